Source: an optimization exercise on an open RTL-to-GDS flow (aim: a short achievable clock period and few clock cycles). Production flows keep margins and buffers that such runs may drop.
The RTL was checked by simulation tests, not by an equivalence proof against the original design.
The runs stand in the order in which they began. Some may have run side by side, so a run need not build on the results above it, and the first need not be the original design.
Not every run is shown, and edits may drop behaviour that the tests do not exercise.
Power figures rest on the tool's default switching activity, not on a simulated workload.

**flow/config.mk**
```make
export PLATFORM = sky130hd
export DESIGN_NAME = cpu_top
export DESIGN_NICKNAME = cpu_top
export VERILOG_FILES = /design/flow/design.v
export SDC_FILE = /design/flow/constraint.sdc
export NUM_CORES = 4
export LEC_CHECK = 0
export CAP_MARGIN = 20
export CORE_MARGIN = 2
export CORE_UTILIZATION = 40
export SLEW_MARGIN = 20
```
**flow/constraint.sdc**
```tcl
create_clock -name core_clock -period 5.0 [get_ports {clk}]
set_input_delay 1.0000 -clock core_clock [delete_from_list [all_inputs] [get_ports {clk}]]
set_output_delay 1.0000 -clock core_clock [all_outputs]
set_load 0.01 [all_outputs]
```
**flow/design.v**
```verilog
`timescale 1ns/1ps
package cpu_pkg;
    localparam int XLEN       = 16;
    localparam int REG_ADDR_W = 3;
    localparam int NUM_REGS   = 8;
    localparam int IMM_W      = 4;
    typedef enum logic [1:0] {
        CLASS_MEM  = 2'b00,
        CLASS_ALU  = 2'b01,
        CLASS_JUMP = 2'b10,
        CLASS_NOP  = 2'b11
    } instr_class_t;
    typedef enum logic [2:0] {
        ADD, SUB, AND, OR, XOR, SHL, SHR, SLT
    } alu_op_t;
    typedef enum logic [2:0] {
        J_NEVER, J_ALWAYS, J_ZERO, J_NONZERO, J_NEG
    } jump_cond_t;
    localparam logic [2:0] MEM_LOAD  = 3'd0;
    localparam logic [2:0] MEM_STORE = 3'd1;
    typedef struct packed {
        instr_class_t          cls;
        logic                  form;
        logic [2:0]            op;
        logic [REG_ADDR_W-1:0] dst;
        logic [REG_ADDR_W-1:0] rs1;
        logic [REG_ADDR_W-1:0] rs2;
        logic                  unused;
    } instr_reg_t;
    typedef struct packed {
        instr_class_t          cls;
        logic                  form;
        logic [2:0]            op;
        logic [REG_ADDR_W-1:0] dst;
        logic [REG_ADDR_W-1:0] rs1;
        logic [IMM_W-1:0]      imm;
    } instr_imm_t;
    typedef union packed {
        instr_reg_t r;
        instr_imm_t i;
    } instr_word_t;
    typedef enum logic [2:0] {
        ST_IDLE, ST_FETCH, ST_DECODE, ST_REG_READ,
        ST_EXECUTE, ST_MEMORY, ST_MEM_WAIT, ST_WRITEBACK
    } stage_t;
endpackage
`timescale 1ns/1ps
module cpu_sequencer (
    input  logic   clk,
    input  logic   rst,
    output cpu_pkg::stage_t stage,
    output logic   fetch_en,
    output logic   decode_en,
    output logic   read_en,
    output logic   exec_en,
    output logic   mem_en,
    output logic   wb_en
);
    always_ff @(posedge clk or posedge rst) begin
        if (rst) begin
            stage <= cpu_pkg::ST_IDLE;
        end else begin
            case (stage)
                cpu_pkg::ST_IDLE:      stage <= cpu_pkg::ST_FETCH;
                cpu_pkg::ST_FETCH:     stage <= cpu_pkg::ST_DECODE;
                cpu_pkg::ST_DECODE:    stage <= cpu_pkg::ST_REG_READ;
                cpu_pkg::ST_REG_READ:  stage <= cpu_pkg::ST_EXECUTE;
                cpu_pkg::ST_EXECUTE:   stage <= cpu_pkg::ST_MEMORY;
                cpu_pkg::ST_MEMORY:    stage <= cpu_pkg::ST_MEM_WAIT;
                cpu_pkg::ST_MEM_WAIT:  stage <= cpu_pkg::ST_WRITEBACK;
                cpu_pkg::ST_WRITEBACK: stage <= cpu_pkg::ST_IDLE;
                default:      stage <= cpu_pkg::ST_IDLE;
            endcase
        end
    end
    assign fetch_en  = (stage == cpu_pkg::ST_FETCH);
    assign decode_en = (stage == cpu_pkg::ST_DECODE);
    assign read_en   = (stage == cpu_pkg::ST_REG_READ);
    assign exec_en   = (stage == cpu_pkg::ST_EXECUTE);
    assign mem_en    = (stage == cpu_pkg::ST_MEMORY);
    assign wb_en     = (stage == cpu_pkg::ST_WRITEBACK);
endmodule
`timescale 1ns/1ps
module instr_decoder (
    input  logic                  clk,
    input  logic                  rst,
    input  logic                  fetch_en,
    input  logic                  decode_en,
    input  logic [cpu_pkg::XLEN-1:0]       instr_in,
    output logic [cpu_pkg::REG_ADDR_W-1:0] rs1,
    output logic [cpu_pkg::REG_ADDR_W-1:0] rs2_sel,
    output logic [cpu_pkg::REG_ADDR_W-1:0] dst,
    output logic [cpu_pkg::XLEN-1:0]       imm_se,
    output logic                  use_imm,
    output cpu_pkg::alu_op_t               alu_op,
    output cpu_pkg::jump_cond_t            jump_cond,
    output logic                  imm_jump,
    output logic                  mem_write,
    output logic                  mem_load,
    output logic                  reg_write
);
    cpu_pkg::instr_word_t  word_q;
    cpu_pkg::instr_class_t cls;
    logic [2:0]   op;
    logic         is_load;
    logic         is_store;
    logic         imm_form;
    cpu_pkg::alu_op_t      alu_op_d;
    cpu_pkg::jump_cond_t   jump_cond_d;
    always_ff @(posedge clk) begin
        if (fetch_en) begin
            word_q <= instr_in;
        end
    end
    assign cls      = word_q.r.cls;
    assign op       = word_q.r.op;
    assign is_load  = (cls == cpu_pkg::CLASS_MEM) && (op == cpu_pkg::MEM_LOAD);
    assign is_store = (cls == cpu_pkg::CLASS_MEM) && (op == cpu_pkg::MEM_STORE);
    assign imm_form = word_q.r.form || is_store;
    always_comb begin
        alu_op_d    = cpu_pkg::ADD;
        jump_cond_d = cpu_pkg::J_NEVER;
        if (cls == cpu_pkg::CLASS_ALU) begin
            alu_op_d = cpu_pkg::alu_op_t'(op);
        end
        if ((cls == cpu_pkg::CLASS_JUMP) && (op <= cpu_pkg::J_NEG)) begin
            jump_cond_d = cpu_pkg::jump_cond_t'(op);
        end
    end
    always_ff @(posedge clk) begin
        if (decode_en) begin
            rs1     <= word_q.r.rs1;
            dst     <= word_q.r.dst;
            rs2_sel <= is_store ? word_q.r.dst : word_q.r.rs2;
            imm_se  <= imm_form ? {{(cpu_pkg::XLEN-cpu_pkg::IMM_W){word_q.i.imm[cpu_pkg::IMM_W-1]}}, word_q.i.imm} : '0;
        end
    end
    always_ff @(posedge clk or posedge rst) begin
        if (rst) begin
            use_imm   <= 1'b0;
            alu_op    <= cpu_pkg::ADD;
            jump_cond <= cpu_pkg::J_NEVER;
            imm_jump  <= 1'b0;
            mem_write <= 1'b0;
            mem_load  <= 1'b0;
            reg_write <= 1'b0;
        end else if (decode_en) begin
            use_imm   <= imm_form;
            alu_op    <= alu_op_d;
            jump_cond <= jump_cond_d;
            imm_jump  <= (cls == cpu_pkg::CLASS_JUMP) && word_q.i.form;
            mem_write <= is_store;
            mem_load  <= is_load;
            reg_write <= (cls == cpu_pkg::CLASS_ALU) || is_load;
        end
    end
endmodule
`timescale 1ns/1ps
module register_file (
    input  logic                  clk,
    input  logic                  rst,
    input  logic                  read_en,
    input  logic                  wb_en,
    input  logic                  reg_write,
    input  logic [cpu_pkg::REG_ADDR_W-1:0] rs1,
    input  logic [cpu_pkg::REG_ADDR_W-1:0] rs2_sel,
    input  logic [cpu_pkg::REG_ADDR_W-1:0] dst,
    input  logic [cpu_pkg::XLEN-1:0]       wb_data,
    output logic [cpu_pkg::XLEN-1:0]       operand_a,
    output logic [cpu_pkg::XLEN-1:0]       operand_b
);
    logic [cpu_pkg::XLEN-1:0] regs [cpu_pkg::NUM_REGS];
    always_ff @(posedge clk or posedge rst) begin
        if (rst) begin
            for (int i = 0; i < cpu_pkg::NUM_REGS; i++) begin
                regs[i] <= '0;
            end
        end else if (wb_en && reg_write) begin
            regs[dst] <= wb_data;
        end
    end
    always_ff @(posedge clk) begin
        if (read_en) begin
            operand_a <= regs[rs1];
            operand_b <= regs[rs2_sel];
        end
    end
endmodule
`timescale 1ns/1ps
module alu (
    input  logic            clk,
    input  logic            rst,
    input  logic            exec_en,
    input  logic [cpu_pkg::XLEN-1:0] operand_a,
    input  logic [cpu_pkg::XLEN-1:0] operand_b,
    input  logic [cpu_pkg::XLEN-1:0] imm_se,
    input  logic            use_imm,
    input  cpu_pkg::alu_op_t         alu_op,
    output logic [cpu_pkg::XLEN-1:0] alu_result
);
    logic [cpu_pkg::XLEN-1:0] in_b;
    logic [cpu_pkg::XLEN-1:0] result_d;
    assign in_b = use_imm ? imm_se : operand_b;
    always_comb begin
        case (alu_op)
            cpu_pkg::ADD:     result_d = operand_a + in_b;
            cpu_pkg::SUB:     result_d = operand_a - in_b;
            cpu_pkg::AND:     result_d = operand_a & in_b;
            cpu_pkg::OR:      result_d = operand_a | in_b;
            cpu_pkg::XOR:     result_d = operand_a ^ in_b;
            cpu_pkg::SHL:     result_d = operand_a << in_b[3:0];
            cpu_pkg::SHR:     result_d = operand_a >> in_b[3:0];
            cpu_pkg::SLT:     result_d = ($signed(operand_a) < $signed(in_b)) ? cpu_pkg::XLEN'(1) : '0;
            default: result_d = '0;
        endcase
    end
    always_ff @(posedge clk or posedge rst) begin
        if (rst) begin
            alu_result <= '0;
        end else if (exec_en) begin
            alu_result <= result_d;
        end
    end
endmodule
`timescale 1ns/1ps
module pc_unit (
    input  logic            clk,
    input  logic            rst,
    input  logic            exec_en,
    input  logic            wb_en,
    input  logic [cpu_pkg::XLEN-1:0] operand_a,
    input  logic [cpu_pkg::XLEN-1:0] operand_b,
    input  logic [cpu_pkg::XLEN-1:0] imm_se,
    input  logic            imm_jump,
    input  cpu_pkg::jump_cond_t      jump_cond,
    output logic [cpu_pkg::XLEN-1:0] pc
);
    logic            take_jump;
    logic            cond_met;
    logic [cpu_pkg::XLEN-1:0] target;
    always_comb begin
        case (jump_cond)
            cpu_pkg::J_ALWAYS:  cond_met = 1'b1;
            cpu_pkg::J_ZERO:    cond_met = (operand_a == '0);
            cpu_pkg::J_NONZERO: cond_met = (operand_a != '0);
            cpu_pkg::J_NEG:     cond_met = operand_a[cpu_pkg::XLEN-1];
            default:   cond_met = 1'b0;
        endcase
    end
    always_ff @(posedge clk or posedge rst) begin
        if (rst) begin
            take_jump <= 1'b0;
            target    <= '0;
            pc        <= '0;
        end else begin
            if (exec_en) begin
                take_jump <= cond_met;
                target    <= imm_jump ? (pc + imm_se) : operand_b;
            end
            if (wb_en) begin
                pc <= take_jump ? target : (pc + cpu_pkg::XLEN'(1));
            end
        end
    end
endmodule
`timescale 1ns/1ps
module memory_port (
    input  logic            clk,
    input  logic            rst,
    input  logic            mem_en,
    input  logic            mem_write,
    input  logic            mem_load,
    input  logic [cpu_pkg::XLEN-1:0] alu_result,
    input  logic [cpu_pkg::XLEN-1:0] operand_b,
    input  logic [cpu_pkg::XLEN-1:0] pmem_data_in,
    output logic [cpu_pkg::XLEN-1:0] pmem_addr_out,
    output logic [cpu_pkg::XLEN-1:0] pmem_data_out,
    output logic            pmem_write,
    output logic [cpu_pkg::XLEN-1:0] wb_data
);
    always_ff @(posedge clk or posedge rst) begin
        if (rst) begin
            pmem_addr_out <= '0;
            pmem_data_out <= '0;
            pmem_write    <= 1'b0;
        end else begin
            pmem_write <= mem_en && mem_write;
            if (mem_en) begin
                pmem_addr_out <= alu_result;
                pmem_data_out <= operand_b;
            end
        end
    end
    assign wb_data = mem_load ? pmem_data_in : alu_result;
endmodule
`timescale 1ns/1ps
module cpu_top (
    input  logic            clk,
    input  logic            rst,
    input  logic [cpu_pkg::XLEN-1:0] instr_in,
    input  logic [cpu_pkg::XLEN-1:0] pmem_data_in,
    output logic [cpu_pkg::XLEN-1:0] pc,
    output logic [cpu_pkg::XLEN-1:0] pmem_data_out,
    output logic [cpu_pkg::XLEN-1:0] pmem_addr_out,
    output logic            pmem_write
);
    cpu_pkg::stage_t                stage;
    logic                  fetch_en;
    logic                  decode_en;
    logic                  read_en;
    logic                  exec_en;
    logic                  mem_en;
    logic                  wb_en;
    logic [cpu_pkg::REG_ADDR_W-1:0] rs1;
    logic [cpu_pkg::REG_ADDR_W-1:0] rs2_sel;
    logic [cpu_pkg::REG_ADDR_W-1:0] dst;
    logic [cpu_pkg::XLEN-1:0]       imm_se;
    logic                  use_imm;
    cpu_pkg::alu_op_t               alu_op;
    cpu_pkg::jump_cond_t            jump_cond;
    logic                  imm_jump;
    logic                  mem_write;
    logic                  mem_load;
    logic                  reg_write;
    logic [cpu_pkg::XLEN-1:0]       operand_a;
    logic [cpu_pkg::XLEN-1:0]       operand_b;
    logic [cpu_pkg::XLEN-1:0]       alu_result;
    logic [cpu_pkg::XLEN-1:0]       wb_data;
    cpu_sequencer i_cpu_sequencer (
        .clk       (clk),
        .rst       (rst),
        .stage     (stage),
        .fetch_en  (fetch_en),
        .decode_en (decode_en),
        .read_en   (read_en),
        .exec_en   (exec_en),
        .mem_en    (mem_en),
        .wb_en     (wb_en)
    );
    instr_decoder i_instr_decoder (
        .clk       (clk),
        .rst       (rst),
        .fetch_en  (fetch_en),
        .decode_en (decode_en),
        .instr_in  (instr_in),
        .rs1       (rs1),
        .rs2_sel   (rs2_sel),
        .dst       (dst),
        .imm_se    (imm_se),
        .use_imm   (use_imm),
        .alu_op    (alu_op),
        .jump_cond (jump_cond),
        .imm_jump  (imm_jump),
        .mem_write (mem_write),
        .mem_load  (mem_load),
        .reg_write (reg_write)
    );
    register_file i_register_file (
        .clk       (clk),
        .rst       (rst),
        .read_en   (read_en),
        .wb_en     (wb_en),
        .reg_write (reg_write),
        .rs1       (rs1),
        .rs2_sel   (rs2_sel),
        .dst       (dst),
        .wb_data   (wb_data),
        .operand_a (operand_a),
        .operand_b (operand_b)
    );
    alu i_alu (
        .clk        (clk),
        .rst        (rst),
        .exec_en    (exec_en),
        .operand_a  (operand_a),
        .operand_b  (operand_b),
        .imm_se     (imm_se),
        .use_imm    (use_imm),
        .alu_op     (alu_op),
        .alu_result (alu_result)
    );
    pc_unit i_pc_unit (
        .clk       (clk),
        .rst       (rst),
        .exec_en   (exec_en),
        .wb_en     (wb_en),
        .operand_a (operand_a),
        .operand_b (operand_b),
        .imm_se    (imm_se),
        .imm_jump  (imm_jump),
        .jump_cond (jump_cond),
        .pc        (pc)
    );
    memory_port i_memory_port (
        .clk           (clk),
        .rst           (rst),
        .mem_en        (mem_en),
        .mem_write     (mem_write),
        .mem_load      (mem_load),
        .alu_result    (alu_result),
        .operand_b     (operand_b),
        .pmem_data_in  (pmem_data_in),
        .pmem_addr_out (pmem_addr_out),
        .pmem_data_out (pmem_data_out),
        .pmem_write    (pmem_write),
        .wb_data       (wb_data)
    );
endmodule
```
**flow/run.sh**
```bash
#!/bin/bash
# synth_recipe.tcl (not shown) runs the flow's synth.tcl, then flattens the netlist and writes it again
# the make line also repeats each setting of config.mk as NAME=value (left out here)
make -C /OpenROAD-flow-scripts/flow DESIGN_CONFIG=/design/flow/config.mk WORK_HOME=/design/flow/orfs CLKGATE_MAP_FILE= SYNTH_SCRIPT=/design/flow/synth_recipe.tcl finish
```
==> results.json, run 1 <==
{
  "worst-slew-pin-transition_ns": 1.069,
  "cts_tree": "done",
  "synth_compound_area_frac": 0.2076,
  "synth_comb_area_leader": "compound AO/OA/AOI/OAI gates",
  "reg2regPathDepth": 11,
  "cts_sinks": 285,
  "pwr-share-seq": 0.430,
  "crit_top_cell": "a21oi_1",
  "cts_max_level": 2,
  "final_cells": 2578,
  "coreArea_um2": 43080,
  "synthMuxAreaShare": 0.1007,
  "grt_pass1_vias": 14560,
  "pwr-share-clk": 0.392,
  "swShare": 0.2972,
  "overflow": 0,
  "synth_fa_ha_area_frac": 0.05789,
  "max_slew_margin": 0.2669,
  "r2r-start": "i_instr_decoder.imm_se[3]",
  "synth-async-reset-ratio": 0.7860,
  "grt_pass1_wl_um": 91560,
  "cts_resized": 0,
  "dp_cells": 2514,
  "rrSetupSlack_ns": 1.01,
  "dr.pass1.iters": 5,
  "crit_path_end_kind": "flop",
  "syn_avg_cell_area_um2": 9.035,
  "drc": 0,
  "holdPathEnd": "i_instr_decoder.rs1[1]",
  "pwr-share-comb": 0.179,
  "syn_inst": 1933,
  "die_area_um2": 45350,
  "start_util": 0.4054,
  "ios": 83,
  "outcome": "finished clean",
  "worstSkewPairLatency_ns": 0.57,
  "critPathRequiredTime_ns": 5.43,
  "max_stage_delay_ns": 0.70,
  "rsz0062_at_grt": "no",
  "min_from": "i_instr_decoder.word_q[5]",
  "ir_drop_uv": 215.2,
  "layout_common_cells": "nor2_1, a21oi_1, dfrtp_1",
  "place_congestion": 1.001,
  "critPathKind": "flop to flop",
  "io_buffers": 82,
  "hold_path_class": "flop to flop",
  "drtAntennaViolNets": 0,
  "via_count": 15230,
  "grt_antenna_before_repair": 1,
  "grtUsageTotal": 0.2701,
  "hold_viol": 0,
  "grt_max_degree": 80,
  "cp.arrival_ns": 4.42,
  "p_per_area_nw_per_um2": 330.4,
  "nets": 2079,
  "final-max-slew-violation-count": 0,
  "setup_viol_count_final": 0,
  "maxCapViolations": 0,
  "cts_setup_buffers": 0,
  "fin_crit_sh": 0.7986,
  "switchingPower_w": 0.001972,
  "yosys_warnings": 7,
  "synth_top_area_frac": 0.3210,
  "ys_ff_latch": 285,
  "cpMaxStageDelayCell": "edfxtp_1",
  "cts_root_buf": "clkbuf_16",
  "crit-reg2reg-capture": "i_alu.alu_result[15]",
  "critical_path.max_fanout": 14,
  "syn_area_um2": 17460,
  "hpwlAfterDp_um": 42200,
  "fp.dieW_um": 213.0,
  "fin_worst_skew_ns": 0.02721,
  "critPathLaunchType": "flop",
  "cts_made_buffers": 34,
  "yosysTopAreaCell": "dfrtp_1",
  "p_int_w": 0.004664,
  "worstPathCellList": "and2_1 -> a21oi_1 -> ha_1 -> a21oi_1 -> o211ai_1 -> a31o_2 -> a211oi_1 -> nor4_1 -> o2111a_1 -> nor3_1 -> o21ai_1",
  "finalSetupTns_ns": 0,
  "drt_iter0_drc": 1362,
  "synthTopCellsByArea": "dfrtp_1, edfxtp_1, a21oi_1, nor2_1, ha_1",
  "rows": 76,
  "synth-xor-area-share": 0.01605,
  "fmax_ghz": 0.2504,
  "area_growth_pct": 14.99,
  "post-route-min-period_ns": 3.993,
  "clkTransAtPathRegs_ns": 0.06,
  "synth_edf_count": 61,
  "yosys_most_used_dff": "dfrtp_1",
  "worstHoldPathCells": 0,
  "synthSimpleGateAreaFrac": 0.1467,
  "syn_nets": 2046,
  "fin_util": 0.4662,
  "wl_per_cell_um": 23.32,
  "mostFrequentLayoutCell": "nor2_1",
  "ys_types": 75,
  "vias_per_cell": 5.909,
  "ctsHoldBuffers": 0,
  "ys_seq_area_frac": 0.4258,
  "die_h_um": 213.0,
  "leakage_nw": 7.975,
  "clockBufferDepth": 3,
  "drive_gt1_frac": 0.09488,
  "wl_um": 60110
}
## state kept, by name, indices dropped and copies added (netlist names), 3 cells and up
name                         count
i_register_file.regs           128
i_alu.alu_result                16
i_instr_decoder.word_q          16
i_memory_port.pmem_addr_out     16
i_memory_port.pmem_data_out     16
i_pc_unit.pc                    16
i_pc_unit.target                16
i_register_file.operand_a       16
i_register_file.operand_b       16
i_instr_decoder.imm_se           4
i_cpu_sequencer.stage            3
i_instr_decoder.alu_op           3
i_instr_decoder.dst              3
i_instr_decoder.jump_cond        3
i_instr_decoder.rs1              3
i_instr_decoder.rs2_sel          3
## worst max-delay path by stage
stage                                          from                    to  slack [ns]  depth (start not counted)
after floorplan                                 rst   i_alu.alu_result[0]        1.08                          1
after global placement    i_instr_decoder.imm_se[3]  i_alu.alu_result[15]        1.16                         11
after detailed placement  i_instr_decoder.imm_se[3]  i_alu.alu_result[15]        1.10                         11
after CTS                 i_instr_decoder.imm_se[3]  i_alu.alu_result[15]        1.06                         11
after global routing      i_instr_decoder.imm_se[3]  i_alu.alu_result[15]        0.78                         11
final                     i_instr_decoder.imm_se[3]  i_alu.alu_result[15]        1.01                         11
## logic make-up (layout without fill, tap and decap cells)
kind of cell / Yosys count / in the layout
xor gates and xnor gates: 32 / 32
and+or+nand+nor: 588 / 588
buffers and inverters: 205 / 264
AOI/OAI and AO/OA: 599 / 599
other: 0 / 1
muxes: 145 / 145
DFF: 285 / 285
adders and majority gates: 79 / 79
## synthesized netlist by cell type, drive strengths merged (4+ instances only)
library cell	instances
a2111oi	4
a211oi	21
a21boi	5
a21o	8
a21oi	241
a221oi	23
a22o	14
a22oi	13
a311oi	6
a31oi	25
and2	4
and3	14
buf	24
clkbuf	98
dfrtp	224
edfxtp	61
ha	76
inv	80
mux2	53
mux2i	73
mux4	19
nand2	154
nand2b	14
nand3	36
nand4	4
nor2	266
nor2b	25
nor3	36
nor3b	4
nor4	11
o211ai	25
o21a	6
o21ai	141
o221ai	5
o22a	4
o22ai	19
o31ai	9
o32ai	4
or3	9
xnor2	18
xor2	14
## power groups by stage
stage          Combinational [W]  Clock (W)  Sequential [W]
5_1_grt                  0.00132    0.00275         0.00288
6_report                 0.00119    0.00260         0.00285
4_1_cts                  0.00118    0.00265         0.00285
3_3_place_gp             0.00116          0         0.00289
3_5_place_dp             0.00118          0         0.00289
2_1_floorplan           0.000738          0         0.00280
## final cells by class
class	instances	area [µm²]
fillers	4135	22990
multi-input cells	1443	9298
flip-flops and latches	285	7437
repair buffers	119	1136
clock buffers	42	932.1
well taps	585	732.0
inverters	83	315.3
clock inverters	20	230.2
diodes	1	2.502
## layer usage
metal  vias to the layer above  global-route usage  share of wire
met2                       555              0.4369           0.47
met3                       120             0.03662          0.063
met5                         -                   0              0
met1                      7525              0.3640           0.43
met4                         0              0.1150          0.041
li1                       7033                   -              -
## critical path, delay by kind of cell, from the launching register on
family	cells	cell delay, ns
adder cells (fa/ha/maj)	1	0.43
AND/OR/NAND/NOR	3	0.91
flip-flops	1	0.70
AO/OA/AOI/OAI	7	1.82
## through the flow
step           setup WS (ns)  hold WS [ns]  total power [W]  area, µm²
3_5_place_dp           1.098        0.4045         0.004068      18900
4_1_cts                1.063        0.4181         0.006677      20060
6_report               1.007        0.4169         0.006636      20080
3_3_place_gp           1.161        0.4050         0.004048      18900
5_1_grt               0.7800        0.4222         0.006944      20080
2_1_floorplan          1.076        0.4003         0.003540      17470
Testbench counts, summed over its fixed seeds: cycles 225,880.
==> inputs of run 2 (changes only) <==
==> flow/design.v (replaced) <==
`timescale 1ns/1ps
package cpu_pkg;
    localparam int XLEN       = 16;
    localparam int REG_ADDR_W = 3;
    localparam int NUM_REGS   = 8;
    localparam int IMM_W      = 4;
    typedef enum logic [1:0] {
        CLASS_MEM  = 2'b00,
        CLASS_ALU  = 2'b01,
        CLASS_JUMP = 2'b10,
        CLASS_NOP  = 2'b11
    } instr_class_t;
    typedef enum logic [2:0] {
        ADD, SUB, AND, OR, XOR, SHL, SHR, SLT
    } alu_op_t;
    typedef enum logic [2:0] {
        J_NEVER, J_ALWAYS, J_ZERO, J_NONZERO, J_NEG
    } jump_cond_t;
    localparam logic [2:0] MEM_LOAD  = 3'd0;
    localparam logic [2:0] MEM_STORE = 3'd1;
    typedef struct packed {
        instr_class_t          cls;
        logic                  form;
        logic [2:0]            op;
        logic [REG_ADDR_W-1:0] dst;
        logic [REG_ADDR_W-1:0] rs1;
        logic [REG_ADDR_W-1:0] rs2;
        logic                  unused;
    } instr_reg_t;
    typedef struct packed {
        instr_class_t          cls;
        logic                  form;
        logic [2:0]            op;
        logic [REG_ADDR_W-1:0] dst;
        logic [REG_ADDR_W-1:0] rs1;
        logic [IMM_W-1:0]      imm;
    } instr_imm_t;
    typedef union packed {
        instr_reg_t r;
        instr_imm_t i;
    } instr_word_t;
    typedef enum logic [2:0] {
        ST_IDLE, ST_FETCH, ST_DECODE, ST_REG_READ,
        ST_EXECUTE, ST_MEMORY, ST_MEM_WAIT, ST_WRITEBACK
    } stage_t;
endpackage
`timescale 1ns/1ps
module alu (
    input  logic [cpu_pkg::XLEN-1:0] a,
    input  logic [cpu_pkg::XLEN-1:0] b,
    input  logic [2:0]               op,
    output logic [cpu_pkg::XLEN-1:0] y
);
    always_comb begin
        case (op)
            3'd0:    y = a + b;
            3'd1:    y = a - b;
            3'd2:    y = a & b;
            3'd3:    y = a | b;
            3'd4:    y = a ^ b;
            3'd5:    y = a << b[3:0];
            3'd6:    y = a >> b[3:0];
            default: y = ($signed(a) < $signed(b)) ? cpu_pkg::XLEN'(1) : '0;
        endcase
    end
endmodule
`timescale 1ns/1ps
module cpu_top (
    input  logic            clk,
    input  logic            rst,
    input  logic [cpu_pkg::XLEN-1:0] instr_in,
    input  logic [cpu_pkg::XLEN-1:0] pmem_data_in,
    output logic [cpu_pkg::XLEN-1:0] pc,
    output logic [cpu_pkg::XLEN-1:0] pmem_data_out,
    output logic [cpu_pkg::XLEN-1:0] pmem_addr_out,
    output logic            pmem_write
);
    localparam int BTB_N = 16;
    logic [15:0] fpc;                  
    logic        d_valid;              
    logic [15:0] d_pc;
    logic        use_replay;
    logic [15:0] replay;
    logic        e_valid;
    logic [15:0] e_pc;
    logic [15:0] e_pc1;                
    logic [15:0] e_pred;               
    logic [15:0] e_jtgt;               
    logic        e_alu, e_ld, e_st, e_jmp, e_jform;
    logic        e_c_always, e_c_zero, e_c_nz, e_c_neg;
    logic [2:0]  e_op;
    logic [2:0]  e_dst;
    logic [15:0] opa, opb, sdata;
    logic        w_ld;
    logic [2:0]  w_dst;
    logic [15:0] regs [8];
    logic [BTB_N-1:0] bt_v;
    logic [11:0] bt_tag [BTB_N];
    logic [15:0] bt_tgt [BTB_N];
    logic [15:0] iw;
    logic [1:0]  cls;
    logic        form;
    logic [2:0]  op, dst, rs1, rs2, rb;
    logic [3:0]  imm;
    logic [15:0] imm_se;
    logic        is_alu, is_ld, is_st, is_jmp, immf, uses_a, uses_b;
    logic [15:0] alu_y;
    logic        e_wr;
    logic [15:0] va, vb;
    logic        stall;
    assign iw     = use_replay ? replay : instr_in;
    assign cls    = iw[15:14];
    assign form   = iw[13];
    assign op     = iw[12:10];
    assign dst    = iw[9:7];
    assign rs1    = iw[6:4];
    assign rs2    = iw[3:1];
    assign imm    = iw[3:0];
    assign imm_se = {{12{imm[3]}}, imm};
    assign is_alu = (cls == 2'b01);
    assign is_ld  = (cls == 2'b00) && (op == 3'd0);
    assign is_st  = (cls == 2'b00) && (op == 3'd1);
    assign is_jmp = (cls == 2'b10);
    assign immf   = form || is_st;
    assign rb     = is_st ? dst : rs2;
    assign uses_a = is_alu || is_ld || is_st || (is_jmp && (op >= 3'd2) && (op <= 3'd4));
    assign uses_b = is_st || (!form && (is_alu || is_ld || (is_jmp && (op >= 3'd1) && (op <= 3'd4))));
    assign e_wr = e_valid && e_alu;
    always_comb begin
        if (e_wr && (e_dst == rs1))      va = alu_y;
        else if (w_ld && (w_dst == rs1)) va = pmem_data_in;
        else                             va = regs[rs1];
        if (e_wr && (e_dst == rb))       vb = alu_y;
        else if (w_ld && (w_dst == rb))  vb = pmem_data_in;
        else                             vb = regs[rb];
    end
    assign stall = d_valid && e_valid && e_ld &&
                   ((uses_a && (rs1 == e_dst)) || (uses_b && (rb == e_dst)));
    alu i_alu (.a(opa), .b(opb), .op(e_op), .y(alu_y));
    logic zero, take, mm_seq, mm_jt, mm_rt, mispred;
    logic [15:0] jtgt, actual;
    assign zero    = (opa == 16'h0);
    assign take    = e_jmp && (e_c_always || (e_c_zero && zero) || (e_c_nz && !zero) ||
                               (e_c_neg && opa[15]));
    assign jtgt    = e_jform ? e_jtgt : sdata;
    assign actual  = take ? jtgt : e_pc1;
    assign mm_seq  = (e_pc1 != e_pred);
    assign mm_jt   = (e_jtgt != e_pred);
    assign mm_rt   = (sdata != e_pred);
    assign mispred = e_valid && (take ? (e_jform ? mm_jt : mm_rt) : mm_seq);
    assign pmem_addr_out = opa + opb;
    assign pmem_data_out = sdata;
    assign pmem_write    = e_valid && e_st;
    logic [3:0]  bidx;
    logic        bhit;
    logic [15:0] fpc_n;
    assign bidx = fpc[3:0];
    assign bhit = bt_v[bidx] && (bt_tag[bidx] == fpc[15:4]);
    always_comb begin
        if (mispred)   fpc_n = actual;
        else if (stall) fpc_n = fpc;
        else if (bhit) fpc_n = bt_tgt[bidx];
        else           fpc_n = fpc + 16'd1;
    end
    assign pc = fpc;
    always_ff @(posedge clk or posedge rst) begin
        if (rst) begin
            fpc        <= '0;
            d_valid    <= 1'b0;
            use_replay <= 1'b0;
            e_valid    <= 1'b0;
            w_ld       <= 1'b0;
            bt_v       <= '0;
            for (int i = 0; i < 8; i++) regs[i] <= '0;
        end else begin
            fpc        <= fpc_n;
            d_valid    <= !mispred;
            use_replay <= stall && !mispred;
            e_valid    <= d_valid && !stall && !mispred;
            w_ld       <= e_valid && e_ld;
            for (int i = 0; i < 8; i++) begin
                if (e_wr && (e_dst == 3'(i)))      regs[i] <= alu_y;
                else if (w_ld && (w_dst == 3'(i))) regs[i] <= pmem_data_in;
            end
            if (e_valid && e_jmp) begin
                if (take) begin
                    bt_v[e_pc[3:0]] <= 1'b1;
                end else begin
                    bt_v[e_pc[3:0]] <= 1'b0;
                end
            end
        end
    end
    always_ff @(posedge clk) begin
        replay <= iw;
        if (!stall) d_pc <= fpc;
        e_pc    <= d_pc;
        e_pc1   <= d_pc + 16'd1;
        e_pred  <= fpc;
        e_jtgt  <= d_pc + imm_se;
        e_alu   <= is_alu;
        e_ld    <= is_ld;
        e_st    <= is_st;
        e_jmp   <= is_jmp;
        e_jform <= form;
        e_c_always <= (op == 3'd1);
        e_c_zero   <= (op == 3'd2);
        e_c_nz     <= (op == 3'd3);
        e_c_neg    <= (op == 3'd4);
        e_op    <= is_alu ? op : 3'd0;
        e_dst   <= dst;
        opa     <= va;
        opb     <= immf ? imm_se : vb;
        sdata   <= vb;
        w_dst   <= e_dst;
        if (e_valid && e_jmp && take) begin
            bt_tag[e_pc[3:0]] <= e_pc[15:4];
            bt_tgt[e_pc[3:0]] <= jtgt;
        end
    end
endmodule
==> results.json, run 2 <==
{
  "max_slew_margin": 0.2448,
  "critPathLaunchType": "flop",
  "p_int_w": 0.01612,
  "grtUsageTotal": 0.2409,
  "stdcell_area_um2": 43230,
  "p_per_area_nw_per_um2": 593.8,
  "cts_tree": "done",
  "area_growth_pct": 15.11,
  "rsz0062_at_grt": "no",
  "crit_path_end_kind": "primary output",
  "clockBufferDepth": 3,
  "setup_viol_count_final": 0,
  "fp.dieW_um": 310.4,
  "drc": 0,
  "worstSkewPairLatency_ns": 0.66,
  "drt_iter0_drc": 3552,
  "place_area_um2": 40390,
  "hpwlAfterDp_um": 77490,
  "ios": 83,
  "outcome": "finished clean",
  "worst-slew-pin-transition_ns": 1.125,
  "cts_setup_buffers": 0,
  "grt_pass1_vias": 25230,
  "cts_made_buffers": 81,
  "post-route-min-period_ns": 4.721,
  "synth-async-reset-ratio": 0.2130,
  "critical_path.max_fanout": 6,
  "grt_busiest_layer": "met2",
  "synth_top_area_frac": 0.3710,
  "syn_area_um2": 37560,
  "use_met3": 0.04284,
  "pwr-share-seq": 0.393,
  "start_util": 0.4030,
  "grt_max_degree": 58,
  "ir_drop_uv": 301.7,
  "multiInputGateArea_um2": 15710,
  "critPathKind": "flop to primary output",
  "die_h_um": 310.4,
  "layout_common_cells": "edfxtp_1, nand2_1, nor2_1",
  "fmax_ghz": 0.2118,
  "swShare": 0.3719,
  "fin_worst_skew_ns": 0.02976,
  "grt_util_met1": 0.3534,
  "seqCellArea_um2": 20890,
  "vias_per_cell": 5.846,
  "drtAntennaViolNets": 0,
  "critPathRequiredTime_ns": 4.00,
  "dr.pass1.iters": 6,
  "coreArea_um2": 93190,
  "yosysTopAreaCell": "edfxtp_1",
  "drive_gt1_frac": 0.1736,
  "grt_pass1_wl_um": 171100,
  "hold_path_class": "flop to flop",
  "synth_commonest_cells": "edfxtp_1, nand2_1, nor2_1",
  "io_buffers": 82,
  "cts_sinks": 770,
  "die_area_um2": 96360,
  "synthTopCellsByArea": "edfxtp_1, dfrtp_1, mux4_2, dfxtp_1, mux2i_1",
  "cts_max_level": 3,
  "finalSetupTns_ns": 0,
  "synth_most_common_cell": "edfxtp_1",
  "yosys_warnings": 3,
  "cp.arrival_ns": 3.72,
  "nets": 3307,
  "dp_slack_ns": 0.5562,
  "ys_seq_area_frac": 0.5560,
  "overflow": 0,
  "clkTransAtPathRegs_ns": 0.06,
  "largest_reg_flops": 256,
  "maxCapViolations": 0,
  "switchingPower_w": 0.009546,
  "syn_nets": 3218,
  "pwr-share-comb": 0.363,
  "via_count": 26440,
  "wl_per_cell_um": 25.80,
  "mostFrequentLayoutCell": "edfxtp_1",
  "ys_types": 84,
  "grt_antenna_before_repair": 4,
  "wl_um": 116600,
  "final-max-slew-violation-count": 0,
  "leakage_nw": 15.85,
  "pwr-share-clk": 0.245,
  "place_congestion": 0.9565,
  "cts_root_buf": "clkbuf_16",
  "syn_avg_cell_area_um2": 12.08,
  "synth_edf_count": 464,
  "yosys_most_used_dff": "edfxtp_1",
  "fin_crit_sh": 0.9442,
  "syn_inst": 3110,
  "ys_ff_latch": 770,
  "hold_viol": 0,
  "grtUsageMet2": 0.3674,
  "nFillCells": 8311,
  "setup_slack_ns": 0.2789,
  "rows": 112
}
## run 2: cell type report
| cell class | count | area share |
|---|---|---|
| Clock inverter | 42 | 0.01187 |
| Timing Repair Buffer | 216 | 0.04399 |
| Clock buffer | 109 | 0.05311 |
| Inverter | 92 | 0.008075 |
| Sequential cell | 770 | 0.4833 |
| Multi-Input combinational cell | 2038 | 0.3633 |
| Antenna cell | 1 | 0.00005789 |
| Tap cell | 1254 | 0.03629 |
## run 2: worst max-delay path, stage by stage (launching register included)
cell and delay (ns):
dfxtp_1 0.37, inv_2 0.10, ha_1 0.35, a21oi_2 0.20
o21ai_1 0.13, a2111oi_2 0.38, buf_4 0.18, o31ai_2 0.07
a31oi_1 0.19, buf_4 0.16, o21ai_1 0.08, xor2_1 0.17
buf_4 0.16, clkdlybuf4s50_1 0.53
## run 2: what timing repair did
item | CTS | global route
resized for setup | 0 | 10
hold buffers | 0 | 0
endpoints found under the setup margin | 0 | 6
## run 2: per-stage QoR
stage | util | std cells | total power [W] | hold WS, ns
6_report | 0.4639 | 4522 | 0.02567 | 0.4561
5_1_grt | 0.4639 | 4522 | 0.02692 | 0.4739
4_1_cts | 0.4636 | 4521 | 0.02562 | 0.4562
3_3_place_gp | 0.4334 | 4370 | 0.01925 | 0.4471
3_5_place_dp | 0.4334 | 4370 | 0.01929 | 0.4457
2_1_floorplan | - | 3110 | 0.01555 | 0.3290
## run 2: routing by layer
metal | up-vias | routed length (µm)
li1 | 11810 | -
met1 | 13230 | 51780
met2 | 1222 | 52350
met3 | 168 | 9734
met4 | 6 | 2745
met5 | - | 35
## run 2: logic make-up after synthesis
group,count (synthesis),share of synthesized area
flip-flops,770,0.5560
multiplexers,396,0.1559
buffers and inverters,302,0.03322
adder cells (fa/ha/maj),74,0.02525
AO/OA/AOI/OAI,670,0.1104
AND/OR/NAND/NOR,799,0.09618
XOR/XNOR,99,0.02309
## run 2: power groups by stage
| stage | logic [W] | registers (W) | clock network [W] |
|---|---|---|---|
| 5_1_grt | 0.0101 | 0.0102 | 0.00663 |
| 4_1_cts | 0.00919 | 0.0100 | 0.00639 |
| 6_report | 0.00931 | 0.0101 | 0.00628 |
| 3_5_place_dp | 0.00914 | 0.0102 | 0 |
| 3_3_place_gp | 0.00910 | 0.0102 | 0 |
| 2_1_floorplan | 0.00633 | 0.00921 | 0 |
## run 2: final timing paths
kind / slack, ns / start / to / depth (start not counted)
max: 0.28 / opb[1] / pmem_addr_out[15] / 13
min: 0.46 / e_dst[1] / w_dst[1] / 0
max reg2reg: 0.57 / use_replay / opa[0] / 10
min reg2reg: 0.46 / e_dst[1] / w_dst[1] / 0
max in group asynchronous: 3.24 / rst / fpc[1] / 3
min in group asynchronous: 0.90 / rst / regs[5][13] / 2
Testbench counts for the RTL of run 2, summed over its fixed seeds: cycles 31,089.
==> inputs of run 3 (changes only) <==
--- a/flow/design.v
+++ b/flow/design.v
@@ -77,3 +77,3 @@
 );
-    localparam int BTB_N = 16;
+    localparam int BTB_N = 4;
     logic [15:0] fpc;                  
@@ -81,5 +81,9 @@
     logic [15:0] d_pc;
-    logic        use_replay;
-    logic [15:0] replay;
-    logic        e_valid;
+    logic [15:0] d_pc1;                
+    logic [11:0] d_hi_p, d_hi_m;       
+    logic        e_valid;              
+    logic        e_park;               
+    logic        e_park1;              
+    logic [1:0]  e_cnt_a, e_cnt_b;     
+    logic        e_immf;
     logic [15:0] e_pc;
@@ -92,9 +96,16 @@
     logic [2:0]  e_dst;
+    logic [7:0]  e_wmask;              
+    logic [7:0]  e_lmask;              
     logic [15:0] opa, opb, sdata;
+    logic        m_ld;
+    logic [2:0]  m_dst;
+    logic [7:0]  m_lmask;              
     logic        w_ld;
     logic [2:0]  w_dst;
+    logic [7:0]  w_lmask;
     logic [15:0] regs [8];
     logic [BTB_N-1:0] bt_v;
-    logic [11:0] bt_tag [BTB_N];
+    logic [15:0] bt_pc  [BTB_N];
     logic [15:0] bt_tgt [BTB_N];
+    logic [1:0]  bt_rr;
     logic [15:0] iw;
@@ -107,6 +118,8 @@
     logic [15:0] alu_y;
-    logic        e_wr;
     logic [15:0] va, vb;
     logic        stall;
-    assign iw     = use_replay ? replay : instr_in;
+    logic [7:0]  pend;
+    logic [4:0]  lo_sum;
+    logic [15:0] jtgt_d;
+    assign iw     = instr_in;
     assign cls    = iw[15:14];
@@ -127,13 +140,21 @@
     assign uses_b = is_st || (!form && (is_alu || is_ld || (is_jmp && (op >= 3'd1) && (op <= 3'd4))));
-    assign e_wr = e_valid && e_alu;
-    always_comb begin
-        if (e_wr && (e_dst == rs1))      va = alu_y;
-        else if (w_ld && (w_dst == rs1)) va = pmem_data_in;
-        else                             va = regs[rs1];
-        if (e_wr && (e_dst == rb))       vb = alu_y;
-        else if (w_ld && (w_dst == rb))  vb = pmem_data_in;
-        else                             vb = regs[rb];
-    end
-    assign stall = d_valid && e_valid && e_ld &&
-                   ((uses_a && (rs1 == e_dst)) || (uses_b && (rb == e_dst)));
+    always_comb begin
+        if (e_wmask[rs1])      va = alu_y;
+        else if (w_lmask[rs1]) va = pmem_data_in;
+        else                   va = regs[rs1];
+        if (e_wmask[rb])       vb = alu_y;
+        else if (w_lmask[rb])  vb = pmem_data_in;
+        else                   vb = regs[rb];
+    end
+    assign pend  = e_lmask | (m_lmask & ~e_wmask);
+    assign stall = (uses_a && pend[rs1]) || (uses_b && pend[rb]);
+    assign lo_sum = {1'b0, d_pc[3:0]} + {1'b0, imm};
+    always_comb begin
+        jtgt_d[3:0] = lo_sum[3:0];
+        case ({imm[3], lo_sum[4]})
+            2'b01:   jtgt_d[15:4] = d_hi_p;
+            2'b10:   jtgt_d[15:4] = d_hi_m;
+            default: jtgt_d[15:4] = d_pc[15:4];
+        endcase
+    end
     alu i_alu (.a(opa), .b(opb), .op(e_op), .y(alu_y));
@@ -150,25 +171,52 @@
     assign mispred = e_valid && (take ? (e_jform ? mm_jt : mm_rt) : mm_seq);
-    assign pmem_addr_out = opa + opb;
-    assign pmem_data_out = sdata;
-    assign pmem_write    = e_valid && e_st;
-    logic [3:0]  bidx;
+    logic [BTB_N-1:0] bhit_v;
     logic        bhit;
+    logic [15:0] btgt;
+    logic [15:0] fpc1;
     logic [15:0] fpc_n;
-    assign bidx = fpc[3:0];
-    assign bhit = bt_v[bidx] && (bt_tag[bidx] == fpc[15:4]);
-    always_comb begin
-        if (mispred)   fpc_n = actual;
-        else if (stall) fpc_n = fpc;
-        else if (bhit) fpc_n = bt_tgt[bidx];
-        else           fpc_n = fpc + 16'd1;
+    always_comb begin
+        btgt = '0;
+        for (int i = 0; i < BTB_N; i++) begin
+            bhit_v[i] = bt_v[i] && (bt_pc[i] == fpc);
+            btgt = btgt | (bhit_v[i] ? bt_tgt[i] : 16'h0);
+        end
+    end
+    assign bhit = |bhit_v;
+    assign fpc1 = fpc + 16'd1;
+    always_comb begin
+        if (mispred)      fpc_n = actual;
+        else if (e_park1) fpc_n = e_pred;
+        else if (bhit)    fpc_n = btgt;
+        else              fpc_n = fpc1;
     end
     assign pc = fpc;
+    logic [BTB_N-1:0] e_hit_v;
+    logic        e_hit;
+    always_comb begin
+        for (int i = 0; i < BTB_N; i++) e_hit_v[i] = bt_v[i] && (bt_pc[i] == e_pc);
+    end
+    assign e_hit = |e_hit_v;
+    logic d_go, d_adv, d_park, p_ready;
+    assign d_go    = d_valid && !mispred && !e_park;
+    assign d_adv   = d_go && !stall;
+    assign d_park  = d_go && stall;
+    assign p_ready = (e_cnt_a <= 2'd1) && (e_cnt_b <= 2'd1);
     always_ff @(posedge clk or posedge rst) begin
         if (rst) begin
-            fpc        <= '0;
-            d_valid    <= 1'b0;
-            use_replay <= 1'b0;
-            e_valid    <= 1'b0;
-            w_ld       <= 1'b0;
-            bt_v       <= '0;
+            fpc           <= '0;
+            d_valid       <= 1'b0;
+            e_valid       <= 1'b0;
+            e_park        <= 1'b0;
+            e_park1       <= 1'b0;
+            e_wmask       <= '0;
+            e_lmask       <= '0;
+            m_ld          <= 1'b0;
+            m_lmask       <= '0;
+            w_ld          <= 1'b0;
+            w_lmask       <= '0;
+            pmem_write    <= 1'b0;
+            pmem_addr_out <= '0;
+            pmem_data_out <= '0;
+            bt_v          <= '0;
+            bt_rr         <= '0;
             for (int i = 0; i < 8; i++) regs[i] <= '0;
@@ -176,9 +224,23 @@
             fpc        <= fpc_n;
-            d_valid    <= !mispred;
-            use_replay <= stall && !mispred;
-            e_valid    <= d_valid && !stall && !mispred;
-            w_ld       <= e_valid && e_ld;
+            d_valid    <= !mispred && !e_park1;
+            e_valid    <= d_adv || (e_park && p_ready);
+            e_park     <= d_park || (e_park && !p_ready);
+            e_park1    <= d_park;
+            if (e_park) begin
+                e_wmask <= (p_ready && e_alu) ? (8'd1 << e_dst) : 8'd0;
+                e_lmask <= (p_ready && e_ld) ? (8'd1 << e_dst) : 8'd0;
+            end else begin
+                e_wmask <= (d_adv && is_alu) ? (8'd1 << dst) : 8'd0;
+                e_lmask <= (d_adv && is_ld) ? (8'd1 << dst) : 8'd0;
+            end
+            m_ld       <= e_valid && e_ld;
+            m_lmask    <= e_lmask;
+            w_ld       <= m_ld && !(|(m_lmask & e_wmask));
+            w_lmask    <= m_lmask & ~e_wmask;
+            pmem_write <= e_valid && e_st;
+            pmem_addr_out <= opa + opb;
+            pmem_data_out <= sdata;
             for (int i = 0; i < 8; i++) begin
-                if (e_wr && (e_dst == 3'(i)))      regs[i] <= alu_y;
-                else if (w_ld && (w_dst == 3'(i))) regs[i] <= pmem_data_in;
+                if (e_wmask[i])      regs[i] <= alu_y;
+                else if (w_lmask[i]) regs[i] <= pmem_data_in;
             end
@@ -186,5 +248,8 @@
                 if (take) begin
-                    bt_v[e_pc[3:0]] <= 1'b1;
+                    if (!e_hit) begin
+                        bt_v[bt_rr] <= 1'b1;
+                        bt_rr       <= bt_rr + 2'd1;
+                    end
                 end else begin
-                    bt_v[e_pc[3:0]] <= 1'b0;
+                    bt_v <= bt_v & ~e_hit_v;
                 end
@@ -194,8 +259,28 @@
     always_ff @(posedge clk) begin
-        replay <= iw;
-        if (!stall) d_pc <= fpc;
+        d_pc    <= fpc;
+        d_pc1   <= fpc1;
+        d_hi_p  <= fpc[15:4] + 12'd1;
+        d_hi_m  <= fpc[15:4] - 12'd1;
+        if (e_park) begin
+            if (e_cnt_a == 2'd1) opa <= pmem_data_in;
+            if (e_cnt_b == 2'd1) begin
+                sdata <= pmem_data_in;
+                if (!e_immf) opb <= pmem_data_in;
+            end
+            e_cnt_a <= (e_cnt_a == 2'd0) ? 2'd0 : e_cnt_a - 2'd1;
+            e_cnt_b <= (e_cnt_b == 2'd0) ? 2'd0 : e_cnt_b - 2'd1;
+        end else begin
+            opa     <= va;
+            opb     <= immf ? imm_se : vb;
+            sdata   <= vb;
+            e_cnt_a <= !uses_a ? 2'd0 : e_lmask[rs1] ? 2'd2 : pend[rs1] ? 2'd1 : 2'd0;
+            e_cnt_b <= !uses_b ? 2'd0 : e_lmask[rb] ? 2'd2 : pend[rb] ? 2'd1 : 2'd0;
+        end
+    end
+    always_ff @(posedge clk) begin
+        if (!e_park) begin
         e_pc    <= d_pc;
-        e_pc1   <= d_pc + 16'd1;
+        e_pc1   <= d_pc1;
         e_pred  <= fpc;
-        e_jtgt  <= d_pc + imm_se;
+        e_jtgt  <= jtgt_d;
         e_alu   <= is_alu;
@@ -211,9 +296,15 @@
         e_dst   <= dst;
-        opa     <= va;
-        opb     <= immf ? imm_se : vb;
-        sdata   <= vb;
-        w_dst   <= e_dst;
+        e_immf  <= immf;
+        end
+    end
+    always_ff @(posedge clk) begin
+        m_dst   <= e_dst;
+        w_dst   <= m_dst;
         if (e_valid && e_jmp && take) begin
-            bt_tag[e_pc[3:0]] <= e_pc[15:4];
-            bt_tgt[e_pc[3:0]] <= jtgt;
+            for (int i = 0; i < BTB_N; i++) begin
+                if (e_hit ? e_hit_v[i] : (bt_rr == 2'(i))) begin
+                    bt_pc[i]  <= e_pc;
+                    bt_tgt[i] <= jtgt;
+                end
+            end
         end
--- a/flow/config.mk
+++ b/flow/config.mk
@@ -7,2 +7,3 @@
 export LEC_CHECK = 0
+export ABC_CLOCK_PERIOD_IN_PS = 2400
 export CAP_MARGIN = 20
@@ -10,2 +11,3 @@
 export CORE_UTILIZATION = 40
+export SETUP_SLACK_MARGIN = 2.6
 export SLEW_MARGIN = 20
==> results.json, run 3 <==
{
  "dp_cells": 3686,
  "wl_per_cell_um": 28.06,
  "drtAntennaViolNets": 0,
  "hold_path_class": "flop to flop",
  "synth_comb_area_leader": "compound AO/OA/AOI/OAI gates",
  "max_stage_delay_ns": 0.52,
  "drc": 0,
  "syn_nets": 2867,
  "critical_path.max_fanout": 3,
  "critPathLaunchType": "flop",
  "fin_util": 0.5468,
  "dr.pass1.iters": 8,
  "fp.dieW_um": 274.6,
  "critPathKind": "flop to flop",
  "place_congestion": 0.9831,
  "hold-worst-slack_ns": 0.4020,
  "layout_common_cells": "buf_4, edfxtp_1, dfrtp_1",
  "grt_pass1_wl_um": 167200,
  "ir_drop_uv": 425.3,
  "grt_pass1_vias": 24490,
  "yosysTopAreaCell": "edfxtp_1",
  "syn_avg_cell_area_um2": 10.59,
  "fin_worst_skew_ns": 0.05971,
  "grt_antenna_before_repair": 8,
  "cts_root_buf": "clkbuf_16",
  "rows": 99,
  "leakage_nw": 15.28,
  "cts_tree": "done",
  "nets": 3250,
  "via_count": 25690,
  "yosys_most_used_dff": "edfxtp_1",
  "grt_max_degree": 67,
  "r2r-start": "opa[10]",
  "post-route-min-period_ns": 3.365,
  "cts_sinks": 534,
  "syn_area_um2": 29290,
  "critPathBufInv": 1,
  "finalSetupTns_ns": 0,
  "synth_top_area_frac": 0.2624,
  "power_w": 0.02844,
  "overflow": 0,
  "final-max-slew-violation-count": 0,
  "yosys_warnings": 5,
  "area_growth_pct": 35.74,
  "clkTransAtPathRegs_ns": 0.07,
  "worstSkewPairLatency_ns": 0.67,
  "setup_viol_count_final": 0,
  "cts_max_level": 2,
  "synth_compound_area_frac": 0.1783,
  "synth-xor-area-share": 0.06129,
  "synth_fa_ha_area_frac": 0.02939,
  "min_from": "d_pc1[9]",
  "largest_reg_flops": 128,
  "ys_types": 85,
  "cp_top_family": "multiplexers",
  "rsz0062_at_grt": "yes",
  "mostFrequentLayoutCell": "buf_4",
  "vias_per_cell": 6.179,
  "crit_path_end_kind": "flop",
  "ys_ff_latch": 534,
  "drt_iter0_drc": 3335,
  "worst-slew-pin-transition_ns": 1.016,
  "grtUsageTotal": 0.2987,
  "cp-startpoint": "opa[10]",
  "hpwlAfterDp_um": 74790,
  "start_util": 0.4029,
  "outcome": "finished clean",
  "clockBufferDepth": 3,
  "maxCapViolations": 0,
  "synth-async-reset-ratio": 0.4101,
  "critPathRequiredTime_ns": 5.35,
  "drive_gt1_frac": 0.3474,
  "synth_commonest_cells": "edfxtp_1, dfrtp_1, a21oi_1",
  "cts_made_buffers": 59,
  "max_slew_margin": 0.3172,
  "worstPathCellList": "buf_4 -> mux4_2 -> mux2_4 -> nor2b_4 -> or4_4 -> a41oi_2 -> o211ai_1 -> a41oi_4 -> mux2_4 -> a211oi_2",
  "fmax_ghz": 0.2972,
  "synthSimpleGateAreaFrac": 0.1164,
  "syn_inst": 2766,
  "die_h_um": 274.6,
  "p_per_area_nw_per_um2": 715.2,
  "synthTopCellsByArea": "edfxtp_1, dfrtp_1, xnor2_1, dfxtp_1, mux2i_1",
  "coreArea_um2": 72710,
  "cpMaxStageDelayCell": "or4_4",
  "cp.arrival_ns": 3.72,
  "io_buffers": 82,
  "fin_crit_sh": 0.6730,
  "hold_viol": 0,
  "ios": 83,
  "ys_seq_area_frac": 0.4898,
  "die_area_um2": 75410,
  "wl_um": 116700,
  "crit_top_cell": "mux2_4",
  "synthMuxAreaShare": 0.08128,
  "synth_edf_count": 256,
  "synth_most_common_cell": "edfxtp_1",
  "final_cells": 4158
}
[run 3: timing repair]
item,CTS,global route
endpoints found under the setup margin,418,378
hold buffers,0,0
gates resized for setup,559,247
cloned,14,3
pin swaps,128,138
setup buffers,258,85
[run 3: worst paths after layout]
kind | endpoint | slack (ns) | cells past startpoint
min | e_pc1[9] | 0.40 | 0
max reg2reg | opb[8] | 1.63 | 10
min reg2reg | e_pc1[9] | 0.40 | 0
max | opb[8] | 1.63 | 10
min in group asynchronous | regs[6][8] | 0.72 | 2
max in group asynchronous | e_park | 3.33 | 4
[run 3: kinds of logic (layout without fill, tap and decap cells)]
| kind of cell | Yosys count | in the layout |
|---|---|---|
| XOR/XNOR | 205 | 205 |
| adder cells (fa/ha/maj) | 67 | 67 |
| flip-flops | 534 | 534 |
| AND/OR/NAND/NOR | 672 | 672 |
| other | 0 | 1 |
| AO/OA/AOI/OAI | 784 | 784 |
| buffers and inverters | 317 | 749 |
| multiplexers | 187 | 187 |
[run 3: worst reg2reg max path, delay by kind of cell, from the launching register on]
| kind | cells | cell delay [ns] |
|---|---|---|
| DFF | 1 | 0.46 |
| muxes | 3 | 1.02 |
| and+or+nand+nor | 2 | 0.65 |
| AOI/OAI and AO/OA | 4 | 0.78 |
| buffers and inverters | 1 | 0.20 |
[run 3: area by class of cell]
| type | count | area [µm²] |
|---|---|---|
| Clock buffer | 78 | 1714 |
| Inverter | 82 | 352.8 |
| Clock inverter | 32 | 362.8 |
| Timing Repair inverter | 1 | 6.256 |
| Tap cell | 959 | 1200 |
| Timing Repair Buffer | 556 | 5579 |
| Multi-Input combinational cell | 1915 | 16170 |
| Sequential cell | 534 | 14380 |
| Antenna cell | 1 | 2.502 |
| Fill cell | 5924 | 32950 |
[run 3: metrics by stage]
step | setup slack, ns | cell area, µm²
floorplan | 1.146 | 30110
global placement | 0.4119 | 31830
detailed placement | 0.3837 | 31840
CTS | 1.743 | 37990
global route | 1.519 | 39760
finish | 1.635 | 39760
[run 3: where the power goes]
part	switching [W]	total [W]	internal, W
Sequential	0.00154	0.00808	0.00653
Clock	0.00197	0.00462	0.00264
Combinational	0.00845	0.0157	0.00729
[run 3: routing by layer]
layer / GRT usage / part of all wire / vias to the layer above
li1: - / - / 11020
met1: 0.4219 / 0.42 / 12890
met2: 0.4602 / 0.44 / 1465
met3: 0.05604 / 0.097 / 312
met4: 0.1037 / 0.040 / 0
met5: 0 / 0 / -
Testbench counts for the RTL of run 3, summed over its fixed seeds: cycles 32,199.
==> inputs of run 4 (changes only) <==
--- a/flow/design.v
+++ b/flow/design.v
@@ -50,17 +50,17 @@
     input  logic [cpu_pkg::XLEN-1:0] b,
-    input  logic [2:0]               op,
+    input  logic [7:0]               sel,
+    input  logic                     sub,    
     output logic [cpu_pkg::XLEN-1:0] y
 );
-    always_comb begin
-        case (op)
-            3'd0:    y = a + b;
-            3'd1:    y = a - b;
-            3'd2:    y = a & b;
-            3'd3:    y = a | b;
-            3'd4:    y = a ^ b;
-            3'd5:    y = a << b[3:0];
-            3'd6:    y = a >> b[3:0];
-            default: y = ($signed(a) < $signed(b)) ? cpu_pkg::XLEN'(1) : '0;
-        endcase
-    end
+    logic [15:0] sum;
+    logic        lt;
+    assign sum = a + (b ^ {16{sub}}) + {15'd0, sub};
+    assign lt  = (a[15] ^ b[15]) ? a[15] : sum[15];
+    assign y = ({16{sel[0] | sel[1]}} & sum)
+             | ({16{sel[2]}} & (a & b))
+             | ({16{sel[3]}} & (a | b))
+             | ({16{sel[4]}} & (a ^ b))
+             | ({16{sel[5]}} & (a << b[3:0]))
+             | ({16{sel[6]}} & (a >> b[3:0]))
+             | ({16{sel[7]}} & {15'd0, lt});
 endmodule
@@ -80,4 +80,3 @@
     logic        d_valid;              
-    logic [15:0] d_pc;
-    logic [15:0] d_pc1;                
+    logic [15:0] d_pc, d_pc1;          
     logic [11:0] d_hi_p, d_hi_m;       
@@ -87,4 +86,3 @@
     logic [1:0]  e_cnt_a, e_cnt_b;     
-    logic        e_immf;
-    logic [15:0] e_pc;
+    logic        e_fa, e_fb;           
     logic [15:0] e_pc1;                
@@ -92,15 +90,16 @@
     logic [15:0] e_jtgt;               
-    logic        e_alu, e_ld, e_st, e_jmp, e_jform;
+    logic        e_mm_seq;             
+    logic        e_alu, e_ld, e_st, e_jmp, e_jform, e_immf;
     logic        e_c_always, e_c_zero, e_c_nz, e_c_neg;
-    logic [2:0]  e_op;
+    logic [7:0]  e_sel;                
+    logic        e_sub;
+    logic        e_fbo;                
     logic [2:0]  e_dst;
-    logic [7:0]  e_wmask;              
+    logic [7:0]  e_amask;              
     logic [7:0]  e_lmask;              
     logic [15:0] opa, opb, sdata;
-    logic        m_ld;
-    logic [2:0]  m_dst;
+    logic [7:0]  r_mask;               
+    logic [15:0] r_res;
     logic [7:0]  m_lmask;              
-    logic        w_ld;
-    logic [2:0]  w_dst;
-    logic [7:0]  w_lmask;
+    logic [7:0]  w_lmask;              
     logic [15:0] regs [8];
@@ -110,3 +109,2 @@
     logic [1:0]  bt_rr;
-    logic [15:0] iw;
     logic [1:0]  cls;
@@ -117,16 +115,14 @@
     logic        is_alu, is_ld, is_st, is_jmp, immf, uses_a, uses_b;
-    logic [15:0] alu_y;
-    logic [15:0] va, vb;
+    logic [7:0]  e_aq, e_lq, pend;
     logic        stall;
-    logic [7:0]  pend;
+    logic [15:0] va, vb;
     logic [4:0]  lo_sum;
     logic [15:0] jtgt_d;
-    assign iw     = instr_in;
-    assign cls    = iw[15:14];
-    assign form   = iw[13];
-    assign op     = iw[12:10];
-    assign dst    = iw[9:7];
-    assign rs1    = iw[6:4];
-    assign rs2    = iw[3:1];
-    assign imm    = iw[3:0];
+    assign cls    = instr_in[15:14];
+    assign form   = instr_in[13];
+    assign op     = instr_in[12:10];
+    assign dst    = instr_in[9:7];
+    assign rs1    = instr_in[6:4];
+    assign rs2    = instr_in[3:1];
+    assign imm    = instr_in[3:0];
     assign imm_se = {{12{imm[3]}}, imm};
@@ -140,7 +136,11 @@
     assign uses_b = is_st || (!form && (is_alu || is_ld || (is_jmp && (op >= 3'd1) && (op <= 3'd4))));
+    assign e_aq  = e_valid ? e_amask : 8'h0;
+    assign e_lq  = e_valid ? e_lmask : 8'h0;
+    assign pend  = e_lq | (m_lmask & ~e_aq);
+    assign stall = (uses_a && pend[rs1]) || (uses_b && pend[rb]);
     always_comb begin
-        if (e_wmask[rs1])      va = alu_y;
+        if (r_mask[rs1])       va = r_res;
         else if (w_lmask[rs1]) va = pmem_data_in;
         else                   va = regs[rs1];
-        if (e_wmask[rb])       vb = alu_y;
+        if (r_mask[rb])        vb = r_res;
         else if (w_lmask[rb])  vb = pmem_data_in;
@@ -148,4 +148,2 @@
     end
-    assign pend  = e_lmask | (m_lmask & ~e_wmask);
-    assign stall = (uses_a && pend[rs1]) || (uses_b && pend[rb]);
     assign lo_sum = {1'b0, d_pc[3:0]} + {1'b0, imm};
@@ -159,19 +157,18 @@
     end
-    alu i_alu (.a(opa), .b(opb), .op(e_op), .y(alu_y));
-    logic zero, take, mm_seq, mm_jt, mm_rt, mispred;
-    logic [15:0] jtgt, actual;
-    assign zero    = (opa == 16'h0);
+    logic [15:0] a_x, b_x, sd_x, alu_y;
+    assign a_x  = e_fa ? r_res : opa;
+    assign b_x  = e_fbo ? r_res : opb;
+    assign sd_x = e_fb ? r_res : sdata;
+    alu i_alu (.a(a_x), .b(b_x), .sel(e_sel), .sub(e_sub), .y(alu_y));
+    logic zero, take, mm_t, mispred;
+    logic [15:0] actual;
+    assign zero    = (a_x == 16'h0);
     assign take    = e_jmp && (e_c_always || (e_c_zero && zero) || (e_c_nz && !zero) ||
-                               (e_c_neg && opa[15]));
-    assign jtgt    = e_jform ? e_jtgt : sdata;
-    assign actual  = take ? jtgt : e_pc1;
-    assign mm_seq  = (e_pc1 != e_pred);
-    assign mm_jt   = (e_jtgt != e_pred);
-    assign mm_rt   = (sdata != e_pred);
-    assign mispred = e_valid && (take ? (e_jform ? mm_jt : mm_rt) : mm_seq);
+                               (e_c_neg && a_x[15]));
+    assign mm_t    = e_jform ? (e_jtgt != e_pred) : (sd_x != e_pred);
+    assign mispred = e_valid && (take ? mm_t : e_mm_seq);
+    assign actual  = take ? (e_jform ? e_jtgt : sd_x) : e_pc1;
     logic [BTB_N-1:0] bhit_v;
     logic        bhit;
-    logic [15:0] btgt;
-    logic [15:0] fpc1;
-    logic [15:0] fpc_n;
+    logic [15:0] btgt, fpc1, fpc_n;
     always_comb begin
@@ -192,2 +189,3 @@
     assign pc = fpc;
+    logic [15:0] e_pc;
     logic [BTB_N-1:0] e_hit_v;
@@ -210,7 +208,4 @@
             e_park1       <= 1'b0;
-            e_wmask       <= '0;
-            e_lmask       <= '0;
-            m_ld          <= 1'b0;
+            r_mask        <= '0;
             m_lmask       <= '0;
-            w_ld          <= 1'b0;
             w_lmask       <= '0;
@@ -228,18 +223,10 @@
             e_park1    <= d_park;
-            if (e_park) begin
-                e_wmask <= (p_ready && e_alu) ? (8'd1 << e_dst) : 8'd0;
-                e_lmask <= (p_ready && e_ld) ? (8'd1 << e_dst) : 8'd0;
-            end else begin
-                e_wmask <= (d_adv && is_alu) ? (8'd1 << dst) : 8'd0;
-                e_lmask <= (d_adv && is_ld) ? (8'd1 << dst) : 8'd0;
-            end
-            m_ld       <= e_valid && e_ld;
-            m_lmask    <= e_lmask;
-            w_ld       <= m_ld && !(|(m_lmask & e_wmask));
-            w_lmask    <= m_lmask & ~e_wmask;
-            pmem_write <= e_valid && e_st;
-            pmem_addr_out <= opa + opb;
-            pmem_data_out <= sdata;
+            r_mask     <= e_aq;
+            m_lmask    <= e_lq;
+            w_lmask    <= m_lmask;
+            pmem_write    <= e_valid && e_st;
+            pmem_addr_out <= a_x + b_x;
+            pmem_data_out <= sd_x;
             for (int i = 0; i < 8; i++) begin
-                if (e_wmask[i])      regs[i] <= alu_y;
+                if (r_mask[i])       regs[i] <= r_res;
                 else if (w_lmask[i]) regs[i] <= pmem_data_in;
@@ -259,7 +246,13 @@
     always_ff @(posedge clk) begin
-        d_pc    <= fpc;
-        d_pc1   <= fpc1;
-        d_hi_p  <= fpc[15:4] + 12'd1;
-        d_hi_m  <= fpc[15:4] - 12'd1;
+        r_res  <= alu_y;
+        d_pc   <= fpc;
+        d_pc1  <= fpc1;
+        d_hi_p <= fpc[15:4] + 12'd1;
+        d_hi_m <= fpc[15:4] - 12'd1;
         if (e_park) begin
+            if (e_park1 && e_fa) opa <= r_res;
+            if (e_park1 && e_fb) begin
+                sdata <= r_res;
+                if (!e_immf) opb <= r_res;
+            end
             if (e_cnt_a == 2'd1) opa <= pmem_data_in;
@@ -269,4 +262,9 @@
             end
+            e_fa    <= 1'b0;
+            e_fb    <= 1'b0;
+            e_fbo   <= 1'b0;
             e_cnt_a <= (e_cnt_a == 2'd0) ? 2'd0 : e_cnt_a - 2'd1;
             e_cnt_b <= (e_cnt_b == 2'd0) ? 2'd0 : e_cnt_b - 2'd1;
+            e_amask <= e_alu ? (8'd1 << e_dst) : 8'd0;
+            e_lmask <= e_ld ? (8'd1 << e_dst) : 8'd0;
         end else begin
@@ -275,29 +273,28 @@
             sdata   <= vb;
-            e_cnt_a <= !uses_a ? 2'd0 : e_lmask[rs1] ? 2'd2 : pend[rs1] ? 2'd1 : 2'd0;
-            e_cnt_b <= !uses_b ? 2'd0 : e_lmask[rb] ? 2'd2 : pend[rb] ? 2'd1 : 2'd0;
-        end
-    end
-    always_ff @(posedge clk) begin
-        if (!e_park) begin
-        e_pc    <= d_pc;
-        e_pc1   <= d_pc1;
-        e_pred  <= fpc;
-        e_jtgt  <= jtgt_d;
-        e_alu   <= is_alu;
-        e_ld    <= is_ld;
-        e_st    <= is_st;
-        e_jmp   <= is_jmp;
-        e_jform <= form;
-        e_c_always <= (op == 3'd1);
-        e_c_zero   <= (op == 3'd2);
-        e_c_nz     <= (op == 3'd3);
-        e_c_neg    <= (op == 3'd4);
-        e_op    <= is_alu ? op : 3'd0;
-        e_dst   <= dst;
-        e_immf  <= immf;
+            e_fa    <= uses_a && e_aq[rs1];
+            e_fb    <= uses_b && e_aq[rb];
+            e_fbo   <= uses_b && e_aq[rb] && !immf;
+            e_cnt_a <= !uses_a ? 2'd0 : e_lq[rs1] ? 2'd2 : pend[rs1] ? 2'd1 : 2'd0;
+            e_cnt_b <= !uses_b ? 2'd0 : e_lq[rb] ? 2'd2 : pend[rb] ? 2'd1 : 2'd0;
+            e_amask <= is_alu ? (8'd1 << dst) : 8'd0;
+            e_lmask <= is_ld ? (8'd1 << dst) : 8'd0;
+            e_pc       <= d_pc;
+            e_pc1      <= d_pc1;
+            e_pred     <= fpc;
+            e_jtgt     <= jtgt_d;
+            e_mm_seq   <= (d_pc1 != fpc);
+            e_alu      <= is_alu;
+            e_ld       <= is_ld;
+            e_st       <= is_st;
+            e_jmp      <= is_jmp;
+            e_jform    <= form;
+            e_immf     <= immf;
+            e_c_always <= (op == 3'd1);
+            e_c_zero   <= (op == 3'd2);
+            e_c_nz     <= (op == 3'd3);
+            e_c_neg    <= (op == 3'd4);
+            e_sel      <= is_alu ? (8'd1 << op) : 8'd1;
+            e_sub      <= is_alu && ((op == 3'd1) || (op == 3'd7));
+            e_dst      <= dst;
         end
-    end
-    always_ff @(posedge clk) begin
-        m_dst   <= e_dst;
-        w_dst   <= m_dst;
         if (e_valid && e_jmp && take) begin
@@ -306,3 +303,3 @@
                     bt_pc[i]  <= e_pc;
-                    bt_tgt[i] <= jtgt;
+                    bt_tgt[i] <= actual;
                 end
==> results.json, run 4 <==
{
  "grt_max_degree": 141,
  "p_per_area_nw_per_um2": 605.6,
  "setup_viol_count_final": 0,
  "critPathLaunchType": "flop",
  "place_congestion": 0.9742,
  "wl_per_cell_um": 27.06,
  "syn_avg_cell_area_um2": 10.26,
  "syn_area_um2": 31470,
  "fin_crit_sh": 0.6487,
  "rsz0062_at_grt": "yes",
  "clockBufferDepth": 3,
  "switchingPower_w": 0.01005,
  "grtUsageTotal": 0.2787,
  "min_from": "m_lmask[7]",
  "synth_most_common_cell": "nand2_1",
  "yosys_most_used_dff": "edfxtp_1",
  "synth_edf_count": 247,
  "p_int_w": 0.01453,
  "yosys_warnings": 4,
  "grt_antenna_before_repair": 5,
  "rows": 102,
  "ctsHoldBuffers": 0,
  "max_stage_delay_ns": 0.58,
  "critPathRequiredTime_ns": 5.46,
  "fin_worst_skew_ns": 0.05568,
  "io_buffers": 82,
  "nets": 3383,
  "syn_nets": 3167,
  "ir_drop_uv": 364.7,
  "syn_inst": 3068,
  "yosysTopAreaCell": "edfxtp_1",
  "final-max-slew-violation-count": 0,
  "hpwlAfterDp_um": 74390,
  "synth_commonest_cells": "nand2_1, o21ai_0, mux2i_1",
  "drive_gt1_frac": 0.2600,
  "ys_types": 89,
  "cts_tree": "done",
  "finalSetupTns_ns": 0,
  "cp-startpoint": "e_fbo",
  "drt_iter0_drc": 3358,
  "crit_path_end_kind": "flop",
  "swShare": 0.4089,
  "cts_made_buffers": 66,
  "fmax_ghz": 0.3083,
  "cpMaxStageDelayCell": "mux4_2",
  "synthTopCellsByArea": "edfxtp_1, dfrtp_1, mux2i_1, dfxtp_1, xnor2_1",
  "grt_pass1_wl_um": 171400,
  "hold_viol": 0,
  "hold_path_class": "flop to flop",
  "post-route-min-period_ns": 3.244,
  "cts_sinks": 568,
  "fp.dieW_um": 284.5,
  "outcome": "finished clean",
  "worstPathCellList": "buf_12 -> mux2i_4 -> buf_12 -> buf_4 -> buf_4 -> mux4_2 -> mux2i_2 -> o21ai_2 -> nor4_1 -> a211oi_1",
  "cp_top_family": "multiplexers",
  "ys_ff_latch": 568,
  "critPathBufInv": 4,
  "pwr-share-clk": 0.194,
  "worstSkewPairLatency_ns": 0.65,
  "pwr-share-seq": 0.363,
  "critPathKind": "flop to flop",
  "start_util": 0.4048,
  "worst-slew-pin-transition_ns": 1.091,
  "overflow": 0,
  "cp.arrival_ns": 3.70,
  "largest_reg_flops": 128,
  "max_slew_margin": 0.2726,
  "leakage_nw": 15.22,
  "cts_max_level": 3,
  "clkTransAtPathRegs_ns": 0.06,
  "synth_top_area_frac": 0.2357,
  "maxCapViolations": 0,
  "ios": 83,
  "via_count": 26700,
  "grt_pass1_vias": 26000,
  "mostFrequentLayoutCell": "nand2_1",
  "pwr-share-comb": 0.443,
  "drc": 0,
  "critical_path.max_fanout": 28,
  "coreArea_um2": 77720,
  "layout_common_cells": "nand2_1, edfxtp_1, o21ai_0",
  "cts_root_buf": "clkbuf_16",
  "ys_seq_area_frac": 0.4735,
  "area_growth_pct": 29.03,
  "r2r-start": "e_fbo",
  "die_h_um": 284.5,
  "die_area_um2": 80920,
  "dr.pass1.iters": 6,
  "vias_per_cell": 6.095,
  "wl_um": 118500,
  "drtAntennaViolNets": 0,
  "synth-async-reset-ratio": 0.3715,
  "hold-worst-slack_ns": 0.3781
}
[run 4: repair_timing]
action | in CTS | in global routing
setup endpoints to repair | 371 | 327
cloned | 17 | 7
resized for setup | 548 | 146
setup buffers | 163 | 46
pin swaps | 120 | 74
[run 4: path summary, 6_finish.rpt]
| kind | end | slack, ns | cells past startpoint |
|---|---|---|---|
| worst max-delay path | r_res[0] | 1.76 | 10 |
| worst min-delay path | w_lmask[7] | 0.38 | 0 |
| worst max register to register | r_res[0] | 1.76 | 10 |
| worst min register to register | w_lmask[7] | 0.38 | 0 |
| max in group asynchronous | w_lmask[4] | 2.89 | 3 |
| min in group asynchronous | regs[0][6] | 0.79 | 2 |
[run 4: area by class of cell]
cell class,count,area [µm²]
diodes,2,5.005
inverters,108,425.4
repair buffers,395,4308
clock inverters,27,307.8
fillers,6634,37120
multi-input cells,2145,17430
well taps,1040,1301
flip-flops and latches,568,14980
clock buffers,95,1841
[run 4: kinds of logic after synthesis]
kind of cell | Yosys count | share of synthesized area
AO/OA/AOI/OAI | 769 | 0.1573
XOR/XNOR | 243 | 0.06764
adder cells (fa/ha/maj) | 65 | 0.02656
buffers and inverters | 361 | 0.04553
flip-flops | 568 | 0.4735
multiplexers | 356 | 0.1238
AND/OR/NAND/NOR | 706 | 0.1056
[run 4: power by group through the flow]
stage | Sequential [W] | Combinational, W | Clock (W)
after global routing | 0.00901 | 0.0116 | 0.00503
after floorplan | 0.00771 | 0.00646 | 0
after global placement | 0.00880 | 0.00840 | 0
final | 0.00891 | 0.0109 | 0.00477
after detailed placement | 0.00883 | 0.00854 | 0
after CTS | 0.00877 | 0.0103 | 0.00482
[run 4: stage by stage]
stage               total power, W  setup slack (ns)    util  cell area (µm²)  instances
global placement           0.01720            0.5561  0.4370            33960       4021
detailed placement         0.01737            0.4580  0.4374            33990       4023
floorplan                  0.01417             1.258       -            32550       3068
global route               0.02565             1.644  0.5223            40600       4379
CTS                        0.02386             1.861  0.5085            39520       4325
finish                     0.02459             1.756  0.5224            40600       4380
[run 4: per-layer routing]
metal | track usage | wire length (µm)
met1 | 0.3824 | 48770
met2 | 0.4300 | 52730
met3 | 0.05393 | 11190
met4 | 0.1184 | 5737
met5 | 0 | 93
Testbench counts for the RTL of run 4, summed over its fixed seeds: cycles 32,199.
==> inputs of run 5 (changes only) <==
--- a/flow/design.v
+++ b/flow/design.v
@@ -82,2 +82,3 @@
     logic [11:0] d_hi_p, d_hi_m;       
+    logic        d_bhit;               
     logic        e_valid;              
@@ -86,4 +87,3 @@
     logic [1:0]  e_cnt_a, e_cnt_b;     
-    logic        e_fa, e_fb;           
-    logic [15:0] e_pc1;                
+    logic [15:0] e_pc, e_pc1;          
     logic [15:0] e_pred;               
@@ -95,3 +95,2 @@
     logic        e_sub;
-    logic        e_fbo;                
     logic [2:0]  e_dst;
@@ -99,5 +98,8 @@
     logic [7:0]  e_lmask;              
-    logic [15:0] opa, opb, sdata;
+    logic        e_zok;                
+    logic [15:0] e_zc;
+    logic [15:0] opa, opb, sdata;      
     logic [7:0]  r_mask;               
     logic [15:0] r_res;
+    logic [15:0] r_fa, r_fb, r_fs;     
     logic [7:0]  m_lmask;              
@@ -111,3 +113,3 @@
     logic        form;
-    logic [2:0]  op, dst, rs1, rs2, rb;
+    logic [2:0]  op, dst, rs1, rs2;
     logic [3:0]  imm;
@@ -117,3 +119,3 @@
     logic        stall;
-    logic [15:0] va, vb;
+    logic [15:0] va, vb, vs;
     logic [4:0]  lo_sum;
@@ -133,5 +135,4 @@
     assign immf   = form || is_st;
-    assign rb     = is_st ? dst : rs2;
     assign uses_a = is_alu || is_ld || is_st || (is_jmp && (op >= 3'd2) && (op <= 3'd4));
-    assign uses_b = is_st || (!form && (is_alu || is_ld || (is_jmp && (op >= 3'd1) && (op <= 3'd4))));
+    assign uses_b = !form && (is_alu || is_ld || (is_jmp && (op >= 3'd1) && (op <= 3'd4)));
     assign e_aq  = e_valid ? e_amask : 8'h0;
@@ -139,3 +140,7 @@
     assign pend  = e_lq | (m_lmask & ~e_aq);
-    assign stall = (uses_a && pend[rs1]) || (uses_b && pend[rb]);
+    assign stall = (uses_a && pend[rs1]) || (uses_b && pend[rs2]) || (is_st && pend[dst]);
+    logic fa_d, fb_d, fs_d;
+    assign fa_d = uses_a && e_aq[rs1];
+    assign fb_d = uses_b && e_aq[rs2];
+    assign fs_d = is_st && e_aq[dst];
     always_comb begin
@@ -144,5 +149,8 @@
         else                   va = regs[rs1];
-        if (r_mask[rb])        vb = r_res;
-        else if (w_lmask[rb])  vb = pmem_data_in;
-        else                   vb = regs[rb];
+        if (r_mask[rs2])       vb = r_res;
+        else if (w_lmask[rs2]) vb = pmem_data_in;
+        else                   vb = regs[rs2];
+        if (r_mask[dst])       vs = r_res;
+        else if (w_lmask[dst]) vs = pmem_data_in;
+        else                   vs = regs[dst];
     end
@@ -157,7 +165,17 @@
     end
+    logic d_sp;
+    assign d_sp = is_jmp && form && !d_bhit &&
+                  ((op == 3'd1) || (imm[3] && (op >= 3'd2) && (op <= 3'd4)));
+    logic ez, d_ex, d_ex_take, d_guess;
+    logic [15:0] d_tgt;
+    assign d_ex      = is_jmp && form && ((op == 3'd2) || (op == 3'd3)) && e_aq[rs1] && e_zok;
+    assign d_ex_take = (op == 3'd2) ? ez : !ez;
+    assign d_guess   = d_ex ? (d_ex_take != d_bhit) : d_sp;
+    assign d_tgt     = (d_ex && !d_ex_take) ? d_pc1 : jtgt_d;
     logic [15:0] a_x, b_x, sd_x, alu_y;
-    assign a_x  = e_fa ? r_res : opa;
-    assign b_x  = e_fbo ? r_res : opb;
-    assign sd_x = e_fb ? r_res : sdata;
+    assign a_x  = r_fa | opa;
+    assign b_x  = r_fb | opb;
+    assign sd_x = r_fs | sdata;
     alu i_alu (.a(a_x), .b(b_x), .sel(e_sel), .sub(e_sub), .y(alu_y));
+    assign ez = (a_x == e_zc);
     logic zero, take, mm_t, mispred;
@@ -167,5 +185,5 @@
                                (e_c_neg && a_x[15]));
-    assign mm_t    = e_jform ? (e_jtgt != e_pred) : (sd_x != e_pred);
+    assign mm_t    = e_jform ? (e_jtgt != e_pred) : (b_x != e_pred);
     assign mispred = e_valid && (take ? mm_t : e_mm_seq);
-    assign actual  = take ? (e_jform ? e_jtgt : sd_x) : e_pc1;
+    assign actual  = take ? (e_jform ? e_jtgt : b_x) : e_pc1;
     logic [BTB_N-1:0] bhit_v;
@@ -182,2 +200,9 @@
     assign fpc1 = fpc + 16'd1;
+    assign pc   = fpc;
+    logic d_go, d_adv, d_park, p_ready, d_redir;
+    assign d_go    = d_valid && !mispred && !e_park;
+    assign d_adv   = d_go && !stall;
+    assign d_park  = d_go && stall;
+    assign d_redir = d_go && d_guess;
+    assign p_ready = (e_cnt_a <= 2'd1) && (e_cnt_b <= 2'd1);
     always_comb begin
@@ -185,2 +210,3 @@
         else if (e_park1) fpc_n = e_pred;
+        else if (d_redir) fpc_n = d_tgt;
         else if (bhit)    fpc_n = btgt;
@@ -188,4 +214,2 @@
     end
-    assign pc = fpc;
-    logic [15:0] e_pc;
     logic [BTB_N-1:0] e_hit_v;
@@ -196,7 +220,2 @@
     assign e_hit = |e_hit_v;
-    logic d_go, d_adv, d_park, p_ready;
-    assign d_go    = d_valid && !mispred && !e_park;
-    assign d_adv   = d_go && !stall;
-    assign d_park  = d_go && stall;
-    assign p_ready = (e_cnt_a <= 2'd1) && (e_cnt_b <= 2'd1);
     always_ff @(posedge clk or posedge rst) begin
@@ -219,3 +238,3 @@
             fpc        <= fpc_n;
-            d_valid    <= !mispred && !e_park1;
+            d_valid    <= !mispred && !e_park1 && !d_redir;
             e_valid    <= d_adv || (e_park && p_ready);
@@ -245,22 +264,29 @@
     end
-    always_ff @(posedge clk) begin
-        r_res  <= alu_y;
-        d_pc   <= fpc;
-        d_pc1  <= fpc1;
-        d_hi_p <= fpc[15:4] + 12'd1;
-        d_hi_m <= fpc[15:4] - 12'd1;
-        if (e_park) begin
-            if (e_park1 && e_fa) opa <= r_res;
-            if (e_park1 && e_fb) begin
-                sdata <= r_res;
-                if (!e_immf) opb <= r_res;
-            end
-            if (e_cnt_a == 2'd1) opa <= pmem_data_in;
-            if (e_cnt_b == 2'd1) begin
-                sdata <= pmem_data_in;
-                if (!e_immf) opb <= pmem_data_in;
-            end
-            e_fa    <= 1'b0;
-            e_fb    <= 1'b0;
-            e_fbo   <= 1'b0;
+    always_ff @(posedge clk or posedge rst) begin
+        if (rst) begin
+            e_cnt_a    <= '0;
+            e_cnt_b    <= '0;
+            e_amask    <= '0;
+            e_lmask    <= '0;
+            e_pc       <= '0;
+            e_pc1      <= '0;
+            e_pred     <= '0;
+            e_jtgt     <= '0;
+            e_mm_seq   <= 1'b0;
+            e_zok      <= 1'b0;
+            e_zc       <= '0;
+            e_alu      <= 1'b0;
+            e_ld       <= 1'b0;
+            e_st       <= 1'b0;
+            e_jmp      <= 1'b0;
+            e_jform    <= 1'b0;
+            e_immf     <= 1'b0;
+            e_c_always <= 1'b0;
+            e_c_zero   <= 1'b0;
+            e_c_nz     <= 1'b0;
+            e_c_neg    <= 1'b0;
+            e_sel      <= '0;
+            e_sub      <= 1'b0;
+            e_dst      <= '0;
+        end else if (e_park) begin
             e_cnt_a <= (e_cnt_a == 2'd0) ? 2'd0 : e_cnt_a - 2'd1;
@@ -270,17 +296,14 @@
         end else begin
-            opa     <= va;
-            opb     <= immf ? imm_se : vb;
-            sdata   <= vb;
-            e_fa    <= uses_a && e_aq[rs1];
-            e_fb    <= uses_b && e_aq[rb];
-            e_fbo   <= uses_b && e_aq[rb] && !immf;
-            e_cnt_a <= !uses_a ? 2'd0 : e_lq[rs1] ? 2'd2 : pend[rs1] ? 2'd1 : 2'd0;
-            e_cnt_b <= !uses_b ? 2'd0 : e_lq[rb] ? 2'd2 : pend[rb] ? 2'd1 : 2'd0;
-            e_amask <= is_alu ? (8'd1 << dst) : 8'd0;
-            e_lmask <= is_ld ? (8'd1 << dst) : 8'd0;
+            e_cnt_a    <= !uses_a ? 2'd0 : e_lq[rs1] ? 2'd2 : pend[rs1] ? 2'd1 : 2'd0;
+            e_cnt_b    <= is_st  ? (e_lq[dst] ? 2'd2 : pend[dst] ? 2'd1 : 2'd0) :
+                          !uses_b ? 2'd0 : e_lq[rs2] ? 2'd2 : pend[rs2] ? 2'd1 : 2'd0;
+            e_amask    <= is_alu ? (8'd1 << dst) : 8'd0;
+            e_lmask    <= is_ld ? (8'd1 << dst) : 8'd0;
             e_pc       <= d_pc;
             e_pc1      <= d_pc1;
-            e_pred     <= fpc;
+            e_pred     <= d_guess ? d_tgt : fpc;
             e_jtgt     <= jtgt_d;
-            e_mm_seq   <= (d_pc1 != fpc);
+            e_mm_seq   <= d_ex ? d_ex_take : (d_sp || (d_pc1 != fpc));
+            e_zok      <= is_alu && immf && ((op == 3'd0) || (op == 3'd1) || (op == 3'd4));
+            e_zc       <= (op == 3'd0) ? (16'h0 - imm_se) : imm_se;
             e_alu      <= is_alu;
@@ -299,2 +322,22 @@
         end
+    end
+    always_ff @(posedge clk) begin
+        r_res  <= alu_y;
+        r_fa   <= (!e_park && fa_d) ? alu_y : 16'h0;
+        r_fb   <= (!e_park && fb_d) ? alu_y : 16'h0;
+        r_fs   <= (!e_park && fs_d) ? alu_y : 16'h0;
+        d_pc   <= fpc;
+        d_pc1  <= fpc1;
+        d_hi_p <= fpc[15:4] + 12'd1;
+        d_hi_m <= fpc[15:4] - 12'd1;
+        d_bhit <= bhit;
+        if (e_park) begin
+            opa   <= (e_cnt_a == 2'd1) ? pmem_data_in : a_x;
+            opb   <= (e_cnt_b == 2'd1 && !e_st) ? pmem_data_in : b_x;
+            sdata <= (e_cnt_b == 2'd1 && e_st) ? pmem_data_in : sd_x;
+        end else begin
+            opa   <= fa_d ? 16'h0 : va;
+            opb   <= fb_d ? 16'h0 : immf ? imm_se : vb;
+            sdata <= fs_d ? 16'h0 : vs;
+        end
         if (e_valid && e_jmp && take) begin
==> results.json, run 5 <==
{
  "outcome": "finished clean",
  "ios": 83,
  "fin_worst_skew_ns": 0.03587,
  "syn_nets": 3696,
  "worstSkewPairLatency_ns": 0.66,
  "die_h_um": 299.1,
  "grt_pass1_vias": 29690,
  "critPathRequiredTime_ns": 5.57,
  "ir_drop_uv": 380.4,
  "ys_ff_latch": 619,
  "drt_iter0_drc": 3962,
  "overflow": 0,
  "cts_root_buf": "clkbuf_16",
  "fmax_ghz": 0.3100,
  "synth_commonest_cells": "nand2_1, dfrtp_1, o21ai_0",
  "cp.arrival_ns": 3.80,
  "synth-async-reset-ratio": 0.5218,
  "nets": 3954,
  "mostFrequentLayoutCell": "nand2_1",
  "cts_sinks": 619,
  "multiInputGateArea_um2": 20490,
  "die_area_um2": 89480,
  "worst-slew-pin-transition_ns": 1.186,
  "wl_per_cell_um": 27.74,
  "setup_viol_count_final": 0,
  "cts_max_level": 3,
  "syn_avg_cell_area_um2": 9.688,
  "syn_area_um2": 34840,
  "layout_common_cells": "nand2_1, dfrtp_1, o21ai_0",
  "worstPathCellList": "or2_4 -> clkinv_4 -> nand4_1 -> buf_4 -> or4_4 -> a31o_1 -> o311ai_4 -> nand2_2 -> nor3b_4 -> buf_6 -> buf_6 -> buf_16 -> mux2i_1 -> o221a_1",
  "yosys_most_used_dff": "dfrtp_1",
  "final-max-slew-violation-count": 0,
  "via_count": 31190,
  "dr.pass1.iters": 6,
  "power_w": 0.02681,
  "fp.dieW_um": 299.1,
  "grt_pass1_wl_um": 200100,
  "wl_um": 140600,
  "hold_path_class": "flop to flop",
  "largest_reg_flops": 128,
  "synth_top_area_frac": 0.2320,
  "p_per_area_nw_per_um2": 583.9,
  "cts_tree": "done",
  "rrSetupSlack_ns": 1.77,
  "critPathLaunchType": "flop",
  "clkTransAtPathRegs_ns": 0.06,
  "io_buffers": 82,
  "cts_made_buffers": 71,
  "nFillCells": 7436,
  "cpMaxStageDelayCell": "or4_4",
  "clockBufferDepth": 3,
  "ys_types": 88,
  "rsz0062_at_grt": "yes",
  "start_util": 0.4029,
  "vias_per_cell": 6.153,
  "crit_path_end_kind": "flop",
  "max_slew_margin": 0.2096,
  "ys_seq_area_frac": 0.4389,
  "max_stage_delay_ns": 0.54,
  "syn_inst": 3596,
  "synthTopCellsByArea": "dfrtp_1, edfxtp_1, dfxtp_1, mux2i_1, o21ai_0",
  "leakage_nw": 17.95,
  "seqCellArea_um2": 15410,
  "post-route-min-period_ns": 3.226,
  "hold_viol": 0,
  "rows": 108,
  "crit_top_cell": "buf_6",
  "maxCapViolations": 0,
  "critical_path.max_fanout": 8,
  "synth_most_common_cell": "nand2_1",
  "drive_gt1_frac": 0.3070,
  "fin_util": 0.5309,
  "hpwlAfterDp_um": 88130,
  "grt_max_degree": 118,
  "grt_antenna_before_repair": 4,
  "yosysTopAreaCell": "dfrtp_1",
  "synth_edf_count": 128,
  "drtAntennaViolNets": 0,
  "area_growth_pct": 31.79,
  "fin_crit_sh": 0.6452,
  "critPathKind": "flop to flop",
  "yosys_warnings": 4,
  "place_congestion": 0.9945,
  "drc": 0,
  "coreArea_um2": 86480,
  "grtUsageTotal": 0.2976
}
==> run 5: cell types whose count changed after synthesis, moves of 50 or more <==
cell / previous run / this run
clkbuf_1: 192 / 259
dfrtp_1: 211 / 323
dfxtp_1: 110 / 168
edfxtp_1: 247 / 128
mux4_2: 19 / 69
nand2_1: 287 / 401
nor2_1: 170 / 220
==> run 5: path summary, 6_finish.rpt <==
check                      startpoint         end  cells after the start
min reg2reg                m_lmask[7]  w_lmask[7]                      0
max in group asynchronous         rst       e_sub                      3
min in group asynchronous         rst    e_dst[1]                      2
max reg2reg                   opa[14]      fpc[2]                     14
max                           opa[14]      fpc[2]                     14
min                        m_lmask[7]  w_lmask[7]                      0
==> run 5: final cells by class <==
| cell class | instances | share of cell area |
|---|---|---|
| antenna | 2 | 0.0001090 |
| inverter | 138 | 0.01379 |
| multi-input combinational | 2542 | 0.4463 |
| tap | 1155 | 0.03147 |
| timing repair inverter | 2 | 0.0005450 |
| clock buffer | 99 | 0.04474 |
| timing repair buffer | 480 | 0.1190 |
| clock inverter | 32 | 0.008366 |
| sequential | 619 | 0.3357 |
==> run 5: what timing repair did <==
item / CTS / global route
setup endpoints to repair: 434 / 381
cloned: 25 / 16
resized for setup: 626 / 304
pin swaps: 97 / 117
setup buffers: 159 / 101
hold buffers: 0 / 0
==> run 5: power by group <==
| group | leakage [nW] | internal, W | switching (W) |
|---|---|---|---|
| sequential | 6.50 | 0.00679 | 0.00213 |
| clock | 1.20 | 0.00309 | 0.00237 |
| combinational | 10.3 | 0.00574 | 0.00670 |
==> run 5: metal layers <==
| metal | part of all wire | GRT usage | up-vias |
|---|---|---|---|
| li1 | - | - | 13450 |
| met1 | 0.39 | 0.3974 | 15350 |
| met2 | 0.45 | 0.4572 | 1898 |
| met3 | 0.10 | 0.06183 | 484 |
| met4 | 0.061 | 0.1533 | 6 |
| met5 | 0.00028 | 0 | - |
==> run 5: cell families (layout without fill, tap and decap cells) <==
family,after synthesis,after routing,share of synthesized area
adders and majority gates,66,66,0.02435
other,0,2,0
buffers and inverters,445,751,0.04884
muxes,406,412,0.1449
xor gates and xnor gates,223,223,0.05646
and+or+nand+nor,975,979,0.1285
AOI/OAI and AO/OA,862,862,0.1581
DFF,619,619,0.4389
==> run 5: stage by stage <==
step	cell area (µm²)	worst slack [ns]	instances	hold WS [ns]	setup TNS, ns
6_report	45920	1.774	5069	0.3644	0
5_1_grt	45910	1.657	5068	0.3825	0
4_1_cts	43610	1.821	4950	0.3685	0
3_5_place_dp	37250	0.8613	4635	0.3623	0
3_3_place_gp	37250	0.8758	4635	0.3603	0
2_1_floorplan	35820	-0.3088	3596	0.3535	-99.73
==> run 5: worst max-delay path: cells and delay by family, from the launching register on <==
kind	cells	cell delay, ns
AOI/OAI and AO/OA	3	0.58
buffers and inverters	5	0.67
DFF	1	0.31
muxes	1	0.20
and+or+nand+nor	5	1.39
Testbench counts for the RTL of run 5, summed over its fixed seeds: cycles 31,406.
==> inputs of run 6 (changes only) <==
--- a/flow/design.v
+++ b/flow/design.v
@@ -47,2 +47,30 @@
 `timescale 1ns/1ps
+module add16 (
+    input  logic [15:0] a,
+    input  logic [15:0] b,
+    input  logic        cin,
+    output logic [15:0] s
+);
+    logic [15:0] p, g0, g1, g2, g3, g4, p1, p2, p3;
+    assign p  = a ^ b;
+    assign g0 = (a & b) | {15'd0, p[0] & cin};
+    always_comb begin
+        for (int i = 0; i < 16; i++) begin
+            g1[i] = (i >= 1) ? (g0[i] | (p[i] & g0[i-1])) : g0[i];
+            p1[i] = (i >= 1) ? (p[i] & p[i-1]) : 1'b0;
+        end
+        for (int i = 0; i < 16; i++) begin
+            g2[i] = (i >= 2) ? (g1[i] | (p1[i] & g1[i-2])) : g1[i];
+            p2[i] = (i >= 2) ? (p1[i] & p1[i-2]) : 1'b0;
+        end
+        for (int i = 0; i < 16; i++) begin
+            g3[i] = (i >= 4) ? (g2[i] | (p2[i] & g2[i-4])) : g2[i];
+            p3[i] = (i >= 4) ? (p2[i] & p2[i-4]) : 1'b0;
+        end
+        for (int i = 0; i < 16; i++) begin
+            g4[i] = (i >= 8) ? (g3[i] | (p3[i] & g3[i-8])) : g3[i];
+        end
+    end
+    assign s = p ^ {g4[14:0], cin};
+endmodule
 module alu (
@@ -56,4 +84,4 @@
     logic        lt;
-    assign sum = a + (b ^ {16{sub}}) + {15'd0, sub};
-    assign lt  = (a[15] ^ b[15]) ? a[15] : sum[15];
+    add16 i_add (.a(a), .b(b ^ {16{sub}}), .cin(sub), .s(sum));
+    assign lt = (a[15] ^ b[15]) ? a[15] : sum[15];
     assign y = ({16{sel[0] | sel[1]}} & sum)
@@ -179,2 +207,4 @@
     alu i_alu (.a(a_x), .b(b_x), .sel(e_sel), .sub(e_sub), .y(alu_y));
+    logic [15:0] addr;
+    add16 i_addr (.a(a_x), .b(b_x), .cin(1'b0), .s(addr));
     assign ez = (a_x == e_zc);
@@ -246,3 +276,3 @@
             pmem_write    <= e_valid && e_st;
-            pmem_addr_out <= a_x + b_x;
+            pmem_addr_out <= addr;
             pmem_data_out <= sd_x;
==> results.json, run 6 <==
{
  "grt_max_degree": 107,
  "drtAntennaViolNets": 0,
  "crit_path_end_kind": "flop",
  "yosysTopAreaCell": "dfrtp_1",
  "overflow": 0,
  "cts_max_level": 3,
  "hold_viol": 0,
  "worstPathCellList": "nor3_1 -> a21oi_1 -> a2111oi_2 -> nand4_1 -> o311ai_4 -> and4_4 -> buf_4 -> a221oi_2 -> a22oi_1",
  "ys_ff_latch": 619,
  "critPathLaunchType": "flop",
  "ios": 83,
  "syn_nets": 3824,
  "critical_path.max_fanout": 8,
  "setup_slack_ns": 1.933,
  "coreArea_um2": 87020,
  "synth_most_common_cell": "nand2_1",
  "grt_antenna_before_repair": 8,
  "critPathBufInv": 1,
  "nets": 4100,
  "cts_tree": "done",
  "fin_worst_skew_ns": 0.03454,
  "fin_util": 0.5347,
  "yosys_most_used_dff": "dfrtp_1",
  "fmax_ghz": 0.3260,
  "finalSetupTns_ns": 0,
  "largest_reg_flops": 128,
  "synth_top_area_frac": 0.2295,
  "p_per_area_nw_per_um2": 587.9,
  "vias_per_cell": 6.236,
  "hpwlAfterDp_um": 95820,
  "r2r-start": "e_jform",
  "die_h_um": 300.7,
  "yosys_warnings": 5,
  "layout_common_cells": "nand2_1, dfrtp_1, o21ai_0, buf_4, mux2i_1",
  "min_from": "m_lmask[1]",
  "crit_end": "fpc[4]",
  "cp_top_family": "compound AO/OA/AOI/OAI gates",
  "rsz0062_at_grt": "yes",
  "cts_sinks": 619,
  "maxCapViolations": 0,
  "critPathRequiredTime_ns": 5.55,
  "max_stage_delay_ns": 0.57,
  "leakage_nw": 18.09,
  "fp.dieW_um": 300.7,
  "cts_root_buf": "clkbuf_16",
  "final-max-slew-violation-count": 0,
  "ir_drop_uv": 333.7,
  "grtUsageTotal": 0.3139,
  "synth_edf_count": 128,
  "syn_inst": 3724,
  "drive_gt1_frac": 0.3043,
  "dr.pass1.iters": 6,
  "crit-reg2reg-capture": "fpc[4]",
  "worstSkewPairLatency_ns": 0.65,
  "start_util": 0.4046,
  "dp_slack_ns": 0.8887,
  "ys_seq_area_frac": 0.4342,
  "grt_pass1_wl_um": 210200,
  "stdcell_area_um2": 46530,
  "hold_path_class": "flop to flop",
  "ys_types": 88,
  "area_growth_pct": 32.13,
  "synth-async-reset-ratio": 0.5218,
  "clkTransAtPathRegs_ns": 0.07,
  "post-route-min-period_ns": 3.067,
  "reg2regPathDepth": 9,
  "grt_pass1_vias": 31040,
  "nFillCells": 7575,
  "clockBufferDepth": 3,
  "via_count": 32530,
  "cp-startpoint": "e_jform",
  "syn_area_um2": 35210,
  "synth_commonest_cells": "nand2_1, o21ai_0, dfrtp_1",
  "path_depth": 9,
  "cpMaxStageDelayCell": "dfrtp_4",
  "rrSetupSlack_ns": 1.93,
  "outcome": "finished clean",
  "critPathKind": "flop to flop",
  "synthTopCellsByArea": "dfrtp_1, edfxtp_1, dfxtp_1, mux2i_1, o21ai_0",
  "place_area_um2": 37620,
  "io_buffers": 82,
  "drc": 0,
  "cts_made_buffers": 72,
  "max_slew_margin": 0.2495,
  "place_congestion": 0.9764,
  "syn_avg_cell_area_um2": 9.456,
  "wl_um": 148100,
  "drt_iter0_drc": 4189,
  "die_area_um2": 90420,
  "fin_crit_sh": 0.6134,
  "rows": 108,
  "wl_per_cell_um": 28.39,
  "worst-slew-pin-transition_ns": 1.122,
  "power_w": 0.02736,
  "mostFrequentLayoutCell": "nand2_1",
  "cp.arrival_ns": 3.62,
  "setup_viol_count_final": 0
}
-- run 6: cell types whose count changed after synthesis, sizes merged, moves of 20 or more --
cell    change
buf        +30
o32ai      +20
clkbuf     -21
mux2       -27
o211ai     -20
o21ai      +23
nand2      +57
mux2i      -30
-- run 6: layout make-up --
class                           count  area [µm²]  share of cell area
Multi-Input combinational cell   2657       21030              0.4521
Sequential cell                   619       15410              0.3311
Timing Repair Buffer              511        5627              0.1209
Clock buffer                       94        1934             0.04157
Tap cell                         1155        1445             0.03106
Inverter                          138       604.3             0.01299
Clock inverter                     39       460.4            0.009896
Timing Repair inverter              1       8.758           0.0001882
Antenna cell                        3       7.507           0.0001614
-- run 6: per-layer routing --
metal	wire, µm	share of wire	track usage
met5	61	0.00041	0
met4	10310	0.070	0.1836
met3	16160	0.11	0.07237
met2	64580	0.44	0.4745
met1	57000	0.38	0.4119
-- run 6: worst min path at each step --
stage,to,slack (ns),cells after the start
6_report,w_lmask[1],0.38,0
5_1_grt,w_lmask[3],0.38,0
4_1_cts,w_lmask[1],0.37,0
3_5_place_dp,w_lmask[2],0.37,0
3_3_place_gp,w_lmask[3],0.36,0
2_1_floorplan,w_lmask[0],0.35,0
-- run 6: cells by family (layout without fill, tap and decap cells) --
kind of cell,after synthesis,after routing,synth area share
and+or+nand+nor,1088,1090,0.1424
AOI/OAI and AO/OA,931,932,0.1709
DFF,619,619,0.4342
buffers and inverters,454,783,0.05120
muxes,342,345,0.1215
xor gates and xnor gates,224,224,0.05571
adders and majority gates,66,66,0.02409
other,0,3,0
-- run 6: worst reg2reg max path, delay by kind of cell, from the launching register on --
kind,cells,cell delay (ns)
AND/OR/NAND/NOR,3,0.96
buffers and inverters,1,0.13
flip-flops,1,0.57
AO/OA/AOI/OAI,5,1.31
-- run 6: metrics by stage --
step | hold slack, ns | instances
3_5_place_dp | 0.3662 | 4764
4_1_cts | 0.3663 | 5125
5_1_grt | 0.3821 | 5214
2_1_floorplan | 0.3535 | 3724
3_3_place_gp | 0.3606 | 4764
6_report | 0.3781 | 5217
-- run 6: repair_timing --
action | 4_1_cts | 5_1_grt
setup endpoints to repair | 431 | 382
pin swaps | 94 | 81
hold buffers | 0 | 0
gates resized for setup | 683 | 297
cloned | 15 | 18
setup buffers | 213 | 71
-- run 6: power by group --
group / total (W) / internal [W] / switching (W)
Combinational: 0.0130 / 0.00591 / 0.00707
Sequential: 0.00891 / 0.00677 / 0.00213
Clock: 0.00546 / 0.00314 / 0.00232
Total: 0.0274 / 0.0158 / 0.0115
Testbench counts for the RTL of run 6, summed over its fixed seeds: cycles 31,406.
==> inputs of run 7 (changes only) <==
--- a/flow/design.v
+++ b/flow/design.v
@@ -111,2 +111,5 @@
     logic        d_bhit;               
+    logic        d_bany;               
+    logic        use_replay;           
+    logic [15:0] replay;
     logic        e_valid;              
@@ -115,2 +118,4 @@
     logic [1:0]  e_cnt_a, e_cnt_b;     
+    logic        e_fast;               
+    logic        e_lfa, e_lfb, e_lfs;  
     logic [15:0] e_pc, e_pc1;          
@@ -120,2 +125,3 @@
     logic        e_alu, e_ld, e_st, e_jmp, e_jform, e_immf;
+    logic        e_jneg;               
     logic        e_c_always, e_c_zero, e_c_nz, e_c_neg;
@@ -139,2 +145,6 @@
     logic [1:0]  bt_rr;
+    logic [BTB_N-1:0] bt_ctd;          
+    logic [BTB_N-1:0] bt_last;         
+    logic [15:0] bt_cnt [BTB_N];       
+    logic [15:0] iw;
     logic [1:0]  cls;
@@ -150,9 +160,10 @@
     logic [15:0] jtgt_d;
-    assign cls    = instr_in[15:14];
-    assign form   = instr_in[13];
-    assign op     = instr_in[12:10];
-    assign dst    = instr_in[9:7];
-    assign rs1    = instr_in[6:4];
-    assign rs2    = instr_in[3:1];
-    assign imm    = instr_in[3:0];
+    assign iw     = use_replay ? replay : instr_in;
+    assign cls    = iw[15:14];
+    assign form   = iw[13];
+    assign op     = iw[12:10];
+    assign dst    = iw[9:7];
+    assign rs1    = iw[6:4];
+    assign rs2    = iw[3:1];
+    assign imm    = iw[3:0];
     assign imm_se = {{12{imm[3]}}, imm};
@@ -168,3 +179,11 @@
     assign pend  = e_lq | (m_lmask & ~e_aq);
-    assign stall = (uses_a && pend[rs1]) || (uses_b && pend[rs2]) || (is_st && pend[dst]);
+    logic pa, pb, ps, qa, qb, qs, fast;
+    assign pa    = uses_a && pend[rs1];
+    assign pb    = uses_b && pend[rs2];
+    assign ps    = is_st && pend[dst];
+    assign qa    = uses_a && e_lq[rs1];
+    assign qb    = uses_b && e_lq[rs2];
+    assign qs    = is_st && e_lq[dst];
+    assign fast  = !is_alu;
+    assign stall = fast ? (qa || qb || qs) : (pa || pb);
     logic fa_d, fb_d, fs_d;
@@ -194,3 +213,3 @@
     logic d_sp;
-    assign d_sp = is_jmp && form && !d_bhit &&
+    assign d_sp = is_jmp && form && !d_bany &&
                   ((op == 3'd1) || (imm[3] && (op >= 3'd2) && (op <= 3'd4)));
@@ -202,3 +221,3 @@
     assign d_tgt     = (d_ex && !d_ex_take) ? d_pc1 : jtgt_d;
-    logic [15:0] a_x, b_x, sd_x, alu_y;
+    logic [15:0] a_x, b_x, sd_x, alu_y, a_m, b_m, sd_m;
     assign a_x  = r_fa | opa;
@@ -206,5 +225,8 @@
     assign sd_x = r_fs | sdata;
+    assign a_m  = a_x | (e_lfa ? pmem_data_in : 16'h0);
+    assign b_m  = b_x | (e_lfb ? pmem_data_in : 16'h0);
+    assign sd_m = sd_x | (e_lfs ? pmem_data_in : 16'h0);
     alu i_alu (.a(a_x), .b(b_x), .sel(e_sel), .sub(e_sub), .y(alu_y));
     logic [15:0] addr;
-    add16 i_addr (.a(a_x), .b(b_x), .cin(1'b0), .s(addr));
+    add16 i_addr (.a(a_m), .b(b_m), .cin(1'b0), .s(addr));
     assign ez = (a_x == e_zc);
@@ -212,10 +234,10 @@
     logic [15:0] actual;
-    assign zero    = (a_x == 16'h0);
+    assign zero    = (a_m == 16'h0);
     assign take    = e_jmp && (e_c_always || (e_c_zero && zero) || (e_c_nz && !zero) ||
-                               (e_c_neg && a_x[15]));
-    assign mm_t    = e_jform ? (e_jtgt != e_pred) : (b_x != e_pred);
+                               (e_c_neg && a_m[15]));
+    assign mm_t    = e_jform ? (e_jtgt != e_pred) : (b_m != e_pred);
     assign mispred = e_valid && (take ? mm_t : e_mm_seq);
-    assign actual  = take ? (e_jform ? e_jtgt : b_x) : e_pc1;
+    assign actual  = take ? (e_jform ? e_jtgt : b_m) : e_pc1;
     logic [BTB_N-1:0] bhit_v;
-    logic        bhit;
+    logic        bhit, bany;
     logic [15:0] btgt, fpc1, fpc_n;
@@ -228,3 +250,4 @@
     end
-    assign bhit = |bhit_v;
+    assign bany = |bhit_v;
+    assign bhit = |(bhit_v & ~(bt_ctd & bt_last));
     assign fpc1 = fpc + 16'd1;
@@ -236,5 +259,8 @@
     assign d_redir = d_go && d_guess;
-    assign p_ready = (e_cnt_a <= 2'd1) && (e_cnt_b <= 2'd1);
+    assign p_ready = e_fast || ((e_cnt_a <= 2'd1) && (e_cnt_b <= 2'd1));
+    logic keep;
+    assign keep = e_park1 && p_ready && d_valid;
     always_comb begin
         if (mispred)      fpc_n = actual;
+        else if (keep)    fpc_n = fpc;
         else if (e_park1) fpc_n = e_pred;
@@ -254,2 +280,3 @@
             d_valid       <= 1'b0;
+            use_replay    <= 1'b0;
             e_valid       <= 1'b0;
@@ -265,2 +292,4 @@
             bt_rr         <= '0;
+            bt_ctd        <= '0;
+            bt_last       <= '0;
             for (int i = 0; i < 8; i++) regs[i] <= '0;
@@ -268,3 +297,4 @@
             fpc        <= fpc_n;
-            d_valid    <= !mispred && !e_park1 && !d_redir;
+            d_valid    <= !mispred && (!e_park1 || keep) && !d_redir;
+            use_replay <= keep;
             e_valid    <= d_adv || (e_park && p_ready);
@@ -277,3 +307,3 @@
             pmem_addr_out <= addr;
-            pmem_data_out <= sd_x;
+            pmem_data_out <= sd_m;
             for (int i = 0; i < 8; i++) begin
@@ -285,4 +315,10 @@
                     if (!e_hit) begin
-                        bt_v[bt_rr] <= 1'b1;
-                        bt_rr       <= bt_rr + 2'd1;
+                        bt_v[bt_rr]    <= 1'b1;
+                        bt_rr          <= bt_rr + 2'd1;
+                        bt_ctd[bt_rr]  <= e_c_nz && e_jform && e_jneg;
+                        bt_last[bt_rr] <= (a_m == 16'd1);
+                    end else begin
+                        for (int i = 0; i < BTB_N; i++) begin
+                            if (e_hit_v[i]) bt_last[i] <= (bt_cnt[i] == 16'd1);
+                        end
                     end
@@ -298,2 +334,6 @@
             e_cnt_b    <= '0;
+            e_fast     <= 1'b0;
+            e_lfa      <= 1'b0;
+            e_lfb      <= 1'b0;
+            e_lfs      <= 1'b0;
             e_amask    <= '0;
@@ -312,2 +352,3 @@
             e_jform    <= 1'b0;
+            e_jneg     <= 1'b0;
             e_immf     <= 1'b0;
@@ -323,2 +364,5 @@
             e_cnt_b <= (e_cnt_b == 2'd0) ? 2'd0 : e_cnt_b - 2'd1;
+            e_lfa   <= e_fast && (e_cnt_a == 2'd2);
+            e_lfb   <= e_fast && (e_cnt_b == 2'd2) && !e_st;
+            e_lfs   <= e_fast && (e_cnt_b == 2'd2) && e_st;
             e_amask <= e_alu ? (8'd1 << e_dst) : 8'd0;
@@ -326,2 +370,6 @@
         end else begin
+            e_fast     <= fast;
+            e_lfa      <= fast && pa;
+            e_lfb      <= fast && pb;
+            e_lfs      <= fast && ps;
             e_cnt_a    <= !uses_a ? 2'd0 : e_lq[rs1] ? 2'd2 : pend[rs1] ? 2'd1 : 2'd0;
@@ -343,2 +391,3 @@
             e_jform    <= form;
+            e_jneg     <= imm[3];
             e_immf     <= immf;
@@ -358,7 +407,11 @@
         r_fs   <= (!e_park && fs_d) ? alu_y : 16'h0;
-        d_pc   <= fpc;
-        d_pc1  <= fpc1;
-        d_hi_p <= fpc[15:4] + 12'd1;
-        d_hi_m <= fpc[15:4] - 12'd1;
-        d_bhit <= bhit;
+        replay <= iw;
+        if (!keep) begin
+            d_pc   <= fpc;
+            d_pc1  <= fpc1;
+            d_hi_p <= fpc[15:4] + 12'd1;
+            d_hi_m <= fpc[15:4] - 12'd1;
+            d_bhit <= bhit;
+            d_bany <= bany;
+        end
         if (e_park) begin
@@ -368,5 +421,5 @@
         end else begin
-            opa   <= fa_d ? 16'h0 : va;
-            opb   <= fb_d ? 16'h0 : immf ? imm_se : vb;
-            sdata <= fs_d ? 16'h0 : vs;
+            opa   <= (fa_d || pa) ? 16'h0 : va;
+            opb   <= (fb_d || pb) ? 16'h0 : immf ? imm_se : vb;
+            sdata <= (fs_d || ps) ? 16'h0 : vs;
         end
@@ -377,2 +430,3 @@
                     bt_tgt[i] <= actual;
+                    bt_cnt[i] <= e_hit ? bt_cnt[i] - 16'd1 : a_m - 16'd1;
                 end
==> results.json, run 7 <==
{
  "outcome": "finished clean",
  "yosys_warnings": 6,
  "drc": 0,
  "start_util": 0.4040,
  "fin_crit_sh": 0.6601,
  "ios": 83,
  "via_count": 39810,
  "cts_sinks": 714,
  "cts_tree": "done",
  "syn_nets": 4535,
  "hpwlAfterDp_um": 106700,
  "die_h_um": 327.6,
  "yosysTopAreaCell": "dfrtp_1",
  "critical_path.max_fanout": 28,
  "grt_pass1_wl_um": 254900,
  "syn_avg_cell_area_um2": 9.498,
  "coreArea_um2": 103600,
  "drt-met1-wl_um": 68080,
  "worst-slew-pin-transition_ns": 1.137,
  "yosys_most_used_dff": "dfrtp_1",
  "layout_common_cells": "nand2_1, buf_4, dfrtp_1",
  "post-route-min-period_ns": 3.301,
  "p_int_w": 0.02350,
  "dr_wl_met2_um": 79560,
  "cts_made_buffers": 84,
  "ys_ff_latch": 714,
  "multiInputGateArea_um2": 26110,
  "grtUsageTotal": 0.3175,
  "nets": 5037,
  "hold-worst-slack_ns": 0.3803,
  "io_buffers": 82,
  "pwr-share-comb": 0.583,
  "vias_per_cell": 6.257,
  "critPathRequiredTime_ns": 5.35,
  "synth_most_common_cell": "nand2_1",
  "fin_worst_skew_ns": 0.03516,
  "rsz0062_at_grt": "yes",
  "nFillCells": 8498,
  "cp.arrival_ns": 3.65,
  "pwr-share-seq": 0.257,
  "swShare": 0.4389,
  "final_cells": 6362,
  "dr_wl_met3_um": 19500,
  "clockBufferDepth": 3,
  "largest_reg_flops": 128,
  "ys_types": 97,
  "cts_max_level": 3,
  "fp.dieW_um": 327.6,
  "top_layer_used": "met5",
  "area_growth_pct": 41.08,
  "drt_iter0_drc": 5456,
  "wl_per_cell_um": 28.17,
  "grt_antenna_before_repair": 5,
  "synth_edf_count": 249,
  "die_area_um2": 107300,
  "overflow": 0,
  "worstSkewPairLatency_ns": 0.67,
  "cts_root_buf": "clkbuf_16",
  "synthTopCellsByArea": "dfrtp_1, edfxtp_1, mux2i_1, dfxtp_1, nand2_1",
  "crit_path_end_kind": "flop",
  "place_congestion": 1.007,
  "hold_viol": 0,
  "ys_seq_area_frac": 0.4411,
  "hold_path_class": "flop to flop",
  "clkTransAtPathRegs_ns": 0.07,
  "fmax_ghz": 0.3030,
  "pwr-share-clk": 0.160,
  "synth_commonest_cells": "nand2_1, dfrtp_1, o21ai_0",
  "rows": 118,
  "synth-async-reset-ratio": 0.4720,
  "grt_max_degree": 69,
  "ir_drop_uv": 372.6,
  "maxCapViolations": 0,
  "reg2regPathDepth": 14,
  "switchingPower_w": 0.01839,
  "stdcell_area_um2": 59080,
  "leakage_nw": 23.09,
  "place_area_um2": 44990,
  "critPathKind": "flop to flop",
  "finalSetupTns_ns": 0,
  "final-max-slew-violation-count": 0,
  "drtAntennaViolNets": 0,
  "setup_viol_count_final": 0,
  "critPathLaunchType": "flop",
  "synth_top_area_frac": 0.2014,
  "dp_cells": 5673,
  "max_slew_margin": 0.2419,
  "grt_pass1_vias": 37860,
  "syn_inst": 4409,
  "seqCellArea_um2": 18560,
  "mostFrequentLayoutCell": "nand2_1",
  "syn_area_um2": 41880,
  "dr.pass1.iters": 8,
  "p_per_area_nw_per_um2": 709.0,
  "worstHoldPathCells": 0,
  "drive_gt1_frac": 0.3430,
  "wl_um": 179200,
  "power_w": 0.04189
}
==> run 7: path summary, 6_finish.rpt <==
kind,from,to,slack (ns)
min in group asynchronous,rst,pmem_data_out[8],0.88
min,m_lmask[0],w_lmask[0],0.38
min reg2reg,m_lmask[0],w_lmask[0],0.38
max,opa[0],bt_pc[2][2],1.70
max reg2reg,opa[0],bt_pc[2][2],1.70
max in group asynchronous,rst,e_pc[4],2.98
==> run 7: final cells by class <==
| type | count | share of cell area |
|---|---|---|
| repair buffers | 759 | 0.1507 |
| diodes | 3 | 0.0001271 |
| multi-input cells | 3180 | 0.4419 |
| clock buffers | 115 | 0.04054 |
| repair inverters | 4 | 0.0006989 |
| clock inverters | 39 | 0.009679 |
| well taps | 1380 | 0.02923 |
| inverters | 168 | 0.01309 |
| flip-flops and latches | 714 | 0.3141 |
==> run 7: per-stage QoR <==
stage / setup slack, ns / utilization
floorplan: -0.5046 / -
global placement: 0.5378 / 0.4340
detailed placement: 0.4578 / 0.4341
CTS: 1.789 / 0.5380
global route: 1.647 / 0.5699
finish: 1.699 / 0.5700
==> run 7: cells by family after synthesis <==
group / synth area share
buffers and inverters: 0.05047
AND/OR/NAND/NOR: 0.1497
XOR/XNOR: 0.06060
flip-flops: 0.4411
multiplexers: 0.1154
AO/OA/AOI/OAI: 0.1547
adder cells (fa/ha/maj): 0.02803
==> run 7: routing by layer <==
metal  track usage  vias to the layer above
met5             0                        -
met4        0.1815                        4
li1              -                    16900
met2        0.4868                     2706
met3       0.07164                      779
met1        0.4131                    19420
==> run 7: critical path: stages (launching register included) <==
cell      delay, ns
dfxtp_1        0.30
or2_4          0.33
clkinv_4       0.13
nand2_4        0.10
inv_4          0.09
ha_4           0.15
nand4_1        0.18
nor4_4         0.35
mux2i_1        0.22
buf_4          0.17
nand3_4        0.14
buf_12         0.21
a21oi_4        0.13
o21a_4         0.20
buf_12         0.22
==> run 7: power groups by stage <==
| stage | sequential, W | clock [W] | combinational, W |
|---|---|---|---|
| after detailed placement | 0.0107 | 0 | 0.0156 |
| after global routing | 0.0109 | 0.00694 | 0.0255 |
| after CTS | 0.0106 | 0.00671 | 0.0210 |
| after floorplan | 0.00941 | 0 | 0.0112 |
| after global placement | 0.0107 | 0 | 0.0155 |
| final | 0.0108 | 0.00670 | 0.0244 |
==> run 7: repair_timing <==
item                       CTS  global route
pin swaps                  192           221
setup endpoints to repair  604           565
setup buffers              340           135
gates resized for setup    995           402
cloned                      44            13
hold buffers                 0             0
Testbench counts for the RTL of run 7, summed over its fixed seeds: cycles 30,442.
==> inputs of run 8 (changes only) <==
--- a/flow/design.v
+++ b/flow/design.v
@@ -82,13 +82,32 @@
 );
-    logic [15:0] sum;
+    logic [15:0] bx, p, g0, g1, g2, g3, c, p1, p2, p3, sum, oth;
     logic        lt;
-    add16 i_add (.a(a), .b(b ^ {16{sub}}), .cin(sub), .s(sum));
-    assign lt = (a[15] ^ b[15]) ? a[15] : sum[15];
-    assign y = ({16{sel[0] | sel[1]}} & sum)
-             | ({16{sel[2]}} & (a & b))
-             | ({16{sel[3]}} & (a | b))
-             | ({16{sel[4]}} & (a ^ b))
-             | ({16{sel[5]}} & (a << b[3:0]))
-             | ({16{sel[6]}} & (a >> b[3:0]))
-             | ({16{sel[7]}} & {15'd0, lt});
+    assign bx = b ^ {16{sub}};
+    assign p  = a ^ bx;
+    assign g0 = (a & bx) | {15'd0, p[0] & sub};
+    always_comb begin
+        for (int i = 0; i < 16; i++) begin
+            g1[i] = (i >= 1) ? (g0[i] | (p[i] & g0[i-1])) : g0[i];
+            p1[i] = (i >= 1) ? (p[i] & p[i-1]) : 1'b0;
+        end
+        for (int i = 0; i < 16; i++) begin
+            g2[i] = (i >= 2) ? (g1[i] | (p1[i] & g1[i-2])) : g1[i];
+            p2[i] = (i >= 2) ? (p1[i] & p1[i-2]) : 1'b0;
+        end
+        for (int i = 0; i < 16; i++) begin
+            g3[i] = (i >= 4) ? (g2[i] | (p2[i] & g2[i-4])) : g2[i];
+            p3[i] = (i >= 4) ? (p2[i] & p2[i-4]) : 1'b0;
+        end
+        for (int i = 0; i < 16; i++) begin
+            c[i] = (i >= 8) ? (g3[i] | (p3[i] & g3[i-8])) : g3[i];
+        end
+    end
+    assign sum = p ^ {c[14:0], sub};
+    assign lt = (a[15] ^ b[15]) ? a[15] : !c[14];
+    assign oth = ({16{sel[2]}} & (a & b))
+               | ({16{sel[3]}} & (a | b))
+               | ({16{sel[4]}} & (a ^ b))
+               | ({16{sel[5]}} & (a << b[3:0]))
+               | ({16{sel[6]}} & (a >> b[3:0]));
+    assign y = ({16{sel[0] | sel[1]}} & sum) | oth | {15'd0, sel[7] & lt};
 endmodule
@@ -112,4 +131,2 @@
     logic        d_bany;               
-    logic        use_replay;           
-    logic [15:0] replay;
     logic        e_valid;              
@@ -122,4 +139,7 @@
     logic [15:0] e_pred;               
+    logic        e_dg;                 
+    logic [15:0] e_dtgt;
     logic [15:0] e_jtgt;               
     logic        e_mm_seq;             
+    logic        e_mmt;                
     logic        e_alu, e_ld, e_st, e_jmp, e_jform, e_immf;
@@ -148,3 +168,4 @@
     logic [15:0] bt_cnt [BTB_N];       
-    logic [15:0] iw;
+    logic        u_v, u_take, u_ctd;
+    logic [15:0] u_pc, u_tgt, u_ax;
     logic [1:0]  cls;
@@ -160,10 +181,9 @@
     logic [15:0] jtgt_d;
-    assign iw     = use_replay ? replay : instr_in;
-    assign cls    = iw[15:14];
-    assign form   = iw[13];
-    assign op     = iw[12:10];
-    assign dst    = iw[9:7];
-    assign rs1    = iw[6:4];
-    assign rs2    = iw[3:1];
-    assign imm    = iw[3:0];
+    assign cls    = instr_in[15:14];
+    assign form   = instr_in[13];
+    assign op     = instr_in[12:10];
+    assign dst    = instr_in[9:7];
+    assign rs1    = instr_in[6:4];
+    assign rs2    = instr_in[3:1];
+    assign imm    = instr_in[3:0];
     assign imm_se = {{12{imm[3]}}, imm};
@@ -186,3 +206,3 @@
     assign qs    = is_st && e_lq[dst];
-    assign fast  = !is_alu;
+    assign fast  = is_ld || is_st;
     assign stall = fast ? (qa || qb || qs) : (pa || pb);
@@ -232,10 +252,9 @@
     assign ez = (a_x == e_zc);
-    logic zero, take, mm_t, mispred;
+    logic zero, take, mispred;
     logic [15:0] actual;
-    assign zero    = (a_m == 16'h0);
+    assign zero    = (a_x == 16'h0);
     assign take    = e_jmp && (e_c_always || (e_c_zero && zero) || (e_c_nz && !zero) ||
-                               (e_c_neg && a_m[15]));
-    assign mm_t    = e_jform ? (e_jtgt != e_pred) : (b_m != e_pred);
-    assign mispred = e_valid && (take ? mm_t : e_mm_seq);
-    assign actual  = take ? (e_jform ? e_jtgt : b_m) : e_pc1;
+                               (e_c_neg && a_x[15]));
+    assign mispred = e_valid && (take ? e_mmt : e_mm_seq);
+    assign actual  = take ? (e_jform ? e_jtgt : b_x) : e_pc1;
     logic [BTB_N-1:0] bhit_v;
@@ -260,9 +279,9 @@
     assign p_ready = e_fast || ((e_cnt_a <= 2'd1) && (e_cnt_b <= 2'd1));
-    logic keep;
-    assign keep = e_park1 && p_ready && d_valid;
+    logic refetch;
+    assign refetch = e_park1 && !p_ready;
     always_comb begin
         if (mispred)      fpc_n = actual;
-        else if (keep)    fpc_n = fpc;
-        else if (e_park1) fpc_n = e_pred;
+        else if (refetch) fpc_n = e_dg ? e_dtgt : e_pred;
         else if (d_redir) fpc_n = d_tgt;
+        else if (d_park)  fpc_n = fpc;
         else if (bhit)    fpc_n = btgt;
@@ -270,8 +289,8 @@
     end
-    logic [BTB_N-1:0] e_hit_v;
-    logic        e_hit;
+    logic [BTB_N-1:0] u_hit_v;
+    logic        u_hit;
     always_comb begin
-        for (int i = 0; i < BTB_N; i++) e_hit_v[i] = bt_v[i] && (bt_pc[i] == e_pc);
+        for (int i = 0; i < BTB_N; i++) u_hit_v[i] = bt_v[i] && (bt_pc[i] == u_pc);
     end
-    assign e_hit = |e_hit_v;
+    assign u_hit = |u_hit_v;
     always_ff @(posedge clk or posedge rst) begin
@@ -280,3 +299,2 @@
             d_valid       <= 1'b0;
-            use_replay    <= 1'b0;
             e_valid       <= 1'b0;
@@ -292,2 +310,3 @@
             bt_rr         <= '0;
+            u_v           <= 1'b0;
             bt_ctd        <= '0;
@@ -297,4 +316,3 @@
             fpc        <= fpc_n;
-            d_valid    <= !mispred && (!e_park1 || keep) && !d_redir;
-            use_replay <= keep;
+            d_valid    <= !mispred && !refetch && !d_redir && !d_park;
             e_valid    <= d_adv || (e_park && p_ready);
@@ -312,12 +330,13 @@
             end
-            if (e_valid && e_jmp) begin
-                if (take) begin
-                    if (!e_hit) begin
+            u_v <= e_valid && e_jmp;
+            if (u_v) begin
+                if (u_take) begin
+                    if (!u_hit) begin
                         bt_v[bt_rr]    <= 1'b1;
                         bt_rr          <= bt_rr + 2'd1;
-                        bt_ctd[bt_rr]  <= e_c_nz && e_jform && e_jneg;
-                        bt_last[bt_rr] <= (a_m == 16'd1);
+                        bt_ctd[bt_rr]  <= u_ctd;
+                        bt_last[bt_rr] <= (u_ax == 16'd1);
                     end else begin
                         for (int i = 0; i < BTB_N; i++) begin
-                            if (e_hit_v[i]) bt_last[i] <= (bt_cnt[i] == 16'd1);
+                            if (u_hit_v[i]) bt_last[i] <= (bt_cnt[i] == 16'd1);
                         end
@@ -325,3 +344,3 @@
                 end else begin
-                    bt_v <= bt_v & ~e_hit_v;
+                    bt_v <= bt_v & ~u_hit_v;
                 end
@@ -343,4 +362,7 @@
             e_pred     <= '0;
+            e_dg       <= 1'b0;
+            e_dtgt     <= '0;
             e_jtgt     <= '0;
             e_mm_seq   <= 1'b0;
+            e_mmt      <= 1'b0;
             e_zok      <= 1'b0;
@@ -381,5 +403,10 @@
             e_pc1      <= d_pc1;
-            e_pred     <= d_guess ? d_tgt : fpc;
+            e_pred     <= fpc;
+            e_dg       <= d_guess;
+            e_dtgt     <= d_tgt;
             e_jtgt     <= jtgt_d;
             e_mm_seq   <= d_ex ? d_ex_take : (d_sp || (d_pc1 != fpc));
+            e_mmt      <= !form ? 1'b1 :
+                          d_guess ? (d_ex && !d_ex_take) :
+                          !d_bhit && (imm != 4'd1);
             e_zok      <= is_alu && immf && ((op == 3'd0) || (op == 3'd1) || (op == 3'd4));
@@ -407,11 +434,8 @@
         r_fs   <= (!e_park && fs_d) ? alu_y : 16'h0;
-        replay <= iw;
-        if (!keep) begin
-            d_pc   <= fpc;
-            d_pc1  <= fpc1;
-            d_hi_p <= fpc[15:4] + 12'd1;
-            d_hi_m <= fpc[15:4] - 12'd1;
-            d_bhit <= bhit;
-            d_bany <= bany;
-        end
+        d_pc   <= fpc;
+        d_pc1  <= fpc1;
+        d_hi_p <= fpc[15:4] + 12'd1;
+        d_hi_m <= fpc[15:4] - 12'd1;
+        d_bhit <= bhit;
+        d_bany <= bany;
         if (e_park) begin
@@ -425,8 +449,13 @@
         end
-        if (e_valid && e_jmp && take) begin
+        u_take <= take;
+        u_ctd  <= e_c_nz && e_jform && e_jneg;
+        u_pc   <= e_pc;
+        u_tgt  <= actual;
+        u_ax   <= a_x;
+        if (u_v && u_take) begin
             for (int i = 0; i < BTB_N; i++) begin
-                if (e_hit ? e_hit_v[i] : (bt_rr == 2'(i))) begin
-                    bt_pc[i]  <= e_pc;
-                    bt_tgt[i] <= actual;
-                    bt_cnt[i] <= e_hit ? bt_cnt[i] - 16'd1 : a_m - 16'd1;
+                if (u_hit ? u_hit_v[i] : (bt_rr == 2'(i))) begin
+                    bt_pc[i]  <= u_pc;
+                    bt_tgt[i] <= u_tgt;
+                    bt_cnt[i] <= u_hit ? bt_cnt[i] - 16'd1 : u_ax - 16'd1;
                 end
--- a/flow/config.mk
+++ b/flow/config.mk
@@ -7,3 +7,2 @@
 export LEC_CHECK = 0
-export ABC_CLOCK_PERIOD_IN_PS = 2400
 export CAP_MARGIN = 20
@@ -13 +12,3 @@
 export SLEW_MARGIN = 20
+export SYNTH_HIERARCHICAL = 1
+export SYNTH_MINIMUM_KEEP_SIZE = 0
==> results.json, run 8 <==
{
  "leakage_nw": 21.41,
  "synth_edf_count": 192,
  "hpwlAfterDp_um": 102700,
  "coreArea_um2": 103600,
  "synth_commonest_cells": "nand2_1, dfrtp_1, o21ai_0",
  "grtUsageTotal": 0.2868,
  "io_buffers": 82,
  "synth_most_common_cell": "nand2_1",
  "drive_gt1_frac": 0.3158,
  "max_slew_margin": 0.2969,
  "outcome": "finished clean",
  "min_from": "e_pc[13]",
  "critPathKind": "flop to flop",
  "die_h_um": 327.4,
  "ys_types": 101,
  "drtAntennaViolNets": 0,
  "cts_max_level": 3,
  "ios": 83,
  "overflow": 0,
  "wl_um": 161800,
  "maxCapViolations": 0,
  "r2r-start": "e_sub",
  "largest_reg_flops": 128,
  "cts_sinks": 766,
  "reg2regPathDepth": 11,
  "finalSetupTns_ns": 0,
  "worst-slew-pin-transition_ns": 1.055,
  "crit-reg2reg-capture": "r_fa[12]",
  "start_util": 0.4037,
  "worstSkewPairLatency_ns": 0.69,
  "fin_worst_skew_ns": 0.04860,
  "yosys_warnings": 13,
  "clockBufferDepth": 3,
  "syn_avg_cell_area_um2": 9.856,
  "dr.pass1.iters": 6,
  "crit_path_end_kind": "flop",
  "fin_util": 0.5352,
  "max_stage_delay_ns": 0.47,
  "critPathRequiredTime_ns": 5.54,
  "drt_iter0_drc": 4570,
  "critPathLaunchType": "flop",
  "ctsHoldBuffers": 0,
  "yosys_most_used_dff": "dfrtp_1",
  "hold_viol": 0,
  "fin_crit_sh": 0.5973,
  "fmax_ghz": 0.3349,
  "cpMaxStageDelayCell": "a311o_2",
  "wl_per_cell_um": 26.77,
  "cp.arrival_ns": 3.52,
  "holdPathEnd": "u_pc[13]",
  "drc": 0,
  "syn_inst": 4245,
  "clkTransAtPathRegs_ns": 0.07,
  "rsz0062_at_grt": "yes",
  "ys_ff_latch": 766,
  "grt_antenna_before_repair": 9,
  "ys_seq_area_frac": 0.4549,
  "grt_max_degree": 100,
  "rrSetupSlack_ns": 2.01,
  "yosysTopAreaCell": "dfrtp_1",
  "syn_nets": 4375,
  "place_congestion": 0.9482,
  "vias_per_cell": 6.069,
  "via_count": 36690,
  "critical_path.max_fanout": 5,
  "worstHoldPathCells": 0,
  "grt_pass1_vias": 34250,
  "layout_common_cells": "nand2_1, dfrtp_1, buf_4",
  "hold_path_class": "flop to flop",
  "setup_viol_count_final": 0,
  "ir_drop_uv": 394.3,
  "die_area_um2": 107200,
  "worstPathCellList": "buf_12 -> buf_6 -> xor2_2 -> inv_2 -> fa_2 -> nor2b_4 -> o31a_1 -> o21ai_2 -> a21o_1 -> a311o_2 -> and3_4",
  "synth-async-reset-ratio": 0.4634,
  "fp.dieW_um": 327.4,
  "cp_top_family": "compound AO/OA/AOI/OAI gates",
  "p_per_area_nw_per_um2": 590.4,
  "cts_made_buffers": 87,
  "synth_top_area_frac": 0.2123,
  "area_growth_pct": 32.59,
  "cts_root_buf": "clkbuf_16",
  "rows": 118,
  "post-route-min-period_ns": 2.986,
  "cts_tree": "done",
  "grt_pass1_wl_um": 231600,
  "syn_area_um2": 41840,
  "mostFrequentLayoutCell": "nand2_1",
  "synthTopCellsByArea": "dfrtp_1, edfxtp_1, dfxtp_1, mux2i_1, mux4_2",
  "critPathBufInv": 3,
  "final-max-slew-violation-count": 0,
  "nets": 4716
}
==> run 8: cell types whose count changed after synthesis, moves of 57 or more <==
cell | before | now
mux2i_1 | 300 | 225
a21oi_1 | 129 | 194
mux4_2 | 34 | 96
edfxtp_1 | 249 | 192
dfxtp_1 | 128 | 219
nand2_1 | 641 | 574
==> run 8: metal layers <==
| layer | track usage | wire length, µm |
|---|---|---|
| met4 | 0.1259 | 8378 |
| met1 | 0.4025 | 66660 |
| met5 | 0 | 72 |
| met3 | 0.06873 | 17640 |
| met2 | 0.4202 | 69090 |
==> run 8: cell type report <==
class	instances	area, µm²
Fill cell	8726	48170
Multi-Input combinational cell	3005	24360
Tap cell	1380	1727
Antenna cell	8	20.02
Sequential cell	766	19160
Clock inverter	30	391.6
Inverter	144	620.6
Timing Repair Buffer	582	6525
Clock buffer	131	2671
==> run 8: worst max-delay path by stage <==
stage,from,cells after the start,endpoint
2_1_floorplan,rst,1,bt_ctd[0]
3_3_place_gp,instr_in[0],13,fpc[12]
3_5_place_dp,instr_in[0],13,fpc[12]
4_1_cts,r_fa[13],12,fpc[10]
5_1_grt,r_fa[11],12,fpc[6]
6_report,e_sub,11,r_fa[12]
==> run 8: stage by stage <==
stage | hold slack, ns | std cells | instance area [µm²] | total power (W) | setup slack [ns]
6_report | 0.3706 | 6046 | 55470 | 0.03275 | 2.014
4_1_cts | 0.3738 | 5889 | 51920 | 0.03034 | 2.077
5_1_grt | 0.3815 | 6038 | 55450 | 0.03406 | 1.957
3_3_place_gp | 0.3510 | 5516 | 44700 | 0.02135 | 0.7791
2_1_floorplan | 0.3419 | 4245 | 42920 | 0.01745 | -0.7563
3_5_place_dp | 0.3544 | 5516 | 44710 | 0.02148 | 0.7491
==> run 8: power breakdown <==
group          internal [W]  switching (W)
logic               0.00699        0.00816
registers           0.00854        0.00219
clock network       0.00411        0.00275
total                0.0196         0.0131
==> run 8: repair_timing <==
item,in CTS,in global routing
setup buffers,194,133
endpoints found under the hold margin,0,0
pin swaps,94,160
endpoints found under the setup margin,545,490
cloned,18,16
resized for setup,669,547
==> run 8: logic make-up (layout without fill, tap and decap cells) <==
group | Yosys count | count (layout) | synth area share
multiplexers | 418 | 423 | 0.1342
AND/OR/NAND/NOR | 1289 | 1289 | 0.1386
adder cells (fa/ha/maj) | 96 | 96 | 0.02943
AO/OA/AOI/OAI | 912 | 912 | 0.1371
other | 1 | 9 | 0.00008963
flip-flops | 766 | 766 | 0.4549
XOR/XNOR | 284 | 284 | 0.05978
buffers and inverters | 479 | 887 | 0.04576
==> run 8: modules after synthesis, one instance, submodules excluded <==
module | flops+latches | cells inside | copies in the design | cell area (µm²)
add16 | 0 | 101 | 1 | 777.0
cpu_top | 766 | 3738 | 1 | 37790
alu | 0 | 406 | 1 | 3273
Testbench counts for the RTL of run 8, summed over its fixed seeds: cycles 30,664.
==> inputs of run 9 (changes only) <==
--- a/flow/config.mk
+++ b/flow/config.mk
@@ -7,2 +7,3 @@
 export LEC_CHECK = 0
+export ABC_CLOCK_PERIOD_IN_PS = 2400
 export CAP_MARGIN = 20
@@ -12,3 +13 @@
 export SLEW_MARGIN = 20
-export SYNTH_HIERARCHICAL = 1
-export SYNTH_MINIMUM_KEEP_SIZE = 0
==> results.json, run 9 <==
{
  "synth_edf_count": 192,
  "critPathBufInv": 5,
  "ir_drop_uv": 376.5,
  "drive_gt1_frac": 0.2899,
  "ys_seq_area_frac": 0.4579,
  "place_congestion": 0.9500,
  "yosys_most_used_dff": "dfrtp_1",
  "vias_per_cell": 5.992,
  "p_int_w": 0.01832,
  "r2r-start": "opa[6]",
  "overflow": 0,
  "worst-slew-pin-transition_ns": 0.8775,
  "largest_reg_flops": 128,
  "synth_most_common_cell": "nand2_1",
  "syn_area_um2": 41570,
  "critical_path.max_fanout": 8,
  "setup_viol_count_final": 0,
  "clkTransAtPathRegs_ns": 0.06,
  "ios": 83,
  "syn_avg_cell_area_um2": 9.719,
  "switchingPower_w": 0.01197,
  "post-route-min-period_ns": 3.138,
  "fin_crit_sh": 0.6276,
  "leakage_nw": 21.46,
  "maxCapViolations": 0,
  "rsz0062_at_grt": "yes",
  "rows": 118,
  "grt_pass1_vias": 34550,
  "ys_types": 89,
  "syn_nets": 4404,
  "max_stage_delay_ns": 0.37,
  "cts_made_buffers": 87,
  "synth_top_area_frac": 0.2137,
  "final-max-slew-violation-count": 0,
  "ctsHoldBuffers": 0,
  "outcome": "finished clean",
  "worstSkewPairLatency_ns": 0.68,
  "die_area_um2": 106500,
  "hold-worst-slack_ns": 0.3655,
  "swShare": 0.3951,
  "cts_sinks": 766,
  "power_w": 0.03029,
  "layout_common_cells": "nand2_1, dfrtp_1, o21ai_0",
  "cp-startpoint": "opa[6]",
  "critPathKind": "flop to flop",
  "grt_max_degree": 92,
  "fin_util": 0.5322,
  "pwr-share-comb": 0.440,
  "fp.dieW_um": 326.4,
  "hold_path_class": "flop to flop",
  "hold_viol": 0,
  "yosys_warnings": 7,
  "crit_path_end_kind": "flop",
  "multiInputGateArea_um2": 23620,
  "pwr-share-clk": 0.222,
  "critPathRequiredTime_ns": 5.55,
  "ys_ff_latch": 766,
  "min_from": "e_pc[2]",
  "worstHoldPathCells": 0,
  "cts_tree": "done",
  "grt_antenna_before_repair": 7,
  "cp_top_family": "simple AND/OR/NAND/NOR gates",
  "pwr-share-seq": 0.338,
  "synthTopCellsByArea": "dfrtp_1, edfxtp_1, dfxtp_1, mux2i_1, nand2_1",
  "p_per_area_nw_per_um2": 550.6,
  "grt_pass1_wl_um": 226900,
  "path_depth": 12,
  "start_util": 0.4022,
  "synth_commonest_cells": "nand2_1, o21ai_0, dfrtp_1",
  "seqCellArea_um2": 19170,
  "reg2regPathDepth": 12,
  "grtUsageTotal": 0.2805,
  "yosysTopAreaCell": "dfrtp_1",
  "fin_worst_skew_ns": 0.02532,
  "coreArea_um2": 103300,
  "nets": 4734,
  "syn_inst": 4277,
  "drc": 0,
  "io_buffers": 82,
  "cpMaxStageDelayCell": "or3_4",
  "drtAntennaViolNets": 0,
  "fmax_ghz": 0.3187,
  "place_area_um2": 44190,
  "nFillCells": 8894,
  "drt_iter0_drc": 4209,
  "critPathLaunchType": "flop",
  "die_h_um": 326.4,
  "clockBufferDepth": 3,
  "cts_max_level": 3,
  "cp.arrival_ns": 3.68,
  "mostFrequentLayoutCell": "nand2_1",
  "dr.pass1.iters": 8,
  "worstPathCellList": "nor4_4 -> nand4_1 -> buf_4 -> or3_4 -> a21oi_4 -> buf_12 -> mux2i_4 -> buf_12 -> buf_16 -> buf_4 -> mux2_4 -> mux2_2",
  "area_growth_pct": 32.32,
  "wl_per_cell_um": 26.14,
  "hpwlAfterDp_um": 96590,
  "stdcell_area_um2": 55010,
  "finalSetupTns_ns": 0,
  "wl_um": 158500,
  "synth-async-reset-ratio": 0.4634,
  "cts_root_buf": "clkbuf_16",
  "via_count": 36330,
  "max_slew_margin": 0.4150
}
run 9: worst reg2reg max path, cell delays in order, from the launching register on:
cell     delay (ns)
dfxtp_4        0.36
nor4_4         0.33
nand4_1        0.12
buf_4          0.16
or3_4          0.37
a21oi_4        0.25
buf_12         0.15
mux2i_4        0.23
buf_12         0.15
buf_16         0.18
buf_4          0.14
mux2_4         0.30
mux2_2         0.26
run 9: layer usage:
layer	vias to the layer above	part of all wire	GRT usage
li1	15930	-	-
met1	17910	0.39	0.3737
met2	2003	0.46	0.4430
met3	473	0.094	0.05234
met4	12	0.056	0.1303
met5	-	0.00040	0
run 9: final cells by class:
class,instances,share of cell area
Multi-Input combinational cell,3017,0.4294
Sequential cell,766,0.3485
Timing Repair Buffer,561,0.1219
Clock buffer,115,0.04390
Tap cell,1380,0.03139
Inverter,171,0.01322
Clock inverter,48,0.01101
Timing Repair inverter,3,0.0006142
Antenna cell,2,0.00009099
run 9: path summary, 6_finish.rpt:
check / end / slack, ns
min: u_pc[2] / 0.37
max reg2reg: e_dtgt[0] / 1.86
max: e_dtgt[0] / 1.86
max in group asynchronous: pmem_addr_out[15] / 3.16
min reg2reg: u_pc[2] / 0.37
min in group asynchronous: regs[5][14] / 0.81
run 9: repair_timing:
item / CTS / global route
pin swaps: 102 / 110
setup endpoints to repair: 549 / 484
setup buffers: 220 / 96
resized for setup: 639 / 441
cloned: 36 / 18
hold endpoints to repair: 0 / 0
run 9: power groups by stage:
stage               Sequential (W)  Clock [W]  Combinational (W)
global route                0.0104    0.00703             0.0141
floorplan                  0.00930          0            0.00703
finish                      0.0102    0.00672             0.0133
global placement            0.0102          0            0.00941
CTS                         0.0101    0.00679             0.0117
detailed placement          0.0103          0            0.00953
run 9: cells by family (layout without fill, tap and decap cells):
| kind of cell | after synthesis | count (layout) | synth area share |
|---|---|---|---|
| mux | 419 | 421 | 0.1298 |
| fa+ha+maj | 93 | 93 | 0.02853 |
| buf+inv | 508 | 898 | 0.04768 |
| other cells | 0 | 2 | 0 |
| xor+xnor | 288 | 288 | 0.06101 |
| simple gates | 1288 | 1292 | 0.1383 |
| compound gates | 915 | 923 | 0.1368 |
| flops | 766 | 766 | 0.4579 |
run 9: stage by stage:
stage | setup slack, ns | instances
CTS | 1.970 | 5947
finish | 1.862 | 6063
global placement | 0.5461 | 5528
floorplan | -0.7563 | 4277
detailed placement | 0.3770 | 5528
global route | 1.817 | 6062
==> inputs of run 10 (changes only) <==
--- a/flow/design.v
+++ b/flow/design.v
@@ -113,2 +113,17 @@
 endmodule
+module zero_or16 (
+    input  logic [15:0] a,
+    input  logic [15:0] b,
+    output logic        z
+);
+    assign z = ~|(a | b);
+endmodule
+module eq_or16 (
+    input  logic [15:0] a,
+    input  logic [15:0] b,
+    input  logic [15:0] c,
+    output logic        e
+);
+    assign e = ((a | b) == c);
+endmodule
 `timescale 1ns/1ps
@@ -251,6 +266,6 @@
     add16 i_addr (.a(a_m), .b(b_m), .cin(1'b0), .s(addr));
-    assign ez = (a_x == e_zc);
+    eq_or16 i_ez (.a(r_fa), .b(opa), .c(e_zc), .e(ez));
     logic zero, take, mispred;
     logic [15:0] actual;
-    assign zero    = (a_x == 16'h0);
+    zero_or16 i_zero (.a(r_fa), .b(opa), .z(zero));
     assign take    = e_jmp && (e_c_always || (e_c_zero && zero) || (e_c_nz && !zero) ||
--- a/flow/config.mk
+++ b/flow/config.mk
@@ -7,3 +7,2 @@
 export LEC_CHECK = 0
-export ABC_CLOCK_PERIOD_IN_PS = 2400
 export CAP_MARGIN = 20
@@ -13 +12,3 @@
 export SLEW_MARGIN = 20
+export SYNTH_HIERARCHICAL = 1
+export SYNTH_MINIMUM_KEEP_SIZE = 0
==> results.json, run 10 <==
{
  "syn_inst": 4363,
  "synth_most_common_cell": "nand2_1",
  "hpwlAfterDp_um": 107800,
  "max_slew_margin": 0.2527,
  "place_congestion": 0.9735,
  "overflow": 0,
  "p_per_area_nw_per_um2": 579.1,
  "fin_worst_skew_ns": 0.03898,
  "rsz0062_at_grt": "yes",
  "grt_antenna_before_repair": 12,
  "drt_iter0_drc": 4911,
  "wl_um": 174400,
  "yosys_most_used_dff": "dfrtp_1",
  "maxCapViolations": 0,
  "synth_edf_count": 192,
  "cts_sinks": 766,
  "worstSkewPairLatency_ns": 0.70,
  "ir_drop_uv": 328.0,
  "drtAntennaViolNets": 0,
  "worst-slew-pin-transition_ns": 1.121,
  "hold_viol": 0,
  "outcome": "finished clean",
  "synth_commonest_cells": "nand2_1, dfrtp_1, o21ai_0",
  "critical_path.max_fanout": 4,
  "cp.arrival_ns": 3.38,
  "stdcell_area_um2": 57080,
  "io_buffers": 82,
  "area_growth_pct": 33.05,
  "cts_max_level": 3,
  "grt_pass1_wl_um": 248000,
  "ios": 83,
  "post-route-min-period_ns": 2.807,
  "largest_reg_flops": 128,
  "critPathRequiredTime_ns": 5.57,
  "syn_nets": 4493,
  "dr.pass1.iters": 7,
  "clkTransAtPathRegs_ns": 0.06,
  "die_h_um": 331.5,
  "cts_made_buffers": 87,
  "synthTopCellsByArea": "dfrtp_1, edfxtp_1, dfxtp_1, mux2i_1, nand2_1",
  "mostFrequentLayoutCell": "nand2_1",
  "fp.dieW_um": 331.5,
  "ys_types": 112,
  "drc": 0,
  "place_area_um2": 45320,
  "critPathLaunchType": "flop",
  "clockBufferDepth": 3,
  "hold-worst-slack_ns": 0.3586,
  "ys_ff_latch": 766,
  "drive_gt1_frac": 0.3249,
  "final_cells": 6213,
  "nFillCells": 9110,
  "wl_per_cell_um": 28.07,
  "cts_tree": "done",
  "fin_crit_sh": 0.5613,
  "syn_avg_cell_area_um2": 9.832,
  "dp_cells": 5625,
  "critPathKind": "flop to flop",
  "grt_pass1_vias": 36600,
  "leakage_nw": 22.24,
  "coreArea_um2": 106800,
  "synth_top_area_frac": 0.2071,
  "layout_common_cells": "nand2_1, dfrtp_1, buf_4",
  "hold_path_class": "flop to flop",
  "start_util": 0.4018,
  "synth-async-reset-ratio": 0.4634,
  "ys_seq_area_frac": 0.4437,
  "yosysTopAreaCell": "dfrtp_1",
  "syn_area_um2": 42900,
  "nets": 4857,
  "rows": 120,
  "setup_viol_count_final": 0,
  "via_count": 38660,
  "yosys_warnings": 13,
  "ctsHoldBuffers": 0,
  "grt_max_degree": 81,
  "cts_root_buf": "clkbuf_16",
  "fmax_ghz": 0.3563,
  "vias_per_cell": 6.222,
  "grtUsageTotal": 0.3000,
  "die_area_um2": 109900,
  "crit_path_end_kind": "flop",
  "final-max-slew-violation-count": 0
}
run 10: cell types whose count changed in the layout (fill, tap and decap cells not counted), sizes merged, moves of 32 or more:
cell / change
nand2: -81
buf: +55
o21ai: -51
xor2: +51
o22ai: +46
xnor2: -44
a21oi: -41
o211ai: -35
mux2: +34
nor2: -34
a31oi: +33
and2: +32
mux2i: -32
run 10: layer usage:
metal / wire [µm] / track usage / vias up
met2: 79560 / 0.4747 / 2344
met1: 66180 / 0.3808 / 19070
met3: 16130 / 0.05951 / 648
li1: - / - / 16590
met4: 12480 / 0.1786 / 4
met5: 26 / 0 / -
run 10: power breakdown:
| group | switching (W) | internal (W) | total, W |
|---|---|---|---|
| combinational | 0.00828 | 0.00707 | 0.0153 |
| sequential | 0.00232 | 0.00853 | 0.0109 |
| clock | 0.00287 | 0.00399 | 0.00686 |
| total | 0.0135 | 0.0196 | 0.0331 |
run 10: cell families after synthesis:
kind of cell             after synthesis  synth area share
adder cells (fa/ha/maj)               96           0.02870
buffers and inverters                509           0.05078
multiplexers                         408            0.1219
other                                  1        0.00008742
XOR/XNOR                             294           0.06003
flip-flops                           766            0.4437
AO/OA/AOI/OAI                        986            0.1524
AND/OR/NAND/NOR                     1303            0.1424
run 10: path summary, 6_finish.rpt:
kind / start / to / slack (ns) / cells after the start
hold / removal: e_pc[15] / u_pc[15] / 0.36 / 0
setup / recovery: r_fb[1] / r_fb[12] / 2.19 / 12
max in group asynchronous: rst / r_mask[7] / 3.11 / 3
hold reg to reg: e_pc[15] / u_pc[15] / 0.36 / 0
min in group asynchronous: rst / e_jtgt[14] / 0.82 / 2
setup reg to reg: r_fb[1] / r_fb[12] / 2.19 / 12
run 10: timing repair:
item | in CTS | in global routing
gates cloned | 25 | 17
hold endpoints to repair | 0 | 0
setup buffers | 272 | 102
setup endpoints to repair | 537 | 467
resized for setup | 812 | 487
pin swaps | 141 | 188
run 10: cell type report:
| class | instances | area, µm² | area share |
|---|---|---|---|
| multi-input combinational | 3100 | 25530 | 0.4473 |
| sequential | 766 | 19180 | 0.3361 |
| timing repair buffer | 614 | 6858 | 0.1202 |
| clock buffer | 119 | 2512 | 0.04402 |
| tap | 1403 | 1755 | 0.03076 |
| inverter | 158 | 653.1 | 0.01144 |
| clock inverter | 44 | 561.8 | 0.009843 |
| antenna | 9 | 22.52 | 0.0003946 |
run 10: worst max-delay path, stage by stage, from the launching register on:
cell and delay [ns]:
dfxtp_2 0.32, nor2_4 0.11, buf_6 0.15, clkinvlp_4 0.14
xor2_2 0.17, inv_1 0.09, fa_2 0.38, nor2b_4 0.13
o31a_1 0.26, o21ai_2 0.10, a21o_1 0.17, a311o_2 0.48
and3_1 0.20
run 10: per-stage QoR:
stage | total power, W | worst slack, ns | utilization | setup TNS, ns
after floorplan | 0.01748 | -0.7563 | - | -268.50
after global placement | 0.02150 | 0.8678 | 0.4245 | 0
after detailed placement | 0.02164 | 0.7575 | 0.4246 | 0
after CTS | 0.03107 | 2.199 | 0.5032 | 0
after global routing | 0.03433 | 2.085 | 0.5345 | 0
final | 0.03306 | 2.193 | 0.5347 | 0
run 10: per-module statistics from Yosys (local to each module, per instance):
module / times used / cell area [µm²] / flops+latches
add16: 1 / 777.0 / 0
alu: 1 / 3273 / 0
cpu_top: 1 / 38540 / 766
eq_or16: 1 / 237.7 / 0
zero_or16: 1 / 72.57 / 0
Testbench counts for the RTL of run 10, summed over its fixed seeds: cycles 30,664.
==> inputs of run 11 (changes only) <==
--- a/flow/design.v
+++ b/flow/design.v
@@ -296,10 +296,26 @@
     assign refetch = e_park1 && !p_ready;
+    logic [15:0] fpc_n0, fpc_n1;
+    logic        dval_n0, dval_n1, redir0, redir1;
+    logic        take0, take1;                    
+    assign take0  = (op != 3'd2);
+    assign take1  = (op == 3'd2);
+    assign redir0 = d_go && (d_ex ? (take0 != d_bhit) : d_sp);
+    assign redir1 = d_go && (d_ex ? (take1 != d_bhit) : d_sp);
     always_comb begin
-        if (mispred)      fpc_n = actual;
-        else if (refetch) fpc_n = e_dg ? e_dtgt : e_pred;
-        else if (d_redir) fpc_n = d_tgt;
-        else if (d_park)  fpc_n = fpc;
-        else if (bhit)    fpc_n = btgt;
-        else              fpc_n = fpc1;
+        if (mispred)      fpc_n0 = actual;
+        else if (refetch) fpc_n0 = e_dg ? e_dtgt : e_pred;
+        else if (redir0)  fpc_n0 = (d_ex && !take0) ? d_pc1 : jtgt_d;
+        else if (d_park)  fpc_n0 = fpc;
+        else if (bhit)    fpc_n0 = btgt;
+        else              fpc_n0 = fpc1;
+        if (mispred)      fpc_n1 = actual;
+        else if (refetch) fpc_n1 = e_dg ? e_dtgt : e_pred;
+        else if (redir1)  fpc_n1 = (d_ex && !take1) ? d_pc1 : jtgt_d;
+        else if (d_park)  fpc_n1 = fpc;
+        else if (bhit)    fpc_n1 = btgt;
+        else              fpc_n1 = fpc1;
     end
+    assign dval_n0 = !mispred && !refetch && !redir0 && !d_park;
+    assign dval_n1 = !mispred && !refetch && !redir1 && !d_park;
+    assign fpc_n   = ez ? fpc_n1 : fpc_n0;
     logic [BTB_N-1:0] u_hit_v;
@@ -331,3 +347,3 @@
             fpc        <= fpc_n;
-            d_valid    <= !mispred && !refetch && !d_redir && !d_park;
+            d_valid    <= ez ? dval_n1 : dval_n0;
             e_valid    <= d_adv || (e_park && p_ready);
==> results.json, run 11 <==
{
  "ys_types": 101,
  "rows": 119,
  "maxCapViolations": 0,
  "crit_path_end_kind": "flop",
  "cpMaxStageDelayCell": "dfxtp_2",
  "io_buffers": 82,
  "overflow": 0,
  "rsz0062_at_grt": "yes",
  "grt_max_degree": 96,
  "hpwlAfterDp_um": 106200,
  "synth_edf_count": 192,
  "yosys_most_used_dff": "dfrtp_1",
  "hold_viol": 0,
  "synth-async-reset-ratio": 0.4634,
  "drt_iter0_drc": 5255,
  "critPathRequiredTime_ns": 5.57,
  "seqCellArea_um2": 19180,
  "cts_made_buffers": 86,
  "multiInputGateArea_um2": 25160,
  "clkTransAtPathRegs_ns": 0.07,
  "place_congestion": 0.9596,
  "layout_common_cells": "nand2_1, dfrtp_1, buf_4",
  "hold_path_class": "flop to flop",
  "final_cells": 6259,
  "cts_root_buf": "clkbuf_16",
  "switchingPower_w": 0.01272,
  "fin_crit_sh": 0.6307,
  "fin_util": 0.5368,
  "synthTopCellsByArea": "dfrtp_1, edfxtp_1, dfxtp_1, mux2i_1, nand2_1",
  "worstPathCellList": "nor4_4 -> nand4_1 -> nor2_2 -> mux2_4 -> o31ai_4 -> mux2_4 -> and4_4 -> o211ai_1 -> buf_4 -> buf_12 -> o211ai_1 -> a22oi_1 -> o21ai_1",
  "max_stage_delay_ns": 0.35,
  "ir_drop_uv": 367.9,
  "max_slew_margin": 0.3149,
  "largest_reg_flops": 128,
  "outcome": "finished clean",
  "dr.pass1.iters": 6,
  "setup_slack_ns": 1.847,
  "synth_commonest_cells": "nand2_1, dfrtp_1, o21ai_0",
  "drtAntennaViolNets": 0,
  "final-max-slew-violation-count": 0,
  "worstSkewPairLatency_ns": 0.71,
  "nets": 4918,
  "critical_path.max_fanout": 6,
  "coreArea_um2": 105700,
  "ctsHoldBuffers": 0,
  "critPathLaunchType": "flop",
  "via_count": 39240,
  "ios": 83,
  "grt_antenna_before_repair": 13,
  "wl_per_cell_um": 28.32,
  "syn_nets": 4544,
  "grtUsageTotal": 0.3103,
  "yosysTopAreaCell": "dfrtp_1",
  "syn_area_um2": 42770,
  "syn_inst": 4414,
  "nFillCells": 9021,
  "pwr-share-clk": 0.222,
  "synth_top_area_frac": 0.2077,
  "setup_viol_count_final": 0,
  "start_util": 0.4046,
  "fin_worst_skew_ns": 0.06692,
  "clockBufferDepth": 3,
  "p_per_area_nw_per_um2": 547.9,
  "p_int_w": 0.01836,
  "cp_top_family": "compound AO/OA/AOI/OAI gates",
  "yosys_warnings": 13,
  "synth_most_common_cell": "nand2_1",
  "ys_ff_latch": 766,
  "die_area_um2": 109600,
  "grt_pass1_vias": 37130,
  "pwr-share-comb": 0.444,
  "drc": 0,
  "dp_slack_ns": 0.6763,
  "fmax_ghz": 0.3171,
  "mostFrequentLayoutCell": "nand2_1",
  "grt_pass1_wl_um": 252100,
  "cts_sinks": 766,
  "leakage_nw": 22.41,
  "area_growth_pct": 32.67,
  "cts_max_level": 3,
  "cts_tree": "done",
  "fp.dieW_um": 331.0,
  "critPathKind": "flop to flop",
  "cp.arrival_ns": 3.72,
  "ys_seq_area_frac": 0.4450,
  "critPathBufInv": 2,
  "vias_per_cell": 6.269,
  "post-route-min-period_ns": 3.153,
  "pwr-share-seq": 0.334,
  "power_w": 0.03109,
  "wl_um": 177200,
  "drive_gt1_frac": 0.3093,
  "die_h_um": 331.0,
  "syn_avg_cell_area_um2": 9.690,
  "swShare": 0.4092,
  "dp_cells": 5666,
  "worst-slew-pin-transition_ns": 1.024
}
## run 11: metrics by stage
stage	setup TNS, ns	hold slack (ns)	instance area (µm²)
6_report	0	0.3575	56740
4_1_cts	0	0.3624	53930
3_5_place_dp	0	0.3516	45300
2_1_floorplan	-268.50	0.3419	43730
5_1_grt	0	0.3674	56730
3_3_place_gp	0	0.3458	45300
## run 11: worst register-to-register path, delay by kind of cell (launching register included)
kind | cells | cell delay [ns]
simple gates | 4 | 0.85
flops | 1 | 0.35
compound gates | 5 | 0.86
mux | 2 | 0.68
buf+inv | 2 | 0.34
## run 11: worst paths after layout
| path | start | endpoint | slack [ns] | cells after the start |
|---|---|---|---|---|
| hold / removal | e_pc[13] | u_pc[13] | 0.36 | 0 |
| max in group asynchronous | rst | r_mask[3] | 3.01 | 3 |
| setup reg to reg | opa[0] | fpc[8] | 1.85 | 13 |
| setup / recovery | opa[0] | fpc[8] | 1.85 | 13 |
| hold reg to reg | e_pc[13] | u_pc[13] | 0.36 | 0 |
| min in group asynchronous | rst | m_lmask[3] | 0.80 | 2 |
## run 11: power by group through the flow
stage,Sequential (W),Combinational [W],Clock (W)
after floorplan,0.00938,0.00758,0
after global placement,0.0104,0.0105,0
after detailed placement,0.0104,0.0105,0
after CTS,0.0102,0.0123,0.00692
after global routing,0.0105,0.0146,0.00721
final,0.0104,0.0138,0.00689
## run 11: layout make-up
type	instances	area share
multi-input cells	3179	0.4434
flip-flops and latches	766	0.3380
repair buffers	617	0.1235
clock buffers	118	0.04298
well taps	1391	0.03067
clock inverters	44	0.01122
inverters	138	0.009945
diodes	6	0.0002646
## run 11: modules after synthesis (local to each module, per instance)
module / cells / cell area (µm²) / flip-flops and latches
zero_or16: 11 / 72.57 / 0
cpu_top: 3859 / 38410 / 766
alu: 406 / 3273 / 0
eq_or16: 37 / 237.7 / 0
add16: 101 / 777.0 / 0
## run 11: repair_timing
| action | 4_1_cts | 5_1_grt |
|---|---|---|
| gates cloned | 49 | 9 |
| endpoints found under the hold margin | 0 | 0 |
| setup buffers | 253 | 114 |
| endpoints found under the setup margin | 557 | 478 |
| pin swaps | 92 | 139 |
| resized for setup | 768 | 422 |
## run 11: logic make-up after synthesis
logic type | synth area share
compound gates | 0.1511
xor+xnor | 0.06123
fa+ha+maj | 0.02879
buf+inv | 0.04736
flops | 0.4450
mux | 0.1264
other cells | 0.00008768
simple gates | 0.1400
## run 11: metal layers
layer  routed length [µm]  part of all wire  GRT usage  vias up
li1                     -                 -          -    16730
met1                66500              0.38     0.3948    19240
met2                79310              0.45     0.4849     2573
met3                19130              0.11    0.07447      694
met4                12260             0.069     0.1750        6
met5                   35           0.00020          0        -
Testbench counts for the RTL of run 11, summed over its fixed seeds: cycles 30,664.
==> inputs of run 12 (changes only) <==
--- a/flow/design.v
+++ b/flow/design.v
@@ -270,6 +270,14 @@
     zero_or16 i_zero (.a(r_fa), .b(opa), .z(zero));
-    assign take    = e_jmp && (e_c_always || (e_c_zero && zero) || (e_c_nz && !zero) ||
-                               (e_c_neg && a_x[15]));
-    assign mispred = e_valid && (take ? e_mmt : e_mm_seq);
-    assign actual  = take ? (e_jform ? e_jtgt : b_x) : e_pc1;
+    logic take_z, take_n, mis_z, mis_n;
+    logic [15:0] tgt_x, act_z, act_n;
+    assign take_z  = e_jmp && (e_c_always || e_c_zero || (e_c_neg && a_x[15]));
+    assign take_n  = e_jmp && (e_c_always || e_c_nz || (e_c_neg && a_x[15]));
+    assign mis_z   = e_valid && (take_z ? e_mmt : e_mm_seq);
+    assign mis_n   = e_valid && (take_n ? e_mmt : e_mm_seq);
+    assign tgt_x   = e_jform ? e_jtgt : b_x;
+    assign act_z   = take_z ? tgt_x : e_pc1;
+    assign act_n   = take_n ? tgt_x : e_pc1;
+    assign take    = zero ? take_z : take_n;
+    assign mispred = zero ? mis_z : mis_n;
+    assign actual  = zero ? act_z : act_n;
     logic [BTB_N-1:0] bhit_v;
@@ -296,26 +304,15 @@
     assign refetch = e_park1 && !p_ready;
-    logic [15:0] fpc_n0, fpc_n1;
-    logic        dval_n0, dval_n1, redir0, redir1;
-    logic        take0, take1;                    
-    assign take0  = (op != 3'd2);
-    assign take1  = (op == 3'd2);
-    assign redir0 = d_go && (d_ex ? (take0 != d_bhit) : d_sp);
-    assign redir1 = d_go && (d_ex ? (take1 != d_bhit) : d_sp);
+    logic d_go0, redir0, park0;
+    logic [15:0] rest_n;
+    assign d_go0  = d_valid && !e_park;
+    assign redir0 = d_go0 && d_guess;
+    assign park0  = d_go0 && stall;
     always_comb begin
-        if (mispred)      fpc_n0 = actual;
-        else if (refetch) fpc_n0 = e_dg ? e_dtgt : e_pred;
-        else if (redir0)  fpc_n0 = (d_ex && !take0) ? d_pc1 : jtgt_d;
-        else if (d_park)  fpc_n0 = fpc;
-        else if (bhit)    fpc_n0 = btgt;
-        else              fpc_n0 = fpc1;
-        if (mispred)      fpc_n1 = actual;
-        else if (refetch) fpc_n1 = e_dg ? e_dtgt : e_pred;
-        else if (redir1)  fpc_n1 = (d_ex && !take1) ? d_pc1 : jtgt_d;
-        else if (d_park)  fpc_n1 = fpc;
-        else if (bhit)    fpc_n1 = btgt;
-        else              fpc_n1 = fpc1;
+        if (refetch)      rest_n = e_dg ? e_dtgt : e_pred;
+        else if (redir0)  rest_n = d_tgt;
+        else if (park0)   rest_n = fpc;
+        else if (bhit)    rest_n = btgt;
+        else              rest_n = fpc1;
     end
-    assign dval_n0 = !mispred && !refetch && !redir0 && !d_park;
-    assign dval_n1 = !mispred && !refetch && !redir1 && !d_park;
-    assign fpc_n   = ez ? fpc_n1 : fpc_n0;
+    assign fpc_n = zero ? (mis_z ? act_z : rest_n) : (mis_n ? act_n : rest_n);
     logic [BTB_N-1:0] u_hit_v;
@@ -347,3 +344,3 @@
             fpc        <= fpc_n;
-            d_valid    <= ez ? dval_n1 : dval_n0;
+            d_valid    <= !(zero ? mis_z : mis_n) && !refetch && !redir0 && !park0;
             e_valid    <= d_adv || (e_park && p_ready);
==> results.json, run 12 <==
{
  "largest_reg_flops": 128,
  "dr.pass1.iters": 9,
  "ys_ff_latch": 766,
  "overflow": 0,
  "hold_viol": 0,
  "start_util": 0.4030,
  "fin_util": 0.5193,
  "final-max-slew-violation-count": 0,
  "critPathLaunchType": "flop",
  "dp_cells": 5509,
  "final_cells": 5975,
  "cts_max_level": 3,
  "fin_worst_skew_ns": 0.04476,
  "cp_top_family": "simple AND/OR/NAND/NOR gates",
  "yosys_warnings": 13,
  "max_slew_margin": 0.3793,
  "mostFrequentLayoutCell": "nand2_1",
  "synth_edf_count": 192,
  "finalSetupTns_ns": 0,
  "hold_path_class": "flop to flop",
  "place_congestion": 0.9483,
  "drtAntennaViolNets": 0,
  "critPathRequiredTime_ns": 5.56,
  "grtUsageTotal": 0.2869,
  "grt_max_degree": 107,
  "leakage_nw": 21.29,
  "cts_tree": "done",
  "multiInputGateArea_um2": 24510,
  "fp.dieW_um": 329.4,
  "post-route-min-period_ns": 3.023,
  "cts_sinks": 766,
  "setup_slack_ns": 1.977,
  "nets": 4639,
  "seqCellArea_um2": 19150,
  "layout_common_cells": "nand2_1, dfrtp_1, o21ai_0",
  "synth_most_common_cell": "nand2_1",
  "drc": 0,
  "coreArea_um2": 105100,
  "hpwlAfterDp_um": 102300,
  "rsz0062_at_grt": "yes",
  "ir_drop_uv": 433.6,
  "worstPathCellList": "buf_8 -> xor2_1 -> nand4_1 -> nor4_4 -> xnor2_2 -> buf_4 -> a211oi_4 -> buf_12 -> mux2_2 -> o221a_2",
  "yosysTopAreaCell": "dfrtp_1",
  "syn_inst": 4265,
  "ys_seq_area_frac": 0.4493,
  "synth_top_area_frac": 0.2097,
  "p_per_area_nw_per_um2": 583.1,
  "cts_made_buffers": 86,
  "worst-slew-pin-transition_ns": 0.9225,
  "critPathBufInv": 3,
  "ios": 83,
  "clockBufferDepth": 3,
  "grt_pass1_vias": 34610,
  "nFillCells": 9161,
  "die_area_um2": 108500,
  "die_h_um": 329.4,
  "hold-worst-slack_ns": 0.3602,
  "drt_iter0_drc": 4734,
  "cp.arrival_ns": 3.58,
  "outcome": "finished clean",
  "area_growth_pct": 28.85,
  "max_stage_delay_ns": 0.50,
  "yosys_most_used_dff": "dfrtp_1",
  "dp_slack_ns": 0.5710,
  "drive_gt1_frac": 0.2866,
  "syn_nets": 4395,
  "wl_um": 163500,
  "via_count": 36870,
  "fin_crit_sh": 0.6047,
  "ys_types": 97,
  "synth_commonest_cells": "nand2_1, dfrtp_1, o21ai_0",
  "fmax_ghz": 0.3308,
  "setup_viol_count_final": 0,
  "synthTopCellsByArea": "dfrtp_1, edfxtp_1, dfxtp_1, mux2i_1, nand2_1",
  "syn_avg_cell_area_um2": 9.933,
  "rows": 119,
  "crit_path_end_kind": "flop",
  "worstSkewPairLatency_ns": 0.69,
  "syn_area_um2": 42370,
  "synth-async-reset-ratio": 0.4634,
  "io_buffers": 82,
  "vias_per_cell": 6.171,
  "cts_root_buf": "clkbuf_16",
  "maxCapViolations": 0,
  "cpMaxStageDelayCell": "dfrtp_4",
  "grt_pass1_wl_um": 232900,
  "grt_antenna_before_repair": 10,
  "wl_per_cell_um": 27.36,
  "critPathKind": "flop to flop",
  "clkTransAtPathRegs_ns": 0.07,
  "critical_path.max_fanout": 7
}
-- run 12: cells by family (layout without fill, tap and decap cells) --
kind of cell,count (synthesis),count (layout),share of synthesized area
DFF,766,766,0.4493
muxes,463,467,0.1407
other,1,3,0.00008852
buffers and inverters,462,763,0.04448
xor gates and xnor gates,297,297,0.06140
adders and majority gates,96,96,0.02906
AOI/OAI and AO/OA,966,973,0.1440
and+or+nand+nor,1214,1219,0.1310
-- run 12: path summary, 6_finish.rpt --
kind | slack (ns) | cells after the start | startpoint | to
worst max-delay path | 1.98 | 10 | e_zc[14] | fpc[12]
worst min-delay path | 0.36 | 0 | e_pc[4] | u_pc[4]
worst max register to register | 1.98 | 10 | e_zc[14] | fpc[12]
worst min register to register | 0.36 | 0 | e_pc[4] | u_pc[4]
max in group asynchronous | 3.23 | 3 | rst | fpc[7]
min in group asynchronous | 0.72 | 2 | rst | regs[3][0]
-- run 12: per-stage QoR --
step	area, µm²	total power (W)
finish	54590	0.03183
global route	54580	0.03314
detailed placement	44560	0.02133
global placement	44540	0.02119
CTS	51840	0.03008
floorplan	42830	0.01740
-- run 12: modules after synthesis (local to each module, per instance) --
module | cell area (µm²) | flops+latches | times used | cells inside
alu | 3273 | 0 | 1 | 406
cpu_top | 38010 | 766 | 1 | 3710
zero_or16 | 72.57 | 0 | 1 | 11
add16 | 777.0 | 0 | 1 | 101
eq_or16 | 237.7 | 0 | 1 | 37
-- run 12: area by class of cell --
cell class	instances	share of cell area
antenna	2	0.00009168
tap	1391	0.03188
clock inverter	38	0.008985
sequential	766	0.3509
inverter	125	0.009328
clock buffer	123	0.04653
timing repair buffer	477	0.1033
multi-input combinational	3053	0.4490
-- run 12: timing repair --
action / 4_1_cts / 5_1_grt
pin swaps: 111 / 147
setup buffers: 176 / 74
cloned: 32 / 21
resized for setup: 696 / 357
setup endpoints to repair: 522 / 454
hold buffers: 0 / 0
-- run 12: report_power, final --
group / leakage [nW] / internal [W] / switching, W
combinational: 11.9 / 0.00648 / 0.00778
clock: 1.49 / 0.00395 / 0.00285
sequential: 7.90 / 0.00850 / 0.00227
-- run 12: routing by layer --
metal	wire length (µm)	track usage
met1	66580	0.4017
met2	71780	0.4338
met3	16170	0.05462
met4	8891	0.1225
met5	75	0
Testbench counts for the RTL of run 12, summed over its fixed seeds: cycles 30,664.
==> inputs of run 13 (changes only) <==
--- a/flow/design.v
+++ b/flow/design.v
@@ -76,4 +76,6 @@
 module alu (
-    input  logic [cpu_pkg::XLEN-1:0] a,
-    input  logic [cpu_pkg::XLEN-1:0] b,
+    input  logic [cpu_pkg::XLEN-1:0] a0,
+    input  logic [cpu_pkg::XLEN-1:0] a1,
+    input  logic [cpu_pkg::XLEN-1:0] b0,
+    input  logic [cpu_pkg::XLEN-1:0] b1,
     input  logic [7:0]               sel,
@@ -82,2 +84,5 @@
 );
+    logic [15:0] a, b;
+    assign a = a0 | a1;
+    assign b = b0 | b1;
     logic [15:0] bx, p, g0, g1, g2, g3, c, p1, p2, p3, sum, oth;
@@ -263,3 +268,3 @@
     assign sd_m = sd_x | (e_lfs ? pmem_data_in : 16'h0);
-    alu i_alu (.a(a_x), .b(b_x), .sel(e_sel), .sub(e_sub), .y(alu_y));
+    alu i_alu (.a0(r_fa), .a1(opa), .b0(r_fb), .b1(opb), .sel(e_sel), .sub(e_sub), .y(alu_y));
     logic [15:0] addr;
==> results.json, run 13 <==
{
  "power_w": 0.03247,
  "synthMuxAreaShare": 0.1188,
  "max_slew_margin": 0.1720,
  "cts_tree": "done",
  "drtAntennaViolNets": 0,
  "grt_pass1_wl_um": 240900,
  "yosys_warnings": 13,
  "worstSkewPairLatency_ns": 0.70,
  "leakage_nw": 21.64,
  "critPathKind": "flop to flop",
  "cp_top_family": "simple AND/OR/NAND/NOR gates",
  "io_buffers": 82,
  "hold_path_class": "flop to flop",
  "die_h_um": 330.6,
  "hpwlAfterDp_um": 106900,
  "cts_made_buffers": 87,
  "r2r-start": "e_sub",
  "nets": 4869,
  "stdcell_area_um2": 56050,
  "overflow": 0,
  "cts_sinks": 766,
  "cts_max_level": 3,
  "grtUsageTotal": 0.2945,
  "worst-slew-pin-transition_ns": 1.232,
  "ys_ff_latch": 766,
  "finalSetupTns_ns": 0,
  "synthTopCellsByArea": "dfrtp_1, edfxtp_1, dfxtp_1, mux2i_1, nand2_1",
  "min_from": "e_pc[1]",
  "via_count": 38320,
  "worstHoldPathCells": 0,
  "clkTransAtPathRegs_ns": 0.06,
  "cp.arrival_ns": 3.47,
  "final-max-slew-violation-count": 0,
  "reg2regPathDepth": 11,
  "drt_iter0_drc": 4938,
  "synth_most_common_cell": "nand2_1",
  "layout_common_cells": "nand2_1, dfrtp_1, o21ai_0",
  "grt_pass1_vias": 36080,
  "place_area_um2": 45350,
  "cpMaxStageDelayCell": "dfrtp_4",
  "ys_seq_area_frac": 0.4462,
  "max_stage_delay_ns": 0.58,
  "yosysTopAreaCell": "dfrtp_1",
  "post-route-min-period_ns": 2.903,
  "mostFrequentLayoutCell": "nand2_1",
  "wl_per_cell_um": 26.90,
  "crit-reg2reg-capture": "r_fb[14]",
  "critPathBufInv": 2,
  "critPathRequiredTime_ns": 5.57,
  "syn_inst": 4403,
  "ctsHoldBuffers": 0,
  "dr.pass1.iters": 8,
  "synth-async-reset-ratio": 0.4634,
  "crit_path_end_kind": "flop",
  "synth-xor-area-share": 0.06289,
  "yosys_most_used_dff": "dfrtp_1",
  "fmax_ghz": 0.3444,
  "nFillCells": 9049,
  "path_depth": 11,
  "clockBufferDepth": 3,
  "cp-startpoint": "e_sub",
  "synthSimpleGateAreaFrac": 0.1435,
  "worstPathCellList": "buf_6 -> xnor2_4 -> fa_2 -> or3_4 -> and3_4 -> a21oi_4 -> o221ai_2 -> xnor2_1 -> o21ai_2 -> buf_6 -> and3_4",
  "final_cells": 6211,
  "p_per_area_nw_per_um2": 579.3,
  "rows": 119,
  "synth_fa_ha_area_frac": 0.02763,
  "syn_avg_cell_area_um2": 9.688,
  "synth_edf_count": 192,
  "cts_root_buf": "clkbuf_16",
  "ios": 83,
  "vias_per_cell": 6.170,
  "wl_um": 167100,
  "drive_gt1_frac": 0.3036,
  "critPathLaunchType": "flop",
  "outcome": "finished clean",
  "fin_worst_skew_ns": 0.04517,
  "start_util": 0.4041,
  "coreArea_um2": 105600,
  "grt_max_degree": 88,
  "setup_viol_count_final": 0,
  "synth_commonest_cells": "nand2_1, o21ai_0, dfrtp_1",
  "critical_path.max_fanout": 7,
  "ir_drop_uv": 389.2,
  "ys_types": 111,
  "crit_end": "r_fb[14]",
  "rsz0062_at_grt": "yes",
  "place_congestion": 0.9715,
  "synth_top_area_frac": 0.2083,
  "dp_cells": 5664,
  "synth_compound_area_frac": 0.1549,
  "maxCapViolations": 0,
  "hold_viol": 0,
  "grt_antenna_before_repair": 5,
  "syn_area_um2": 42650,
  "largest_reg_flops": 128,
  "die_area_um2": 109300,
  "area_growth_pct": 31.41,
  "syn_nets": 4528,
  "synth_comb_area_leader": "compound AO/OA/AOI/OAI gates",
  "rrSetupSlack_ns": 2.10,
  "drc": 0,
  "fp.dieW_um": 330.6,
  "fin_crit_sh": 0.5807
}
run 13: cell types whose count changed after synthesis, sizes merged, moves of 27 or more:
| cell | change |
|---|---|
| xor2 | -36 |
| xnor2 | +41 |
| mux4 | -27 |
| nand2 | +59 |
| o21ai | +37 |
| and3 | +29 |
| and2 | -34 |
run 13: how the worst min path moves through the flow:
stage	endpoint	slack [ns]
floorplan	u_pc[0]	0.34
detailed placement	u_pc[1]	0.35
global placement	u_pc[3]	0.35
finish	u_pc[1]	0.36
CTS	u_pc[9]	0.36
global route	u_pc[1]	0.36
run 13: cell families after synthesis:
group / Yosys count
AND/OR/NAND/NOR: 1324
buffers and inverters: 471
other: 1
adder cells (fa/ha/maj): 92
multiplexers: 410
flip-flops: 766
XOR/XNOR: 303
AO/OA/AOI/OAI: 1036
run 13: per-stage QoR:
| step | setup slack (ns) | hold WS (ns) | util |
|---|---|---|---|
| global route | 2.032 | 0.3555 | 0.5309 |
| detailed placement | 0.8786 | 0.3497 | 0.4296 |
| finish | 2.097 | 0.3553 | 0.5310 |
| global placement | 0.8843 | 0.3480 | 0.4296 |
| CTS | 2.114 | 0.3613 | 0.5058 |
| floorplan | -0.7563 | 0.3419 | - |
run 13: per-layer routing:
layer,vias to the layer above,GRT usage,share of wire
li1,16600,-,-
met2,2342,0.4283,0.43
met5,-,0,0.00015
met4,4,0.1333,0.051
met3,494,0.06252,0.11
met1,18890,0.4197,0.42
run 13: Yosys stat by module, one instance, submodules excluded:
| module | area (µm²) | copies in the design | flip-flops and latches |
|---|---|---|---|
| cpu_top | 38200 | 1 | 766 |
| alu | 3368 | 1 | 0 |
| add16 | 777.0 | 1 | 0 |
| eq_or16 | 237.7 | 1 | 0 |
| zero_or16 | 72.57 | 1 | 0 |
run 13: worst reg2reg max path: cells and delay by family, from the launching register on:
kind                     cells  cell delay (ns)
AND/OR/NAND/NOR              3             0.70
adder cells (fa/ha/maj)      1             0.37
buffers and inverters        2             0.35
AO/OA/AOI/OAI                3             0.44
flip-flops                   1             0.58
XOR/XNOR                     2             0.36
run 13: cell type report:
type	count	area, µm²	area share
antenna	1	2.502	0.00004464
clock buffer	124	2623	0.04679
clock inverter	40	407.9	0.007277
inverter	124	538.0	0.009599
multi-input combinational	3177	25150	0.4488
sequential	766	19180	0.3421
tap	1391	1740	0.03105
timing repair buffer	587	6400	0.1142
timing repair inverter	1	8.758	0.0001563
run 13: where the power goes:
group | internal, W | switching (W)
Sequential | 0.00850 | 0.00224
Combinational | 0.00664 | 0.00838
Clock | 0.00385 | 0.00284
run 13: what timing repair did:
| item | CTS | global route |
|---|---|---|
| gates resized for setup | 755 | 392 |
| pin swaps | 148 | 151 |
| setup buffers | 234 | 101 |
| hold endpoints to repair | 0 | 0 |
| cloned | 33 | 13 |
| endpoints found under the setup margin | 529 | 444 |
Testbench counts for the RTL of run 13, summed over its fixed seeds: cycles 30,664.
==> inputs of run 14 (changes only) <==
--- a/flow/design.v
+++ b/flow/design.v
@@ -76,6 +76,4 @@
 module alu (
-    input  logic [cpu_pkg::XLEN-1:0] a0,
-    input  logic [cpu_pkg::XLEN-1:0] a1,
-    input  logic [cpu_pkg::XLEN-1:0] b0,
-    input  logic [cpu_pkg::XLEN-1:0] b1,
+    input  logic [cpu_pkg::XLEN-1:0] a,
+    input  logic [cpu_pkg::XLEN-1:0] b,
     input  logic [7:0]               sel,
@@ -84,5 +82,2 @@
 );
-    logic [15:0] a, b;
-    assign a = a0 | a1;
-    assign b = b0 | b1;
     logic [15:0] bx, p, g0, g1, g2, g3, c, p1, p2, p3, sum, oth;
@@ -161,2 +156,4 @@
     logic [15:0] e_dtgt;
+    logic [15:0] e_jt_d, e_pc1_d;      
+    logic        e_dsel;
     logic [15:0] e_jtgt;               
@@ -268,3 +265,3 @@
     assign sd_m = sd_x | (e_lfs ? pmem_data_in : 16'h0);
-    alu i_alu (.a0(r_fa), .a1(opa), .b0(r_fb), .b1(opb), .sel(e_sel), .sub(e_sub), .y(alu_y));
+    alu i_alu (.a(a_x), .b(b_x), .sel(e_sel), .sub(e_sub), .y(alu_y));
     logic [15:0] addr;
@@ -309,14 +306,25 @@
     assign refetch = e_park1 && !p_ready;
-    logic d_go0, redir0, park0;
-    logic [15:0] rest_n;
+    assign e_dtgt = e_dsel ? e_pc1_d : e_jt_d;
+    logic d_go0, park0, t0, t1, redir0, redir1, redir_x;
+    logic [15:0] rest0, rest1, rest_n;
     assign d_go0  = d_valid && !e_park;
-    assign redir0 = d_go0 && d_guess;
     assign park0  = d_go0 && stall;
+    assign t0     = (op != 3'd2);                 
+    assign t1     = (op == 3'd2);                 
+    assign redir0 = d_go0 && (d_ex ? (t0 != d_bhit) : d_sp);
+    assign redir1 = d_go0 && (d_ex ? (t1 != d_bhit) : d_sp);
     always_comb begin
-        if (refetch)      rest_n = e_dg ? e_dtgt : e_pred;
-        else if (redir0)  rest_n = d_tgt;
-        else if (park0)   rest_n = fpc;
-        else if (bhit)    rest_n = btgt;
-        else              rest_n = fpc1;
+        if (refetch)      rest0 = e_dg ? e_dtgt : e_pred;
+        else if (redir0)  rest0 = (d_ex && !t0) ? d_pc1 : jtgt_d;
+        else if (park0)   rest0 = fpc;
+        else if (bhit)    rest0 = btgt;
+        else              rest0 = fpc1;
+        if (refetch)      rest1 = e_dg ? e_dtgt : e_pred;
+        else if (redir1)  rest1 = (d_ex && !t1) ? d_pc1 : jtgt_d;
+        else if (park0)   rest1 = fpc;
+        else if (bhit)    rest1 = btgt;
+        else              rest1 = fpc1;
     end
+    assign rest_n  = ez ? rest1 : rest0;
+    assign redir_x = ez ? redir1 : redir0;
     assign fpc_n = zero ? (mis_z ? act_z : rest_n) : (mis_n ? act_n : rest_n);
@@ -349,3 +357,3 @@
             fpc        <= fpc_n;
-            d_valid    <= !(zero ? mis_z : mis_n) && !refetch && !redir0 && !park0;
+            d_valid    <= !(zero ? mis_z : mis_n) && !refetch && !redir_x && !park0;
             e_valid    <= d_adv || (e_park && p_ready);
@@ -396,3 +404,5 @@
             e_dg       <= 1'b0;
-            e_dtgt     <= '0;
+            e_jt_d     <= '0;
+            e_pc1_d    <= '0;
+            e_dsel     <= 1'b0;
             e_jtgt     <= '0;
@@ -438,3 +448,5 @@
             e_dg       <= d_guess;
-            e_dtgt     <= d_tgt;
+            e_jt_d     <= jtgt_d;
+            e_pc1_d    <= d_pc1;
+            e_dsel     <= d_ex && !d_ex_take;
             e_jtgt     <= jtgt_d;
==> results.json, run 14 <==
{
  "outcome": "finished clean",
  "dr.pass1.iters": 18,
  "rrSetupSlack_ns": 2.09,
  "fin_util": 0.5528,
  "ir_drop_uv": 404.0,
  "grtUsageMet2": 0.4904,
  "crit_path_end_kind": "flop",
  "switchingPower_w": 0.01355,
  "critical_path.max_fanout": 8,
  "syn_avg_cell_area_um2": 9.669,
  "ys_ff_latch": 751,
  "die_area_um2": 108900,
  "drive_gt1_frac": 0.3423,
  "synth_fa_ha_area_frac": 0.02895,
  "crit_end": "fpc[1]",
  "final-max-slew-violation-count": 0,
  "grt_busiest_layer": "met2",
  "fin_worst_skew_ns": 0.03391,
  "vias_per_cell": 6.314,
  "rows": 119,
  "synth_most_common_cell": "nand2_1",
  "syn_area_um2": 42520,
  "post-route-min-period_ns": 2.907,
  "p_int_w": 0.01917,
  "die_h_um": 330.1,
  "synthMuxAreaShare": 0.1311,
  "wl_um": 178000,
  "via_count": 39650,
  "hold_path_class": "flop to flop",
  "mostFrequentLayoutCell": "nand2_1",
  "ys_types": 102,
  "critPathKind": "flop to flop",
  "clockBufferDepth": 3,
  "fp.dieW_um": 330.1,
  "setup_slack_ns": 2.093,
  "ios": 83,
  "synthSimpleGateAreaFrac": 0.1417,
  "p_per_area_nw_per_um2": 561.4,
  "grt_pass1_wl_um": 254400,
  "hpwlAfterDp_um": 106500,
  "nFillCells": 8749,
  "r2r-start": "opa[15]",
  "critPathRequiredTime_ns": 5.56,
  "grtUsageTotal": 0.3144,
  "rsz0062_at_grt": "yes",
  "clkTransAtPathRegs_ns": 0.06,
  "crit-reg2reg-capture": "fpc[1]",
  "drt_iter0_drc": 5245,
  "maxCapViolations": 0,
  "reg2regPathDepth": 12,
  "synth-async-reset-ratio": 0.4527,
  "swShare": 0.4141,
  "wl_per_cell_um": 28.35,
  "pwr-share-seq": 0.329,
  "syn_nets": 4528,
  "layout_common_cells": "nand2_1, dfrtp_1, buf_4",
  "pwr-share-comb": 0.469,
  "grt_util_met1": 0.3985,
  "drc": 0,
  "fmax_ghz": 0.3440,
  "fin_crit_sh": 0.5813,
  "synth_edf_count": 192,
  "nets": 4942,
  "yosysTopAreaCell": "dfrtp_1",
  "critPathLaunchType": "flop",
  "dp_slack_ns": 0.6175,
  "cts_made_buffers": 87,
  "drtAntennaViolNets": 0,
  "max_slew_margin": 0.2500,
  "synth_commonest_cells": "nand2_1, o21ai_0, dfrtp_1",
  "grt_antenna_before_repair": 7,
  "cp-startpoint": "opa[15]",
  "synth_comb_area_leader": "compound AO/OA/AOI/OAI gates",
  "synth_compound_area_frac": 0.1527,
  "yosys_warnings": 13,
  "grt_pass1_vias": 37670,
  "cts_root_buf": "clkbuf_16",
  "use_met3": 0.07134,
  "coreArea_um2": 105400,
  "worst-slew-pin-transition_ns": 1.125,
  "setup_viol_count_final": 0,
  "cts_max_level": 3,
  "cts_tree": "done",
  "hold_viol": 0,
  "grt_max_degree": 101,
  "ys_seq_area_frac": 0.4388,
  "leakage_nw": 22.59,
  "synthTopCellsByArea": "dfrtp_1, edfxtp_1, dfxtp_1, mux2i_1, nand2_1",
  "overflow": 0,
  "place_congestion": 0.9527,
  "area_growth_pct": 37.05,
  "start_util": 0.4034,
  "worstSkewPairLatency_ns": 0.69,
  "cp.arrival_ns": 3.46,
  "pwr-share-clk": 0.202,
  "yosys_most_used_dff": "dfrtp_1",
  "io_buffers": 82,
  "synth_top_area_frac": 0.2001,
  "largest_reg_flops": 128,
  "synth-xor-area-share": 0.06220,
  "syn_inst": 4398,
  "cts_sinks": 751
}
## run 14: cell types whose count changed after synthesis, moves of 15 or more
cell      delta
mux2_2      -24
xnor2_1     -41
o21ai_0     -34
nand2_1     -15
nor3_1      -17
mux2i_1     +30
a211oi_1    +19
dfrtp_1     -15
o22ai_1     -15
a21oi_1     +43
xor2_1      +43
nor2_1      +17
## run 14: per-stage QoR
stage	total power (W)	hold WS, ns	cell area [µm²]	instances	setup TNS, ns
2_1_floorplan	0.01756	0.3419	43650	4398	-185.82
3_3_place_gp	0.02143	0.3440	45150	5641	0
3_5_place_dp	0.02155	0.3483	45160	5642	0
4_1_cts	0.03084	0.3615	55390	6161	0
5_1_grt	0.03402	0.3709	58270	6276	0
6_report	0.03272	0.3620	58280	6279	0
## run 14: kinds of logic after synthesis
group | count (synthesis)
AO/OA/AOI/OAI | 1024
multiplexers | 436
flip-flops | 751
other | 1
adder cells (fa/ha/maj) | 96
buffers and inverters | 473
XOR/XNOR | 302
AND/OR/NAND/NOR | 1315
## run 14: cell type report
class	instances	area (µm²)	area share
well taps	1391	1740	0.02986
multi-input cells	3192	26390	0.4528
clock buffers	125	2526	0.04335
flip-flops and latches	751	18820	0.3229
diodes	3	7.507	0.0001288
inverters	131	561.8	0.009640
repair buffers	649	7815	0.1341
clock inverters	37	421.7	0.007235
## run 14: worst max-delay path: stages, from the launching register on
cell	delay, ns
dfxtp_4	0.36
nor4_4	0.29
nand4_1	0.19
nor2_2	0.21
mux2_4	0.34
o31ai_4	0.24
buf_6	0.15
buf_12	0.11
clkinvlp_4	0.16
and3_4	0.26
nand2_1	0.07
o21ai_0	0.12
a211oi_1	0.27
## run 14: per-layer routing
| metal | wire, µm | vias up |
|---|---|---|
| li1 | - | 16720 |
| met4 | 13740 | 8 |
| met2 | 79420 | 2643 |
| met1 | 66410 | 19490 |
| met3 | 18400 | 785 |
| met5 | 54 | - |
## run 14: worst min-delay path by stage
| stage | start | endpoint | cells after the start | slack (ns) |
|---|---|---|---|---|
| CTS | e_pc[8] | u_pc[8] | 0 | 0.36 |
| floorplan | e_pc[0] | u_pc[0] | 0 | 0.34 |
| global route | e_pc[15] | u_pc[15] | 0 | 0.37 |
| finish | e_pc[13] | u_pc[13] | 0 | 0.36 |
| detailed placement | e_pc[8] | u_pc[8] | 0 | 0.35 |
| global placement | e_pc[12] | u_pc[12] | 0 | 0.34 |
## run 14: power by group through the flow
stage	Sequential [W]	Combinational, W	Clock (W)
6_report	0.0108	0.0153	0.00661
5_1_grt	0.0109	0.0162	0.00691
4_1_cts	0.0106	0.0136	0.00664
3_5_place_dp	0.0107	0.0108	0
3_3_place_gp	0.0107	0.0107	0
2_1_floorplan	0.00947	0.00809	0
## run 14: what timing repair did
| action | in CTS | in global routing |
|---|---|---|
| setup buffers | 299 | 108 |
| gates cloned | 58 | 7 |
| pin swaps | 182 | 211 |
| endpoints found under the setup margin | 531 | 455 |
| hold buffers | 0 | 0 |
| gates resized for setup | 950 | 393 |
## run 14: Yosys stat by module (local to each module, per instance)
module,flops+latches,cells inside
eq_or16,0,37
alu,0,406
cpu_top,751,3843
zero_or16,0,11
add16,0,101
Testbench counts for the RTL of run 14, summed over its fixed seeds: cycles 30,664.
==> inputs of run 15 (changes only) <==
--- a/flow/design.v
+++ b/flow/design.v
@@ -276,4 +276,6 @@
     assign take_n  = e_jmp && (e_c_always || e_c_nz || (e_c_neg && a_x[15]));
-    assign mis_z   = e_valid && (take_z ? e_mmt : e_mm_seq);
-    assign mis_n   = e_valid && (take_n ? e_mmt : e_mm_seq);
+    logic mmt_x;
+    assign mmt_x   = e_dg ? e_mmt : e_jform ? (e_jtgt != e_pred) : (b_x != e_pred);
+    assign mis_z   = e_valid && (take_z ? mmt_x : e_mm_seq);
+    assign mis_n   = e_valid && (take_n ? mmt_x : e_mm_seq);
     assign tgt_x   = e_jform ? e_jtgt : b_x;
@@ -453,5 +455,3 @@
             e_mm_seq   <= d_ex ? d_ex_take : (d_sp || (d_pc1 != fpc));
-            e_mmt      <= !form ? 1'b1 :
-                          d_guess ? (d_ex && !d_ex_take) :
-                          !d_bhit && (imm != 4'd1);
+            e_mmt      <= d_ex && !d_ex_take;
             e_zok      <= is_alu && immf && ((op == 3'd0) || (op == 3'd1) || (op == 3'd4));
==> results.json, run 15 <==
{
  "synthTopCellsByArea": "dfrtp_1, edfxtp_1, dfxtp_1, mux2i_1, nand2_1",
  "synth_most_common_cell": "nand2_1",
  "dp_cells": 5762,
  "critPathLaunchType": "flop",
  "stdcell_area_um2": 57590,
  "yosys_most_used_dff": "dfrtp_1",
  "grt_antenna_before_repair": 6,
  "cts_made_buffers": 85,
  "path_depth": 10,
  "cp-startpoint": "fpc[14]",
  "final_cells": 6314,
  "cts_max_level": 3,
  "crit_top_cell": "a211oi_2",
  "worst-slew-pin-transition_ns": 1.052,
  "yosysTopAreaCell": "dfrtp_1",
  "p_per_area_nw_per_um2": 586.6,
  "via_count": 39480,
  "mostFrequentLayoutCell": "nand2_1",
  "worstPathCellList": "xnor2_4 -> nand4_1 -> or4b_4 -> buf_6 -> o22a_4 -> buf_8 -> a211oi_2 -> o21ba_2 -> a211oi_2 -> o31ai_1",
  "setup_viol_count_final": 0,
  "io_buffers": 82,
  "synth_commonest_cells": "nand2_1, o21ai_0, dfrtp_1",
  "fmax_ghz": 0.3288,
  "switchingPower_w": 0.01418,
  "r2r-start": "fpc[14]",
  "yosys_warnings": 13,
  "max_slew_margin": 0.2987,
  "drt_iter0_drc": 4794,
  "post-route-min-period_ns": 3.041,
  "ys_seq_area_frac": 0.4325,
  "pwr-share-seq": 0.322,
  "final-max-slew-violation-count": 0,
  "cts_tree": "done",
  "dp_slack_ns": 0.7104,
  "syn_avg_cell_area_um2": 9.617,
  "cts_sinks": 750,
  "vias_per_cell": 6.253,
  "fp.dieW_um": 332.2,
  "p_int_w": 0.01960,
  "syn_inst": 4480,
  "wl_um": 181700,
  "worstSkewPairLatency_ns": 0.71,
  "layout_common_cells": "nand2_1, dfrtp_1, buf_4",
  "finalSetupTns_ns": 0,
  "overflow": 0,
  "setup_slack_ns": 1.959,
  "rows": 120,
  "fin_crit_sh": 0.6082,
  "drc": 0,
  "hpwlAfterDp_um": 114700,
  "ir_drop_uv": 305.0,
  "power_w": 0.03378,
  "max_stage_delay_ns": 0.58,
  "nFillCells": 9183,
  "fin_worst_skew_ns": 0.03932,
  "syn_nets": 4609,
  "drive_gt1_frac": 0.3240,
  "die_h_um": 332.2,
  "critPathKind": "flop to flop",
  "critical_path.max_fanout": 5,
  "pwr-share-clk": 0.198,
  "wl_per_cell_um": 28.78,
  "synth_edf_count": 192,
  "min_from": "e_pc[9]",
  "grt_max_degree": 124,
  "syn_area_um2": 43080,
  "dr.pass1.iters": 7,
  "nets": 4967,
  "leakage_nw": 22.00,
  "hold_viol": 0,
  "pwr-share-comb": 0.480,
  "crit_path_end_kind": "flop",
  "grt_pass1_vias": 37130,
  "reg2regPathDepth": 10,
  "place_area_um2": 45910,
  "coreArea_um2": 106900,
  "ys_types": 107,
  "ios": 83,
  "place_congestion": 0.9758,
  "rsz0062_at_grt": "yes",
  "cp.arrival_ns": 3.61,
  "start_util": 0.4030,
  "rrSetupSlack_ns": 1.96,
  "largest_reg_flops": 128,
  "critPathBufInv": 2,
  "synth-async-reset-ratio": 0.4520,
  "outcome": "finished clean",
  "hold_path_class": "flop to flop",
  "drtAntennaViolNets": 0,
  "maxCapViolations": 0,
  "worstHoldPathCells": 0,
  "cpMaxStageDelayCell": "dfrtp_4",
  "critPathRequiredTime_ns": 5.57,
  "grtUsageTotal": 0.3078,
  "die_area_um2": 110400,
  "swShare": 0.4198,
  "ys_ff_latch": 750,
  "synth_top_area_frac": 0.1969,
  "cts_root_buf": "clkbuf_16",
  "clkTransAtPathRegs_ns": 0.07,
  "clockBufferDepth": 3,
  "cp_top_family": "compound AO/OA/AOI/OAI gates",
  "area_growth_pct": 33.68,
  "grt_pass1_wl_um": 254600
}
[run 15: cell count changes after synthesis, moves of 18 or more]
cell,change
and3_1,-22
a21oi_1,-62
nand4_1,+34
and2_1,+30
inv_1,+26
a22oi_1,-18
nand3_1,-29
o22ai_1,+36
mux2i_1,-27
nor2_1,-18
o211ai_1,+59
nor3_1,+21
[run 15: worst paths after layout]
kind                                     to
setup / recovery                    fpc[15]
hold / removal                      u_pc[9]
setup reg to reg                    fpc[15]
hold reg to reg                     u_pc[9]
max in group asynchronous  pmem_addr_out[8]
min in group asynchronous        e_amask[5]
[run 15: routing by layer]
layer / wire length, µm / global-route usage / vias to the layer above
met5: 37 / 0 / -
met4: 13110 / 0.1708 / 6
met3: 15800 / 0.05873 / 660
met2: 85080 / 0.5025 / 2357
met1: 67700 / 0.3834 / 19520
li1: - / - / 16940
[run 15: cell families (layout without fill, tap and decap cells)]
kind of cell / after synthesis / in the layout / synth area share
muxes: 419 / 419 / 0.1275
and+or+nand+nor: 1366 / 1369 / 0.1481
other: 1 / 2 / 0.00008704
AOI/OAI and AO/OA: 1040 / 1053 / 0.1553
buffers and inverters: 511 / 925 / 0.04763
adders and majority gates: 95 / 95 / 0.02829
DFF: 750 / 750 / 0.4325
xor gates and xnor gates: 298 / 298 / 0.06058
[run 15: power by group through the flow]
stage               clock, W  combinational [W]  sequential, W
floorplan                  0            0.00834        0.00953
global placement           0             0.0115         0.0108
detailed placement         0             0.0115         0.0108
CTS                  0.00672             0.0142         0.0107
global route         0.00696             0.0171         0.0110
finish               0.00668             0.0162         0.0109
[run 15: per-stage QoR]
step                utilization  hold WS, ns
finish                   0.5388       0.3576
global route             0.5387       0.3729
CTS                      0.5035       0.3496
detailed placement       0.4295       0.3506
global placement         0.4295       0.3478
floorplan                     -       0.3419
[run 15: final cells by class]
class                           count  area [µm²]  area share
Multi-Input combinational cell   3235       26640      0.4625
Clock inverter                     39       427.9    0.007430
Clock buffer                      120        2536     0.04404
Tap cell                         1403        1755     0.03048
Sequential cell                   750       18770      0.3259
Timing Repair Buffer              604        6804      0.1181
Inverter                          162       660.6     0.01147
Antenna cell                        1       2.502  0.00004345
[run 15: what timing repair did]
| item | CTS | global route |
|---|---|---|
| hold buffers | 0 | 0 |
| pin swaps | 149 | 201 |
| gates cloned | 25 | 27 |
| setup buffers | 216 | 124 |
| endpoints found under the setup margin | 507 | 458 |
| resized for setup | 786 | 515 |
[run 15: Yosys stat by module (local to each module, per instance)]
module	cells inside	area [µm²]	flops+latches	times used
add16	101	777.0	0	1
alu	406	3273	0	1
eq_or16	37	237.7	0	1
cpu_top	3925	38720	750	1
zero_or16	11	72.57	0	1
Testbench counts for the RTL of run 15, summed over its fixed seeds: cycles 30,602.

## port drivers added, routing unchanged
No port has a modelled driver above. Below, the same layouts with a new extraction and two added sets of constraints. Step 1 (the two cells are an assumption about what drives the block):
set clk [get_ports {clk}]
set_driving_cell -lib_cell sky130_fd_sc_hd__clkbuf_16 $clk
set_driving_cell -lib_cell sky130_fd_sc_hd__buf_2 [delete_from_list [all_inputs] $clk]
Step 2 times the ports against the registers' clock, not the clock port: input delays grow and output delays shrink by t, the midpoint of the rising clock arrivals with the driver on. Three values: ideal, step 1, step 2; two values: the first two.
run	shift t [ns]	setup WS [ns]	worst hold slack (ns)	slew at the worst register clock pin (ns)
run 1	0.606	1.007 / 1.007 / 1.007	0.417 / 0.417 / 0.417	0.06 / 0.06
run 2	0.711	0.279 / 0.215 / 0.472	0.456 / 0.456 / 0.456	0.07 / 0.07
run 3	0.706	1.635 / 1.635 / 0.998	0.402 / 0.402 / 0.402	0.07 / 0.07
run 4	0.686	1.756 / 1.756 / 1.133	0.378 / 0.378 / 0.378	0.07 / 0.07
run 5	0.712	1.774 / 1.774 / 1.223	0.364 / 0.364 / 0.364	0.07 / 0.07
run 6	0.709	1.933 / 1.933 / 1.450	0.378 / 0.378 / 0.378	0.07 / 0.07
run 7	0.729	1.699 / 1.699 / 1.022	0.380 / 0.380 / 0.380	0.07 / 0.07
run 8	0.730	2.014 / 2.007 / 1.277	0.371 / 0.371 / 0.371	0.07 / 0.07
run 9	0.743	1.862 / 1.862 / 1.217	0.366 / 0.366 / 0.366	0.07 / 0.07
run 10	0.752	2.193 / 2.193 / 1.465	0.359 / 0.359 / 0.359	0.07 / 0.07
run 11	0.754	1.847 / 1.847 / 1.168	0.357 / 0.357 / 0.357	0.07 / 0.07
run 12	0.732	1.977 / 1.977 / 1.321	0.360 / 0.360 / 0.360	0.07 / 0.07
run 13	0.744	2.097 / 2.097 / 1.476	0.355 / 0.355 / 0.355	0.07 / 0.07
run 14	0.742	2.093 / 2.093 / 1.364	0.362 / 0.362 / 0.362	0.07 / 0.07
run 15	0.757	1.959 / 1.959 / 1.249	0.358 / 0.358 / 0.358	0.07 / 0.07
After both steps every run listed still meets setup and hold. The setup slack of run 8, which loses most, moves by -0.007 ns with the drivers and by -0.737 ns with both steps.
